Context: an optimization exercise on an open-source flow, tuned for small area. The choices shown serve that exercise and are no tape-out recipe. Only simulation tests tie the RTL to the original design; equivalence was not proved. The runs stand in the order in which they began. Some may have run side by side, so a run need not build on the results above it, and the first need not be the original design. Some runs may be left out. An edit can pass the tests and still lose a function that they never use. No activity file was given, so power comes from the tool's default toggle rates.

$ cat flow/design.v
package branch_predictor_pkg;
    localparam int unsigned XLEN = 32;
    typedef enum logic [1:0] {
        SNT = 2'b00,
        WNT = 2'b01,
        WT  = 2'b10,
        ST  = 2'b11
    } bht_state_e;
    typedef struct packed {
        logic            valid;
        logic            jmp;
        logic [XLEN-1:0] tag;
        logic [XLEN-1:0] target;
    } btb_entry_t;
    function automatic logic [1:0] sat2_update(input logic [1:0] counter, input logic taken);
        if (taken) begin
            sat2_update = (counter == 2'b11) ? counter : counter + 2'd1;
        end else begin
            sat2_update = (counter == 2'b00) ? counter : counter - 2'd1;
        end
    endfunction
endpackage
module bp_btb
#(
    parameter int unsigned ENTRIES = 16,
    parameter int unsigned IDX_W   = $clog2(ENTRIES)
)
(
    input  logic                              clk,
    input  logic                              rst_n,
    input  logic [IDX_W-1:0]                  rd_idx_i,
    output branch_predictor_pkg::btb_entry_t  rd_entry_o,
    input  logic                              wr_en_i,
    input  logic [IDX_W-1:0]                  wr_idx_i,
    input  branch_predictor_pkg::btb_entry_t  wr_entry_i,
    input  logic                              inv_en_i,
    input  logic [IDX_W-1:0]                  inv_idx_i
);
    localparam int unsigned W = 2 + 2 * branch_predictor_pkg::XLEN;
    logic [W-1:0] mem_q [ENTRIES];
    assign rd_entry_o = mem_q[rd_idx_i];
    for (genvar g = 0; g < ENTRIES; g++) begin : g_entry
        always_ff @(posedge clk or negedge rst_n) begin
            if (!rst_n) begin
                mem_q[g] <= '0;
            end else if (wr_en_i && (wr_idx_i == IDX_W'(g))) begin
                mem_q[g] <= wr_entry_i;
            end else if (inv_en_i && (inv_idx_i == IDX_W'(g))) begin
                mem_q[g][W-1] <= 1'b0;
            end
        end
    end
endmodule
module branch_predictor
#(
    parameter int unsigned XLEN    = branch_predictor_pkg::XLEN,
    parameter int unsigned ENTRIES = 16,
    parameter int unsigned IDX_W   = $clog2(ENTRIES)
)
(
    input  logic            clk,
    input  logic            rst_n,
    input  logic [XLEN-1:0] if_pc,
    output logic            pred_taken,
    output logic [XLEN-1:0] pred_target,
    input  logic            ex_valid,
    input  logic [XLEN-1:0] ex_pc,
    input  logic            ex_is_branch,
    input  logic            ex_is_jump,
    input  logic            ex_taken,
    input  logic [XLEN-1:0] ex_target,
    input  logic            ex_pred_taken,
    input  logic [XLEN-1:0] ex_pred_target,
    output logic            flush,
    output logic [XLEN-1:0] redirect_pc,
    output logic [31:0]     stat_branches,
    output logic [31:0]     stat_mispred
);
    logic [IDX_W-1:0] if_idx, u_idx;
    logic [XLEN-1:0]  if_tag, u_tag;
    branch_predictor_pkg::btb_entry_t rd_entry, wr_entry;
    logic             hit, is_jmp, is_br, wr_en, inv_en, bht_we, mis;
    logic [1:0]       bht_q [ENTRIES];
    logic [1:0]       bht_d;
    logic             flush_q, flush_d;
    logic [XLEN-1:0]  redirect_q, redirect_d;
    logic [31:0]      branches_q, branches_d, mispred_q, mispred_d;
    assign if_idx = if_pc[IDX_W+1:2];
    assign if_tag = if_pc >> (IDX_W + 2);
    assign u_idx  = ex_pc[IDX_W+1:2];
    assign u_tag  = ex_pc >> (IDX_W + 2);
    bp_btb #(
        .ENTRIES (ENTRIES),
        .IDX_W   (IDX_W)
    ) u_btb (
        .clk        (clk),
        .rst_n      (rst_n),
        .rd_idx_i   (if_idx),
        .rd_entry_o (rd_entry),
        .wr_en_i    (wr_en),
        .wr_idx_i   (u_idx),
        .wr_entry_i (wr_entry),
        .inv_en_i   (inv_en),
        .inv_idx_i  (u_idx)
    );
    assign hit         = rd_entry.valid && (rd_entry.tag == if_tag);
    assign pred_taken  = hit && (rd_entry.jmp || bht_q[if_idx][1]);
    assign pred_target = hit ? rd_entry.target : '0;
    assign is_jmp = ex_is_jump;
    assign is_br  = ex_is_branch && !ex_is_jump;
    assign wr_en    = ex_valid && (is_jmp || (is_br && ex_taken));
    assign wr_entry = {1'b1, is_jmp, u_tag, ex_target};
    assign inv_en   = ex_valid && !ex_is_branch && !ex_is_jump && ex_pred_taken;
    assign bht_we   = ex_valid && is_br;
    assign bht_d    = branch_predictor_pkg::sat2_update(bht_q[u_idx], ex_taken);
    assign mis = ex_valid && ((ex_taken != ex_pred_taken) ||
                              (ex_taken && ex_pred_taken && (ex_target != ex_pred_target)));
    always_comb begin
        flush_d    = mis;
        redirect_d = redirect_q;
        branches_d = branches_q;
        mispred_d  = mispred_q;
        if (mis) begin
            redirect_d = ex_taken ? ex_target : ex_pc + 32'd4;
        end
        if (ex_valid && (ex_is_branch || ex_is_jump) && (branches_q != '1)) begin
            branches_d = branches_q + 32'd1;
        end
        if (mis && (mispred_q != '1)) begin
            mispred_d = mispred_q + 32'd1;
        end
    end
    always_ff @(posedge clk or negedge rst_n) begin
        if (!rst_n) begin
            for (int unsigned i = 0; i < ENTRIES; i++) begin
                bht_q[i] <= branch_predictor_pkg::WNT;
            end
            flush_q    <= 1'b0;
            redirect_q <= '0;
            branches_q <= '0;
            mispred_q  <= '0;
        end else begin
            if (bht_we) begin
                bht_q[u_idx] <= bht_d;
            end
            flush_q    <= flush_d;
            redirect_q <= redirect_d;
            branches_q <= branches_d;
            mispred_q  <= mispred_d;
        end
    end
    assign flush         = flush_q;
    assign redirect_pc   = redirect_q;
    assign stat_branches = branches_q;
    assign stat_mispred  = mispred_q;
endmodule
$ cat flow/run.sh
#!/bin/bash
# synth_recipe.tcl (not shown) runs the flow's synth.tcl, then flattens the netlist and writes it again
# the make line also repeats each setting of config.mk as NAME=value (left out here)
make -C /OpenROAD-flow-scripts/flow DESIGN_CONFIG=/design/flow/config.mk WORK_HOME=/design/flow/orfs CLKGATE_MAP_FILE= SYNTH_SCRIPT=/design/flow/synth_recipe.tcl finish
$ cat flow/config.mk
export PLATFORM = sky130hd
export DESIGN_NAME = branch_predictor
export DESIGN_NICKNAME = branch_predictor
export VERILOG_FILES = /design/flow/design.v
export SDC_FILE = /design/flow/constraint.sdc
export NUM_CORES = 4
export LEC_CHECK = 0
export CAP_MARGIN = 20
export CORE_MARGIN = 2
export CORE_UTILIZATION = 40
export SLEW_MARGIN = 20
$ cat flow/constraint.sdc
create_clock -name core_clock -period 7.0 [get_ports {clk}]
set_input_delay 1.4000 -clock core_clock [delete_from_list [all_inputs] [get_ports {clk}]]
set_output_delay 1.4000 -clock core_clock [all_outputs]
set_load 0.01 [all_outputs]
==> flow_summary.yaml, run 1 <==
min_path:
  hold_depth: 2
  min_from: "u_btb.mem_q[8][35]"
  hold_end: "u_btb.mem_q[8][35]"
  hold_class: "reg2reg"
placed_design:
  place_area_um2: 55500
  port_buffers: 262
  dpl.hpwl_um: 106000
  gp_congestion: 0.860
synthesis:
  synth_comb_area_leader: "multiplexers"
  ys_seq_area_frac: 0.540
  synth_async_sr_flop_share: 1.00
  ys.flop_type: "dfrtp_1"
  synth.top_cell.area_share: 0.532
  yosys_warnings: 4
  synth_edf_count: 0
  synthSimpleGateAreaFrac: 0.0742
  synthAdderAreaFrac: 0.00193
  syn_inst: 4042
  synthMuxAreaShare: 0.229
  avgSynthCellArea_um2: 12.5
  synth_cell_types: 88
  syn_area_um2: 50500
  synth-seq-cells: 1089
  yosysTopAreaCell: "dfrtp_1"
  yosys.area_share.xor_xnor: 0.0234
  ys_top_cells_by_area: "dfrtp_1 (53%), mux2_2 (21%), clkbuf_1 (2.3%), a22oi_1 (1.9%), xnor2_1 (1.8%)"
  synth_compound_area_frac: 0.0969
critical_path:
  cp_max_fo: 33
  r2r_cells: 8
  r2r-end: "branches_q[27]"
  endpoint_kind: "output port"
  r2r_slack_ps: 4090
  crit_type: "in2out"
  cp-start-kind: "input pin"
  critical_path_required_ps: 5600
  timing.rr.start: "branches_q[10]"
  crit_arrival_ps: 5370
clock_network:
  cts.path.max_buffers: 3
  clkSinkCount: 1089
  clk_pin_slew_ps: 60
  cts_resized: 0
  clock_latency_ps: 740
  h-tree-depth: 3
  cts_setup_buffers: 0
  clock-root-buffer: "clkbuf_16"
  cts_tree: "built"
  holdBufCountCts: 0
  cts_buffers: 116
power_and_ir_drop:
  pwr-share-seq: 0.477
  power_frac_comb: 0.163
  power.density_nw_per_um2: 295
  p_leak_nw: 25.8
  pwr-share-clk: 0.359
  p_int_w: 0.0128
  ir_worst_vdd_mv: 0.217
  switchingPower_w: 0.00471
  switching_share: 0.269
global_route:
  grt_pass1_wl_um: 255000
  antenna_found_initial: 6
  grt_max_degree: 183
  overflow: 0
  grt_pass1_vias: 36000
  grt.total_usage: 0.267
sta:
  final_hold_viol_count: 0
  slew_viol_final: 0
  finalCriticalPeriod_ps: 6770
  maxSlewHeadroom: 0.195
  finalSetupViolations: 0
  finalSetupTns_ps: 0
  max_freq_ghz: 0.148
  worstMarginPinSlew_ps: 1200
  rsz0062_at_grt: "no"
  period_share: 0.967
  skew_ps: 28.7
floorplanning:
  die-height_um: 359
  io_pins: 265
  die_area_um2: 129000
  start_util: 0.403
  die_w_um: 359
  rows: 130
  coreArea_um2: 125000
final_layout:
  multi_input_area_um2: 21800
  stdcell_area_um2: 59400
  area_growth_pct: 17.7
  nFillCells: 11200
  seqCellArea_um2: 27300
  drive_above_1_share: 0.332
  nets: 4349
detailed_routing:
  routedWlPerCell_um: 29.2
  postRouteAntennaNets: 0
  drt-initial-drc-count: 3662
  avgViaCountPerCell: 6.02
  drc: 0
  dr.pass1.iters: 5
  wirelength_um: 174000
  vias: 35800
run:
  maxCapViolCount: 0
outcome:
  status: "complete, no violations"
[metrics by stage]
step | power [W] | setup slack, ps | cells | utilization | hold WS [ps]
floorplan | 0.0101 | 1830 | 4042 | - | 442
detailed placement | 0.0113 | 234 | 5738 | 0.442 | 463
CTS | 0.0176 | 215 | 5952 | 0.473 | 476
finish | 0.0175 | 228 | 5955 | 0.474 | 474
global placement | 0.0112 | 110 | 5738 | 0.442 | 455
global route | 0.0183 | 103 | 5953 | 0.474 | 505
[critical path, stage by stage]
cell and delay [ps]:
buf_4 340, buf_4 360, inv_1 110, buf_4 240, a221oi_1 350, a211oi_1 110, o22ai_1 360, xnor2_1 130
nor4_2 430, nand3_4 120, buf_12 200, nor4_1 370, buf_4 180, clkdlybuf4s50_1 580
[layout by cell type (no fill, tap or decap), types with 13 or more instances in the layout]
cell type	netlist	layout
a21oi_1	95	95
xnor2_1	104	104
and3_1	27	27
xor2_1	31	31
a32oi_1	15	15
buf_4	10	149
inv_1	27	27
mux2_2	958	958
nor3_1	21	19
nand3_1	143	128
and2_1	15	15
clkbuf_16	0	117
clkinv_2	0	21
nor2b_1	22	21
a221oi_1	82	82
nor2_1	98	94
dfstp_2	16	16
a22oi_1	131	131
nand2_1	172	170
nor4_1	13	13
dfrtp_1	1073	1073
clkdlybuf4s50_1	0	256
clkbuf_8	0	30
o21ai_0	122	122
nand3_4	0	15
mux2i_1	62	62
nand3b_1	20	20
nor4_2	31	31
clkbuf_1	305	31
buf_12	0	25
a22o_1	90	90
nand4_1	50	50
o22ai_1	43	43
[registers in the layout, indices dropped and copies added, names as in the netlist]
signal / cells
u_btb.mem_q: 960
bht_q: 32
branches_q: 32
mispred_q: 32
redirect_q: 32
flush_q: 1
[layer usage]
metal	GRT usage	vias up	wire [um]
met5	0.00222	-	45
met4	0.0744	6	4340
met3	0.0632	254	15900
met2	0.409	1442	78200
met1	0.377	18900	75700
li1	-	15200	-
[kinds of logic (layout without fill, tap and decap cells)]
logic type,after synthesis,after routing
AO/OA/AOI/OAI,685,685
multiplexers,1028,1028
adder cells (fa/ha/maj),8,8
buffers and inverters,415,676
flip-flops,1089,1089
XOR/XNOR,135,135
other,0,2
AND/OR/NAND/NOR,682,682
[layout make-up]
| type | count | area share |
|---|---|---|
| Antenna cell | 2 | 0.0000842 |
| Multi-Input combinational cell | 2538 | 0.367 |
| Sequential cell | 1089 | 0.459 |
| Clock inverter | 36 | 0.00737 |
| Inverter | 28 | 0.00177 |
| Timing Repair Buffer | 434 | 0.0714 |
| Tap cell | 1650 | 0.0347 |
| Clock buffer | 178 | 0.0582 |
[power by group through the flow]
stage / Combinational [W] / Clock, W / Sequential (W)
after global placement: 0.00278 / 0 / 0.00838
final: 0.00286 / 0.00630 / 0.00837
after global routing: 0.00310 / 0.00666 / 0.00851
after CTS: 0.00287 / 0.00639 / 0.00834
after floorplan: 0.00187 / 0 / 0.00827
after detailed placement: 0.00286 / 0 / 0.00845
[worst max path at each step]
stage          startpoint              end  slack, ps
3_5_place_dp     if_pc[3]  pred_target[12]        230
4_1_cts          if_pc[3]  pred_target[12]        210
3_3_place_gp     if_pc[4]       pred_taken        110
6_report         if_pc[5]       pred_taken        230
5_1_grt          if_pc[5]       pred_taken        100
2_1_floorplan    if_pc[5]  pred_target[21]       1830
[synth_stat cells, types with 41 or more instances]
cell type,count
o22ai_1,43
xnor2_1,104
clkbuf_1,305
a221oi_1,82
o21ai_0,122
nor2_1,98
mux2i_1,62
a22o_1,90
nand2_1,172
dfrtp_1,1073
a22oi_1,131
buf_2,41
mux2_2,958
nand3_1,143
nand4_1,50
a21oi_1,95
==> run 2, diff against run 1 <==
==> flow/design.v (replaced) <==
package branch_predictor_pkg;
    localparam int unsigned XLEN = 32;
endpackage
module bp_btb
#(
    parameter int unsigned ENTRIES = 16,
    parameter int unsigned IDX_W   = $clog2(ENTRIES),
    parameter int unsigned TAG_W   = 26,
    parameter int unsigned XLEN    = 32
)
(
    input  logic              clk,
    input  logic              rst_n,
    input  logic [IDX_W-1:0]  rd_idx_i,
    output logic              rd_valid_o,
    output logic              rd_jmp_o,
    output logic [TAG_W-1:0]  rd_tag_o,
    output logic [XLEN-1:0]   rd_target_o,
    input  logic              wr_en_i,
    input  logic [IDX_W-1:0]  wr_idx_i,
    input  logic              wr_jmp_i,
    input  logic [TAG_W-1:0]  wr_tag_i,
    input  logic [XLEN-1:0]   wr_target_i,
    input  logic              inv_en_i
);
    logic [ENTRIES-1:0] valid_q;
    logic [ENTRIES-1:0] jmp_q;
    logic [TAG_W-1:0]   tag_q [ENTRIES];
    logic [XLEN-1:0]    tgt_q [ENTRIES];
    logic [ENTRIES-1:0] rd_sel;
    always_comb begin
        rd_valid_o  = 1'b0;
        rd_jmp_o    = 1'b0;
        rd_tag_o    = '0;
        rd_target_o = '0;
        for (int unsigned i = 0; i < ENTRIES; i++) begin
            rd_sel[i]   = (rd_idx_i == IDX_W'(i));
            rd_valid_o  = rd_valid_o  | (rd_sel[i] & valid_q[i]);
            rd_jmp_o    = rd_jmp_o    | (rd_sel[i] & jmp_q[i]);
            rd_tag_o    = rd_tag_o    | ({TAG_W{rd_sel[i]}} & tag_q[i]);
            rd_target_o = rd_target_o | ({XLEN{rd_sel[i]}} & tgt_q[i]);
        end
    end
    for (genvar g = 0; g < ENTRIES; g++) begin : g_entry
        logic sel;
        assign sel = (wr_idx_i == IDX_W'(g));
        always_ff @(posedge clk or negedge rst_n) begin
            if (!rst_n) begin
                valid_q[g] <= 1'b0;
            end else if (sel && wr_en_i) begin
                valid_q[g] <= 1'b1;
            end else if (sel && inv_en_i) begin
                valid_q[g] <= 1'b0;
            end
        end
        always_ff @(posedge clk) begin
            if (sel && wr_en_i) begin
                jmp_q[g] <= wr_jmp_i;
                tag_q[g] <= wr_tag_i;
                tgt_q[g] <= wr_target_i;
            end
        end
    end
endmodule
module branch_predictor
#(
    parameter int unsigned XLEN    = branch_predictor_pkg::XLEN,
    parameter int unsigned ENTRIES = 16,
    parameter int unsigned IDX_W   = $clog2(ENTRIES)
)
(
    input  logic            clk,
    input  logic            rst_n,
    input  logic [XLEN-1:0] if_pc,
    output logic            pred_taken,
    output logic [XLEN-1:0] pred_target,
    input  logic            ex_valid,
    input  logic [XLEN-1:0] ex_pc,
    input  logic            ex_is_branch,
    input  logic            ex_is_jump,
    input  logic            ex_taken,
    input  logic [XLEN-1:0] ex_target,
    input  logic            ex_pred_taken,
    input  logic [XLEN-1:0] ex_pred_target,
    output logic            flush,
    output logic [XLEN-1:0] redirect_pc,
    output logic [31:0]     stat_branches,
    output logic [31:0]     stat_mispred
);
    localparam int unsigned TAG_W = XLEN - IDX_W - 2;
    logic [IDX_W-1:0] if_idx, u_idx;
    logic             rd_valid, rd_jmp;
    logic [TAG_W-1:0] rd_tag;
    logic [XLEN-1:0]  rd_target;
    logic             hit, is_br, wr_en, inv_en, bht_we, mis;
    logic [1:0]       bht_q [ENTRIES];
    logic [1:0]       bht_cur, bht_nxt;
    logic             flush_q;
    logic [XLEN-1:0]  redirect_q;
    logic [31:0]      branches_q, mispred_q;
    assign if_idx = if_pc[IDX_W+1:2];
    assign u_idx  = ex_pc[IDX_W+1:2];
    bp_btb #(
        .ENTRIES (ENTRIES),
        .IDX_W   (IDX_W),
        .TAG_W   (TAG_W),
        .XLEN    (XLEN)
    ) u_btb (
        .clk         (clk),
        .rst_n       (rst_n),
        .rd_idx_i    (if_idx),
        .rd_valid_o  (rd_valid),
        .rd_jmp_o    (rd_jmp),
        .rd_tag_o    (rd_tag),
        .rd_target_o (rd_target),
        .wr_en_i     (wr_en),
        .wr_idx_i    (u_idx),
        .wr_jmp_i    (ex_is_jump),
        .wr_tag_i    (ex_pc[XLEN-1:IDX_W+2]),
        .wr_target_i (ex_target),
        .inv_en_i    (inv_en)
    );
    assign hit         = rd_valid && (rd_tag == if_pc[XLEN-1:IDX_W+2]);
    assign pred_taken  = hit && (rd_jmp || bht_q[if_idx][1]);
    assign pred_target = hit ? rd_target : '0;
    assign is_br  = ex_is_branch && !ex_is_jump;
    assign wr_en  = ex_valid && (ex_is_jump || (is_br && ex_taken));
    assign inv_en = ex_valid && !ex_is_branch && !ex_is_jump && ex_pred_taken;
    assign bht_we = ex_valid && is_br;
    assign bht_cur = bht_q[u_idx] ^ 2'b01;
    always_comb begin
        if (ex_taken) begin
            bht_nxt = (bht_cur == 2'b11) ? bht_cur : bht_cur + 2'd1;
        end else begin
            bht_nxt = (bht_cur == 2'b00) ? bht_cur : bht_cur - 2'd1;
        end
    end
    assign mis = ex_valid && ((ex_taken != ex_pred_taken) ||
                              (ex_taken && (ex_target != ex_pred_target)));
    for (genvar g = 0; g < ENTRIES; g++) begin : g_bht
        always_ff @(posedge clk or negedge rst_n) begin
            if (!rst_n) begin
                bht_q[g] <= 2'b00;
            end else if (bht_we && (u_idx == IDX_W'(g))) begin
                bht_q[g] <= bht_nxt ^ 2'b01;
            end
        end
    end
    always_ff @(posedge clk or negedge rst_n) begin
        if (!rst_n) begin
            flush_q    <= 1'b0;
            redirect_q <= '0;
            branches_q <= '0;
            mispred_q  <= '0;
        end else begin
            flush_q <= mis;
            if (mis) begin
                redirect_q <= ex_taken ? ex_target : ex_pc + 32'd4;
            end
            if (ex_valid && (ex_is_branch || ex_is_jump) && (branches_q != '1)) begin
                branches_q <= branches_q + 32'd1;
            end
            if (mis && (mispred_q != '1)) begin
                mispred_q <= mispred_q + 32'd1;
            end
        end
    end
    assign flush         = flush_q;
    assign redirect_pc   = redirect_q;
    assign stat_branches = branches_q;
    assign stat_mispred  = mispred_q;
endmodule
==> flow_summary.yaml, run 2 <==
clock_network:
  holdBufCountCts: 0
  clkSinkCount: 1089
  clock_latency_ps: 700
  cts.path.max_buffers: 3
  h-tree-depth: 3
  cts_resized: 0
  cts_tree: "built"
  clk_pin_slew_ps: 60
  cts_buffers: 109
  cts_setup_buffers: 0
  clock-root-buffer: "clkbuf_16"
detailed_routing:
  postRouteAntennaNets: 0
  dr.pass1.iters: 5
  avgViaCountPerCell: 6.10
  vias: 28200
  drc: 0
  wirelength_um: 143000
  drt-initial-drc-count: 3663
  routedWlPerCell_um: 31.0
sta:
  finalSetupViolations: 0
  period_share: 0.984
  skew_ps: 11.3
  finalSetupTns_ps: 0
  worstMarginPinSlew_ps: 1120
  finalCriticalPeriod_ps: 6890
  max_freq_ghz: 0.145
  final_hold_viol_count: 0
  rsz0062_at_grt: "no"
  fin_ws_ps: 109
  maxSlewHeadroom: 0.251
  slew_viol_final: 0
  whs_ps: 485
placed_design:
  gp_congestion: 0.887
  dpl.hpwl_um: 86700
  place_area_um2: 48700
  port_buffers: 262
  place_ws_ps: 34.2
global_route:
  overflow: 0
  grt_pass1_vias: 27600
  antenna_found_initial: 8
  grt.total_usage: 0.253
  grt_max_degree: 97
  grt_pass1_wl_um: 202000
final_layout:
  top_regs: "u_btb.tgt_q x512, u_btb.tag_q x416"
  top_register: "u_btb.tgt_q"
  utilization: 0.487
  stdcell_area_um2: 52200
  nets: 3264
  nFillCells: 9042
  layout_common_cells: "edfxtp_1 (944), clkdlybuf4s50_1 (253), a22oi_1 (196)"
  drive_above_1_share: 0.153
  final_common_cell: "edfxtp_1"
  seqCellArea_um2: 32000
  area_growth_pct: 20.8
  multi_input_area_um2: 10700
  largest_reg_flops: 512
power_and_ir_drop:
  pwr-share-clk: 0.403
  p_int_w: 0.0111
  switchingPower_w: 0.00332
  switching_share: 0.231
  power_frac_comb: 0.082
  pwr-share-seq: 0.514
  p_leak_nw: 17.4
  ir_worst_vdd_mv: 0.203
  power.density_nw_per_um2: 275
floorplanning:
  die_w_um: 333
  coreArea_um2: 107000
  start_util: 0.403
  rows: 120
  die_area_um2: 111000
  io_pins: 265
  die-height_um: 333
synthesis:
  yosysTopAreaCell: "edfxtp_1"
  syn_inst: 2724
  synth_edf_count: 944
  synth_common_cells: "edfxtp_1 (944), a22oi_1 (196), dfrtp_1 (145)"
  synth.top_cell.area_share: 0.656
  synthMostInstantiatedCell: "edfxtp_1"
  syn_area_um2: 43200
  avgSynthCellArea_um2: 15.9
  synth_cell_types: 74
  ys.flop_type: "edfxtp_1"
  yosys_warnings: 5
  synth-seq-cells: 1089
  synth_async_sr_flop_share: 0.133
  ys_seq_area_frac: 0.739
  ys_top_cells_by_area: "edfxtp_1 (66%), dfrtp_1 (8.4%), a22oi_1 (3.4%), mux2_2 (1.7%), a22o_1 (1.5%)"
critical_path:
  worstSetupEndpoint: "pred_target[12]"
  path_delay_family: "buffers and inverters"
  crit_type: "in2out"
  endpoint_kind: "output port"
  crit_chain: "buf_6, buf_4, buf_4, mux2_1, a32o_1, a2111oi_2, xnor2_1, nor4_2, nand4_2, buf_12, a311oi_2, clkdlybuf4s50_1"
  critPathMostFrequentCell: "buf_4"
  critical_path_required_ps: 5600
  crit_arrival_ps: 5490
  worst-path-buf-inv: 5
  crit_cells: 12
  cpPeakStageDelay_ps: 610
  cp-start-kind: "input pin"
  r2r-end: "branches_q[27]"
  timing.rr.start: "branches_q[10]"
  crit_path_top_delay_cell: "clkdlybuf4s50_1"
  cp_max_fo: 35
  cp-startpoint: "if_pc[4]"
  r2r_cells: 8
  r2r_slack_ps: 3840
min_path:
  hold_class: "reg2reg"
run:
  maxCapViolCount: 0
outcome:
  status: "complete, no violations"
-- run 2: cell types whose count changed after synthesis, sizes merged, moves of 34 or more --
cell	delta
xnor2	-34
edfxtp	+944
dfrtp	-928
a22oi	+65
clkbuf	-204
xor2	+44
mux2	-893
nand3	-46
a21oi	-67
-- run 2: layout make-up --
class                           count  area share
Inverter                           19     0.00137
Multi-Input combinational cell   1453       0.204
Clock inverter                     68      0.0115
Antenna cell                        1   0.0000479
Clock buffer                      132      0.0557
Timing Repair Buffer              451      0.0819
Tap cell                         1403      0.0336
Sequential cell                  1089       0.612
-- run 2: worst min-delay path by stage --
| stage | start | to | slack (ps) | cells past startpoint |
|---|---|---|---|---|
| after floorplan | bht_q[4][0] | bht_q[4][0] | 440 | 2 |
| after global placement | bht_q[13][0] | bht_q[13][0] | 460 | 2 |
| after detailed placement | bht_q[13][0] | bht_q[13][0] | 470 | 2 |
| after CTS | bht_q[13][0] | bht_q[13][0] | 480 | 2 |
| after global routing | mispred_q[27] | mispred_q[27] | 510 | 1 |
| final | bht_q[5][0] | bht_q[5][0] | 490 | 2 |
-- run 2: worst register-to-register path, delay by kind of cell, from the launching register on --
| kind | cells | cell delay, ps |
|---|---|---|
| simple gates | 6 | 1900 |
| compound gates | 1 | 550 |
| flops | 1 | 440 |
| xor+xnor | 1 | 180 |
-- run 2: power groups by stage --
stage	sequential (W)	combinational [W]	clock, W
after floorplan	0.00753	0.000491	0
after global placement	0.00751	0.00115	0
after detailed placement	0.00753	0.00117	0
after CTS	0.00739	0.00117	0.00584
after global routing	0.00742	0.00126	0.00610
final	0.00740	0.00118	0.00580
-- run 2: logic make-up (layout without fill, tap and decap cells) --
group | after synthesis | after routing | synth area share
buffers and inverters | 182 | 670 | 0.0206
AOI/OAI and AO/OA | 604 | 604 | 0.106
xor gates and xnor gates | 145 | 145 | 0.0294
muxes | 132 | 132 | 0.0337
and+or+nand+nor | 564 | 564 | 0.0688
adders and majority gates | 8 | 8 | 0.00220
DFF | 1089 | 1089 | 0.739
other | 0 | 1 | 0
-- run 2: through the flow --
step / std cells / total power (W)
6_report: 4616 / 0.0144
4_1_cts: 4614 / 0.0144
5_1_grt: 4616 / 0.0148
3_5_place_dp: 4414 / 0.00869
3_3_place_gp: 4414 / 0.00866
2_1_floorplan: 2724 / 0.00802
-- run 2: metal layers --
layer  vias up  share of wire  wire length (um)  global-route usage
li1      11700              -                 -                   -
met1     14600           0.39             56500               0.344
met2      1690           0.47             66800               0.404
met3       199           0.12             16600              0.0669
met4         4          0.022              3200              0.0651
met5         -        0.00015                21                   0
==> run 3, diff against run 2 <==
==> flow/design.v (replaced) <==
package branch_predictor_pkg;
    localparam int unsigned XLEN = 32;
endpackage
module bp_dec
#(
    parameter int unsigned N   = 16,
    parameter int unsigned IDX_W = $clog2(N)
)
(
    input  logic             en_i,
    input  logic [IDX_W-1:0] idx_i,
    output logic [N-1:0]     oh_o
);
    for (genvar g = 0; g < N; g++) begin : g_oh
        assign oh_o[g] = en_i && (idx_i == IDX_W'(g));
    end
endmodule
module bp_aor
#(
    parameter int unsigned N = 16,
    parameter int unsigned W = 32
)
(
    input  logic [N-1:0]   sel_i,
    input  logic [N*W-1:0] data_i,
    input  logic           en_i,
    output logic [W-1:0]   y_o
);
    logic [W-1:0] acc;
    always_comb begin
        acc = '0;
        for (int unsigned i = 0; i < N; i++) begin
            acc = acc | ({W{sel_i[i]}} & data_i[i*W +: W]);
        end
    end
    assign y_o = {W{en_i}} & acc;
endmodule
module bp_btb
#(
    parameter int unsigned ENTRIES = 16,
    parameter int unsigned TAG_W   = 26,
    parameter int unsigned XLEN    = 32
)
(
    input  logic                     clk,
    input  logic                     rst_n,
    input  logic [ENTRIES-1:0]       wr_i,      
    input  logic [ENTRIES-1:0]       inv_i,     
    input  logic                     wr_jmp_i,
    input  logic [TAG_W-1:0]         wr_tag_i,
    input  logic [XLEN-1:0]          wr_target_i,
    output logic [ENTRIES-1:0]       valid_o,
    output logic [ENTRIES-1:0]       jmp_o,
    output logic [ENTRIES*TAG_W-1:0] tag_o,
    output logic [ENTRIES*XLEN-1:0]  target_o
);
    logic [ENTRIES-1:0] valid_q;
    logic [ENTRIES-1:0] jmp_q;
    logic [TAG_W-1:0]   tag_q [ENTRIES];
    logic [XLEN-1:0]    tgt_q [ENTRIES];
    for (genvar g = 0; g < ENTRIES; g++) begin : g_entry
        always_ff @(posedge clk or negedge rst_n) begin
            if (!rst_n) begin
                valid_q[g] <= 1'b0;
            end else if (wr_i[g]) begin
                valid_q[g] <= 1'b1;
            end else if (inv_i[g]) begin
                valid_q[g] <= 1'b0;
            end
        end
        always_ff @(posedge clk) begin
            if (wr_i[g]) begin
                jmp_q[g] <= wr_jmp_i;
                tag_q[g] <= wr_tag_i;
                tgt_q[g] <= wr_target_i;
            end
        end
        assign tag_o[g*TAG_W +: TAG_W]  = tag_q[g];
        assign target_o[g*XLEN +: XLEN] = tgt_q[g];
    end
    assign valid_o = valid_q;
    assign jmp_o   = jmp_q;
endmodule
module branch_predictor
#(
    parameter int unsigned XLEN    = branch_predictor_pkg::XLEN,
    parameter int unsigned ENTRIES = 16,
    parameter int unsigned IDX_W   = $clog2(ENTRIES)
)
(
    input  logic            clk,
    input  logic            rst_n,
    input  logic [XLEN-1:0] if_pc,
    output logic            pred_taken,
    output logic [XLEN-1:0] pred_target,
    input  logic            ex_valid,
    input  logic [XLEN-1:0] ex_pc,
    input  logic            ex_is_branch,
    input  logic            ex_is_jump,
    input  logic            ex_taken,
    input  logic [XLEN-1:0] ex_target,
    input  logic            ex_pred_taken,
    input  logic [XLEN-1:0] ex_pred_target,
    output logic            flush,
    output logic [XLEN-1:0] redirect_pc,
    output logic [31:0]     stat_branches,
    output logic [31:0]     stat_mispred
);
    localparam int unsigned TAG_W = XLEN - IDX_W - 2;
    logic [IDX_W-1:0]         if_idx, u_idx;
    logic [ENTRIES-1:0]       rd_oh, u_oh, wr_oh, inv_oh, bht_oh;
    logic [ENTRIES-1:0]       valid_all, jmp_all, bht1_all;
    logic [ENTRIES*TAG_W-1:0] tag_all;
    logic [ENTRIES*XLEN-1:0]  tgt_all;
    logic [ENTRIES*2-1:0]     bht_all;
    logic                     rd_valid, rd_jmp, rd_bht1;
    logic [TAG_W-1:0]         rd_tag;
    logic                     hit, is_br, wr_en, inv_en, bht_we, mis;
    logic [1:0]               bht_q [ENTRIES];
    logic [1:0]               bht_cur, bht_nxt;
    logic                     flush_q;
    logic [XLEN-1:0]          redirect_q;
    logic [31:0]              branches_q, mispred_q;
    assign if_idx = if_pc[IDX_W+1:2];
    assign u_idx  = ex_pc[IDX_W+1:2];
    assign is_br  = ex_is_branch && !ex_is_jump;
    assign wr_en  = ex_valid && (ex_is_jump || (is_br && ex_taken));
    assign inv_en = ex_valid && !ex_is_branch && !ex_is_jump && ex_pred_taken;
    assign bht_we = ex_valid && is_br;
    bp_dec #(.N(ENTRIES)) u_rd_dec (.en_i(1'b1), .idx_i(if_idx), .oh_o(rd_oh));
    bp_dec #(.N(ENTRIES)) u_u_dec  (.en_i(1'b1), .idx_i(u_idx),  .oh_o(u_oh));
    assign wr_oh  = u_oh & {ENTRIES{wr_en}};
    assign inv_oh = u_oh & {ENTRIES{inv_en}};
    assign bht_oh = u_oh & {ENTRIES{bht_we}};
    bp_btb #(
        .ENTRIES (ENTRIES),
        .TAG_W   (TAG_W),
        .XLEN    (XLEN)
    ) u_btb (
        .clk         (clk),
        .rst_n       (rst_n),
        .wr_i        (wr_oh),
        .inv_i       (inv_oh),
        .wr_jmp_i    (ex_is_jump),
        .wr_tag_i    (ex_pc[XLEN-1:IDX_W+2]),
        .wr_target_i (ex_target),
        .valid_o     (valid_all),
        .jmp_o       (jmp_all),
        .tag_o       (tag_all),
        .target_o    (tgt_all)
    );
    for (genvar g = 0; g < ENTRIES; g++) begin : g_bht_all
        assign bht_all[g*2 +: 2] = bht_q[g];
        assign bht1_all[g]       = bht_q[g][1];
    end
    bp_aor #(.N(ENTRIES), .W(TAG_W + 3)) u_rd_meta (
        .sel_i  (rd_oh),
        .data_i (rd_meta_all),
        .en_i   (1'b1),
        .y_o    ({rd_valid, rd_jmp, rd_bht1, rd_tag})
    );
    logic [ENTRIES*(TAG_W+3)-1:0] rd_meta_all;
    for (genvar g = 0; g < ENTRIES; g++) begin : g_meta
        assign rd_meta_all[g*(TAG_W+3) +: TAG_W+3] =
            {valid_all[g], jmp_all[g], bht1_all[g], tag_all[g*TAG_W +: TAG_W]};
    end
    assign hit        = rd_valid && (rd_tag == if_pc[XLEN-1:IDX_W+2]);
    assign pred_taken = hit && (rd_jmp || rd_bht1);
    bp_aor #(.N(ENTRIES), .W(XLEN)) u_rd_tgt (
        .sel_i  (rd_oh),
        .data_i (tgt_all),
        .en_i   (hit),
        .y_o    (pred_target)
    );
    bp_aor #(.N(ENTRIES), .W(2)) u_u_bht (
        .sel_i  (u_oh),
        .data_i (bht_all),
        .en_i   (1'b1),
        .y_o    (bht_cur)
    );
    always_comb begin
        logic [1:0] c;
        c = bht_cur ^ 2'b01;
        if (ex_taken) begin
            bht_nxt = ((c == 2'b11) ? c : c + 2'd1) ^ 2'b01;
        end else begin
            bht_nxt = ((c == 2'b00) ? c : c - 2'd1) ^ 2'b01;
        end
    end
    assign mis = ex_valid && ((ex_taken != ex_pred_taken) ||
                              (ex_taken && (ex_target != ex_pred_target)));
    for (genvar g = 0; g < ENTRIES; g++) begin : g_bht
        always_ff @(posedge clk or negedge rst_n) begin
            if (!rst_n) begin
                bht_q[g] <= 2'b00;
            end else if (bht_oh[g]) begin
                bht_q[g] <= bht_nxt;
            end
        end
    end
    always_ff @(posedge clk or negedge rst_n) begin
        if (!rst_n) begin
            flush_q    <= 1'b0;
            redirect_q <= '0;
            branches_q <= '0;
            mispred_q  <= '0;
        end else begin
            flush_q <= mis;
            if (mis) begin
                redirect_q <= ex_taken ? ex_target : ex_pc + 32'd4;
            end
            if (ex_valid && (ex_is_branch || ex_is_jump) && (branches_q != '1)) begin
                branches_q <= branches_q + 32'd1;
            end
            if (mis && (mispred_q != '1)) begin
                mispred_q <= mispred_q + 32'd1;
            end
        end
    end
    assign flush         = flush_q;
    assign redirect_pc   = redirect_q;
    assign stat_branches = branches_q;
    assign stat_mispred  = mispred_q;
endmodule
--- a/flow/config.mk
+++ b/flow/config.mk
@@ -10,2 +10,3 @@
 export CORE_UTILIZATION = 40
 export SLEW_MARGIN = 20
+export SYNTH_HIERARCHICAL = 1
==> flow_summary.yaml, run 3 <==
outcome:
  status: "complete, no violations"
synthesis:
  ys.flop_type: "edfxtp_1"
  synthMuxAreaShare: 0.0157
  synth_cell_types: 55
  synth.top_cell.area_share: 0.665
  synth_edf_count: 944
  yosys.area_share.xor_xnor: 0.0300
  syn_inst: 2574
  synthSimpleGateAreaFrac: 0.0605
  synth_comb_area_leader: "compound AO/OA/AOI/OAI gates"
  syn_area_um2: 42600
  ys_seq_area_frac: 0.751
  avgSynthCellArea_um2: 16.5
  synth_compound_area_frac: 0.125
  ys_top_cells_by_area: "edfxtp_1 (67%), dfrtp_1 (8.5%), a22oi_1 (4.4%), a22o_1 (2.4%), nand3_1 (2.0%)"
  synthAdderAreaFrac: 0.000881
  synth_async_sr_flop_share: 0.133
  yosysTopAreaCell: "edfxtp_1"
  synth-seq-cells: 1089
  synthMostInstantiatedCell: "edfxtp_1"
  yosys_warnings: 14
  synth_common_cells: "edfxtp_1 (944), a22oi_1 (252), nand3_1 (173)"
global_route:
  grt_pass1_vias: 26300
  gr-usage-met3: 0.0645
  grt.total_usage: 0.225
  grt_pass1_wl_um: 178000
  grt_max_degree: 78
  grt.met2_usage: 0.358
  antenna_found_initial: 10
  busiest_layer: "met2"
  use_met1: 0.297
  overflow: 0
final_layout:
  top_register: "u_btb.tgt_q"
  area_growth_pct: 22.3
  drive_above_1_share: 0.172
  final_common_cell: "edfxtp_1"
  layout_common_cells: "edfxtp_1 (944), a22oi_1 (251), clkdlybuf4s50_1 (225)"
  final_cells: 4513
  stdcell_area_um2: 52100
  largest_reg_flops: 512
  nets: 3166
  top_regs: "u_btb.tgt_q x512, u_btb.tag_q x416"
clock_network:
  clock-root-buffer: "clkbuf_16"
  cts_tree: "built"
  cts.path.max_buffers: 3
  holdBufCountCts: 0
  clkSinkCount: 1089
  cts_buffers: 109
  clk_pin_slew_ps: 60
  h-tree-depth: 3
  clock_latency_ps: 690
sta:
  worstMarginPinSlew_ps: 1160
  max_freq_ghz: 0.150
  fin_ws_ps: 324
  slew_viol_final: 0
  final_hold_viol_count: 0
  skew_ps: 30.9
  finalCriticalPeriod_ps: 6680
  finalSetupViolations: 0
  rsz0062_at_grt: "no"
  period_share: 0.954
  maxSlewHeadroom: 0.226
floorplanning:
  die_area_um2: 109000
  die-height_um: 330
  coreArea_um2: 105000
  io_pins: 265
  rows: 119
  start_util: 0.404
  die_w_um: 330
power_and_ir_drop:
  p_leak_nw: 18.0
  ir_worst_vdd_mv: 0.235
  power.density_nw_per_um2: 272
placed_design:
  place_ws_ps: -196
  dp_cells: 4302
  port_buffers: 262
  place_area_um2: 48300
  dpl.hpwl_um: 75500
  gp_congestion: 0.863
critical_path:
  crit_arrival_ps: 5280
  critical_path_required_ps: 5600
  crit_type: "in2out"
  cp-start-kind: "input pin"
  cp_max_fo: 19
  r2r_cells: 7
  endpoint_kind: "output port"
detailed_routing:
  routedWlPerCell_um: 27.3
  drc: 0
  wirelength_um: 123000
  vias: 25900
  dr.pass1.iters: 23
  postRouteAntennaNets: 0
  drt-initial-drc-count: 2530
  avgViaCountPerCell: 5.73
min_path:
  hold_depth: 1
  hold_class: "reg2reg"
run:
  maxCapViolCount: 0
==> run 3: changes by cell type after synthesis, moves of 45 or more <==
cell and delta:
a22oi_1 +56, o21a_1 +65, a221oi_2 +45, mux2i_1 -59, o21ai_0 -68, nand3_1 +76
==> run 3: worst paths after layout <==
path	slack [ps]	start	endpoint
hold / removal	490	u_btb.valid_q[1]	u_btb.valid_q[1]
hold reg to reg	490	u_btb.valid_q[1]	u_btb.valid_q[1]
setup / recovery	320	if_pc[4]	pred_taken
min in group asynchronous	750	rst_n	mispred_q[11]
setup reg to reg	4350	mispred_q[0]	mispred_q[1]
max in group asynchronous	4750	rst_n	redirect_q[19]
==> run 3: what timing repair did <==
item,in CTS,in global routing
endpoints found under the setup margin,32,9
gates cloned,1,0
pin swaps,1,4
setup buffers,4,0
resized for setup,44,13
==> run 3: area by class of cell <==
type	instances	area (um^2)
multi-input combinational	1347	10200
fill	8853	53300
clock buffer	124	2870
inverter	24	90.1
tap	1391	1740
sequential	1089	32000
clock inverter	78	777
antenna	3	7.51
timing repair buffer	457	4410
==> run 3: where the power goes <==
group | internal [W] | switching, W | total [W]
Sequential | 0.00722 | 0.000115 | 0.00733
Clock | 0.00345 | 0.00247 | 0.00592
Combinational | 0.000406 | 0.000503 | 0.000909
Total | 0.0111 | 0.00309 | 0.0142
==> run 3: routing by layer <==
metal	up-vias	wire length, um
li1	11300	-
met1	13200	49600
met2	1149	57500
met3	207	12400
met4	12	3570
met5	-	76
==> run 3: kinds of logic after synthesis <==
| group | Yosys count |
|---|---|
| simple gates | 492 |
| mux | 53 |
| flops | 1089 |
| other cells | 1 |
| compound gates | 641 |
| xor+xnor | 146 |
| buf+inv | 149 |
| fa+ha+maj | 3 |
==> run 3: worst max-delay path, stage by stage <==
cell and delay (ps):
dlymetal6s2s_1 160, nand3b_1 230, buf_4 170, nor3_2 180, buf_12 230, buf_4 270
a221oi_1 140, nand3_1 90, o21a_1 160, buf_12 130, nand4_1 160, or4_4 470
nor4_4 310, buf_6 150, buf_4 170, bufbuf_16 290, buf_4 120, buf_4 90
o21a_1 170, buf_4 170
==> run 3: metrics by stage <==
step | hold slack (ps) | setup TNS (ps) | utilization | power (W)
2_1_floorplan | 450 | 0 | - | 0.00779
3_3_place_gp | 463 | -4330 | 0.458 | 0.00834
3_5_place_dp | 467 | -4290 | 0.458 | 0.00836
4_1_cts | 479 | 0 | 0.493 | 0.0143
5_1_grt | 495 | 0 | 0.494 | 0.0146
6_report | 485 | 0 | 0.494 | 0.0142
==> run 4, diff against run 3 <==
==> flow/design.v (replaced) <==
package branch_predictor_pkg;
    localparam int unsigned XLEN = 32;
endpackage
module bp_g_inv (input logic a, output logic y);
    assign y = !a;
endmodule
module bp_g_nand2 (input logic a, b, output logic y);
    assign y = !(a & b);
endmodule
module bp_g_nor2 (input logic a, b, output logic y);
    assign y = !(a | b);
endmodule
module bp_g_or2 (input logic a, b, output logic y);
    assign y = a | b;
endmodule
module bp_g_and2 (input logic a, b, output logic y);
    assign y = a & b;
endmodule
module bp_g_and3 (input logic a, b, c, output logic y);
    assign y = a & b & c;
endmodule
module bp_g_nand3 (input logic a, b, c, output logic y);
    assign y = !(a & b & c);
endmodule
module bp_g_nand4 (input logic a, b, c, d, output logic y);
    assign y = !(a & b & c & d);
endmodule
module bp_g_or4 (input logic a, b, c, d, output logic y);
    assign y = a | b | c | d;
endmodule
module bp_g_or3 (input logic a, b, c, output logic y);
    assign y = a | b | c;
endmodule
module bp_g_xnor2 (input logic a, b, output logic y);
    assign y = !(a ^ b);
endmodule
module bp_g_a21o (input logic a1, a2, b1, output logic y);
    assign y = (a1 & a2) | b1;
endmodule
module bp_g_and4 (input logic a, b, c, d, output logic y);
    assign y = a & b & c & d;
endmodule
module bp_g_xor2 (input logic a, b, output logic y);
    assign y = a ^ b;
endmodule
module bp_g_a222oi (input logic a1, a2, b1, b2, c1, c2, output logic y);
    assign y = !((a1 & a2) | (b1 & b2) | (c1 & c2));
endmodule
module bp_g_a31oi (input logic a1, a2, a3, b1, output logic y);
    assign y = !((a1 & a2 & a3) | b1);
endmodule
module bp_g_o21a (input logic a1, a2, b1, output logic y);
    assign y = (a1 | a2) & b1;
endmodule
module bp_g_ha (input logic a, b, output logic s, co);
    assign s  = a ^ b;
    assign co = a & b;
endmodule
module bp_sel16 (input logic [15:0] s, input logic [15:0] d, output logic y);
    logic [5:0] n;
    logic       m;
    for (genvar k = 0; k < 5; k++) begin : g_a
        bp_g_a222oi u_a (.a1(s[3*k]), .a2(d[3*k]), .b1(s[3*k+1]), .b2(d[3*k+1]),
                         .c1(s[3*k+2]), .c2(d[3*k+2]), .y(n[k]));
    end
    bp_g_nand2 u_n5 (.a(s[15]), .b(d[15]), .y(n[5]));
    bp_g_and4  u_m  (.a(n[0]), .b(n[1]), .c(n[2]), .d(n[3]), .y(m));
    bp_g_nand3 u_y  (.a(m), .b(n[4]), .c(n[5]), .y(y));
endmodule
module bp_sel16k (input logic [15:0] s, input logic [15:0] d, input logic k, output logic y);
    logic [5:0] n;
    logic       m;
    for (genvar j = 0; j < 5; j++) begin : g_a
        bp_g_a222oi u_a (.a1(s[3*j]), .a2(d[3*j]), .b1(s[3*j+1]), .b2(d[3*j+1]),
                         .c1(s[3*j+2]), .c2(d[3*j+2]), .y(n[j]));
    end
    bp_g_nand2 u_n5 (.a(s[15]), .b(d[15]), .y(n[5]));
    bp_g_and4  u_m  (.a(n[0]), .b(n[1]), .c(n[2]), .d(n[3]), .y(m));
    bp_g_a31oi u_y  (.a1(m), .a2(n[4]), .a3(n[5]), .b1(k), .y(y));
endmodule
module bp_pre4 (input logic [1:0] idx, input logic [1:0] idx_n, input logic en, output logic [3:0] y_n);
    bp_g_nand3 u_0 (.a(idx_n[1]), .b(idx_n[0]), .c(en), .y(y_n[0]));
    bp_g_nand3 u_1 (.a(idx_n[1]), .b(idx[0]),   .c(en), .y(y_n[1]));
    bp_g_nand3 u_2 (.a(idx[1]),   .b(idx_n[0]), .c(en), .y(y_n[2]));
    bp_g_nand3 u_3 (.a(idx[1]),   .b(idx[0]),   .c(en), .y(y_n[3]));
endmodule
module bp_pre4n (input logic [1:0] idx, input logic [1:0] idx_n, output logic [3:0] y_n);
    bp_g_nand2 u_0 (.a(idx_n[1]), .b(idx_n[0]), .y(y_n[0]));
    bp_g_nand2 u_1 (.a(idx_n[1]), .b(idx[0]),   .y(y_n[1]));
    bp_g_nand2 u_2 (.a(idx[1]),   .b(idx_n[0]), .y(y_n[2]));
    bp_g_nand2 u_3 (.a(idx[1]),   .b(idx[0]),   .y(y_n[3]));
endmodule
module bp_dec16 (input logic [3:0] idx, output logic [15:0] oh);
    logic [3:0] idx_n, lo_n, hi_n;
    for (genvar b = 0; b < 4; b++) begin : g_i
        bp_g_inv u_i (.a(idx[b]), .y(idx_n[b]));
    end
    bp_pre4n u_lo (.idx(idx[1:0]), .idx_n(idx_n[1:0]), .y_n(lo_n));
    bp_pre4n u_hi (.idx(idx[3:2]), .idx_n(idx_n[3:2]), .y_n(hi_n));
    for (genvar g = 0; g < 16; g++) begin : g_oh
        bp_g_nor2 u_o (.a(lo_n[g % 4]), .b(hi_n[g / 4]), .y(oh[g]));
    end
endmodule
module bp_udec
(
    input  logic [3:0]  idx,
    input  logic        wr_en,
    input  logic        bht_we,
    input  logic        inv_en,
    output logic [15:0] wr,
    output logic [15:0] bw,
    output logic [15:0] inv_n
);
    logic [3:0] idx_n, lo_n, hw_n, hb_n, hi_n;
    for (genvar b = 0; b < 4; b++) begin : g_i
        bp_g_inv u_i (.a(idx[b]), .y(idx_n[b]));
    end
    bp_pre4n u_lo (.idx(idx[1:0]), .idx_n(idx_n[1:0]), .y_n(lo_n));
    bp_pre4  u_hw (.idx(idx[3:2]), .idx_n(idx_n[3:2]), .en(wr_en),  .y_n(hw_n));
    bp_pre4  u_hb (.idx(idx[3:2]), .idx_n(idx_n[3:2]), .en(bht_we), .y_n(hb_n));
    bp_pre4  u_hi (.idx(idx[3:2]), .idx_n(idx_n[3:2]), .en(inv_en), .y_n(hi_n));
    for (genvar g = 0; g < 16; g++) begin : g_oh
        bp_g_nor2 u_w (.a(lo_n[g % 4]), .b(hw_n[g / 4]), .y(wr[g]));
        bp_g_nor2 u_b (.a(lo_n[g % 4]), .b(hb_n[g / 4]), .y(bw[g]));
        bp_g_or2  u_v (.a(lo_n[g % 4]), .b(hi_n[g / 4]), .y(inv_n[g]));
    end
endmodule
module bp_btb
#(
    parameter int unsigned ENTRIES = 16,
    parameter int unsigned TAG_W   = 26,
    parameter int unsigned XLEN    = 32
)
(
    input  logic               clk,
    input  logic               rst_n,
    input  logic [ENTRIES-1:0] wr_i,      
    input  logic [ENTRIES-1:0] inv_n_i,   
    input  logic               wr_jmp_i,
    input  logic [TAG_W-1:0]   wr_tag_i,
    input  logic [XLEN-1:0]    wr_target_i,
    output logic [ENTRIES-1:0] valid_o,
    output logic [ENTRIES-1:0] jmp_o,
    output logic [TAG_W-1:0][ENTRIES-1:0] tag_o,     
    output logic [XLEN-1:0][ENTRIES-1:0]  target_o   
);
    logic [ENTRIES-1:0] valid_q;
    logic [ENTRIES-1:0] jmp_q;
    logic [TAG_W-1:0]   tag_q [ENTRIES];
    logic [XLEN-1:0]    tgt_q [ENTRIES];
    logic [ENTRIES-1:0] valid_d;
    for (genvar g = 0; g < ENTRIES; g++) begin : g_entry
        bp_g_a21o u_vd (.a1(valid_q[g]), .a2(inv_n_i[g]), .b1(wr_i[g]), .y(valid_d[g]));
        always_ff @(posedge clk or negedge rst_n) begin
            if (!rst_n) begin
                valid_q[g] <= 1'b0;
            end else begin
                valid_q[g] <= valid_d[g];
            end
        end
        always_ff @(posedge clk) begin
            if (wr_i[g]) begin
                jmp_q[g] <= wr_jmp_i;
                tag_q[g] <= wr_tag_i;
                tgt_q[g] <= wr_target_i;
            end
        end
        for (genvar b = 0; b < TAG_W; b++) begin : g_tb
            assign tag_o[b][g] = tag_q[g][b];
        end
        for (genvar b = 0; b < XLEN; b++) begin : g_xb
            assign target_o[b][g] = tgt_q[g][b];
        end
    end
    assign valid_o = valid_q;
    assign jmp_o   = jmp_q;
endmodule
module bp_satcnt
(
    input  logic        clk,
    input  logic        rst_n,
    input  logic        inc,
    output logic [31:0] q
);
    logic [31:0] q_r, d;
    logic [7:0]  n;
    logic [3:0]  g, cin;
    logic        full_n, c0;
    for (genvar k = 0; k < 8; k++) begin : g_n
        bp_g_nand4 u_n (.a(q_r[4*k]), .b(q_r[4*k+1]), .c(q_r[4*k+2]), .d(q_r[4*k+3]), .y(n[k]));
    end
    for (genvar j = 0; j < 4; j++) begin : g_g
        bp_g_nor2 u_g (.a(n[2*j]), .b(n[2*j+1]), .y(g[j]));
    end
    bp_g_nand4 u_full (.a(g[0]), .b(g[1]), .c(g[2]), .d(g[3]), .y(full_n));
    bp_g_and2  u_c0   (.a(inc), .b(full_n), .y(c0));
    assign cin[0] = c0;
    bp_g_and2 u_cin1 (.a(c0), .b(g[0]), .y(cin[1]));
    bp_g_and3 u_cin2 (.a(c0), .b(g[0]), .c(g[1]), .y(cin[2]));
    bp_g_and4 u_cin3 (.a(c0), .b(g[0]), .c(g[1]), .d(g[2]), .y(cin[3]));
    for (genvar j = 0; j < 4; j++) begin : g_blk
        logic [7:0] c;
        assign c[0] = cin[j];
        for (genvar i = 0; i < 7; i++) begin : g_ha
            bp_g_ha u_h (.a(q_r[8*j+i]), .b(c[i]), .s(d[8*j+i]), .co(c[i+1]));
        end
        bp_g_xor2 u_x (.a(q_r[8*j+7]), .b(c[7]), .y(d[8*j+7]));
    end
    always_ff @(posedge clk or negedge rst_n) begin
        if (!rst_n) begin
            q_r <= '0;
        end else begin
            q_r <= d;
        end
    end
    assign q = q_r;
endmodule
module bp_redir
(
    input  logic        clk,
    input  logic        rst_n,
    input  logic        mis,
    input  logic        taken,
    input  logic [31:0] tgt,
    input  logic [31:0] pc,
    output logic [31:0] q
);
    logic [31:0] q_r, d, pc4, dn;
    logic [5:0]  n;
    logic [3:0]  cin;
    logic [1:0]  e;
    logic        sel_t, sel_p, hold;
    assign pc4[1:0] = pc[1:0];
    bp_g_inv u_p2 (.a(pc[2]), .y(pc4[2]));
    for (genvar k = 0; k < 6; k++) begin : g_n
        bp_g_nand4 u_n (.a(pc[4*k+2]), .b(pc[4*k+3]), .c(pc[4*k+4]), .d(pc[4*k+5]), .y(n[k]));
    end
    bp_g_nor2 u_e0 (.a(n[2]), .b(n[3]), .y(e[0]));
    bp_g_nor2 u_e1 (.a(n[4]), .b(n[5]), .y(e[1]));
    assign cin[0] = pc[2];
    bp_g_nor2 u_c1 (.a(n[0]), .b(n[1]), .y(cin[1]));
    bp_g_and2 u_c2 (.a(cin[1]), .b(e[0]), .y(cin[2]));
    bp_g_and3 u_c3 (.a(cin[1]), .b(e[0]), .c(e[1]), .y(cin[3]));
    for (genvar j = 0; j < 4; j++) begin : g_blk
        localparam int LO = (j == 0) ? 3 : 8 * j + 2;
        localparam int HI = (j == 3) ? 31 : 8 * j + 9;
        logic [HI:LO] c;
        assign c[LO] = cin[j];
        for (genvar i = LO; i < HI; i++) begin : g_ha
            bp_g_ha u_h (.a(pc[i]), .b(c[i]), .s(pc4[i]), .co(c[i+1]));
        end
        bp_g_xor2 u_x (.a(pc[HI]), .b(c[HI]), .y(pc4[HI]));
    end
    assign sel_t = mis & taken;
    assign sel_p = mis & !taken;
    assign hold  = !mis;
    for (genvar i = 0; i < 32; i++) begin : g_d
        bp_g_a222oi u_a (.a1(sel_t), .a2(tgt[i]), .b1(sel_p), .b2(pc4[i]),
                         .c1(hold), .c2(q_r[i]), .y(dn[i]));
        bp_g_inv    u_i (.a(dn[i]), .y(d[i]));
    end
    always_ff @(posedge clk or negedge rst_n) begin
        if (!rst_n) begin
            q_r <= '0;
        end else begin
            q_r <= d;
        end
    end
    assign q = q_r;
endmodule
module bp_mis
(
    input  logic        valid,
    input  logic        taken,
    input  logic        pred_taken,
    input  logic [31:0] tgt,
    input  logic [31:0] pred_tgt,
    output logic        mis
);
    logic [31:0] x;
    logic [7:0]  f;
    logic [1:0]  e;
    for (genvar i = 0; i < 32; i++) begin : g_x
        bp_g_xnor2 u_x (.a(tgt[i]), .b(pred_tgt[i]), .y(x[i]));
    end
    for (genvar k = 0; k < 8; k++) begin : g_f
        bp_g_nand4 u_f (.a(x[4*k]), .b(x[4*k+1]), .c(x[4*k+2]), .d(x[4*k+3]), .y(f[k]));
    end
    bp_g_or4 u_e0 (.a(f[0]), .b(f[1]), .c(f[2]), .d(f[3]), .y(e[0]));
    bp_g_or4 u_e1 (.a(f[4]), .b(f[5]), .c(f[6]), .d(f[7]), .y(e[1]));
    assign mis = valid && ((taken != pred_taken) || (taken && (e[0] || e[1])));
endmodule
module bp_bhtnxt (input logic [1:0] cur, input logic taken, output logic [1:0] nxt);
    logic [1:0] c, n;
    assign c = cur ^ 2'b01;
    always_comb begin
        if (taken) begin
            n = (c == 2'b11) ? c : c + 2'd1;
        end else begin
            n = (c == 2'b00) ? c : c - 2'd1;
        end
    end
    assign nxt = n ^ 2'b01;
endmodule
module branch_predictor
#(
    parameter int unsigned XLEN    = branch_predictor_pkg::XLEN,
    parameter int unsigned ENTRIES = 16,
    parameter int unsigned IDX_W   = $clog2(ENTRIES)
)
(
    input  logic            clk,
    input  logic            rst_n,
    input  logic [XLEN-1:0] if_pc,
    output logic            pred_taken,
    output logic [XLEN-1:0] pred_target,
    input  logic            ex_valid,
    input  logic [XLEN-1:0] ex_pc,
    input  logic            ex_is_branch,
    input  logic            ex_is_jump,
    input  logic            ex_taken,
    input  logic [XLEN-1:0] ex_target,
    input  logic            ex_pred_taken,
    input  logic [XLEN-1:0] ex_pred_target,
    output logic            flush,
    output logic [XLEN-1:0] redirect_pc,
    output logic [31:0]     stat_branches,
    output logic [31:0]     stat_mispred
);
    localparam int unsigned TAG_W = XLEN - IDX_W - 2;
    logic [ENTRIES-1:0]              rd_oh, wr_oh, bw_oh, inv_n;
    logic [ENTRIES-1:0]              valid_all, jmp_all;
    logic [TAG_W-1:0][ENTRIES-1:0]   tag_all;
    logic [XLEN-1:0][ENTRIES-1:0]    tgt_all;
    logic [1:0][ENTRIES-1:0]         bht_all;
    logic                            rd_valid, rd_jmp, rd_bht1;
    logic [TAG_W-1:0]                rd_tag, tx;
    logic [5:0]                      tf;
    logic [3:0]                      th;
    logic                            hit_n, pt_n;
    logic                            is_br, wr_en, inv_en, bht_we, mis, br_inc;
    logic [1:0]                      bht_q [ENTRIES];
    logic [1:0]                      bht_cur, bht_nxt;
    logic                            flush_q;
    assign is_br  = ex_is_branch && !ex_is_jump;
    assign wr_en  = ex_valid && (ex_is_jump || (is_br && ex_taken));
    assign inv_en = ex_valid && !ex_is_branch && !ex_is_jump && ex_pred_taken;
    assign bht_we = ex_valid && is_br;
    assign br_inc = ex_valid && (ex_is_branch || ex_is_jump);
    bp_dec16 u_rd_dec (.idx(if_pc[IDX_W+1:2]), .oh(rd_oh));
    bp_udec  u_u_dec  (.idx(ex_pc[IDX_W+1:2]), .wr_en(wr_en), .bht_we(bht_we),
                       .inv_en(inv_en), .wr(wr_oh), .bw(bw_oh), .inv_n(inv_n));
    bp_btb #(
        .ENTRIES (ENTRIES),
        .TAG_W   (TAG_W),
        .XLEN    (XLEN)
    ) u_btb (
        .clk         (clk),
        .rst_n       (rst_n),
        .wr_i        (wr_oh),
        .inv_n_i     (inv_n),
        .wr_jmp_i    (ex_is_jump),
        .wr_tag_i    (ex_pc[XLEN-1:IDX_W+2]),
        .wr_target_i (ex_target),
        .valid_o     (valid_all),
        .jmp_o       (jmp_all),
        .tag_o       (tag_all),
        .target_o    (tgt_all)
    );
    for (genvar g = 0; g < ENTRIES; g++) begin : g_bht_all
        assign bht_all[0][g] = bht_q[g][0];
        assign bht_all[1][g] = bht_q[g][1];
    end
    bp_sel16 u_rv (.s(rd_oh), .d(valid_all),  .y(rd_valid));
    bp_sel16 u_rj (.s(rd_oh), .d(jmp_all),    .y(rd_jmp));
    bp_sel16 u_rb (.s(rd_oh), .d(bht_all[1]), .y(rd_bht1));
    for (genvar b = 0; b < TAG_W; b++) begin : g_rtag
        bp_sel16  u_r (.s(rd_oh), .d(tag_all[b]), .y(rd_tag[b]));
        bp_g_xnor2 u_x (.a(rd_tag[b]), .b(if_pc[IDX_W+2+b]), .y(tx[b]));
    end
    for (genvar k = 0; k < 6; k++) begin : g_tf
        bp_g_nand4 u_f (.a(tx[4*k]), .b(tx[4*k+1]), .c(tx[4*k+2]), .d(tx[4*k+3]), .y(tf[k]));
    end
    for (genvar k = 0; k < 3; k++) begin : g_th
        bp_g_nor2 u_h (.a(tf[2*k]), .b(tf[2*k+1]), .y(th[k]));
    end
    bp_g_and3  u_th3  (.a(tx[24]), .b(tx[25]), .c(rd_valid), .y(th[3]));
    bp_g_nand4 u_hitn (.a(th[0]), .b(th[1]), .c(th[2]), .d(th[3]), .y(hit_n));
    bp_g_nor2 u_ptn (.a(rd_jmp), .b(rd_bht1), .y(pt_n));
    bp_g_nor2 u_pt  (.a(hit_n), .b(pt_n), .y(pred_taken));
    for (genvar b = 0; b < XLEN; b++) begin : g_rtgt
        bp_sel16k u_r (.s(rd_oh), .d(tgt_all[b]), .k(hit_n), .y(pred_target[b]));
    end
    bp_sel16  u_ub0 (.s(bw_oh), .d(bht_all[0]), .y(bht_cur[0]));
    bp_sel16  u_ub1 (.s(bw_oh), .d(bht_all[1]), .y(bht_cur[1]));
    bp_bhtnxt u_bn  (.cur(bht_cur), .taken(ex_taken), .nxt(bht_nxt));
    for (genvar g = 0; g < ENTRIES; g++) begin : g_bht
        always_ff @(posedge clk or negedge rst_n) begin
            if (!rst_n) begin
                bht_q[g] <= 2'b00;
            end else if (bw_oh[g]) begin
                bht_q[g] <= bht_nxt;
            end
        end
    end
    bp_mis u_mis (
        .valid      (ex_valid),
        .taken      (ex_taken),
        .pred_taken (ex_pred_taken),
        .tgt        (ex_target),
        .pred_tgt   (ex_pred_target),
        .mis        (mis)
    );
    always_ff @(posedge clk or negedge rst_n) begin
        if (!rst_n) begin
            flush_q <= 1'b0;
        end else begin
            flush_q <= mis;
        end
    end
    bp_redir u_redir (
        .clk   (clk),
        .rst_n (rst_n),
        .mis   (mis),
        .taken (ex_taken),
        .tgt   (ex_target),
        .pc    (ex_pc),
        .q     (redirect_pc)
    );
    bp_satcnt u_st_br  (.clk(clk), .rst_n(rst_n), .inc(br_inc), .q(stat_branches));
    bp_satcnt u_st_mis (.clk(clk), .rst_n(rst_n), .inc(mis),    .q(stat_mispred));
    assign flush = flush_q;
endmodule
--- a/flow/config.mk
+++ b/flow/config.mk
@@ -9,4 +9,7 @@
 export CORE_MARGIN = 2
 export CORE_UTILIZATION = 40
+export CTS_BUF_LIST = sky130_fd_sc_hd__clkbuf_8
+export CTS_CLUSTER_DIAMETER = 50
+export CTS_CLUSTER_SIZE = 18
 export SLEW_MARGIN = 20
 export SYNTH_HIERARCHICAL = 1
==> flow_summary.yaml, run 4 <==
power_and_ir_drop:
  finalPower_w: 0.0129
  power.density_nw_per_um2: 265
  ir_worst_vdd_mv: 0.200
  p_leak_nw: 16.3
synthesis:
  avgSynthCellArea_um2: 19.5
  synthSimpleGateAreaFrac: 0.0444
  yosysTopAreaCell: "edfxtp_1"
  yosys_warnings: 14
  ys.flop_type: "edfxtp_1"
  synth.top_cell.area_share: 0.713
  synth_edf_count: 944
  syn_area_um2: 39800
  ys_top_cells_by_area: "edfxtp_1 (71%), dfrtp_1 (9.1%), a222oi_1 (8.7%), ha_1 (2.5%), and4_1 (1.4%)"
  synthMostInstantiatedCell: "edfxtp_1"
  synthMuxAreaShare: 0.00963
  synth-seq-cells: 1089
  synthAdderAreaFrac: 0.0258
  ys_seq_area_frac: 0.804
  synth_comb_area_leader: "compound AO/OA/AOI/OAI gates"
  syn_inst: 2038
  synth_async_sr_flop_share: 0.133
  yosys.area_share.xor_xnor: 0.0154
  synth_cell_types: 32
  synth_compound_area_frac: 0.0963
  synth_common_cells: "edfxtp_1 (944), a222oi_1 (347), dfrtp_1 (145)"
clock_network:
  cts_buffers: 106
  holdBufCountCts: 0
  clk_pin_slew_ps: 90
  clock-root-buffer: "clkbuf_8"
  cts_tree: "built"
  clkSinkCount: 1089
  clock_latency_ps: 780
  h-tree-depth: 3
  cts.path.max_buffers: 3
final_layout:
  nFillCells: 8173
  area_growth_pct: 22.1
  layout_common_cells: "edfxtp_1 (944), a222oi_1 (347), clkdlybuf4s50_1 (253)"
  stdcell_area_um2: 48600
  largest_reg_flops: 512
  final_common_cell: "edfxtp_1"
  top_register: "u_btb.tgt_q"
  nets: 2780
  multi_input_area_um2: 7960
  final_cells: 3945
  seqCellArea_um2: 32000
  drive_above_1_share: 0.165
  top_regs: "u_btb.tgt_q x512, u_btb.tag_q x416"
critical_path:
  critical_path_required_ps: 5600
  cp-start-kind: "input pin"
  endpoint_kind: "output port"
  r2r_cells: 13
  crit_chain: "dlygate4sd2_1, inv_1, nand2_2, nor2_4, buf_12, buf_4, a222oi_1, and4_1, nand3_1, xnor2_1, nand4_1, buf_4, nor2_1, nand4_1, buf_4, buf_6, a31oi_2, clkdlybuf4s50_1"
  r2r_slack_ps: 4120
  crit_type: "in2out"
  critPathMostFrequentCell: "buf_4"
  r2r-end: "u_st_br.q_r[31]"
  cpPeakStageDelay_ps: 600
  timing.rr.start: "u_st_br.q_r[7]"
  cp_max_fo: 16
  crit_path_top_delay_cell: "clkdlybuf4s50_1"
  crit_arrival_ps: 5290
global_route:
  antenna_found_initial: 4
  overflow: 0
  grt_pass1_vias: 24300
  grt_max_degree: 88
  grt_pass1_wl_um: 165000
  grt.total_usage: 0.222
floorplanning:
  die_w_um: 319
  start_util: 0.404
  io_pins: 265
  rows: 115
  die-height_um: 319
  die_area_um2: 102000
  coreArea_um2: 98400
run:
  maxCapViolCount: 0
sta:
  finalSetupViolations: 0
  rsz0062_at_grt: "no"
  maxSlewHeadroom: 0.279
  slew_viol_final: 0
  final_hold_viol_count: 0
  whs_ps: 486
  finalCriticalPeriod_ps: 6690
  skew_ps: 42.3
  max_freq_ghz: 0.149
  period_share: 0.956
  worstMarginPinSlew_ps: 1080
min_path:
  min_from: "u_btb.valid_q[12]"
  hold_depth: 1
  hold_end: "u_btb.valid_q[12]"
  hold_class: "reg2reg"
detailed_routing:
  avgViaCountPerCell: 6.05
  drc: 0
  vias: 23900
  routedWlPerCell_um: 29.2
  postRouteAntennaNets: 0
  dr.pass1.iters: 8
  drt-initial-drc-count: 3928
  wirelength_um: 115000
placed_design:
  place_area_um2: 45800
  dp_cells: 3739
  dpl.hpwl_um: 68000
  port_buffers: 262
  gp_congestion: 0.771
outcome:
  status: "complete, no violations"
## run 4: cell types whose count changed after synthesis, moves of 31 or more
| cell | change |
|---|---|
| a221oi_1 | -81 |
| a221oi_2 | -45 |
| a222oi_1 | +347 |
| a22o_1 | -119 |
| a22oi_1 | -252 |
| a31oi_1 | +33 |
| and2_1 | -31 |
| and4_1 | +60 |
| clkbuf_1 | -67 |
| ha_1 | +78 |
| nand3_1 | -130 |
| o21a_1 | -64 |
| o21ai_0 | -36 |
| xor2_1 | -64 |
## run 4: cell families (layout without fill, tap and decap cells)
kind of cell             Yosys count  count (layout)
AND/OR/NAND/NOR                  319             319
multiplexers                      32              32
XOR/XNOR                          70              70
flip-flops                      1089            1089
other                              0               3
buffers and inverters             45             662
adder cells (fa/ha/maj)           82              82
AO/OA/AOI/OAI                    401             401
## run 4: through the flow
| step | util | setup TNS [ps] | setup WS, ps |
|---|---|---|---|
| 6_report | 0.494 | 0 | 309 |
| 5_1_grt | 0.494 | 0 | 177 |
| 4_1_cts | 0.493 | 0 | 4.24 |
| 3_5_place_dp | 0.465 | -2840 | -243 |
| 3_3_place_gp | 0.465 | -2280 | -205 |
| 2_1_floorplan | - | 0 | 33.9 |
## run 4: timing repair
item                       CTS  global route
setup endpoints to repair   30            24
gates cloned                 0             1
pin swaps                    4             3
setup buffers                0             3
resized for setup           21             9
## run 4: layout make-up
cell class | count | area share
clock buffers | 107 | 0.0303
well taps | 1287 | 0.0331
multi-input cells | 904 | 0.164
flip-flops and latches | 1089 | 0.658
inverters | 43 | 0.00332
clock inverters | 92 | 0.0239
diodes | 3 | 0.000155
repair buffers | 420 | 0.0872
## run 4: worst max-delay path by stage
stage               cells after the start  slack [ps]               to  startpoint
finish                                 18         310   pred_target[6]    if_pc[4]
global route                           18         180  pred_target[30]    if_pc[4]
CTS                                    18           4   pred_target[3]    if_pc[3]
detailed placement                     19        -240  pred_target[15]    if_pc[2]
global placement                       18        -210   pred_target[6]    if_pc[3]
floorplan                              11          30   pred_target[0]    if_pc[5]
## run 4: worst max-delay path: cells and delay by family
| family | cells | cell delay (ps) |
|---|---|---|
| xor+xnor | 1 | 190 |
| compound gates | 2 | 610 |
| simple gates | 7 | 1120 |
| buf+inv | 8 | 1940 |
## run 4: per-module statistics from Yosys, one instance, submodules excluded, excerpt
module,times used,cells
bp_bhtnxt,1,4
bp_g_xor2,12,1
bp_g_a21o,16,1
bp_g_nand2,75,1
bp_g_ha,81,1
bp_g_and3,4,1
bp_g_or2,16,1
bp_mis,1,3
bp_g_nor2,64,1
bp_redir,1,35
bp_g_a222oi,347,1
bp_g_and4,65,1
bp_g_xnor2,58,1
bp_g_a31oi,32,1
bp_g_nand4,39,1
## run 4: layer usage
metal,vias up,global-route usage,wire [um],part of all wire
li1,10100,-,-,-
met5,-,0,0,0
met4,0,0.0492,1780,0.015
met1,12300,0.313,47000,0.41
met2,1347,0.357,53700,0.47
met3,108,0.0457,12600,0.11
## run 4: power breakdown
group | internal [W] | total (W) | switching [W]
Sequential | 0.00725 | 0.00735 | 0.000101
Clock | 0.00212 | 0.00461 | 0.00249
Combinational | 0.000404 | 0.000904 | 0.000500
==> run 5, diff against run 4 <==
--- a/flow/config.mk
+++ b/flow/config.mk
@@ -9,7 +9,7 @@
 export CORE_MARGIN = 2
 export CORE_UTILIZATION = 40
-export CTS_BUF_LIST = sky130_fd_sc_hd__clkbuf_8
-export CTS_CLUSTER_DIAMETER = 50
-export CTS_CLUSTER_SIZE = 18
+export CTS_BUF_LIST = sky130_fd_sc_hd__clkbuf_4 sky130_fd_sc_hd__clkbuf_8
+export CTS_CLUSTER_DIAMETER = 60
+export CTS_CLUSTER_SIZE = 16
 export SLEW_MARGIN = 20
 export SYNTH_HIERARCHICAL = 1
==> flow_summary.yaml, run 5 <==
critical_path:
  r2r_slack_ps: 4130
  r2r-end: "u_st_br.q_r[31]"
  cp-start-kind: "input pin"
  timing.rr.start: "u_st_br.q_r[7]"
  crit_chain: "dlygate4sd2_1, inv_1, nand2_4, buf_4, nor2_4, buf_12, buf_4, a222oi_1, and4_1, nand3_1, xnor2_1, nand4_1, buf_4, nor2_1, nand4_1, buf_4, buf_12, a31oi_1, buf_4, clkdlybuf4s50_1"
  critical_path_required_ps: 5600
  crit_type: "in2out"
  r2r_cells: 13
  crit_arrival_ps: 5360
  worst-path-buf-inv: 10
  cpPeakStageDelay_ps: 570
  cp_max_fo: 21
  endpoint_kind: "output port"
  path_delay_family: "buffers and inverters"
  crit_path_top_delay_cell: "clkdlybuf4s50_1"
  critPathMostFrequentCell: "buf_4"
clock_network:
  h-tree-depth: 3
  clock-root-buffer: "clkbuf_8"
  clkSinkCount: 1089
  cts_buffers: 89
  holdBufCountCts: 0
  cts_tree: "built"
  clock_latency_ps: 740
  cts.path.max_buffers: 3
  clk_pin_slew_ps: 90
sta:
  maxSlewHeadroom: 0.258
  final_hold_viol_count: 0
  finalCriticalPeriod_ps: 6760
  max_freq_ghz: 0.148
  worstMarginPinSlew_ps: 1110
  period_share: 0.966
  finalSetupViolations: 0
  skew_ps: 22.4
  slew_viol_final: 0
  rsz0062_at_grt: "no"
final_layout:
  top_register: "u_btb.tgt_q"
  area_growth_pct: 20.6
  final_common_cell: "edfxtp_1"
  multi_input_area_um2: 7950
  nets: 2766
  drive_above_1_share: 0.154
  nFillCells: 8191
  seqCellArea_um2: 32000
  largest_reg_flops: 512
  stdcell_area_um2: 48000
  layout_common_cells: "edfxtp_1 (944), a222oi_1 (347), clkdlybuf4s50_1 (254)"
  top_regs: "u_btb.tgt_q x512, u_btb.tag_q x416"
  utilization: 0.487
min_path:
  hold_class: "reg2reg"
  min_from: "u_btb.valid_q[8]"
  hold_depth: 1
  hold_end: "u_btb.valid_q[8]"
power_and_ir_drop:
  p_leak_nw: 16.1
  power.density_nw_per_um2: 253
  ir_worst_vdd_mv: 0.202
detailed_routing:
  drt-initial-drc-count: 3941
  routedWlPerCell_um: 29.4
  wirelength_um: 115000
  vias: 23800
  avgViaCountPerCell: 6.08
  drc: 0
  postRouteAntennaNets: 0
  dr.pass1.iters: 9
global_route:
  grt_pass1_vias: 24200
  gr-usage-met3: 0.0442
  grt_max_degree: 88
  antenna_found_initial: 4
  grt.met2_usage: 0.353
  busiest_layer: "met2"
  grt.total_usage: 0.222
  use_met1: 0.317
  overflow: 0
  grt_pass1_wl_um: 166000
synthesis:
  synth.top_cell.area_share: 0.713
  avgSynthCellArea_um2: 19.5
  syn_inst: 2038
  yosysTopAreaCell: "edfxtp_1"
  synth-seq-cells: 1089
  syn_area_um2: 39800
  ys_top_cells_by_area: "edfxtp_1 (71%), dfrtp_1 (9.1%), a222oi_1 (8.7%), ha_1 (2.5%), and4_1 (1.4%)"
  synth_async_sr_flop_share: 0.133
  synth_edf_count: 944
  synth_cell_types: 32
  synth_common_cells: "edfxtp_1 (944), a222oi_1 (347), dfrtp_1 (145)"
  synthMostInstantiatedCell: "edfxtp_1"
  ys_seq_area_frac: 0.804
  yosys_warnings: 14
  ys.flop_type: "edfxtp_1"
floorplanning:
  coreArea_um2: 98400
  die-height_um: 319
  rows: 115
  start_util: 0.404
  die_w_um: 319
  io_pins: 265
  die_area_um2: 102000
placed_design:
  gp_congestion: 0.771
  place_area_um2: 45800
  dpl.hpwl_um: 68000
  port_buffers: 262
run:
  maxCapViolCount: 0
outcome:
  status: "complete, no violations"
run 5: changes by cell type in the layout (fill, tap and decap cells not counted), sizes merged:
| cell | change |
|---|---|
| inv | -17 |
| dlygate4sd2 | -1 |
| buf | +2 |
| clkdlybuf4s50 | +1 |
| bufinv | -7 |
| clkbuf | +15 |
| clkinv | -22 |
| dlymetal6s2s | +1 |
| clkinvlp | -8 |
run 5: cell type report:
type / instances / area share
Sequential cell: 1089 / 0.667
Multi-Input combinational cell: 904 / 0.166
Timing Repair Buffer: 423 / 0.0892
Tap cell: 1287 / 0.0336
Clock buffer: 122 / 0.0312
Clock inverter: 38 / 0.0101
Inverter: 43 / 0.00336
Antenna cell: 3 / 0.000157
run 5: worst register-to-register path: cells and delay by family (launching register included):
family	cells	cell delay, ps
flops	1	410
xor+xnor	1	160
fa+ha+maj	7	1300
simple gates	5	890
run 5: Yosys stat by module (local to each module, per instance), excerpt:
module | area [um^2] | times used | cells inside
bp_g_nand2 | 3.75 | 75 | 1
bp_g_and4 | 8.76 | 65 | 1
bp_g_a222oi | 10.0 | 347 | 1
bp_g_nand3 | 5.00 | 43 | 1
bp_g_a31oi | 6.26 | 32 | 1
bp_g_inv | 3.75 | 41 | 1
branch_predictor | 1270 | 1 | 72
run 5: how the worst max path moves through the flow:
stage | startpoint | endpoint | cells after the start
6_report | if_pc[4] | pred_target[16] | 20
5_1_grt | if_pc[4] | pred_target[16] | 18
4_1_cts | if_pc[3] | pred_target[16] | 19
3_5_place_dp | if_pc[2] | pred_target[15] | 19
3_3_place_gp | if_pc[3] | pred_target[6] | 18
2_1_floorplan | if_pc[5] | pred_target[0] | 11
run 5: cells by family after synthesis:
kind of cell,Yosys count,synth area share
muxes,32,0.00963
DFF,1089,0.804
and+or+nand+nor,319,0.0444
AOI/OAI and AO/OA,401,0.0963
xor gates and xnor gates,70,0.0154
buffers and inverters,45,0.00462
adders and majority gates,82,0.0258
run 5: per-stage QoR:
stage / hold WS, ps / power [W] / setup WS (ps) / instances / setup TNS, ps
floorplan: 453 / 0.00783 / 33.9 / 2038 / 0
global placement: 462 / 0.00836 / -205 / 3739 / -2280
detailed placement: 468 / 0.00840 / -243 / 3739 / -2840
CTS: 490 / 0.0122 / 8.68 / 3901 / 0
global route: 504 / 0.0126 / 94.3 / 3908 / 0
finish: 488 / 0.0121 / 241 / 3909 / 0
run 5: where the power goes:
part           internal (W)  switching, W  total, W
clock               0.00171       0.00217   0.00388
sequential          0.00725      0.000100   0.00735
combinational      0.000404      0.000500  0.000904
total               0.00937       0.00277    0.0121
run 5: what timing repair did:
item	in CTS	in global routing
pin swaps	5	3
gates cloned	0	1
endpoints found under the setup margin	32	31
gates resized for setup	18	10
setup buffers	2	4
run 5: metal layers:
layer | share of wire | wire length (um)
met5 | 0 | 0
met2 | 0.46 | 53500
met3 | 0.10 | 11700
met1 | 0.41 | 47500
met4 | 0.020 | 2360
==> run 6, diff against run 5 <==
--- a/flow/config.mk
+++ b/flow/config.mk
@@ -6,5 +6,5 @@
 export NUM_CORES = 4
 export LEC_CHECK = 0
-export CAP_MARGIN = 20
+export CAP_MARGIN = 0
 export CORE_MARGIN = 2
 export CORE_UTILIZATION = 40
@@ -12,4 +12,4 @@
 export CTS_CLUSTER_DIAMETER = 60
 export CTS_CLUSTER_SIZE = 16
-export SLEW_MARGIN = 20
+export SLEW_MARGIN = 0
 export SYNTH_HIERARCHICAL = 1
==> flow_summary.yaml, run 6 <==
outcome:
  status: "complete, no violations"
sta:
  worstMarginPinSlew_ps: 1110
  period_share: 0.966
  max_freq_ghz: 0.148
  skew_ps: 22.4
  maxSlewHeadroom: 0.258
  slew_viol_final: 0
  fin_ws_ps: 241
  finalSetupTns_ps: 0
  finalSetupViolations: 0
  final_hold_viol_count: 0
  finalCriticalPeriod_ps: 6760
  rsz0062_at_grt: "no"
placed_design:
  dpl.hpwl_um: 68000
  gp_congestion: 0.771
  place_ws_ps: -243
  dp_cells: 3739
  port_buffers: 262
  place_area_um2: 45800
synthesis:
  synth_async_sr_flop_share: 0.133
  synth_edf_count: 944
  synthMostInstantiatedCell: "edfxtp_1"
  synth_common_cells: "edfxtp_1 (944), a222oi_1 (347), dfrtp_1 (145)"
  ys.flop_type: "edfxtp_1"
  syn_inst: 2038
  avgSynthCellArea_um2: 19.5
  yosysTopAreaCell: "edfxtp_1"
  synth-seq-cells: 1089
  synth_cell_types: 32
  ys_top_cells_by_area: "edfxtp_1 (71%), dfrtp_1 (9.1%), a222oi_1 (8.7%), ha_1 (2.5%), and4_1 (1.4%)"
  yosys_warnings: 14
  synth.top_cell.area_share: 0.713
  ys_seq_area_frac: 0.804
  syn_area_um2: 39800
detailed_routing:
  drc: 0
  vias: 23800
  wirelength_um: 115000
  avgViaCountPerCell: 6.08
  dr.pass1.iters: 9
  postRouteAntennaNets: 0
  routedWlPerCell_um: 29.4
  drt-initial-drc-count: 3941
global_route:
  grt_pass1_wl_um: 166000
  antenna_found_initial: 4
  grt_pass1_vias: 24200
  grt_max_degree: 88
  grt.total_usage: 0.222
  overflow: 0
critical_path:
  path_delay_family: "buffers and inverters"
  cpPeakStageDelay_ps: 570
  crit_chain: "dlygate4sd2_1, inv_1, nand2_4, buf_4, nor2_4, buf_12, buf_4, a222oi_1, and4_1, nand3_1, xnor2_1, nand4_1, buf_4, nor2_1, nand4_1, buf_4, buf_12, a31oi_1, buf_4, clkdlybuf4s50_1"
  worst-path-buf-inv: 10
  critical_path_required_ps: 5600
  critPathMostFrequentCell: "buf_4"
  cp_max_fo: 21
  crit_type: "in2out"
  endpoint_kind: "output port"
  cp-start-kind: "input pin"
  crit_arrival_ps: 5360
  crit_path_top_delay_cell: "clkdlybuf4s50_1"
final_layout:
  largest_reg_flops: 512
  final_common_cell: "edfxtp_1"
  nets: 2766
  area_growth_pct: 20.6
  top_register: "u_btb.tgt_q"
  drive_above_1_share: 0.154
  top_regs: "u_btb.tgt_q x512, u_btb.tag_q x416"
  layout_common_cells: "edfxtp_1 (944), a222oi_1 (347), clkdlybuf4s50_1 (254)"
  final_cells: 3909
  stdcell_area_um2: 48000
floorplanning:
  die_area_um2: 102000
  die_w_um: 319
  coreArea_um2: 98400
  rows: 115
  io_pins: 265
  start_util: 0.404
  die-height_um: 319
clock_network:
  clkSinkCount: 1089
  clk_pin_slew_ps: 90
  cts.path.max_buffers: 3
  clock_latency_ps: 740
  h-tree-depth: 3
  cts_tree: "built"
  clock-root-buffer: "clkbuf_8"
  cts_buffers: 89
  holdBufCountCts: 0
run:
  maxCapViolCount: 0
min_path:
  hold_class: "reg2reg"
power_and_ir_drop:
  p_leak_nw: 16.1
  power.density_nw_per_um2: 253
  ir_worst_vdd_mv: 0.202
==> run 6: repair_timing <==
action	CTS	global route
pin swaps	5	3
setup buffers	2	4
resized for setup	18	10
endpoints found under the setup margin	32	31
gates cloned	0	1
==> run 6: cell families after synthesis <==
logic type,Yosys count,share of synthesized area
multiplexers,32,0.00963
XOR/XNOR,70,0.0154
AO/OA/AOI/OAI,401,0.0963
adder cells (fa/ha/maj),82,0.0258
AND/OR/NAND/NOR,319,0.0444
buffers and inverters,45,0.00462
flip-flops,1089,0.804
==> run 6: Yosys stat by module, one instance, submodules excluded, excerpt <==
module	flops+latches	copies in the design	cells inside
bp_redir	32	1	35
bp_g_a21o	0	16	1
bp_g_or4	0	2	1
bp_mis	0	1	3
branch_predictor	33	1	72
bp_g_or2	0	16	1
bp_g_nand3	0	43	1
bp_g_ha	0	81	1
bp_g_and3	0	4	1
bp_satcnt	32	2	32
bp_g_xnor2	0	58	1
bp_bhtnxt	0	1	4
==> run 6: path summary, 6_finish.rpt <==
kind                                   from               end  slack [ps]  depth (start not counted)
setup reg to reg             u_st_br.q_r[7]   u_st_br.q_r[31]        4130                         13
setup / recovery                   if_pc[4]   pred_target[16]         240                         20
max in group asynchronous             rst_n       bht_q[8][1]        4800                          2
min in group asynchronous             rst_n   u_redir.q_r[16]         750                          1
hold / removal             u_btb.valid_q[8]  u_btb.valid_q[8]         490                          1
hold reg to reg            u_btb.valid_q[8]  u_btb.valid_q[8]         490                          1
==> run 6: worst reg2reg max path, stage by stage, from the launching register on <==
cell,delay (ps)
dfrtp_1,410
nand4_1,130
nor2_1,240
nand4_1,110
and2_1,190
and4_1,220
ha_1,190
ha_1,180
ha_1,180
ha_1,190
ha_1,190
ha_1,190
ha_1,180
xor2_1,160
==> run 6: per-stage QoR <==
| step | util | total power (W) | hold slack, ps |
|---|---|---|---|
| finish | 0.487 | 0.0121 | 488 |
| global route | 0.487 | 0.0126 | 504 |
| global placement | 0.465 | 0.00836 | 462 |
| floorplan | - | 0.00783 | 453 |
| detailed placement | 0.465 | 0.00840 | 468 |
| CTS | 0.486 | 0.0122 | 490 |
==> run 6: cell type report <==
cell class / instances / area (um^2)
flip-flops and latches: 1089 / 32000
inverters: 43 / 161
clock inverters: 38 / 484
well taps: 1287 / 1610
multi-input cells: 904 / 7950
repair buffers: 423 / 4280
diodes: 3 / 7.51
fillers: 8191 / 50500
clock buffers: 122 / 1500
==> run 6: power by group <==
part           total, W  switching (W)  internal (W)
clock           0.00388        0.00217       0.00171
combinational  0.000904       0.000500      0.000404
sequential      0.00735       0.000100       0.00725
==> run 6: layer usage <==
metal | vias up | GRT usage | share of wire
met5 | - | 0 | 0
met1 | 12300 | 0.317 | 0.41
li1 | 10000 | - | -
met4 | 0 | 0.0524 | 0.020
met2 | 1292 | 0.353 | 0.46
met3 | 149 | 0.0442 | 0.10
==> run 7, diff against run 6 <==
==> flow/flow/run.sh (new file) <==
#!/bin/bash
# Layout flow: the standard flow (standard.sh, standard synthesis
# unchanged), with two layout choices made through ORFS variables:
#  - port buffers use the smallest buffer cell, sky130_fd_sc_hd__buf_1;
#  - clock tree built from clkbuf_4/clkbuf_8 in clusters of 16 sinks,
#    without dummy balancing loads.
# All tool output goes to flow.log here; ORFS also keeps per-step logs
# under orfs/logs/.
set -euo pipefail
cd "$(dirname "$0")/.."

export BUFFER_PORTS_ARGS="-buffer_cell sky130_fd_sc_hd__buf_1"
export CTS_ARGS="-sink_clustering_enable -repair_clock_nets -dont_use_dummy_load -buf_list {sky130_fd_sc_hd__clkbuf_4 sky130_fd_sc_hd__clkbuf_8} -sink_clustering_size 16 -sink_clustering_max_diameter 60"

bash standard.sh > flow.log 2>&1
==> flow/standard.sh (new file) <==
#!/bin/bash
# synth_recipe.tcl (not shown) runs the flow's synth.tcl, then flattens the netlist and writes it again
# the make line also repeats each setting of config.mk as NAME=value (left out here)
make -C /OpenROAD-flow-scripts/flow DESIGN_CONFIG=/design/flow/config.mk WORK_HOME=/design/flow/orfs CLKGATE_MAP_FILE= SYNTH_SCRIPT=/design/flow/synth_recipe.tcl "${@:-finish}"
==> flow/config.mk (replaced) <==
export PLATFORM = sky130hd
export DESIGN_NAME = branch_predictor
export DESIGN_NICKNAME = branch_predictor
export VERILOG_FILES = /design/flow/design.v
export SDC_FILE = /design/flow/constraint.sdc
export NUM_CORES = 4
export LEC_CHECK = 0
export CAP_MARGIN = 20
export CORE_MARGIN = 2
export CORE_UTILIZATION = 40
export SLEW_MARGIN = 20
export SYNTH_HIERARCHICAL = 1
removed: flow/run.sh
==> flow_summary.yaml, run 7 <==
critical_path:
  cp-start-kind: "input pin"
  cp_max_fo: 21
  critical_path_required_ps: 5600
  timing.rr.start: "u_st_br.q_r[6]"
  r2r-end: "u_st_br.q_r[31]"
  crit_type: "in2out"
  r2r_slack_ps: 4060
  endpoint_kind: "output port"
  crit_arrival_ps: 5150
  r2r_cells: 13
synthesis:
  synth_common_cells: "edfxtp_1 (944), a222oi_1 (347), dfrtp_1 (145)"
  syn_inst: 2038
  synth_edf_count: 944
  syn_area_um2: 39800
  avgSynthCellArea_um2: 19.5
  synth.top_cell.area_share: 0.713
  yosys_warnings: 14
  ys_top_cells_by_area: "edfxtp_1 (71%), dfrtp_1 (9.1%), a222oi_1 (8.7%), ha_1 (2.5%), and4_1 (1.4%)"
  synth_cell_types: 32
  ys_seq_area_frac: 0.804
  synthMostInstantiatedCell: "edfxtp_1"
  yosysTopAreaCell: "edfxtp_1"
  synth_async_sr_flop_share: 0.133
  synth-seq-cells: 1089
  ys.flop_type: "edfxtp_1"
placed_design:
  port_buffers: 262
  place_area_um2: 43700
  gp_congestion: 0.801
  dp_cells: 3691
  dpl.hpwl_um: 65900
sta:
  finalSetupTns_ps: 0
  whs_ps: 494
  finalSetupViolations: 0
  rsz0062_at_grt: "no"
  slew_viol_final: 0
  worstMarginPinSlew_ps: 1150
  final_hold_viol_count: 0
  finalCriticalPeriod_ps: 6550
  skew_ps: 49.5
  max_freq_ghz: 0.153
  period_share: 0.936
  maxSlewHeadroom: 0.233
floorplanning:
  start_util: 0.404
  die-height_um: 319
  io_pins: 265
  rows: 115
  coreArea_um2: 98400
  die_area_um2: 102000
  die_w_um: 319
power_and_ir_drop:
  ir_worst_vdd_mv: 0.196
  p_leak_nw: 14.6
  power.density_nw_per_um2: 247
  finalPower_w: 0.0111
detailed_routing:
  avgViaCountPerCell: 6.15
  vias: 23300
  wirelength_um: 112000
  wl_met1_um: 44400
  dr.pass1.iters: 9
  wl_met3_um: 12900
  routedWlPerCell_um: 29.5
  dr_wl_met2_um: 51800
  postRouteAntennaNets: 0
  highest_layer: "met5"
  drc: 0
  drt-initial-drc-count: 3731
global_route:
  grt.total_usage: 0.215
  overflow: 0
  grt_max_degree: 73
  antenna_found_initial: 8
  grt_pass1_vias: 23500
  grt_pass1_wl_um: 159000
final_layout:
  drive_above_1_share: 0.105
  stdcell_area_um2: 44900
  final_common_cell: "edfxtp_1"
  final_cells: 3780
  top_regs: "u_btb.tgt_q x512, u_btb.tag_q x416"
  largest_reg_flops: 512
  nets: 2708
  top_register: "u_btb.tgt_q"
  layout_common_cells: "edfxtp_1 (944), a222oi_1 (347), buf_1 (261)"
  area_growth_pct: 12.9
clock_network:
  cts.path.max_buffers: 3
  holdBufCountCts: 0
  clock_latency_ps: 710
  cts_tree: "built"
  clkSinkCount: 1089
  cts_setup_buffers: 0
  cts_resized: 0
  h-tree-depth: 3
  clk_pin_slew_ps: 90
  cts_buffers: 86
  clock-root-buffer: "clkbuf_8"
min_path:
  min_from: "u_btb.valid_q[8]"
  hold_end: "u_btb.valid_q[8]"
  hold_class: "reg2reg"
  hold_depth: 1
run:
  maxCapViolCount: 0
outcome:
  status: "complete, no violations"
-- run 7: cell count changes in the layout (fill, tap and decap cells not counted), sizes merged --
cell           change
clkinvlp           -4
dlymetal6s2s       -6
clkbuf            -36
dlygate4sd2        -1
clkdlybuf4s50    -254
buf              +206
bufinv             -7
inv               -11
clkinv            -16
-- run 7: per-layer routing --
layer | track usage | up-vias
met3 | 0.0603 | 145
met1 | 0.295 | 12000
met2 | 0.341 | 1267
met5 | 0 | -
li1 | - | 9812
met4 | 0.0540 | 6
-- run 7: per-module statistics from Yosys (local to each module, per instance), a selection --
module / times used / flip-flops and latches
bp_mis: 1 / 0
bp_g_xnor2: 58 / 0
bp_g_xor2: 12 / 0
bp_g_ha: 81 / 0
bp_g_nand4: 39 / 0
bp_g_or2: 16 / 0
branch_predictor: 1 / 33
-- run 7: per-stage QoR --
| stage | utilization | setup slack, ps |
|---|---|---|
| floorplan | - | 33.9 |
| global placement | 0.444 | 463 |
| detailed placement | 0.444 | 409 |
| CTS | 0.456 | 378 |
| global route | 0.456 | 309 |
| finish | 0.456 | 448 |
-- run 7: power by group --
group          switching [W]  internal, W  total (W)
registers           0.000101      0.00725    0.00735
logic               0.000490     0.000265   0.000755
clock network        0.00188      0.00110    0.00298
total                0.00247      0.00861     0.0111
-- run 7: kinds of logic after synthesis --
kind of cell | Yosys count | share of synthesized area
AOI/OAI and AO/OA | 401 | 0.0963
xor gates and xnor gates | 70 | 0.0154
adders and majority gates | 82 | 0.0258
buffers and inverters | 45 | 0.00462
DFF | 1089 | 0.804
muxes | 32 | 0.00963
and+or+nand+nor | 319 | 0.0444
-- run 7: worst max path at each step --
stage               startpoint              end  slack [ps]  cells past startpoint
finish                if_pc[5]  pred_target[26]         450                     15
global route          if_pc[2]  pred_target[26]         310                     15
CTS                   if_pc[5]  pred_target[26]         380                     15
detailed placement    if_pc[5]  pred_target[26]         410                     15
global placement      if_pc[5]  pred_target[26]         460                     15
floorplan             if_pc[5]   pred_target[0]          30                     11
-- run 7: final cells by class --
cell class	instances	area (um^2)
clock buffer	86	1180
antenna	3	7.51
timing repair buffer	368	2110
sequential	1089	32000
tap	1287	1610
fill	8479	53500
inverter	43	161
multi-input combinational	904	7860
-- run 7: worst max-delay path, stage by stage --
cell	delay, ps
buf_1	130
inv_1	70
nand2_1	300
nor2_4	170
buf_4	300
a222oi_1	400
and4_1	400
nand3_1	150
xnor2_1	160
nand4_1	200
nor2_1	310
nand4_1	250
buf_4	330
a31oi_1	360
buf_1	200
==> run 8, diff against run 7 <==
--- a/flow/flow/run.sh
+++ b/flow/flow/run.sh
@@ -11,5 +11,5 @@
 
 export BUFFER_PORTS_ARGS="-buffer_cell sky130_fd_sc_hd__buf_1"
-export CTS_ARGS="-sink_clustering_enable -repair_clock_nets -dont_use_dummy_load -buf_list {sky130_fd_sc_hd__clkbuf_4 sky130_fd_sc_hd__clkbuf_8} -sink_clustering_size 16 -sink_clustering_max_diameter 60"
+export CTS_ARGS="-sink_clustering_enable -repair_clock_nets -dont_use_dummy_load -buf_list {sky130_fd_sc_hd__clkbuf_4} -sink_clustering_size 10 -sink_clustering_max_diameter 40"
 
 bash standard.sh > flow.log 2>&1
==> flow_summary.yaml, run 8 <==
synthesis:
  synthMostInstantiatedCell: "edfxtp_1"
  synth-seq-cells: 1089
  avgSynthCellArea_um2: 19.5
  yosys_warnings: 14
  ys.flop_type: "edfxtp_1"
  yosysTopAreaCell: "edfxtp_1"
  ys_seq_area_frac: 0.804
  synth.top_cell.area_share: 0.713
  synth_edf_count: 944
  ys_top_cells_by_area: "edfxtp_1 (71%), dfrtp_1 (9.1%), a222oi_1 (8.7%), ha_1 (2.5%), and4_1 (1.4%)"
  syn_area_um2: 39800
  synth_common_cells: "edfxtp_1 (944), a222oi_1 (347), dfrtp_1 (145)"
  synth_cell_types: 32
  syn_inst: 2038
  synth_async_sr_flop_share: 0.133
critical_path:
  crit_arrival_ps: 5190
  cp-start-kind: "input pin"
  crit_path_top_delay_cell: "and4_1"
  endpoint_kind: "output port"
  critical_path_required_ps: 5600
  cpPeakStageDelay_ps: 430
  cp_max_fo: 21
  worst-path-buf-inv: 5
  crit_type: "in2out"
  crit_chain: "buf_1, inv_1, nand2_1, nor2_4, buf_4, a222oi_1, and4_1, nand3_1, xnor2_1, nand4_1, nor2_1, nand4_1, buf_4, a31oi_1, buf_1"
  path_delay_family: "simple AND/OR/NAND/NOR gates"
final_layout:
  largest_reg_flops: 512
  layout_common_cells: "edfxtp_1 (944), a222oi_1 (347), buf_1 (261)"
  nFillCells: 8517
  top_register: "u_btb.tgt_q"
  area_growth_pct: 12.7
  drive_above_1_share: 0.126
  seqCellArea_um2: 32000
  nets: 2769
  multi_input_area_um2: 7860
  top_regs: "u_btb.tgt_q x512, u_btb.tag_q x416"
  final_common_cell: "edfxtp_1"
  final_cells: 3842
placed_design:
  gp_congestion: 0.801
  port_buffers: 262
  dp_cells: 3691
  dpl.hpwl_um: 65900
floorplanning:
  start_util: 0.404
  die-height_um: 319
  coreArea_um2: 98400
  rows: 115
  die_area_um2: 102000
  io_pins: 265
  die_w_um: 319
outcome:
  status: "complete, no violations"
detailed_routing:
  postRouteAntennaNets: 0
  routedWlPerCell_um: 29.3
  wl_met3_um: 13500
  vias: 23800
  dr.pass1.iters: 7
  drt-initial-drc-count: 3878
  dr_wl_met2_um: 51900
  drc: 0
  highest_layer: "met5"
  avgViaCountPerCell: 6.19
  wl_met1_um: 44100
  wirelength_um: 112000
global_route:
  grt.total_usage: 0.218
  grt_max_degree: 73
  antenna_found_initial: 11
  grt_pass1_vias: 24000
  grt_pass1_wl_um: 161000
  overflow: 0
sta:
  skew_ps: 108
  rsz0062_at_grt: "no"
  slew_viol_final: 0
  finalCriticalPeriod_ps: 6590
  finalSetupTns_ps: 0
  max_freq_ghz: 0.152
  finalSetupViolations: 0
  final_hold_viol_count: 0
  maxSlewHeadroom: 0.177
  period_share: 0.941
  worstMarginPinSlew_ps: 1230
clock_network:
  clock-root-buffer: "clkbuf_4"
  h-tree-depth: 4
  cts_resized: 0
  clock_latency_ps: 1020
  cts.path.max_buffers: 3
  cts_buffers: 147
  clkSinkCount: 1089
  clk_pin_slew_ps: 110
  holdBufCountCts: 0
  cts_setup_buffers: 0
  cts_tree: "built"
power_and_ir_drop:
  p_leak_nw: 14.6
  ir_worst_vdd_mv: 0.170
  power.density_nw_per_um2: 245
run:
  maxCapViolCount: 0
min_path:
  hold_class: "in2async"
run 8: cell counts after synthesis:
Identical to the previous run, type by type.
run 8: final timing paths:
| kind | cells past startpoint | from | endpoint | slack (ps) |
|---|---|---|---|---|
| min reg2reg | 1 | u_btb.valid_q[1] | u_btb.valid_q[1] | 500 |
| max in group asynchronous | 2 | rst_n | bht_q[12][1] | 5510 |
| min | 1 | rst_n | u_st_mis.q_r[31] | 320 |
| min in group core_clock | 1 | u_btb.valid_q[1] | u_btb.valid_q[1] | 500 |
| max reg2reg | 13 | u_st_br.q_r[15] | u_st_br.q_r[31] | 4120 |
| max | 15 | if_pc[5] | pred_target[26] | 410 |
run 8: layout make-up:
class	instances	share of cell area
sequential	1089	0.713
multi-input combinational	904	0.175
timing repair buffer	368	0.0471
tap	1287	0.0359
clock buffer	147	0.0246
inverter	43	0.00360
antenna	4	0.000223
run 8: kinds of logic (layout without fill, tap and decap cells):
family,after synthesis,count (layout),share of synthesized area
AOI/OAI and AO/OA,401,401,0.0963
xor gates and xnor gates,70,70,0.0154
adders and majority gates,82,82,0.0258
buffers and inverters,45,558,0.00462
DFF,1089,1089,0.804
muxes,32,32,0.00963
other,0,4,0
and+or+nand+nor,319,319,0.0444
run 8: metrics by stage:
stage	setup WS, ps	power, W	cell area [um^2]	util	hold slack, ps
after floorplan	33.9	0.00783	39800	-	453
after global placement	463	0.00821	43700	0.444	462
after detailed placement	409	0.00826	43700	0.444	471
after CTS	377	0.0111	44800	0.455	189
after global routing	328	0.0114	44800	0.455	259
final	411	0.0110	44800	0.456	322
run 8: metal layers:
layer  up-vias  GRT usage
met5         -          0
met2      1418      0.341
li1      10000          -
met4         6     0.0667
met3       185     0.0613
met1     12200      0.297
run 8: power by group:
part	switching, W	internal (W)
clock	0.00193	0.000964
combinational	0.000491	0.000265
sequential	0.000101	0.00725
total	0.00252	0.00848
run 8: worst register-to-register path: stages, from the launching register on:
cell and delay (ps):
dfrtp_1 400, nand4_1 150, nor2_1 190, nand4_1 90, and2_1 200, and4_1 220
ha_1 200, ha_1 190, ha_1 190, ha_1 180, ha_1 180, ha_1 180
ha_1 180, xor2_1 160
run 8: per-module statistics from Yosys (local to each module, per instance), excerpt:
| module | times used | cells inside | area (um^2) |
|---|---|---|---|
| bp_g_or4 | 2 | 1 | 7.51 |
| bp_g_and3 | 4 | 1 | 6.26 |
| bp_g_xor2 | 12 | 1 | 8.76 |
| bp_g_nor2 | 64 | 1 | 3.75 |
| bp_g_nand4 | 39 | 1 | 6.26 |
| bp_satcnt | 2 | 32 | 801 |
| bp_bhtnxt | 1 | 4 | 28.8 |
| bp_g_nand2 | 75 | 1 | 3.75 |
| bp_g_inv | 41 | 1 | 3.75 |
| bp_g_ha | 81 | 1 | 12.5 |
| bp_g_and4 | 65 | 1 | 8.76 |
| bp_g_a21o | 16 | 1 | 7.51 |
| bp_g_a222oi | 347 | 1 | 10.0 |
| bp_g_xnor2 | 58 | 1 | 8.76 |
| bp_g_or2 | 16 | 1 | 6.26 |
| bp_g_nand3 | 43 | 1 | 5.00 |
==> run 9, diff against run 8 <==
--- a/flow/flow/run.sh
+++ b/flow/flow/run.sh
@@ -11,5 +11,5 @@
 
 export BUFFER_PORTS_ARGS="-buffer_cell sky130_fd_sc_hd__buf_1"
-export CTS_ARGS="-sink_clustering_enable -repair_clock_nets -dont_use_dummy_load -buf_list {sky130_fd_sc_hd__clkbuf_4} -sink_clustering_size 10 -sink_clustering_max_diameter 40"
+export CTS_ARGS="-sink_clustering_enable -repair_clock_nets -dont_use_dummy_load -buf_list {sky130_fd_sc_hd__clkbuf_4 sky130_fd_sc_hd__clkbuf_8} -sink_clustering_size 16 -sink_clustering_max_diameter 60"
 
 bash standard.sh > flow.log 2>&1
--- a/flow/config.mk
+++ b/flow/config.mk
@@ -8,5 +8,6 @@
 export CAP_MARGIN = 20
 export CORE_MARGIN = 2
-export CORE_UTILIZATION = 40
+export CORE_UTILIZATION = 75
+export PLACE_DENSITY = 0.85
 export SLEW_MARGIN = 20
 export SYNTH_HIERARCHICAL = 1
==> flow_summary.yaml, run 9 <==
final_layout:
  drive_above_1_share: 0.0972
  largest_reg_flops: 512
  top_register: "u_btb.tgt_q"
  final_common_cell: "edfxtp_1"
  layout_common_cells: "edfxtp_1 (944), a222oi_1 (347), buf_1 (261)"
  utilization: 0.833
  top_regs: "u_btb.tgt_q x512, u_btb.tag_q x416"
  area_growth_pct: 10.1
  nets: 2687
floorplanning:
  die_area_um2: 54900
  die-height_um: 234
  rows: 84
  start_util: 0.757
  coreArea_um2: 52600
  io_pins: 265
  die_w_um: 234
detailed_routing:
  drt-initial-drc-count: 5113
  postRouteAntennaNets: 0
  vias: 24500
  dr.pass1.iters: 9
  wirelength_um: 105000
  avgViaCountPerCell: 7.76
  drc: 0
  routedWlPerCell_um: 33.3
global_route:
  grt_max_degree: 65
  grt.total_usage: 0.386
  overflow: 0
  grt_pass1_vias: 24300
  grt_pass1_wl_um: 151000
  antenna_found_initial: 4
sta:
  max_freq_ghz: 0.155
  finalSetupViolations: 0
  maxSlewHeadroom: 0.207
  finalCriticalPeriod_ps: 6470
  worstMarginPinSlew_ps: 1190
  final_hold_viol_count: 0
  skew_ps: 64.6
  period_share: 0.924
  finalSetupTns_ps: 0
  slew_viol_final: 0
  rsz0062_at_grt: "no"
synthesis:
  yosysTopAreaCell: "edfxtp_1"
  synthMostInstantiatedCell: "edfxtp_1"
  synth-seq-cells: 1089
  synth_cell_types: 32
  ys_seq_area_frac: 0.804
  synth_edf_count: 944
  avgSynthCellArea_um2: 19.5
  syn_area_um2: 39800
  ys.flop_type: "edfxtp_1"
  synth_common_cells: "edfxtp_1 (944), a222oi_1 (347), dfrtp_1 (145)"
  synth.top_cell.area_share: 0.713
  ys_top_cells_by_area: "edfxtp_1 (71%), dfrtp_1 (9.1%), a222oi_1 (8.7%), ha_1 (2.5%), and4_1 (1.4%)"
  yosys_warnings: 14
  synth_async_sr_flop_share: 0.133
  syn_inst: 2038
critical_path:
  cp-start-kind: "input pin"
  critical_path_required_ps: 5600
  crit_arrival_ps: 5070
  crit_path_top_delay_cell: "a222oi_1"
  critPathMostFrequentCell: "buf_4"
  crit_chain: "buf_1, inv_1, nand2_1, nor2_4, buf_4, buf_4, a222oi_1, and4_1, nand3_1, xnor2_1, nand4_1, nor2_1, nand4_1, buf_4, a31oi_1, buf_4, buf_1"
  r2r_slack_ps: 4160
  crit_type: "in2out"
  path_delay_family: "simple AND/OR/NAND/NOR gates"
  worst-path-buf-inv: 7
  cp_max_fo: 16
  cpPeakStageDelay_ps: 540
  endpoint_kind: "output port"
run:
  maxCapViolCount: 0
placed_design:
  dpl.hpwl_um: 61900
  port_buffers: 262
  gp_congestion: 0.891
clock_network:
  cts_tree: "built"
  cts_buffers: 78
  clk_pin_slew_ps: 100
  clkSinkCount: 1089
  cts_setup_buffers: 0
  clock-root-buffer: "clkbuf_8"
  cts.path.max_buffers: 3
  clock_latency_ps: 710
  cts_resized: 0
  holdBufCountCts: 0
  h-tree-depth: 3
power_and_ir_drop:
  p_leak_nw: 14.4
  power.density_nw_per_um2: 250
  ir_worst_vdd_mv: 0.221
outcome:
  status: "complete, no violations"
min_path:
  hold_class: "reg2reg"
[run 9: per-layer routing]
| layer | part of all wire | vias up | GRT usage |
|---|---|---|---|
| li1 | - | 9777 | - |
| met1 | 0.32 | 12000 | 0.538 |
| met2 | 0.47 | 2418 | 0.598 |
| met3 | 0.16 | 362 | 0.0896 |
| met4 | 0.046 | 6 | 0.172 |
| met5 | 0.00038 | - | 0 |
[run 9: final timing paths]
kind / start / to / cells past startpoint
hold / removal: u_btb.valid_q[15] / u_btb.valid_q[15] / 1
hold reg to reg: u_btb.valid_q[15] / u_btb.valid_q[15] / 1
setup / recovery: if_pc[5] / pred_target[30] / 17
min in group asynchronous: rst_n / u_st_mis.q_r[10] / 1
max in group asynchronous: rst_n / bht_q[6][1] / 2
setup reg to reg: u_st_mis.q_r[5] / u_st_mis.q_r[31] / 13
[run 9: power breakdown]
group | internal, W | switching [W]
Combinational | 0.000259 | 0.000491
Clock | 0.00100 | 0.00183
Sequential | 0.00725 | 0.000114
Total | 0.00851 | 0.00243
[run 9: area by class of cell]
class / count / area [um^2]
clock buffers: 78 / 1070
well taps: 688 / 861
multi-input cells: 904 / 7860
diodes: 2 / 5.00
fillers: 2398 / 8770
flip-flops and latches: 1089 / 32000
inverters: 43 / 161
repair buffers: 355 / 1850
[run 9: cells by family after synthesis]
logic type	count (synthesis)	synth area share
compound gates	401	0.0963
xor+xnor	70	0.0154
fa+ha+maj	82	0.0258
buf+inv	45	0.00462
flops	1089	0.804
mux	32	0.00963
simple gates	319	0.0444
[run 9: Yosys stat by module, one instance, submodules excluded, a selection]
module       cells  copies in the design  area [um^2]
bp_g_and4        1                    65         8.76
bp_g_ha          1                    81         12.5
bp_g_and2        1                     5         6.26
bp_g_a222oi      1                   347         10.0
bp_redir        35                     1          821
bp_g_xnor2       1                    58         8.76
bp_g_nor2        1                    64         3.75
bp_g_or4         1                     2         7.51
[run 9: per-stage QoR]
step / area (um^2) / power [W] / cells / hold WS, ps / worst slack, ps
2_1_floorplan: 39800 / 0.00783 / 2038 / 453 / 33.9
3_3_place_gp: 42700 / 0.00817 / 3079 / 461 / 882
3_5_place_dp: 42700 / 0.00824 / 3079 / 470 / 753
4_1_cts: 43800 / 0.0109 / 3157 / 493 / 762
5_1_grt: 43800 / 0.0112 / 3158 / 514 / 497
6_report: 43800 / 0.0109 / 3159 / 497 / 534
==> run 10, diff against run 9 <==
--- a/flow/config.mk
+++ b/flow/config.mk
@@ -8,6 +8,6 @@
 export CAP_MARGIN = 20
 export CORE_MARGIN = 2
-export CORE_UTILIZATION = 75
-export PLACE_DENSITY = 0.85
+export CORE_UTILIZATION = 60
+export PLACE_DENSITY = 0.72
 export SLEW_MARGIN = 20
 export SYNTH_HIERARCHICAL = 1
==> flow_summary.yaml, run 10 <==
power_and_ir_drop:
  pwr-share-seq: 0.670
  ir_worst_vdd_mv: 0.172
  p_leak_nw: 14.6
  finalPower_w: 0.0110
  power_frac_comb: 0.069
  pwr-share-clk: 0.261
  switching_share: 0.222
  p_int_w: 0.00854
  power.density_nw_per_um2: 248
  switchingPower_w: 0.00243
final_layout:
  layout_common_cells: "edfxtp_1 (944), a222oi_1 (347), buf_1 (261)"
  area_growth_pct: 11.3
  top_regs: "u_btb.tgt_q x512, u_btb.tag_q x416"
  top_register: "u_btb.tgt_q"
  largest_reg_flops: 512
  drive_above_1_share: 0.111
  stdcell_area_um2: 44300
  final_common_cell: "edfxtp_1"
  final_cells: 3375
  nets: 2726
critical_path:
  worstSetupEndpoint: "pred_target[30]"
  worst-path-buf-inv: 5
  path_delay_family: "simple AND/OR/NAND/NOR gates"
  crit_path_top_delay_cell: "nor2_4"
  crit_chain: "buf_1, inv_1, nand2_1, nor2_4, buf_12, a222oi_1, and4_1, nand3_1, xnor2_1, nand4_1, nor2_1, nand4_1, buf_4, a31oi_1, buf_1"
  endpoint_kind: "output port"
  cp-startpoint: "if_pc[5]"
  cpPeakStageDelay_ps: 810
  timing.rr.start: "u_st_br.q_r[7]"
  critical_path_required_ps: 5600
  r2r-end: "u_st_br.q_r[23]"
  crit_cells: 15
  crit_arrival_ps: 5180
  crit_type: "in2out"
  r2r_slack_ps: 4150
  cp-start-kind: "input pin"
  r2r_cells: 13
  cp_max_fo: 28
placed_design:
  dpl.hpwl_um: 64500
  place_area_um2: 43200
  gp_congestion: 0.830
  port_buffers: 262
  dp_cells: 3292
floorplanning:
  die_area_um2: 68400
  io_pins: 265
  die_w_um: 261
  start_util: 0.605
  die-height_um: 261
  coreArea_um2: 65700
  rows: 94
synthesis:
  synthSimpleGateAreaFrac: 0.0444
  ys.flop_type: "edfxtp_1"
  synth_common_cells: "edfxtp_1 (944), a222oi_1 (347), dfrtp_1 (145)"
  synthMuxAreaShare: 0.00963
  yosys.area_share.xor_xnor: 0.0154
  syn_inst: 2038
  synthAdderAreaFrac: 0.0258
  synth_edf_count: 944
  synth_compound_area_frac: 0.0963
  yosys_warnings: 14
  synthMostInstantiatedCell: "edfxtp_1"
  synth-seq-cells: 1089
  synth_comb_area_leader: "compound AO/OA/AOI/OAI gates"
  synth_cell_types: 32
  avgSynthCellArea_um2: 19.5
  yosysTopAreaCell: "edfxtp_1"
  syn_area_um2: 39800
  ys_top_cells_by_area: "edfxtp_1 (71%), dfrtp_1 (9.1%), a222oi_1 (8.7%), ha_1 (2.5%), and4_1 (1.4%)"
  synth.top_cell.area_share: 0.713
  synth_async_sr_flop_share: 0.133
  ys_seq_area_frac: 0.804
sta:
  maxSlewHeadroom: 0.199
  rsz0062_at_grt: "no"
  finalCriticalPeriod_ps: 6580
  finalSetupTns_ps: 0
  max_freq_ghz: 0.152
  period_share: 0.941
  final_hold_viol_count: 0
  slew_viol_final: 0
  skew_ps: 62.3
  finalSetupViolations: 0
  whs_ps: 493
  worstMarginPinSlew_ps: 1200
detailed_routing:
  vias: 24000
  wirelength_um: 108000
  routedWlPerCell_um: 32.0
  drc: 0
  postRouteAntennaNets: 0
  avgViaCountPerCell: 7.11
  dr.pass1.iters: 11
  drt-initial-drc-count: 4526
clock_network:
  cts_tree: "built"
  clkSinkCount: 1089
  holdBufCountCts: 0
  clock_latency_ps: 700
  cts_setup_buffers: 0
  h-tree-depth: 3
  cts_buffers: 80
  clk_pin_slew_ps: 100
  cts.path.max_buffers: 3
  cts_resized: 0
  clock-root-buffer: "clkbuf_8"
global_route:
  grt_max_degree: 75
  grt_pass1_wl_um: 155000
  grt_pass1_vias: 23600
  antenna_found_initial: 6
  overflow: 0
  grt.total_usage: 0.316
min_path:
  hold_class: "reg2reg"
run:
  maxCapViolCount: 0
outcome:
  status: "complete, no violations"
-- run 10: logic make-up (layout without fill, tap and decap cells) --
family                   count (synthesis)  after routing
multiplexers                            32             32
buffers and inverters                   45            515
flip-flops                            1089           1089
XOR/XNOR                                70             70
AO/OA/AOI/OAI                          401            401
AND/OR/NAND/NOR                        319            319
other                                    0              3
adder cells (fa/ha/maj)                 82             82
-- run 10: Yosys stat by module (local to each module, per instance), excerpt --
| module | flip-flops and latches | times used | area (um^2) | cells inside |
|---|---|---|---|---|
| bp_g_a222oi | 0 | 347 | 10.0 | 1 |
| bp_g_nand3 | 0 | 43 | 5.00 | 1 |
| bp_bhtnxt | 0 | 1 | 28.8 | 4 |
| bp_g_ha | 0 | 81 | 12.5 | 1 |
| bp_redir | 32 | 1 | 821 | 35 |
| bp_g_and4 | 0 | 65 | 8.76 | 1 |
| bp_satcnt | 32 | 2 | 801 | 32 |
| bp_g_inv | 0 | 41 | 3.75 | 1 |
-- run 10: worst register-to-register path, cell delays in order, from the launching register on --
cell     delay (ps)
dfrtp_1         400
nand4_1         110
nor2_1          250
nand4_1         140
and2_1          210
and3_1          180
ha_1            180
ha_1            180
ha_1            180
ha_1            180
ha_1            180
ha_1            180
ha_1            190
xor2_1          160
-- run 10: how the worst min path moves through the flow --
stage	slack, ps	depth (start not counted)	endpoint	startpoint
after global placement	460	1	u_btb.valid_q[0]	u_btb.valid_q[0]
after global routing	510	1	u_btb.valid_q[5]	u_btb.valid_q[5]
after CTS	490	1	u_btb.valid_q[13]	u_btb.valid_q[13]
after detailed placement	470	1	u_btb.valid_q[13]	u_btb.valid_q[13]
after floorplan	450	1	u_btb.valid_q[0]	u_btb.valid_q[0]
final	490	1	u_btb.valid_q[13]	u_btb.valid_q[13]
-- run 10: layout make-up --
cell class              count  area (um^2)
multi-input cells         904         7860
fillers                  4231        21500
flip-flops and latches   1089        32000
diodes                      3         7.51
clock buffers              80         1100
repair buffers            392         2100
well taps                 864         1080
inverters                  43          161
-- run 10: routing by layer --
metal | track usage | share of wire | vias to the layer above
li1 | - | - | 9851
met3 | 0.0753 | 0.14 | 218
met4 | 0.113 | 0.032 | 6
met1 | 0.442 | 0.36 | 12200
met5 | 0 | 0.00029 | -
met2 | 0.495 | 0.47 | 1771
-- run 10: power by group through the flow --
stage	Clock, W	Sequential, W	Combinational, W
finish	0.00287	0.00736	0.000753
global route	0.00310	0.00738	0.000809
CTS	0.00291	0.00735	0.000748
detailed placement	0	0.00750	0.000746
global placement	0	0.00748	0.000717
floorplan	0	0.00751	0.000319
-- run 10: stage by stage --
stage	setup slack [ps]	utilization
final	416	0.674
after CTS	530	0.673
after global routing	294	0.674
after floorplan	33.9	-
after global placement	621	0.657
after detailed placement	564	0.657
==> run 11, diff against run 10 <==
--- a/flow/design.v
+++ b/flow/design.v
@@ -35,6 +35,6 @@
     assign y = !(a ^ b);
 endmodule
-module bp_g_a21o (input logic a1, a2, b1, output logic y);
-    assign y = (a1 & a2) | b1;
+module bp_g_a221o (input logic a1, a2, b1, b2, c1, output logic y);
+    assign y = (a1 & a2) | (b1 & b2) | c1;
 endmodule
 module bp_g_and4 (input logic a, b, c, d, output logic y);
@@ -110,7 +110,8 @@
     output logic [15:0] wr,
     output logic [15:0] bw,
-    output logic [15:0] inv_n
+    output logic [3:0]  lo_n,
+    output logic [3:0]  inv_hi_n
 );
-    logic [3:0] idx_n, lo_n, hw_n, hb_n, hi_n;
+    logic [3:0] idx_n, hw_n, hb_n;
     for (genvar b = 0; b < 4; b++) begin : g_i
         bp_g_inv u_i (.a(idx[b]), .y(idx_n[b]));
@@ -119,9 +120,8 @@
     bp_pre4  u_hw (.idx(idx[3:2]), .idx_n(idx_n[3:2]), .en(wr_en),  .y_n(hw_n));
     bp_pre4  u_hb (.idx(idx[3:2]), .idx_n(idx_n[3:2]), .en(bht_we), .y_n(hb_n));
-    bp_pre4  u_hi (.idx(idx[3:2]), .idx_n(idx_n[3:2]), .en(inv_en), .y_n(hi_n));
+    bp_pre4  u_hi (.idx(idx[3:2]), .idx_n(idx_n[3:2]), .en(inv_en), .y_n(inv_hi_n));
     for (genvar g = 0; g < 16; g++) begin : g_oh
         bp_g_nor2 u_w (.a(lo_n[g % 4]), .b(hw_n[g / 4]), .y(wr[g]));
         bp_g_nor2 u_b (.a(lo_n[g % 4]), .b(hb_n[g / 4]), .y(bw[g]));
-        bp_g_or2  u_v (.a(lo_n[g % 4]), .b(hi_n[g / 4]), .y(inv_n[g]));
     end
 endmodule
@@ -136,5 +136,6 @@
     input  logic               rst_n,
     input  logic [ENTRIES-1:0] wr_i,      
-    input  logic [ENTRIES-1:0] inv_n_i,   
+    input  logic [3:0]         inv_lo_n_i,  
+    input  logic [3:0]         inv_hi_n_i,  
     input  logic               wr_jmp_i,
     input  logic [TAG_W-1:0]   wr_tag_i,
@@ -151,5 +152,6 @@
     logic [ENTRIES-1:0] valid_d;
     for (genvar g = 0; g < ENTRIES; g++) begin : g_entry
-        bp_g_a21o u_vd (.a1(valid_q[g]), .a2(inv_n_i[g]), .b1(wr_i[g]), .y(valid_d[g]));
+        bp_g_a221o u_vd (.a1(valid_q[g]), .a2(inv_lo_n_i[g % 4]), .b1(valid_q[g]),
+                         .b2(inv_hi_n_i[g / 4]), .c1(wr_i[g]), .y(valid_d[g]));
         always_ff @(posedge clk or negedge rst_n) begin
             if (!rst_n) begin
@@ -329,5 +331,6 @@
 );
     localparam int unsigned TAG_W = XLEN - IDX_W - 2;
-    logic [ENTRIES-1:0]              rd_oh, wr_oh, bw_oh, inv_n;
+    logic [ENTRIES-1:0]              rd_oh, wr_oh, bw_oh;
+    logic [3:0]                      inv_lo_n, inv_hi_n;
     logic [ENTRIES-1:0]              valid_all, jmp_all;
     logic [TAG_W-1:0][ENTRIES-1:0]   tag_all;
@@ -350,5 +353,6 @@
     bp_dec16 u_rd_dec (.idx(if_pc[IDX_W+1:2]), .oh(rd_oh));
     bp_udec  u_u_dec  (.idx(ex_pc[IDX_W+1:2]), .wr_en(wr_en), .bht_we(bht_we),
-                       .inv_en(inv_en), .wr(wr_oh), .bw(bw_oh), .inv_n(inv_n));
+                       .inv_en(inv_en), .wr(wr_oh), .bw(bw_oh),
+                       .lo_n(inv_lo_n), .inv_hi_n(inv_hi_n));
     bp_btb #(
         .ENTRIES (ENTRIES),
@@ -359,5 +363,6 @@
         .rst_n       (rst_n),
         .wr_i        (wr_oh),
-        .inv_n_i     (inv_n),
+        .inv_lo_n_i  (inv_lo_n),
+        .inv_hi_n_i  (inv_hi_n),
         .wr_jmp_i    (ex_is_jump),
         .wr_tag_i    (ex_pc[XLEN-1:IDX_W+2]),
--- a/flow/flow/run.sh
+++ b/flow/flow/run.sh
@@ -11,5 +11,5 @@
 
 export BUFFER_PORTS_ARGS="-buffer_cell sky130_fd_sc_hd__buf_1"
-export CTS_ARGS="-sink_clustering_enable -repair_clock_nets -dont_use_dummy_load -buf_list {sky130_fd_sc_hd__clkbuf_4 sky130_fd_sc_hd__clkbuf_8} -sink_clustering_size 16 -sink_clustering_max_diameter 60"
+export CTS_ARGS="-sink_clustering_enable -repair_clock_nets -dont_use_dummy_load -buf_list {sky130_fd_sc_hd__clkbuf_8} -sink_clustering_size 20 -sink_clustering_max_diameter 40"
 
 bash standard.sh > flow.log 2>&1
--- a/flow/config.mk
+++ b/flow/config.mk
@@ -8,6 +8,6 @@
 export CAP_MARGIN = 20
 export CORE_MARGIN = 2
-export CORE_UTILIZATION = 60
-export PLACE_DENSITY = 0.72
+export CORE_UTILIZATION = 75
+export PLACE_DENSITY = 0.85
 export SLEW_MARGIN = 20
 export SYNTH_HIERARCHICAL = 1
==> flow_summary.yaml, run 11 <==
detailed_routing:
  postRouteAntennaNets: 0
  routedWlPerCell_um: 34.2
  avgViaCountPerCell: 7.87
  drc: 0
  vias: 25000
  drt-initial-drc-count: 5959
  dr.pass1.iters: 12
  wirelength_um: 108000
final_layout:
  nFillCells: 2193
  stdcell_area_um2: 44400
  drive_above_1_share: 0.108
  utilization: 0.847
  largest_reg_flops: 512
  top_register: "u_btb.tgt_q"
  final_common_cell: "edfxtp_1"
  area_growth_pct: 11.9
  nets: 2700
  top_regs: "u_btb.tgt_q x512, u_btb.tag_q x416"
  layout_common_cells: "edfxtp_1 (944), a222oi_1 (347), buf_1 (261)"
floorplanning:
  die_area_um2: 54800
  die_w_um: 234
  coreArea_um2: 52400
  io_pins: 265
  start_util: 0.757
  die-height_um: 234
  rows: 84
synthesis:
  synthMostInstantiatedCell: "edfxtp_1"
  yosysTopAreaCell: "edfxtp_1"
  ys_seq_area_frac: 0.805
  synth_cell_types: 31
  synth_common_cells: "edfxtp_1 (944), a222oi_1 (347), dfrtp_1 (145)"
  synth_async_sr_flop_share: 0.133
  yosys_warnings: 14
  syn_inst: 2022
  synth-seq-cells: 1089
  synth.top_cell.area_share: 0.714
  ys.flop_type: "edfxtp_1"
  avgSynthCellArea_um2: 19.6
  syn_area_um2: 39700
  ys_top_cells_by_area: "edfxtp_1 (71%), dfrtp_1 (9.1%), a222oi_1 (8.7%), ha_1 (2.6%), and4_1 (1.4%)"
  synth_edf_count: 944
power_and_ir_drop:
  p_leak_nw: 14.6
  power_frac_comb: 0.064
  pwr-share-clk: 0.290
  ir_worst_vdd_mv: 0.179
  pwr-share-seq: 0.645
  switchingPower_w: 0.00250
  power.density_nw_per_um2: 256
  p_int_w: 0.00887
  switching_share: 0.220
  finalPower_w: 0.0114
clock_network:
  cts_resized: 0
  cts_buffers: 110
  h-tree-depth: 3
  clkSinkCount: 1089
  cts_tree: "built"
  clk_pin_slew_ps: 80
  cts.path.max_buffers: 3
  clock-root-buffer: "clkbuf_8"
  holdBufCountCts: 0
  clock_latency_ps: 750
  cts_setup_buffers: 0
sta:
  finalCriticalPeriod_ps: 6650
  worstMarginPinSlew_ps: 1230
  skew_ps: 57.6
  period_share: 0.950
  rsz0062_at_grt: "no"
  slew_viol_final: 0
  maxSlewHeadroom: 0.181
  max_freq_ghz: 0.150
  finalSetupTns_ps: 0
  final_hold_viol_count: 0
  finalSetupViolations: 0
global_route:
  overflow: 0
  grt.total_usage: 0.401
  grt_max_degree: 65
  gr-usage-met3: 0.137
  grt_pass1_wl_um: 156000
  grt.met2_usage: 0.610
  grt_pass1_vias: 25000
  use_met1: 0.528
  antenna_found_initial: 3
  busiest_layer: "met2"
run:
  maxCapViolCount: 0
critical_path:
  endpoint_kind: "output port"
  cp-start-kind: "input pin"
  cp_max_fo: 24
  crit_type: "in2out"
  critical_path_required_ps: 5600
  crit_arrival_ps: 5250
placed_design:
  port_buffers: 262
  dpl.hpwl_um: 62100
  gp_congestion: 0.833
  place_area_um2: 42700
min_path:
  hold_class: "reg2reg"
outcome:
  status: "complete, no violations"
-- run 11: cell count changes after synthesis, sizes merged --
cell   change
a221o     +16
or2       -16
a21o      -16
-- run 11: critical path, cell delays in order --
cell,delay (ps)
buf_1,180
inv_1,90
nand2_1,320
nor2_4,170
buf_4,300
a222oi_1,550
and4_1,270
nand3_1,180
xnor2_1,230
nand4_1,110
nor2_1,310
nand4_1,200
buf_4,300
a31oi_1,400
buf_1,210
-- run 11: path summary, 6_finish.rpt --
path	startpoint	to	slack, ps	cells past startpoint
max	if_pc[5]	pred_target[29]	350	15
max in group asynchronous	rst_n	u_st_br.q_r[12]	4870	2
min reg2reg	u_st_br.q_r[15]	u_st_br.q_r[15]	500	1
max reg2reg	u_st_mis.q_r[7]	u_st_mis.q_r[15]	4090	13
min	u_st_br.q_r[15]	u_st_br.q_r[15]	500	1
min in group asynchronous	rst_n	u_st_mis.q_r[31]	710	1
-- run 11: power groups by stage --
stage               Combinational (W)  Clock (W)  Sequential [W]
floorplan                    0.000300          0         0.00747
global placement             0.000661          0         0.00745
detailed placement           0.000702          0         0.00747
CTS                          0.000711    0.00330         0.00733
global route                 0.000776    0.00354         0.00735
finish                       0.000733    0.00330         0.00733
-- run 11: cells by family (layout without fill, tap and decap cells) --
group | count (synthesis) | after routing | share of synthesized area
flip-flops | 1089 | 1089 | 0.805
AO/OA/AOI/OAI | 401 | 401 | 0.0975
AND/OR/NAND/NOR | 303 | 303 | 0.0420
adder cells (fa/ha/maj) | 82 | 82 | 0.0258
XOR/XNOR | 70 | 70 | 0.0154
buffers and inverters | 45 | 505 | 0.00463
multiplexers | 32 | 32 | 0.00964
other | 0 | 4 | 0
-- run 11: layout make-up --
cell class / count / area, um^2 / area share
multi-input combinational: 888 / 7800 / 0.176
tap: 688 / 861 / 0.0194
sequential: 1089 / 32000 / 0.720
antenna: 4 / 10.0 / 0.000225
clock buffer: 110 / 1510 / 0.0341
inverter: 43 / 161 / 0.00363
timing repair buffer: 352 / 2120 / 0.0476
-- run 11: modules after synthesis (local to each module, per instance), a selection --
module | copies in the design | flops+latches | area [um^2] | cells
bp_g_ha | 81 | 0 | 12.5 | 1
bp_g_nand3 | 43 | 0 | 5.00 | 1
bp_mis | 1 | 0 | 15.0 | 3
bp_satcnt | 2 | 32 | 801 | 32
bp_g_nor2 | 64 | 0 | 3.75 | 1
bp_g_and3 | 4 | 0 | 6.26 | 1
bp_g_and2 | 5 | 0 | 6.26 | 1
branch_predictor | 1 | 33 | 1270 | 72
bp_g_a222oi | 347 | 0 | 10.0 | 1
bp_g_a221o | 16 | 0 | 10.0 | 1
bp_g_or4 | 2 | 0 | 7.51 | 1
bp_g_xnor2 | 58 | 0 | 8.76 | 1
bp_g_nand4 | 39 | 0 | 6.26 | 1
bp_g_and4 | 65 | 0 | 8.76 | 1
bp_g_a31oi | 32 | 0 | 6.26 | 1
-- run 11: through the flow --
step                hold slack, ps  instances  worst slack (ps)
finish                         498       3174               348
global route                   521       3171               273
CTS                            499       3163               471
detailed placement             480       3053               527
global placement               478       3050               797
floorplan                      480       2022              33.9
-- run 11: metal layers --
layer | wire (um) | vias to the layer above
met5 | 138 | -
met4 | 5000 | 8
met3 | 19300 | 395
met2 | 50900 | 2679
met1 | 33100 | 12100
li1 | - | 9823
==> run 12, diff against run 11 <==
--- a/flow/flow/run.sh
+++ b/flow/flow/run.sh
@@ -11,5 +11,5 @@
 
 export BUFFER_PORTS_ARGS="-buffer_cell sky130_fd_sc_hd__buf_1"
-export CTS_ARGS="-sink_clustering_enable -repair_clock_nets -dont_use_dummy_load -buf_list {sky130_fd_sc_hd__clkbuf_8} -sink_clustering_size 20 -sink_clustering_max_diameter 40"
+export CTS_ARGS="-sink_clustering_enable -repair_clock_nets -dont_use_dummy_load -buf_list {sky130_fd_sc_hd__clkbuf_4 sky130_fd_sc_hd__clkbuf_8} -sink_clustering_size 16 -sink_clustering_max_diameter 60"
 
 bash standard.sh > flow.log 2>&1
==> flow_summary.yaml, run 12 <==
outcome:
  status: "complete, no violations"
clock_network:
  clock-root-buffer: "clkbuf_8"
  cts_setup_buffers: 0
  clkSinkCount: 1089
  clock_latency_ps: 690
  holdBufCountCts: 0
  cts_buffers: 78
  cts_resized: 0
  clk_pin_slew_ps: 70
  h-tree-depth: 3
  cts.path.max_buffers: 3
  cts_tree: "built"
synthesis:
  yosys_warnings: 14
  synthMuxAreaShare: 0.00964
  synth_comb_area_leader: "compound AO/OA/AOI/OAI gates"
  synth_edf_count: 944
  synth.top_cell.area_share: 0.714
  avgSynthCellArea_um2: 19.6
  synth_common_cells: "edfxtp_1 (944), a222oi_1 (347), dfrtp_1 (145)"
  synthMostInstantiatedCell: "edfxtp_1"
  yosysTopAreaCell: "edfxtp_1"
  ys_top_cells_by_area: "edfxtp_1 (71%), dfrtp_1 (9.1%), a222oi_1 (8.7%), ha_1 (2.6%), and4_1 (1.4%)"
  ys.flop_type: "edfxtp_1"
  synth_cell_types: 31
  synth_async_sr_flop_share: 0.133
  syn_area_um2: 39700
  yosys.area_share.xor_xnor: 0.0154
  synthSimpleGateAreaFrac: 0.0420
  syn_inst: 2022
  ys_seq_area_frac: 0.805
  synth-seq-cells: 1089
  synth_compound_area_frac: 0.0975
  synthAdderAreaFrac: 0.0258
power_and_ir_drop:
  switching_share: 0.220
  power_frac_comb: 0.067
  pwr-share-seq: 0.674
  finalPower_w: 0.0109
  p_leak_nw: 14.4
  p_int_w: 0.00848
  pwr-share-clk: 0.259
  switchingPower_w: 0.00239
  power.density_nw_per_um2: 247
  ir_worst_vdd_mv: 0.216
min_path:
  hold_depth: 1
  hold_end: "u_st_br.q_r[15]"
  hold_class: "reg2reg"
  min_from: "u_st_br.q_r[15]"
sta:
  worstMarginPinSlew_ps: 1200
  finalSetupViolations: 0
  max_freq_ghz: 0.150
  skew_ps: 33.8
  finalCriticalPeriod_ps: 6670
  rsz0062_at_grt: "no"
  maxSlewHeadroom: 0.197
  fin_ws_ps: 333
  finalSetupTns_ps: 0
  period_share: 0.952
  final_hold_viol_count: 0
  slew_viol_final: 0
global_route:
  grt_pass1_wl_um: 152000
  grt_pass1_vias: 24500
  grt.total_usage: 0.390
  grt_max_degree: 65
  antenna_found_initial: 2
  overflow: 0
final_layout:
  final_common_cell: "edfxtp_1"
  top_regs: "u_btb.tgt_q x512, u_btb.tag_q x416"
  top_register: "u_btb.tgt_q"
  largest_reg_flops: 512
  utilization: 0.839
  layout_common_cells: "edfxtp_1 (944), a222oi_1 (347), buf_1 (261)"
  nets: 2668
  area_growth_pct: 10.7
  drive_above_1_share: 0.0967
  stdcell_area_um2: 44000
critical_path:
  cp_max_fo: 25
  r2r_slack_ps: 4090
  crit_arrival_ps: 5270
  timing.rr.start: "u_st_mis.q_r[7]"
  critical_path_required_ps: 5600
  r2r-end: "u_st_mis.q_r[23]"
  r2r_cells: 13
  crit_type: "in2out"
  cp-start-kind: "input pin"
  endpoint_kind: "output port"
floorplanning:
  rows: 84
  io_pins: 265
  start_util: 0.757
  die_w_um: 234
  die-height_um: 234
  coreArea_um2: 52400
  die_area_um2: 54800
detailed_routing:
  postRouteAntennaNets: 0
  wirelength_um: 106000
  routedWlPerCell_um: 33.7
  drt-initial-drc-count: 5383
  vias: 24700
  dr.pass1.iters: 10
  avgViaCountPerCell: 7.86
  drc: 0
run:
  maxCapViolCount: 0
placed_design:
  place_area_um2: 42700
  dpl.hpwl_um: 62100
  port_buffers: 262
  gp_congestion: 0.833
  place_ws_ps: 527
-- run 12: cells by family after synthesis --
| logic type | Yosys count |
|---|---|
| multiplexers | 32 |
| AO/OA/AOI/OAI | 401 |
| flip-flops | 1089 |
| AND/OR/NAND/NOR | 303 |
| XOR/XNOR | 70 |
| buffers and inverters | 45 |
| adder cells (fa/ha/maj) | 82 |
-- run 12: final cells by class --
cell class / count / area (um^2)
flip-flops and latches: 1089 / 32000
fillers: 2297 / 8460
multi-input cells: 888 / 7800
repair buffers: 352 / 2110
clock buffers: 78 / 1070
well taps: 688 / 861
inverters: 43 / 161
diodes: 2 / 5.00
-- run 12: power groups by stage --
stage	Combinational, W	Sequential, W	Clock (W)
after floorplan	0.000300	0.00747	0
after global placement	0.000661	0.00745	0
after detailed placement	0.000702	0.00747	0
after CTS	0.000705	0.00732	0.00281
after global routing	0.000770	0.00734	0.00305
final	0.000725	0.00732	0.00282
-- run 12: routing by layer --
metal	up-vias	wire (um)	global-route usage	share of wire
li1	9767	-	-	-
met1	12000	33500	0.526	0.32
met2	2523	49400	0.595	0.47
met3	366	18100	0.122	0.17
met4	2	4850	0.177	0.046
met5	-	9	0	0.000085
-- run 12: through the flow --
| step | hold slack, ps | instances |
|---|---|---|
| after floorplan | 480 | 2022 |
| after global routing | 529 | 3139 |
| after detailed placement | 480 | 3053 |
| final | 500 | 3140 |
| after CTS | 498 | 3131 |
| after global placement | 478 | 3050 |
-- run 12: Yosys stat by module, one instance, submodules excluded, a selection --
| module | copies in the design | cells | cell area [um^2] | flip-flops and latches |
|---|---|---|---|---|
| bp_bhtnxt | 1 | 4 | 28.8 | 0 |
| bp_g_a222oi | 347 | 1 | 10.0 | 0 |
| bp_g_and2 | 5 | 1 | 6.26 | 0 |
| bp_g_ha | 81 | 1 | 12.5 | 0 |
| bp_g_inv | 41 | 1 | 3.75 | 0 |
| bp_g_xnor2 | 58 | 1 | 8.76 | 0 |
| bp_mis | 1 | 3 | 15.0 | 0 |
| bp_redir | 1 | 35 | 821 | 32 |
| bp_satcnt | 2 | 32 | 801 | 32 |
| branch_predictor | 1 | 72 | 1270 | 33 |
-- run 12: critical path: stages --
cell	delay (ps)
buf_1	180
inv_1	90
nand2_1	330
nor2_4	220
buf_12	230
a222oi_1	450
and4_1	280
nand3_1	100
xnor2_1	240
nand4_1	210
nor2_1	390
nand4_1	210
buf_4	310
a31oi_1	400
buf_1	210
-- run 12: how the worst max path moves through the flow --
stage                 endpoint  cells after the start     start  slack, ps
2_1_floorplan   pred_target[0]                     11  if_pc[5]         30
3_3_place_gp   pred_target[26]                     15  if_pc[5]        800
3_5_place_dp   pred_target[26]                     15  if_pc[5]        530
4_1_cts        pred_target[26]                     15  if_pc[5]        510
5_1_grt        pred_target[29]                     15  if_pc[5]        310
6_report       pred_target[26]                     15  if_pc[5]        330
==> run 13, diff against run 12 <==
--- a/flow/config.mk
+++ b/flow/config.mk
@@ -8,6 +8,6 @@
 export CAP_MARGIN = 20
 export CORE_MARGIN = 2
-export CORE_UTILIZATION = 75
-export PLACE_DENSITY = 0.85
+export CORE_UTILIZATION = 80
+export PLACE_DENSITY = 0.88
 export SLEW_MARGIN = 20
 export SYNTH_HIERARCHICAL = 1
==> flow_summary.yaml, run 13 <==
critical_path:
  cp-start-kind: "input pin"
  critical_path_required_ps: 5600
  crit_arrival_ps: 5390
  crit_type: "in2out"
  crit_path_top_delay_cell: "a222oi_1"
  cpPeakStageDelay_ps: 540
  endpoint_kind: "output port"
  crit_chain: "buf_1, inv_1, nand2_1, nor2_4, buf_4, a222oi_1, and4_1, nand3_1, xnor2_1, nand4_1, nor2_1, nand4_1, buf_12, a31oi_1, buf_1"
  cp_max_fo: 20
sta:
  rsz0062_at_grt: "no"
  max_freq_ghz: 0.147
  worstMarginPinSlew_ps: 1220
  skew_ps: 38.5
  finalCriticalPeriod_ps: 6790
  slew_viol_final: 0
  finalSetupViolations: 0
  period_share: 0.970
  finalSetupTns_ps: 0
  final_hold_viol_count: 0
  maxSlewHeadroom: 0.189
final_layout:
  final_common_cell: "edfxtp_1"
  top_register: "u_btb.tgt_q"
  drive_above_1_share: 0.102
  layout_common_cells: "edfxtp_1 (944), a222oi_1 (347), buf_1 (261)"
  area_growth_pct: 10.3
  stdcell_area_um2: 43800
  nets: 2682
  nFillCells: 1755
  largest_reg_flops: 512
  top_regs: "u_btb.tgt_q x512, u_btb.tag_q x416"
  multi_input_area_um2: 7800
  seqCellArea_um2: 32000
clock_network:
  cts_buffers: 78
  cts_setup_buffers: 0
  clock-root-buffer: "clkbuf_8"
  cts_tree: "built"
  clkSinkCount: 1089
  holdBufCountCts: 0
  clk_pin_slew_ps: 50
  cts_resized: 0
  clock_latency_ps: 700
  h-tree-depth: 3
  cts.path.max_buffers: 3
detailed_routing:
  drc: 0
  vias: 25800
  wirelength_um: 115000
  routedWlPerCell_um: 36.7
  drt-initial-drc-count: 7235
  postRouteAntennaNets: 0
  avgViaCountPerCell: 8.23
  dr.pass1.iters: 13
power_and_ir_drop:
  power_frac_comb: 0.069
  switchingPower_w: 0.00248
  p_leak_nw: 14.4
  switching_share: 0.226
  ir_worst_vdd_mv: 0.260
  p_int_w: 0.00848
  power.density_nw_per_um2: 250
  pwr-share-clk: 0.262
  pwr-share-seq: 0.670
outcome:
  status: "complete, no violations"
run:
  maxCapViolCount: 0
synthesis:
  syn_area_um2: 39700
  synth_edf_count: 944
  avgSynthCellArea_um2: 19.6
  synth_async_sr_flop_share: 0.133
  synth_common_cells: "edfxtp_1 (944), a222oi_1 (347), dfrtp_1 (145)"
  synthMostInstantiatedCell: "edfxtp_1"
  synthMuxAreaShare: 0.00964
  synth_comb_area_leader: "compound AO/OA/AOI/OAI gates"
  synthAdderAreaFrac: 0.0258
  synthSimpleGateAreaFrac: 0.0420
  yosysTopAreaCell: "edfxtp_1"
  synth_compound_area_frac: 0.0975
  syn_inst: 2022
  synth.top_cell.area_share: 0.714
  ys_seq_area_frac: 0.805
  yosys.area_share.xor_xnor: 0.0154
  synth-seq-cells: 1089
  synth_cell_types: 31
  ys.flop_type: "edfxtp_1"
  ys_top_cells_by_area: "edfxtp_1 (71%), dfrtp_1 (9.1%), a222oi_1 (8.7%), ha_1 (2.6%), and4_1 (1.4%)"
  yosys_warnings: 14
floorplanning:
  die-height_um: 227
  die_w_um: 227
  die_area_um2: 51400
  start_util: 0.811
  rows: 81
  coreArea_um2: 49000
  io_pins: 265
global_route:
  grt_pass1_vias: 25900
  grt_max_degree: 76
  antenna_found_initial: 5
  grt_pass1_wl_um: 163000
  grt.total_usage: 0.453
  overflow: 0
placed_design:
  gp_congestion: 0.857
  dpl.hpwl_um: 63700
  port_buffers: 262
  place_area_um2: 42700
min_path:
  hold_class: "reg2reg"
## run 13: cell type report
| class | instances | area share |
|---|---|---|
| Sequential cell | 1089 | 0.730 |
| Multi-Input combinational cell | 888 | 0.178 |
| Timing Repair Buffer | 366 | 0.0444 |
| Clock buffer | 78 | 0.0245 |
| Tap cell | 664 | 0.0190 |
| Inverter | 43 | 0.00369 |
| Antenna cell | 5 | 0.000286 |
## run 13: logic make-up (layout without fill, tap and decap cells)
family / count (synthesis) / after routing
and+or+nand+nor: 303 / 303
xor gates and xnor gates: 70 / 70
AOI/OAI and AO/OA: 401 / 401
muxes: 32 / 32
other: 0 / 5
DFF: 1089 / 1089
adders and majority gates: 82 / 82
buffers and inverters: 45 / 487
## run 13: worst paths after layout
check / from / end / slack [ps] / cells past startpoint
worst max register to register: u_st_br.q_r[7] / u_st_br.q_r[23] / 4130 / 13
min in group asynchronous: rst_n / u_st_mis.q_r[27] / 870 / 1
worst min register to register: u_st_br.q_r[15] / u_st_br.q_r[15] / 490 / 1
worst max-delay path: if_pc[3] / pred_target[29] / 210 / 15
max in group asynchronous: rst_n / u_st_br.q_r[15] / 4540 / 2
worst min-delay path: u_st_br.q_r[15] / u_st_br.q_r[15] / 490 / 1
## run 13: routing by layer
metal | GRT usage | vias up | part of all wire
met5 | 0.0137 | - | 0.0011
met4 | 0.267 | 8 | 0.066
met3 | 0.155 | 631 | 0.18
met2 | 0.678 | 3079 | 0.46
met1 | 0.587 | 12300 | 0.29
li1 | - | 9787 | -
## run 13: Yosys stat by module, one instance, submodules excluded, a selection
| module | flip-flops and latches | cells |
|---|---|---|
| bp_g_a221o | 0 | 1 |
| bp_g_nand3 | 0 | 1 |
| bp_g_and4 | 0 | 1 |
| bp_g_and3 | 0 | 1 |
| bp_g_a31oi | 0 | 1 |
| bp_g_and2 | 0 | 1 |
| bp_g_ha | 0 | 1 |
| bp_g_a222oi | 0 | 1 |
## run 13: power groups by stage
stage                     clock (W)  combinational, W  sequential (W)
after CTS                   0.00284          0.000721         0.00733
after detailed placement          0          0.000703         0.00747
after global routing        0.00304          0.000784         0.00735
after floorplan                   0          0.000300         0.00747
after global placement            0          0.000661         0.00745
final                       0.00287          0.000752         0.00734
## run 13: critical path, delay by kind of cell
kind	cells	cell delay, ps
XOR/XNOR	1	200
AO/OA/AOI/OAI	2	950
buffers and inverters	5	940
AND/OR/NAND/NOR	7	1890
## run 13: per-stage QoR
| stage | worst slack, ps | hold WS [ps] | utilization | instances | power (W) |
|---|---|---|---|---|---|
| floorplan | 33.9 | 480 | - | 2022 | 0.00777 |
| global placement | 684 | 477 | 0.871 | 3048 | 0.00811 |
| detailed placement | 525 | 484 | 0.871 | 3048 | 0.00818 |
| CTS | 462 | 498 | 0.893 | 3126 | 0.0109 |
| global route | 211 | 506 | 0.895 | 3129 | 0.0112 |
| finish | 213 | 494 | 0.895 | 3133 | 0.0110 |
==> run 14, diff against run 13 <==
--- a/flow/design.v
+++ b/flow/design.v
@@ -108,5 +108,6 @@
     input  logic        bht_we,
     input  logic        inv_en,
-    output logic [15:0] wr,
+    output logic [15:0] wr,        
+    output logic [15:0] wr_t,      
     output logic [15:0] bw,
     output logic [3:0]  lo_n,
@@ -123,4 +124,5 @@
     for (genvar g = 0; g < 16; g++) begin : g_oh
         bp_g_nor2 u_w (.a(lo_n[g % 4]), .b(hw_n[g / 4]), .y(wr[g]));
+        bp_g_nor2 u_x (.a(lo_n[g % 4]), .b(hw_n[g / 4]), .y(wr_t[g]));
         bp_g_nor2 u_b (.a(lo_n[g % 4]), .b(hb_n[g / 4]), .y(bw[g]));
     end
@@ -136,4 +138,5 @@
     input  logic               rst_n,
     input  logic [ENTRIES-1:0] wr_i,      
+    input  logic [ENTRIES-1:0] wr_t_i,    
     input  logic [3:0]         inv_lo_n_i,  
     input  logic [3:0]         inv_hi_n_i,  
@@ -165,4 +168,8 @@
                 jmp_q[g] <= wr_jmp_i;
                 tag_q[g] <= wr_tag_i;
+            end
+        end
+        always_ff @(posedge clk) begin
+            if (wr_t_i[g]) begin
                 tgt_q[g] <= wr_target_i;
             end
@@ -331,5 +338,5 @@
 );
     localparam int unsigned TAG_W = XLEN - IDX_W - 2;
-    logic [ENTRIES-1:0]              rd_oh, wr_oh, bw_oh;
+    logic [ENTRIES-1:0]              rd_oh, rd_oh_t, wr_oh, wr_t_oh, bw_oh;
     logic [3:0]                      inv_lo_n, inv_hi_n;
     logic [ENTRIES-1:0]              valid_all, jmp_all;
@@ -351,7 +358,8 @@
     assign bht_we = ex_valid && is_br;
     assign br_inc = ex_valid && (ex_is_branch || ex_is_jump);
-    bp_dec16 u_rd_dec (.idx(if_pc[IDX_W+1:2]), .oh(rd_oh));
+    bp_dec16 u_rd_dec   (.idx(if_pc[IDX_W+1:2]), .oh(rd_oh));
+    bp_dec16 u_rd_dec_t (.idx(if_pc[IDX_W+1:2]), .oh(rd_oh_t));
     bp_udec  u_u_dec  (.idx(ex_pc[IDX_W+1:2]), .wr_en(wr_en), .bht_we(bht_we),
-                       .inv_en(inv_en), .wr(wr_oh), .bw(bw_oh),
+                       .inv_en(inv_en), .wr(wr_oh), .wr_t(wr_t_oh), .bw(bw_oh),
                        .lo_n(inv_lo_n), .inv_hi_n(inv_hi_n));
     bp_btb #(
@@ -363,4 +371,5 @@
         .rst_n       (rst_n),
         .wr_i        (wr_oh),
+        .wr_t_i      (wr_t_oh),
         .inv_lo_n_i  (inv_lo_n),
         .inv_hi_n_i  (inv_hi_n),
@@ -395,5 +404,5 @@
     bp_g_nor2 u_pt  (.a(hit_n), .b(pt_n), .y(pred_taken));
     for (genvar b = 0; b < XLEN; b++) begin : g_rtgt
-        bp_sel16k u_r (.s(rd_oh), .d(tgt_all[b]), .k(hit_n), .y(pred_target[b]));
+        bp_sel16k u_r (.s(rd_oh_t), .d(tgt_all[b]), .k(hit_n), .y(pred_target[b]));
     end
     bp_sel16  u_ub0 (.s(bw_oh), .d(bht_all[0]), .y(bht_cur[0]));
--- a/flow/config.mk
+++ b/flow/config.mk
@@ -8,6 +8,6 @@
 export CAP_MARGIN = 20
 export CORE_MARGIN = 2
-export CORE_UTILIZATION = 80
-export PLACE_DENSITY = 0.88
+export CORE_UTILIZATION = 75
+export PLACE_DENSITY = 0.85
 export SLEW_MARGIN = 20
 export SYNTH_HIERARCHICAL = 1
==> flow_summary.yaml, run 14 <==
floorplanning:
  rows: 84
  die_w_um: 235
  io_pins: 265
  die-height_um: 235
  die_area_um2: 55000
  coreArea_um2: 52600
  start_util: 0.759
synthesis:
  syn_area_um2: 39900
  synth_async_sr_flop_share: 0.133
  synth_compound_area_frac: 0.0971
  ys_seq_area_frac: 0.802
  synth_cell_types: 31
  synthMostInstantiatedCell: "edfxtp_1"
  synth_comb_area_leader: "compound AO/OA/AOI/OAI gates"
  synthSimpleGateAreaFrac: 0.0456
  ys.flop_type: "edfxtp_1"
  yosys.area_share.xor_xnor: 0.0154
  yosysTopAreaCell: "edfxtp_1"
  synth_edf_count: 944
  yosys_warnings: 14
  synth_common_cells: "edfxtp_1 (944), a222oi_1 (347), dfrtp_1 (145)"
  syn_inst: 2066
  ys_top_cells_by_area: "edfxtp_1 (71%), dfrtp_1 (9.1%), a222oi_1 (8.7%), ha_1 (2.5%), and4_1 (1.4%)"
  synthAdderAreaFrac: 0.0257
  synthMuxAreaShare: 0.00960
  avgSynthCellArea_um2: 19.3
  synth.top_cell.area_share: 0.711
  synth-seq-cells: 1089
placed_design:
  dpl.hpwl_um: 62100
  port_buffers: 262
  gp_congestion: 0.824
  place_area_um2: 42700
sta:
  rsz0062_at_grt: "no"
  worstMarginPinSlew_ps: 1110
  skew_ps: 52.8
  finalSetupViolations: 0
  finalCriticalPeriod_ps: 6440
  maxSlewHeadroom: 0.260
  max_freq_ghz: 0.155
  final_hold_viol_count: 0
  finalSetupTns_ps: 0
  period_share: 0.921
  whs_ps: 503
  slew_viol_final: 0
final_layout:
  layout_common_cells: "edfxtp_1 (944), a222oi_1 (347), buf_1 (261)"
  largest_reg_flops: 512
  utilization: 0.834
  nFillCells: 2374
  top_regs: "u_btb.tgt_q x512, u_btb.tag_q x416"
  nets: 2720
  final_common_cell: "edfxtp_1"
  area_growth_pct: 9.91
  top_register: "u_btb.tgt_q"
  stdcell_area_um2: 43800
  drive_above_1_share: 0.111
clock_network:
  cts_setup_buffers: 0
  clock-root-buffer: "clkbuf_8"
  holdBufCountCts: 0
  clkSinkCount: 1089
  cts_buffers: 78
  cts_tree: "built"
  clk_pin_slew_ps: 90
  clock_latency_ps: 710
  cts.path.max_buffers: 3
  cts_resized: 0
  h-tree-depth: 3
critical_path:
  crit_arrival_ps: 5040
  cp-start-kind: "input pin"
  crit_type: "in2out"
  critical_path_required_ps: 5600
  endpoint_kind: "output port"
  cp_max_fo: 33
global_route:
  grt.total_usage: 0.382
  grt_pass1_vias: 24800
  grt_max_degree: 66
  grt_pass1_wl_um: 154000
  antenna_found_initial: 5
  overflow: 0
outcome:
  status: "complete, no violations"
power_and_ir_drop:
  finalPower_w: 0.0109
  ir_worst_vdd_mv: 0.201
  p_leak_nw: 14.4
  power.density_nw_per_um2: 249
detailed_routing:
  drc: 0
  postRouteAntennaNets: 0
  vias: 24700
  dr.pass1.iters: 7
  drt-initial-drc-count: 5432
  avgViaCountPerCell: 7.75
  wirelength_um: 105000
  routedWlPerCell_um: 33.0
min_path:
  hold_class: "reg2reg"
run:
  maxCapViolCount: 0
[run 14: cell count changes after synthesis, sizes merged]
cell and delta:
inv +4, nand2 +8, nor2 +32
[run 14: kinds of logic after synthesis]
family / after synthesis
adders and majority gates: 82
xor gates and xnor gates: 70
muxes: 32
DFF: 1089
buffers and inverters: 49
AOI/OAI and AO/OA: 401
and+or+nand+nor: 343
[run 14: worst max-delay path, cell delays in order]
cell     delay (ps)
buf_1           250
nand2_1         250
nor2_2          870
buf_4           400
nand2_1          90
nand3_1         110
xnor2_1         130
nand4_1         230
nor2_1          240
nand4_1         200
buf_12          260
a31oi_1         410
buf_1           200
[run 14: power breakdown]
part / total, W / switching, W / internal, W
combinational: 0.000739 / 0.000496 / 0.000243
sequential: 0.00733 / 0.0000987 / 0.00723
clock: 0.00283 / 0.00183 / 0.00100
[run 14: routing by layer]
layer	track usage	wire [um]	up-vias
li1	-	-	9889
met4	0.197	5730	2
met5	0	12	-
met2	0.607	50500	2522
met1	0.498	32600	11900
met3	0.0986	16500	414
[run 14: path summary, 6_finish.rpt]
check	startpoint	to	slack, ps	depth (start not counted)
setup / recovery	if_pc[4]	pred_target[10]	560	13
hold / removal	u_st_mis.q_r[15]	u_st_mis.q_r[15]	500	1
setup reg to reg	u_st_br.q_r[23]	u_st_br.q_r[15]	4130	13
hold reg to reg	u_st_mis.q_r[15]	u_st_mis.q_r[15]	500	1
max in group asynchronous	rst_n	u_redir.q_r[20]	5100	2
min in group asynchronous	rst_n	u_st_mis.q_r[12]	670	1
[run 14: through the flow]
| stage | instances | setup slack, ps |
|---|---|---|
| after floorplan | 2066 | 1050 |
| after global placement | 3109 | 997 |
| after detailed placement | 3109 | 779 |
| after CTS | 3187 | 756 |
| after global routing | 3192 | 546 |
| final | 3193 | 556 |
[run 14: final cells by class]
class | instances | area [um^2] | area share
diodes | 3 | 7.51 | 0.000171
clock buffers | 78 | 1070 | 0.0245
inverters | 47 | 176 | 0.00402
multi-input cells | 928 | 7970 | 0.182
flip-flops and latches | 1089 | 32000 | 0.729
well taps | 688 | 861 | 0.0196
repair buffers | 360 | 1770 | 0.0404
[run 14: Yosys stat by module, one instance, submodules excluded, excerpt]
module      cell area (um^2)  times used  cells inside
bp_satcnt                801           2            32
bp_g_and2               6.26           5             1
bp_redir                 821           1            35
bp_g_a221o              10.0          16             1
bp_g_nand2              3.75          83             1
bp_g_nand4              6.26          39             1
bp_g_a31oi              6.26          32             1
bp_g_nand3              5.00          43             1
==> run 15, diff against run 14 <==
==> flow/design.v: back to that of run 11 <==
--- a/flow/flow/run.sh
+++ b/flow/flow/run.sh
@@ -11,5 +11,5 @@
 
 export BUFFER_PORTS_ARGS="-buffer_cell sky130_fd_sc_hd__buf_1"
-export CTS_ARGS="-sink_clustering_enable -repair_clock_nets -dont_use_dummy_load -buf_list {sky130_fd_sc_hd__clkbuf_4 sky130_fd_sc_hd__clkbuf_8} -sink_clustering_size 16 -sink_clustering_max_diameter 60"
+export CTS_ARGS="-sink_clustering_enable -repair_clock_nets -dont_use_dummy_load -buf_list {sky130_fd_sc_hd__clkbuf_4 sky130_fd_sc_hd__clkbuf_8} -sink_clustering_size 18 -sink_clustering_max_diameter 60"
 
 bash standard.sh > flow.log 2>&1
==> flow_summary.yaml, run 15 <==
placed_design:
  dp_cells: 3053
  port_buffers: 262
  place_area_um2: 42700
  dpl.hpwl_um: 62100
  gp_congestion: 0.833
floorplanning:
  io_pins: 265
  start_util: 0.757
  die-height_um: 234
  coreArea_um2: 52400
  die_w_um: 234
  rows: 84
  die_area_um2: 54800
power_and_ir_drop:
  ir_worst_vdd_mv: 0.215
  pwr-share-clk: 0.251
  power_frac_comb: 0.068
  finalPower_w: 0.0108
  pwr-share-seq: 0.681
  power.density_nw_per_um2: 245
  switching_share: 0.220
  p_int_w: 0.00839
  switchingPower_w: 0.00236
  p_leak_nw: 14.3
synthesis:
  ys_seq_area_frac: 0.805
  syn_area_um2: 39700
  synth_edf_count: 944
  ys_top_cells_by_area: "edfxtp_1 (71%), dfrtp_1 (9.1%), a222oi_1 (8.7%), ha_1 (2.6%), and4_1 (1.4%)"
  yosysTopAreaCell: "edfxtp_1"
  synth-seq-cells: 1089
  synth.top_cell.area_share: 0.714
  ys.flop_type: "edfxtp_1"
  syn_inst: 2022
  synth_async_sr_flop_share: 0.133
  yosys_warnings: 14
  synthMostInstantiatedCell: "edfxtp_1"
  synth_common_cells: "edfxtp_1 (944), a222oi_1 (347), dfrtp_1 (145)"
  avgSynthCellArea_um2: 19.6
  synth_cell_types: 31
detailed_routing:
  drc: 0
  routedWlPerCell_um: 33.8
  postRouteAntennaNets: 0
  drt-initial-drc-count: 5515
  vias: 24500
  wirelength_um: 106000
  avgViaCountPerCell: 7.82
  dr.pass1.iters: 10
critical_path:
  cp_max_fo: 24
  crit_arrival_ps: 5280
  critical_path_required_ps: 5600
  cp-startpoint: "if_pc[5]"
  timing.rr.start: "u_st_mis.q_r[7]"
  r2r_cells: 13
  crit_type: "in2out"
  worstSetupEndpoint: "pred_target[29]"
  r2r-end: "u_st_mis.q_r[23]"
  endpoint_kind: "output port"
  r2r_slack_ps: 4100
  cp-start-kind: "input pin"
clock_network:
  cts_setup_buffers: 0
  clk_pin_slew_ps: 100
  h-tree-depth: 3
  cts_resized: 0
  cts_buffers: 71
  clock-root-buffer: "clkbuf_8"
  clock_latency_ps: 680
  clkSinkCount: 1089
  cts.path.max_buffers: 3
  cts_tree: "built"
  holdBufCountCts: 0
sta:
  max_freq_ghz: 0.150
  worstMarginPinSlew_ps: 1210
  finalCriticalPeriod_ps: 6680
  maxSlewHeadroom: 0.193
  final_hold_viol_count: 0
  slew_viol_final: 0
  skew_ps: 28.2
  period_share: 0.954
  finalSetupTns_ps: 0
  rsz0062_at_grt: "no"
  finalSetupViolations: 0
final_layout:
  nFillCells: 2323
  nets: 2661
  area_growth_pct: 10.5
  layout_common_cells: "edfxtp_1 (944), a222oi_1 (347), buf_1 (261)"
  largest_reg_flops: 512
  final_common_cell: "edfxtp_1"
  top_regs: "u_btb.tgt_q x512, u_btb.tag_q x416"
  stdcell_area_um2: 43900
  final_cells: 3134
  drive_above_1_share: 0.0941
  top_register: "u_btb.tgt_q"
run:
  maxCapViolCount: 0
global_route:
  grt_max_degree: 65
  grt.total_usage: 0.389
  overflow: 0
  grt_pass1_vias: 24500
  antenna_found_initial: 6
  grt_pass1_wl_um: 152000
min_path:
  hold_class: "reg2reg"
outcome:
  status: "complete, no violations"
-- run 15: changes by cell type after synthesis --
cell     previous run  this run
inv_1              47        43
nand2_1            83        75
nor2_1             97        65
-- run 15: layout make-up --
cell class | count | area [um^2] | share of cell area
flip-flops and latches | 1089 | 32000 | 0.728
multi-input cells | 888 | 7800 | 0.178
repair buffers | 352 | 2120 | 0.0482
clock buffers | 71 | 977 | 0.0223
well taps | 688 | 861 | 0.0196
inverters | 43 | 161 | 0.00368
diodes | 3 | 7.51 | 0.000171
-- run 15: logic make-up after synthesis --
group                      count (synthesis)  synth area share
and+or+nand+nor                          303            0.0420
buffers and inverters                     45           0.00463
xor gates and xnor gates                  70            0.0154
DFF                                     1089             0.805
muxes                                     32           0.00964
adders and majority gates                 82            0.0258
AOI/OAI and AO/OA                        401            0.0975
-- run 15: Yosys stat by module (local to each module, per instance), excerpt --
| module | cells | copies in the design |
|---|---|---|
| bp_g_xnor2 | 1 | 58 |
| bp_g_a222oi | 1 | 347 |
| bp_mis | 3 | 1 |
| bp_redir | 35 | 1 |
| bp_g_xor2 | 1 | 12 |
| bp_g_nand4 | 1 | 39 |
| bp_g_or4 | 1 | 2 |
| branch_predictor | 72 | 1 |
| bp_g_nand3 | 1 | 43 |
| bp_bhtnxt | 4 | 1 |
| bp_g_nand2 | 1 | 75 |
| bp_g_inv | 1 | 41 |
-- run 15: worst min path at each step --
stage	start	to	slack (ps)	cells after the start
5_1_grt	bht_q[7][0]	bht_q[7][0]	530	1
6_report	u_st_br.q_r[15]	u_st_br.q_r[15]	500	1
3_3_place_gp	u_st_mis.q_r[15]	u_st_mis.q_r[15]	480	1
3_5_place_dp	u_st_br.q_r[15]	u_st_br.q_r[15]	480	1
2_1_floorplan	bht_q[0][0]	bht_q[0][0]	480	1
4_1_cts	u_st_br.q_r[15]	u_st_br.q_r[15]	500	1
-- run 15: power groups by stage --
stage	logic (W)	registers, W	clock network (W)
6_report	0.000726	0.00733	0.00270
5_1_grt	0.000772	0.00734	0.00291
4_1_cts	0.000707	0.00732	0.00269
3_5_place_dp	0.000702	0.00747	0
3_3_place_gp	0.000661	0.00745	0
2_1_floorplan	0.000300	0.00747	0
-- run 15: layer usage --
metal	routed length [um]	part of all wire	up-vias	global-route usage
met4	4990	0.047	8	0.178
met1	32700	0.31	11900	0.517
met5	50	0.00047	-	0
met2	50000	0.47	2448	0.603
met3	18100	0.17	380	0.120
li1	-	-	9745	-
-- run 15: critical path, cell delays in order --
cell and delay (ps):
buf_1 170, inv_1 90, nand2_1 330, nor2_4 180, buf_4 300, a222oi_1 470
and4_1 260, nand3_1 210, xnor2_1 240, nand4_1 110, nor2_1 360, nand4_1 210
buf_4 320, a31oi_1 400, buf_1 210
-- run 15: metrics by stage --
stage               hold slack (ps)  setup WS, ps  utilization
global placement                478           797        0.813
global route                    527           202        0.837
CTS                             501           449        0.833
detailed placement              480           527        0.815
floorplan                       480          33.9            -
finish                          502           320        0.837
==> run 16, diff against run 15 <==
==> flow/design.v: back to that of run 14 <==
--- a/flow/flow/run.sh
+++ b/flow/flow/run.sh
@@ -3,5 +3,5 @@
 # unchanged), with two layout choices made through ORFS variables:
 #  - port buffers use the smallest buffer cell, sky130_fd_sc_hd__buf_1;
-#  - clock tree built from clkbuf_4/clkbuf_8 in clusters of 16 sinks,
+#  - clock tree built from clkbuf_4/clkbuf_8 in clusters of 18 sinks,
 #    without dummy balancing loads.
 # All tool output goes to flow.log here; ORFS also keeps per-step logs
==> flow_summary.yaml, run 16 <==
sta:
  final_hold_viol_count: 0
  finalCriticalPeriod_ps: 6530
  max_freq_ghz: 0.153
  period_share: 0.932
  slew_viol_final: 0
  worstMarginPinSlew_ps: 1110
  skew_ps: 45.4
  finalSetupViolations: 0
  finalSetupTns_ps: 0
  maxSlewHeadroom: 0.258
  rsz0062_at_grt: "no"
final_layout:
  top_register: "u_btb.tgt_q"
  final_common_cell: "edfxtp_1"
  area_growth_pct: 9.68
  top_regs: "u_btb.tgt_q x512, u_btb.tag_q x416"
  final_cells: 3185
  layout_common_cells: "edfxtp_1 (944), a222oi_1 (347), buf_1 (261)"
  largest_reg_flops: 512
  multi_input_area_um2: 7970
  nFillCells: 2394
  drive_above_1_share: 0.108
  seqCellArea_um2: 32000
  nets: 2713
synthesis:
  synthMostInstantiatedCell: "edfxtp_1"
  ys.flop_type: "edfxtp_1"
  yosys_warnings: 14
  ys_top_cells_by_area: "edfxtp_1 (71%), dfrtp_1 (9.1%), a222oi_1 (8.7%), ha_1 (2.5%), and4_1 (1.4%)"
  synth_edf_count: 944
  avgSynthCellArea_um2: 19.3
  synth_common_cells: "edfxtp_1 (944), a222oi_1 (347), dfrtp_1 (145)"
  yosysTopAreaCell: "edfxtp_1"
  synth_cell_types: 31
  synth-seq-cells: 1089
  ys_seq_area_frac: 0.802
  syn_inst: 2066
  syn_area_um2: 39900
  synth.top_cell.area_share: 0.711
  synth_async_sr_flop_share: 0.133
floorplanning:
  rows: 84
  die_w_um: 235
  coreArea_um2: 52600
  io_pins: 265
  start_util: 0.759
  die_area_um2: 55000
  die-height_um: 235
detailed_routing:
  postRouteAntennaNets: 0
  drc: 0
  avgViaCountPerCell: 7.71
  wirelength_um: 105000
  routedWlPerCell_um: 32.9
  vias: 24500
  drt-initial-drc-count: 5613
  dr.pass1.iters: 10
outcome:
  status: "complete, no violations"
power_and_ir_drop:
  pwr-share-seq: 0.680
  power.density_nw_per_um2: 246
  power_frac_comb: 0.069
  pwr-share-clk: 0.252
  p_int_w: 0.00839
  p_leak_nw: 14.3
  ir_worst_vdd_mv: 0.191
  switching_share: 0.222
  switchingPower_w: 0.00239
critical_path:
  path_delay_family: "simple AND/OR/NAND/NOR gates"
  endpoint_kind: "output port"
  crit_arrival_ps: 5130
  crit_chain: "buf_1, inv_1, nand2_1, nor2_2, buf_4, a222oi_1, and4_1, nand3_1, xnor2_1, nand4_1, nor2_1, nand4_1, buf_12, a31oi_1, buf_1"
  cpPeakStageDelay_ps: 510
  crit_type: "in2out"
  critical_path_required_ps: 5600
  cp_max_fo: 33
  cp-start-kind: "input pin"
  crit_path_top_delay_cell: "a222oi_1"
  worst-path-buf-inv: 5
global_route:
  grt.total_usage: 0.378
  grt_pass1_vias: 24700
  antenna_found_initial: 2
  overflow: 0
  grt_pass1_wl_um: 152000
  grt_max_degree: 66
clock_network:
  clk_pin_slew_ps: 60
  clock-root-buffer: "clkbuf_8"
  h-tree-depth: 3
  cts_resized: 0
  cts_setup_buffers: 0
  cts_tree: "built"
  cts.path.max_buffers: 3
  clock_latency_ps: 690
  holdBufCountCts: 0
  cts_buffers: 71
  clkSinkCount: 1089
min_path:
  hold_class: "reg2reg"
placed_design:
  dpl.hpwl_um: 62100
  port_buffers: 262
  dp_cells: 3109
  gp_congestion: 0.824
run:
  maxCapViolCount: 0
run 16: cell families after synthesis:
family          Yosys count  synth area share
buf+inv                  49           0.00499
xor+xnor                 70            0.0154
flops                  1089             0.802
mux                      32           0.00960
fa+ha+maj                82            0.0257
compound gates          401            0.0971
simple gates            343            0.0456
run 16: layer usage:
layer	GRT usage	vias up	part of all wire
met2	0.598	2296	0.48
met1	0.495	12000	0.32
met4	0.208	0	0.053
li1	-	9880	-
met5	0	-	0
met3	0.0875	360	0.15
run 16: modules after synthesis, one instance, submodules excluded, excerpt:
module            cell area [um^2]  times used  cells inside  flip-flops and latches
bp_g_ha                       12.5          81             1                       0
bp_redir                       821           1            35                      32
bp_g_nand3                    5.00          43             1                       0
bp_g_xnor2                    8.76          58             1                       0
bp_g_nand4                    6.26          39             1                       0
bp_g_inv                      3.75          45             1                       0
bp_g_and4                     8.76          65             1                       0
bp_g_or4                      7.51           2             1                       0
branch_predictor              1270           1            72                      33
bp_bhtnxt                     28.8           1             4                       0
bp_g_a221o                    10.0          16             1                       0
bp_g_a31oi                    6.26          32             1                       0
bp_g_xor2                     8.76          12             1                       0
bp_g_and3                     6.26           4             1                       0
bp_g_nand2                    3.75          83             1                       0
run 16: power by group through the flow:
stage,combinational (W),sequential (W),clock (W)
floorplan,0.000303,0.00747,0
global placement,0.000672,0.00745,0
detailed placement,0.000714,0.00747,0
CTS,0.000718,0.00732,0.00271
global route,0.000782,0.00734,0.00292
finish,0.000739,0.00733,0.00271
run 16: worst paths after layout:
path,startpoint,endpoint,slack [ps],cells past startpoint
worst max-delay path,if_pc[3],pred_target[10],470,15
worst min-delay path,u_st_mis.q_r[7],u_st_mis.q_r[7],500,1
worst max register to register,u_st_br.q_r[23],u_st_br.q_r[15],4130,13
worst min register to register,u_st_mis.q_r[7],u_st_mis.q_r[7],500,1
max in group asynchronous,rst_n,u_redir.q_r[10],5100,2
min in group asynchronous,rst_n,u_st_mis.q_r[15],700,1
run 16: layout make-up:
cell class | instances | area share
multi-input cells | 928 | 0.182
clock buffers | 71 | 0.0223
flip-flops and latches | 1089 | 0.731
diodes | 2 | 0.000114
well taps | 688 | 0.0197
repair buffers | 360 | 0.0407
inverters | 47 | 0.00403
run 16: stage by stage:
stage,instance area (um^2),utilization,hold slack (ps),setup WS [ps],power [W]
after global placement,42700,0.812,476,997,0.00812
after global routing,43700,0.832,515,369,0.0110
after CTS,43700,0.831,504,784,0.0108
final,43700,0.832,496,473,0.0108
after detailed placement,42700,0.812,491,779,0.00818
after floorplan,39900,-,480,1050,0.00777
==> run 17, diff against run 16 <==
--- a/flow/flow/run.sh
+++ b/flow/flow/run.sh
@@ -13,3 +13,4 @@
 export CTS_ARGS="-sink_clustering_enable -repair_clock_nets -dont_use_dummy_load -buf_list {sky130_fd_sc_hd__clkbuf_4 sky130_fd_sc_hd__clkbuf_8} -sink_clustering_size 18 -sink_clustering_max_diameter 60"
 
+export RECOVER_POWER=100
 bash standard.sh > flow.log 2>&1
==> flow_summary.yaml, run 17 <==
clock_network:
  holdBufCountCts: 0
  clkSinkCount: 1089
  cts_buffers: 71
  cts_setup_buffers: 0
  cts_tree: "built"
  cts.path.max_buffers: 3
  clk_pin_slew_ps: 60
  cts_resized: 0
  clock_latency_ps: 690
  clock-root-buffer: "clkbuf_8"
  h-tree-depth: 3
synthesis:
  synthMostInstantiatedCell: "edfxtp_1"
  syn_inst: 2066
  ys.flop_type: "edfxtp_1"
  ys_top_cells_by_area: "edfxtp_1 (71%), dfrtp_1 (9.1%), a222oi_1 (8.7%), ha_1 (2.5%), and4_1 (1.4%)"
  ys_seq_area_frac: 0.802
  synth_common_cells: "edfxtp_1 (944), a222oi_1 (347), dfrtp_1 (145)"
  synth_async_sr_flop_share: 0.133
  syn_area_um2: 39900
  synth.top_cell.area_share: 0.711
  yosys_warnings: 14
  synth_cell_types: 31
  synth-seq-cells: 1089
  synth_edf_count: 944
  yosysTopAreaCell: "edfxtp_1"
  avgSynthCellArea_um2: 19.3
critical_path:
  endpoint_kind: "output port"
  crit_chain: "clkbuf_1, inv_1, nand2_1, nor2_1, buf_4, a222oi_1, and4_1, nand3_1, xnor2_1, nand4_1, nor2_1, nand4_1, buf_12, a31oi_1, buf_1"
  critical_path_required_ps: 5600
  cp_max_fo: 33
  crit_arrival_ps: 5200
  crit_path_top_delay_cell: "a222oi_1"
  crit_type: "in2out"
  cpPeakStageDelay_ps: 540
  cp-start-kind: "input pin"
global_route:
  overflow: 0
  grt_max_degree: 66
  grt_pass1_wl_um: 152000
  grt.total_usage: 0.378
  antenna_found_initial: 2
  grt_pass1_vias: 24700
detailed_routing:
  wl_met1_um: 32900
  routedWlPerCell_um: 32.9
  drc: 0
  wirelength_um: 105000
  avgViaCountPerCell: 7.71
  dr.pass1.iters: 9
  postRouteAntennaNets: 0
  wl_met3_um: 15600
  dr_wl_met2_um: 50500
  highest_layer: "met4"
  drt-initial-drc-count: 5442
  vias: 24600
final_layout:
  final_common_cell: "edfxtp_1"
  stdcell_area_um2: 43400
  top_regs: "u_btb.tgt_q x512, u_btb.tag_q x416"
  nets: 2713
  area_growth_pct: 8.72
  drive_above_1_share: 0.0758
  largest_reg_flops: 512
  top_register: "u_btb.tgt_q"
  utilization: 0.825
  layout_common_cells: "edfxtp_1 (944), a222oi_1 (347), buf_1 (220)"
min_path:
  hold_class: "reg2reg"
power_and_ir_drop:
  p_leak_nw: 14.1
  power.density_nw_per_um2: 248
  ir_worst_vdd_mv: 0.189
placed_design:
  port_buffers: 262
  dpl.hpwl_um: 62100
  gp_congestion: 0.824
  place_area_um2: 42700
sta:
  finalSetupViolations: 0
  skew_ps: 47.0
  max_freq_ghz: 0.151
  rsz0062_at_grt: "no"
  worstMarginPinSlew_ps: 3800
  period_share: 0.943
  maxSlewHeadroom: -1.53
  final_hold_viol_count: 0
  finalCriticalPeriod_ps: 6600
  finalSetupTns_ps: 0
  slew_viol_final: 1066
outcome:
  status: "failed layout checks"
  failed_checks: "capacitance limit, slew limit"
run:
  maxCapViolCount: 36
floorplanning:
  die_area_um2: 55000
  start_util: 0.759
  coreArea_um2: 52600
  rows: 84
  die_w_um: 235
  die-height_um: 235
  io_pins: 265
==> run 17: stage by stage <==
| step | hold WS [ps] | setup WS (ps) | total power [W] | instances |
|---|---|---|---|---|
| after floorplan | 480 | 1050 | 0.00777 | 2066 |
| after global placement | 476 | 997 | 0.00812 | 3109 |
| after detailed placement | 491 | 779 | 0.00818 | 3109 |
| after CTS | 504 | 784 | 0.0108 | 3180 |
| after global routing | 515 | 345 | 0.0110 | 3184 |
| final | 499 | 396 | 0.0108 | 3186 |
==> run 17: critical path: cells and delay by family <==
kind                      cells  cell delay, ps
AOI/OAI and AO/OA             2             920
xor gates and xnor gates      1             250
buffers and inverters         5            1080
and+or+nand+nor               7            1520
==> run 17: layout make-up <==
| cell class | count | area [um^2] |
|---|---|---|
| clock buffer | 71 | 977 |
| inverter | 47 | 176 |
| timing repair buffer | 360 | 1510 |
| fill | 2484 | 9190 |
| antenna | 3 | 7.51 |
| tap | 688 | 861 |
| multi-input combinational | 928 | 7850 |
| sequential | 1089 | 32000 |
==> run 17: per-module statistics from Yosys (local to each module, per instance), excerpt <==
module / cell area [um^2] / flops+latches / copies in the design / cells
bp_bhtnxt: 28.8 / 0 / 1 / 4
bp_g_a31oi: 6.26 / 0 / 32 / 1
bp_g_and2: 6.26 / 0 / 5 / 1
bp_g_and4: 8.76 / 0 / 65 / 1
bp_g_ha: 12.5 / 0 / 81 / 1
bp_g_inv: 3.75 / 0 / 45 / 1
bp_g_nand2: 3.75 / 0 / 83 / 1
bp_g_nand3: 5.00 / 0 / 43 / 1
bp_g_nand4: 6.26 / 0 / 39 / 1
bp_g_or4: 7.51 / 0 / 2 / 1
bp_g_xor2: 8.76 / 0 / 12 / 1
bp_redir: 821 / 32 / 1 / 35
bp_satcnt: 801 / 32 / 2 / 32
==> run 17: routing by layer <==
metal  vias to the layer above  global-route usage
li1                       9876                   -
met1                     11900               0.495
met2                      2363               0.598
met3                       388              0.0875
met4                         0               0.208
met5                         -                   0
==> run 17: cell families after synthesis <==
logic type / share of synthesized area
AOI/OAI and AO/OA: 0.0971
xor gates and xnor gates: 0.0154
adders and majority gates: 0.0257
buffers and inverters: 0.00499
DFF: 0.802
muxes: 0.00960
and+or+nand+nor: 0.0456
==> run 17: worst paths after layout <==
path                                 start                to  slack (ps)  cells after the start
setup / recovery                  if_pc[3]   pred_target[10]         400                     15
hold / removal             u_st_mis.q_r[7]   u_st_mis.q_r[7]         500                      1
setup reg to reg           u_st_br.q_r[23]   u_st_br.q_r[15]        4050                     13
hold reg to reg            u_st_mis.q_r[7]   u_st_mis.q_r[7]         500                      1
max in group asynchronous            rst_n       bht_q[3][0]        1630                      2
min in group asynchronous            rst_n  u_st_mis.q_r[26]        1120                      1
==> run 17: where the power goes <==
group / internal [W] / total (W) / leakage, nW / switching [W]
Combinational: 0.000227 / 0.000719 / 3.20 / 0.000492
Sequential: 0.00723 / 0.00733 / 10.3 / 0.0000980
Clock: 0.000918 / 0.00271 / 0.510 / 0.00179
Total: 0.00838 / 0.0108 / 14.1 / 0.00238

[what the ideal ports hide]
How much do the figures lean on ideal ports? The routed layouts below were timed once more, with nothing changed but the port constraints.
Step 1: set_driving_cell puts a clkbuf_16 on clk and a buf_2 on each other input, an assumption about the parent block.
Step 2 adds t to the input delays and takes it off the output delays; t is the mean of the earliest and latest rising clock arrival at the registers after step 1. Input paths then give back, and output paths get back, about the clock's delay inside the block.
a / b / c = no drivers / after step 1 / after step 2; a / b = the first two.
| run | t, ns | setup WS [ns] | hold WS [ns] | latest minus earliest clock arrival (ns) |
|---|---|---|---|---|
| run 1 | 0.795 | 0.228 / 0.205 / 0.205 | 0.474 / 0.474 / 0.474 | 0.038 / 0.038 |
| run 2 | 0.758 | 0.109 / 0.044 / 0.044 | 0.485 / 0.485 / 0.485 | 0.022 / 0.022 |
| run 3 | 0.740 | 0.324 / 0.259 / 0.259 | 0.485 / 0.485 / 0.485 | 0.042 / 0.041 |
| run 4 | 0.822 | 0.309 / 0.282 / 0.282 | 0.486 / 0.486 / 0.486 | 0.053 / 0.053 |
| run 5 | 0.806 | 0.241 / 0.214 / 0.214 | 0.488 / 0.488 / 0.488 | 0.064 / 0.064 |
| run 6 | 0.806 | 0.241 / 0.214 / 0.214 | 0.488 / 0.488 / 0.488 | 0.064 / 0.064 |
| run 7 | 0.763 | 0.448 / 0.398 / 0.398 | 0.494 / 0.494 / 0.494 | 0.112 / 0.113 |
| run 8 | 1.052 | 0.411 / 0.357 / 0.357 | 0.322 / 0.282 / 0.497 | 0.156 / 0.156 |
| run 9 | 0.737 | 0.534 / 0.505 / 0.505 | 0.497 / 0.497 / 0.497 | 0.079 / 0.078 |
| run 10 | 0.746 | 0.416 / 0.380 / 0.380 | 0.493 / 0.493 / 0.493 | 0.090 / 0.091 |
| run 11 | 0.771 | 0.348 / 0.316 / 0.316 | 0.498 / 0.498 / 0.498 | 0.100 / 0.100 |
| run 12 | 0.748 | 0.333 / 0.298 / 0.298 | 0.500 / 0.500 / 0.500 | 0.058 / 0.059 |
| run 13 | 0.756 | 0.213 / 0.183 / 0.183 | 0.494 / 0.494 / 0.494 | 0.058 / 0.058 |
| run 14 | 0.734 | 0.556 / 0.490 / 0.490 | 0.503 / 0.503 / 0.503 | 0.079 / 0.079 |
| run 15 | 0.732 | 0.320 / 0.288 / 0.288 | 0.502 / 0.502 / 0.502 | 0.032 / 0.032 |
| run 16 | 0.714 | 0.473 / 0.415 / 0.415 | 0.496 / 0.496 / 0.496 | 0.094 / 0.095 |
| run 17 | 0.714 | 0.396 / 0.341 / 0.341 | 0.499 / 0.499 / 0.499 | 0.094 / 0.094 |
For run 14, which loses most, drivers alone change the setup slack by -0.066 ns; drivers and shift together by -0.066 ns.
